This is an optimization exercise on Yosys and OpenROAD, whose aim is small area and few clock cycles per item, not a production implementation. Where RTL was checked, it was by simulation tests only, not by an equivalence proof against the original. Runs are listed by start time; runs that overlapped did not see each other's results, and the first one shown may already differ from the original design. The series may have gaps, and a smaller design here may also do less where the tests do not look. Function not checked in runs 11 and 12: the RTL went through the layout flow alone. Power figures rest on the tool's default switching activity, not on a simulated workload.

### design.v
package ols_pkg;
   localparam int OLS_DEPTH     = 16;
   localparam int OLS_WORD_BITS = 32;
   localparam int OP_BITS     = 3;
   localparam int VALUE_BITS  = 32;
   localparam int POS_BITS    = 6;
   localparam int STATUS_BITS = 3;
   localparam int COUNT_BITS  = 5;
   localparam logic [VALUE_BITS-1:0] NEG_ONE = '1;
   typedef enum logic [OP_BITS-1:0] {
      OP_PUSH_BACK    = 3'd0,
      OP_POP_BACK     = 3'd1,
      OP_PUSH_FRONT   = 3'd2,
      OP_POP_FRONT    = 3'd3,
      OP_INSERT_AFTER = 3'd4,
      OP_READ_AT      = 3'd5,
      OP_FIND         = 3'd6
   } ols_op_type;
   typedef enum logic [STATUS_BITS-1:0] {
      ST_OK       = 3'd0,
      ST_INDEX    = 3'd1,
      ST_EMPTY    = 3'd2,
      ST_NOTFOUND = 3'd3,
      ST_FULL     = 3'd4
   } ols_status_type;
   typedef struct packed {
      logic load_new;
      logic take_prev;
      logic take_next;
   } ols_cell_ctl_type;
endpackage
import ols_pkg::*;
module ordered_list_store (
   input  logic                          clock,
   input  logic                          reset,
   input  logic                          req_valid,
   output logic                          req_ready,
   input  logic        [OP_BITS-1:0]     req_operation,
   input  logic signed [VALUE_BITS-1:0]  req_value,
   input  logic signed [POS_BITS-1:0]    req_position,
   output logic                          rsp_valid,
   input  logic                          rsp_ready,
   output logic signed [VALUE_BITS-1:0]  rsp_result_word,
   output logic        [STATUS_BITS-1:0] rsp_status,
   output logic        [COUNT_BITS-1:0]  rsp_count
);
   localparam int D = 16;
   logic [4:0]  count_ff;
   logic [3:0]  ord   [D];
   logic [31:0] slot  [D];
   logic        rsp_valid_ff;
   logic [2:0]  rsp_status_ff;
   logic [3:0]  rsp_sel_ff;
   logic        rsp_data_ff;
   logic        accept;
   assign req_ready = !rsp_valid_ff || rsp_ready;
   assign accept    = req_valid && req_ready;
   logic [2:0]  op;
   logic        is_ins, is_pop, is_popf, is_read, is_find;
   logic        full, empty;
   logic        pos_neg, pos_lt;      
   logic        ins_ok, pop_ok, read_ok;
   logic [4:0]  q;                    
   logic [3:0]  ridx;                 
   logic [3:0]  rslot;
   assign op      = req_operation;
   assign is_ins  = (op == 3'd0) || (op == 3'd2) || (op == 3'd4);
   assign is_pop  = (op == 3'd1) || (op == 3'd3);
   assign is_popf = (op == 3'd3);
   assign is_read = (op == 3'd5);
   assign is_find = (op == 3'd6);
   assign full    = count_ff[4];
   assign empty   = (count_ff == 5'd0);
   assign pos_neg = req_position[5];
   assign pos_lt  = pos_neg || ({1'b0, req_position[4:0]} < {1'b0, count_ff});
   always_comb begin
      ins_ok = 1'b0;
      q      = 5'd0;
      unique case (op)
         3'd0: begin q = count_ff; ins_ok = !full; end
         3'd2: begin q = 5'd0;     ins_ok = !full; end
         3'd4: begin
            q      = req_position[4:0] + 5'd1;
            ins_ok = !full && pos_lt && (!pos_neg || req_position == 6'h3f);
         end
         default: ;
      endcase
   end
   assign pop_ok  = is_pop && !empty;
   assign read_ok = is_read && !pos_neg && pos_lt;
   assign ridx    = (op == 3'd1) ? (count_ff[3:0] - 4'd1) :
                    (op == 3'd3) ? 4'd0 : req_position[3:0];
   assign rslot   = ord[ridx];
   logic [D-1:0] hit, hpos;
   logic [3:0]   fidx;
   logic         found;
   always_comb begin
      for (int s = 0; s < D; s++) hit[s] = (slot[s] == req_value);
      for (int p = 0; p < D; p++) hpos[p] = hit[ord[p]] && (5'(p) < count_ff);
      found = |hpos;
      fidx  = 4'd0;
      for (int p = D - 1; p >= 0; p--) if (hpos[p]) fidx = 4'(p);
   end
   logic [2:0] st;
   logic [3:0] sel;
   logic       isdata;
   always_comb begin
      st     = 3'd0;
      sel    = 4'd0;
      isdata = 1'b0;
      if (is_ins) begin
         if (op == 3'd4 && !(pos_lt && (!pos_neg || req_position == 6'h3f))) st = 3'd1;
         else if (full) st = 3'd4;
      end else if (is_pop) begin
         if (empty) st = 3'd2;
         else begin sel = rslot; isdata = 1'b1; end
      end else if (is_read) begin
         if (!read_ok) st = 3'd1;
         else begin sel = rslot; isdata = 1'b1; end
      end else if (is_find) begin
         if (!found) st = 3'd3;
         else sel = fidx;
      end
   end
   logic do_ins, do_popf;
   assign do_ins  = accept && ins_ok;
   assign do_popf = accept && pop_ok && is_popf;
   always_ff @(posedge clock) begin
      for (int i = 0; i < D; i++) begin
         if (reset) ord[i] <= 4'(i);
         else if (do_ins && 5'(i) >= q) ord[i] <= (5'(i) == q) ? ord[D-1] : ord[(i+D-1)%D];
         else if (do_popf) ord[i] <= ord[(i+1)%D];
      end
   end
   always_ff @(posedge clock) begin
      for (int s = 0; s < D; s++)
         if (do_ins && ord[D-1] == 4'(s)) slot[s] <= req_value;
   end
   always_ff @(posedge clock) begin
      if (reset) begin
         count_ff     <= '0;
         rsp_valid_ff <= 1'b0;
      end else begin
         if (accept) begin
            count_ff     <= count_ff + 5'(ins_ok) - 5'(pop_ok);
            rsp_valid_ff <= 1'b1;
         end else if (rsp_ready) begin
            rsp_valid_ff <= 1'b0;
         end
      end
   end
   always_ff @(posedge clock) begin
      if (accept) begin
         rsp_status_ff <= st;
         rsp_sel_ff    <= sel;
         rsp_data_ff   <= isdata;
      end
   end
   assign rsp_valid       = rsp_valid_ff;
   assign rsp_status      = rsp_status_ff;
   assign rsp_count       = count_ff;
   assign rsp_result_word = rsp_data_ff ? slot[rsp_sel_ff]
                          : {{28{rsp_status_ff != 3'd0}}, rsp_sel_ff | {4{rsp_status_ff != 3'd0}}};
endmodule
### run.sh
#!/bin/bash
# synth_recipe.tcl (not shown) runs the flow's synth.tcl, then flattens the netlist and writes it again
# the make line also repeats each setting of config.mk as NAME=value (left out here)
make -C /OpenROAD-flow-scripts/flow DESIGN_CONFIG=/design/flow/config.mk WORK_HOME=/design/flow/orfs CLKGATE_MAP_FILE= SYNTH_SCRIPT=/design/flow/synth_recipe.tcl finish
### config.mk
export PLATFORM = sky130hd
export DESIGN_NAME = ordered_list_store
export DESIGN_NICKNAME = ordered_list_store
export VERILOG_FILES = /design/flow/design.v
export SDC_FILE = /design/flow/constraint.sdc
export NUM_CORES = 4
export LEC_CHECK = 0
export CAP_MARGIN = 20
export CORE_MARGIN = 2
export CORE_UTILIZATION = 40
export SLEW_MARGIN = 20
### constraint.sdc
create_clock -name core_clock -period 6.0 [get_ports {clock}]
set_input_delay 1.2000 -clock core_clock [delete_from_list [all_inputs] [get_ports {clock}]]
set_output_delay 1.2000 -clock core_clock [all_outputs]
set_load 0.01 [all_outputs]
==> results of run 1 <==
state kept, by name, summed over array words and instances, names as in the netlist:
name,flops
count_ff,5
ord,64
rsp_data_ff,1
rsp_sel_ff,4
rsp_status_ff,3
rsp_valid_ff,1
slot,512
through the flow:
step | hold WS (ps) | cells
3_5_place_dp | 509 | 3892
3_3_place_gp | 491 | 3891
4_1_cts | 515 | 4011
6_report | 528 | 4016
5_1_grt | 544 | 4011
2_1_floorplan | 470 | 2757
worst max-delay path by stage:
stage                    start             endpoint  slack, ps  depth (start not counted)
3_3_place_gp     req_value[20]     rsp_status_ff[0]        230                         16
5_1_grt          rsp_sel_ff[2]  rsp_result_word[29]        410                          8
4_1_cts          rsp_sel_ff[3]  rsp_result_word[13]        560                          8
2_1_floorplan  req_position[1]           slot[0][0]        170                         10
6_report         rsp_sel_ff[2]  rsp_result_word[29]        340                          8
3_5_place_dp     req_value[20]     rsp_status_ff[1]        190                         16
power breakdown:
part	switching, mW	internal, mW	total [mW]
Sequential	0.152	4.52	4.68
Combinational	1.06	0.543	1.60
Clock	1.82	2.28	4.09
Total	3.02	7.34	10.4
final cells by class:
class | instances | area [um^2] | area share
clock buffers | 87 | 1790 | 0.0473
repair buffers | 279 | 2670 | 0.0704
clock inverters | 32 | 332 | 0.00875
multi-input cells | 1908 | 14600 | 0.385
flip-flops and latches | 590 | 17000 | 0.449
inverters | 45 | 169 | 0.00446
well taps | 1070 | 1340 | 0.0353
diodes | 5 | 12.5 | 0.000330
worst max-delay path: stages, from the launching register on:
cell,delay [ps]
edfxtp_1,750
nand2b_1,380
nor2_4,580
buf_4,490
a22oi_1,200
nand4_1,140
o221ai_1,450
nand2_1,210
clkdlybuf4s50_1,560
routing by layer:
metal  share of wire  vias to the layer above  GRT usage
met5         0.00031                        -          0
met4           0.088                        8      0.256
met3            0.11                      517     0.0832
met2            0.44                     2321      0.538
met1            0.36                    13700      0.443
li1                -                    10900          -
cell usage after synthesis, drive strengths merged, types with 19 or more instances:
cell,n,share of area
nor2,114,0.013
nand3,61,0.0093
a221oi,33,0.0088
inv,43,0.0049
o21ai,39,0.0059
clkbuf,127,0.014
a22o,25,0.0067
nand4,98,0.019
nor3,44,0.0067
xor2,419,0.11
dfxtp,70,0.043
mux4,45,0.032
a22oi,184,0.042
edfxtp,520,0.47
o221ai,43,0.011
nor4,115,0.022
a211oi,21,0.0048
mux2i,50,0.015
a21oi,101,0.015
xnor2,99,0.026
ha,19,0.0072
o211ai,21,0.0048
buf,87,0.029
a311oi,21,0.0056
nand2,158,0.018
kinds of logic after synthesis:
| logic type | Yosys count | share of synthesized area |
|---|---|---|
| mux | 107 | 0.0512 |
| fa+ha+maj | 20 | 0.00783 |
| flops | 590 | 0.517 |
| xor+xnor | 518 | 0.138 |
| buf+inv | 259 | 0.0481 |
| compound gates | 593 | 0.133 |
| simple gates | 670 | 0.105 |
==> impl_metrics.py, run 1 <==
metrics = {
    "grt": {
        "grt_pass1_wl_mm": 211,
        "grt_use_total": 0.354,
        "first_global_vias": 25900,
        "grt_overflow": 0,
        "antenna_found_initial": 8,
        "grt_max_degree": 59,
    },
    "place": {
        "hpwl_mm": 107,
        "place_area_mm2": 0.0358,
        "gp_congestion": 1.07,
        "place_ws_ps": 193,
        "port_buffers": 86,
    },
    "floorplan": {
        "die_h_um": 291,
        "boundaryPins": 87,
        "start_util": 0.402,
        "die_w_um": 291,
        "dieArea_mm2": 0.0846,
        "core-area_mm2": 0.0818,
        "num_rows": 105,
    },
    "cts": {
        "clockRootBuffer": "clkbuf_16",
        "cts_resized": 0,
        "cts-htree-levels": 3,
        "numCtsBuffers": 69,
        "post_cts_buffers": 0,
        "clk_pin_slew_worst_paths_ps": 60,
        "clock_tree.buffer_depth": 3,
        "cts_tree": "done",
        "clkLatencyLatePin_ps": 640,
        "numClockSinks": 590,
        "cts_hold_buf": 0,
    },
    "worst_hold_path": {
        "whs_endpoint": "ord[1][2]",
        "hp-class": "reg2reg",
        "hold_depth": 2,
        "hold_path_startpoint": "ord[2][2]",
    },
    "setup_path": {
        "worstSetupPathType": "reg2out",
        "endpoint_kind": "primary output",
        "rrSetupSlack_ps": 1610,
        "r2r_end": "slot[6][27]",
        "ff2ff_path_depth": 11,
        "crit_required_ps": 4800,
        "r2r_start": "count_ff[1]",
        "crit_arrival_ps": 4460,
        "worstSetupStartpointType": "flop",
        "worstPathMaxFanout": 19,
    },
    "logic_synthesis": {
        "syn-cell-area_mm2": 0.0329,
        "syn-num-nets": 2822,
        "yosysSeqAreaShare": 0.517,
        "yosysWarnings": 3,
        "syn_inst": 2757,
        "synth_cell_type_count": 87,
        "ys_async_sr_fraction": 0,
        "synth_top_flop_cell": "edfxtp_1",
        "syn_avg_cell_area_um2": 11.9,
        "synth-seq-cells": 590,
        "synth_edf_count": 520,
    },
    "drt": {
        "vias": 27400,
        "vias_per_cell": 6.83,
        "route.detailed.drc": 0,
        "avgRoutedWirePerCell_um": 38.2,
        "initialDrtViolationCount": 4612,
        "dr.pass1.iters": 6,
        "totalWireLength_mm": 153,
        "antenna_left": 0,
    },
    "timing": {
        "min_period_over_period": 0.943,
        "finClkSkew_ps": 30.7,
        "slew_violations": 0,
        "rsz0062_at_grt": "false",
        "clock.fmax_ghz": 0.177,
        "setup_viol": 0,
        "finalSetupTns_ps": 0,
        "slew_headroom": 0.138,
        "worst_slack_ps": 341,
        "final-hold-violation-count": 0,
        "worstMarginPinSlew_ps": 1280,
        "finalWorstPathRequiredPeriod_ps": 5660,
    },
    "layout": {
        "final_cell_mix": "520 x edfxtp_1, 418 x xor2_1, 184 x a22oi_1",
        "final_util": 0.463,
        "fillers": 7453,
        "drive_gt1_frac": 0.136,
        "stdcell_area_mm2": 0.0379,
        "final_common_cell": "edfxtp_1",
        "area_growth_pct": 15.1,
        "finalNetCount": 2958,
    },
    "pwr": {
        "irDropWorstVdd_mv": 0.208,
        "p_total_mw": 10.4,
        "powerDensity_mw_per_mm2": 273,
        "p_leak_nw": 12.8,
    },
    "status": {
        "status": "finished clean",
    },
    "run": {
        "cap_violations": 0,
    },
}
Testbench counts, summed over its fixed seeds: cycles 16,008, items 16,000.
==> run 2, diff against run 1 <==
--- a/config.mk
+++ b/config.mk
@@ -7,5 +7,8 @@
 export LEC_CHECK = 0
 export CAP_MARGIN = 20
 export CORE_MARGIN = 2
-export CORE_UTILIZATION = 40
+export CORE_UTILIZATION = 60
+export CTS_BUF_LIST = sky130_fd_sc_hd__clkbuf_4 sky130_fd_sc_hd__clkbuf_8
+export HOLD_SLACK_MARGIN = 0
+export PLACE_DENSITY = 0.7
 export SLEW_MARGIN = 20
==> run 2 against run 1 <==
Cell count down 7.5%. Maximum frequency down 1.5%. Non-clock buffer count up 16. Clock power down about 10%. Hold slack worse by 1.1 ps. Critical path type is now in2reg.
==> impl_metrics.py, run 2 <==
metrics = {
    "status": {
        "status": "finished clean",
    },
    "layout": {
        "drive_gt1_frac": 0.159,
        "reg_top3": "slot x512, ord x64, count_ff x5",
        "final_util": 0.693,
        "regMostFlops": "slot",
        "largest_register_ffs": 512,
        "finalNetCount": 3002,
        "area_growth_pct": 13.8,
        "stdcell_count": 3714,
        "final_cell_mix": "520 x edfxtp_1, 414 x xor2_1, 184 x a22oi_1",
        "stdcell_area_mm2": 0.0375,
        "final_common_cell": "edfxtp_1",
    },
    "floorplan": {
        "start_util": 0.609,
        "dieArea_mm2": 0.0568,
        "core-area_mm2": 0.0540,
        "boundaryPins": 87,
        "die_w_um": 238,
        "num_rows": 85,
        "die_h_um": 238,
    },
    "cts": {
        "clkLatencyLatePin_ps": 750,
        "post_cts_buffers": 0,
        "cts_resized": 0,
        "clockRootBuffer": "clkbuf_8",
        "cts_tree": "done",
        "numCtsBuffers": 97,
        "clk_pin_slew_worst_paths_ps": 70,
        "numClockSinks": 590,
        "clock_tree.buffer_depth": 3,
        "cts_hold_buf": 0,
        "cts-htree-levels": 3,
    },
    "pwr": {
        "irDropWorstVdd_mv": 0.271,
        "powerDensity_mw_per_mm2": 266,
        "p_leak_nw": 12.9,
        "p_total_mw": 9.96,
    },
    "setup_path": {
        "r2r_end": "rsp_sel_ff[1]",
        "worstPathMaxFanout": 32,
        "crit_start": "req_value[10]",
        "crit_required_ps": 6540,
        "worstSetupPathType": "in2reg",
        "r2r_start": "slot[14][10]",
        "worstSetupStartpointType": "input port",
        "rrSetupSlack_ps": 960,
        "ff2ff_path_depth": 12,
        "worstSetupEndpoint": "rsp_sel_ff[1]",
        "endpoint_kind": "flop",
        "crit_arrival_ps": 6280,
    },
    "timing": {
        "setup_viol": 0,
        "holdWs_ps": 527,
        "slew_headroom": 0.111,
        "finalSetupTns_ps": 0,
        "rsz0062_at_grt": "false",
        "final-hold-violation-count": 0,
        "worst_slack_ps": 258,
        "min_period_over_period": 0.957,
        "clock.fmax_ghz": 0.174,
        "worstMarginPinSlew_ps": 1320,
        "finalWorstPathRequiredPeriod_ps": 5740,
        "finClkSkew_ps": 43.7,
        "slew_violations": 0,
    },
    "grt": {
        "antenna_found_initial": 9,
        "grt_max_degree": 59,
        "grt_overflow": 0,
        "grt_use_total": 0.518,
        "first_global_vias": 26600,
        "grt_pass1_wl_mm": 204,
    },
    "logic_synthesis": {
        "syn_avg_cell_area_um2": 11.9,
        "syn-cell-area_mm2": 0.0329,
        "synth_top_flop_cell": "edfxtp_1",
        "ys_async_sr_fraction": 0,
        "yosys.area.top_type_share": 0.474,
        "synth_cell_type_count": 87,
        "synth-seq-cells": 590,
        "yosysSeqAreaShare": 0.517,
        "synth_commonest_cells": "520 x edfxtp_1, 418 x xor2_1, 184 x a22oi_1, 158 x nand2_1, 127 x clkbuf_1",
        "synth_top_cell_by_area": "edfxtp_1",
        "syn_inst": 2757,
        "yosysWarnings": 3,
        "yosysMostFrequentCell": "edfxtp_1",
        "syn-num-nets": 2822,
        "synth_edf_count": 520,
        "synth_area_leaders": "edfxtp_1 47%, xor2_1 11%, dfxtp_1 4.3%",
    },
    "run": {
        "cap_violations": 0,
    },
    "place": {
        "gp_congestion": 1.14,
        "hpwl_mm": 101,
        "place_ws_ps": -135,
        "placed_cells": 3532,
        "port_buffers": 86,
        "place_area_mm2": 0.0354,
    },
    "drt": {
        "vias": 28300,
        "totalWireLength_mm": 147,
        "initialDrtViolationCount": 5298,
        "dr.pass1.iters": 6,
        "avgRoutedWirePerCell_um": 39.6,
        "route.detailed.drc": 0,
        "antenna_left": 0,
        "vias_per_cell": 7.63,
    },
    "worst_hold_path": {
        "hp-class": "reg2reg",
        "hold_depth": 2,
    },
}
-- run 2: cell counts after synthesis --
No cell type changed its count.
-- run 2: worst min path at each step --
stage / from / to / slack, ps
after floorplan: ord[8][0] / ord[8][0] / 470
after global placement: ord[2][2] / ord[1][2] / 510
after detailed placement: ord[2][2] / ord[1][2] / 510
after CTS: ord[2][2] / ord[1][2] / 530
after global routing: ord[0][1] / ord[0][1] / 560
final: ord[2][2] / ord[1][2] / 530
-- run 2: area by class of cell --
cell class	instances	area, um^2
Inverter	45	169
Clock buffer	128	1610
Tap cell	696	871
Fill cell	3827	16600
Sequential cell	590	17000
Timing Repair Buffer	295	2830
Antenna cell	5	12.5
Multi-Input combinational cell	1908	14600
Clock inverter	47	335
-- run 2: where the power goes --
group	leakage, nW	switching (mW)	internal (mW)
clock network	1.03	1.77	1.90
logic	6.57	1.07	0.558
registers	5.26	0.138	4.52
-- run 2: cells by family after synthesis --
family | Yosys count | share of synthesized area
adders and majority gates | 20 | 0.00783
and+or+nand+nor | 670 | 0.105
xor gates and xnor gates | 518 | 0.138
AOI/OAI and AO/OA | 593 | 0.133
DFF | 590 | 0.517
muxes | 107 | 0.0512
buffers and inverters | 259 | 0.0481
-- run 2: layer usage --
metal	global-route usage	wire length, um	vias to the layer above
met2	0.763	62900	3003
met5	0	49	-
met3	0.191	21300	832
met4	0.454	16900	8
met1	0.596	46000	13500
li1	-	-	11000
-- run 2: critical path: stages --
cell,delay (ps)
clkdlybuf4s50_1,510
buf_12,220
xor2_1,170
nor4_1,980
nand4_1,480
nor2_1,530
buf_4,220
mux4_2,230
nor2_1,40
a2111oi_0,870
a31o_2,280
or4b_4,160
nor3_1,50
o32ai_1,300
==> run 3, diff against run 2 <==
--- a/config.mk
+++ b/config.mk
@@ -7,8 +7,8 @@
 export LEC_CHECK = 0
 export CAP_MARGIN = 20
 export CORE_MARGIN = 2
-export CORE_UTILIZATION = 60
-export CTS_BUF_LIST = sky130_fd_sc_hd__clkbuf_4 sky130_fd_sc_hd__clkbuf_8
-export HOLD_SLACK_MARGIN = 0
-export PLACE_DENSITY = 0.7
+export CORE_UTILIZATION = 40
+export CTS_BUF_LIST = sky130_fd_sc_hd__clkbuf_16
+export CTS_CLUSTER_DIAMETER = 100
+export CTS_CLUSTER_SIZE = 30
 export SLEW_MARGIN = 20
==> run 3 against run 2 <==
Die area rose by 49%. Area after synthesis did not move. Critical endpoint is now rsp_result_word[29]. Setup slack improved by 170 ps. Highest routed layer unchanged. Flip-flop and latch count did not move. Sequential power barely moved. Still clean. Sequential share of layout area rose by 0.95 points. Non-clock buffer count fell by 16. Clock power fell by 34%. Global-route usage fell by 17 points.
==> impl_metrics.py, run 3 <==
metrics = {
    "cts": {
        "cts_hold_buf": 0,
        "clkLatencyLatePin_ps": 690,
        "cts-htree-levels": 1,
        "clk_pin_slew_worst_paths_ps": 90,
        "post_cts_buffers": 0,
        "clockRootBuffer": "clkbuf_16",
        "numCtsBuffers": 29,
        "clock_tree.buffer_depth": 3,
        "numClockSinks": 590,
        "cts_resized": 0,
        "cts_tree": "done",
    },
    "floorplan": {
        "die_w_um": 291,
        "start_util": 0.402,
        "die_h_um": 291,
        "dieArea_mm2": 0.0846,
        "boundaryPins": 87,
        "num_rows": 105,
        "core-area_mm2": 0.0818,
    },
    "timing": {
        "finClkSkew_ps": 50.9,
        "finalWorstPathRequiredPeriod_ps": 5570,
        "final-hold-violation-count": 0,
        "slew_violations": 0,
        "worstMarginPinSlew_ps": 1270,
        "rsz0062_at_grt": "false",
        "clock.fmax_ghz": 0.180,
        "min_period_over_period": 0.928,
        "setup_viol": 0,
        "finalSetupTns_ps": 0,
        "slew_headroom": 0.149,
    },
    "layout": {
        "seqCellArea_mm2": 0.0170,
        "stdcell_area_mm2": 0.0367,
        "finalNetCount": 2918,
        "largest_register_ffs": 512,
        "drive_gt1_frac": 0.123,
        "reg_top3": "slot x512, ord x64, count_ff x5",
        "fillers": 7551,
        "final_common_cell": "edfxtp_1",
        "multi_input_area_mm2": 0.0146,
        "final_cell_mix": "520 x edfxtp_1, 418 x xor2_1, 184 x a22oi_1",
        "area_growth_pct": 11.5,
        "stdcell_count": 3940,
        "regMostFlops": "slot",
    },
    "place": {
        "gp_congestion": 1.07,
        "port_buffers": 86,
        "hpwl_mm": 107,
        "place_area_mm2": 0.0358,
        "placed_cells": 3892,
    },
    "setup_path": {
        "critical-path-top-delay-family": "simple AND/OR/NAND/NOR gates",
        "worstSetupPathType": "reg2out",
        "worstSetupEndpoint": "rsp_result_word[29]",
        "r2r_start": "count_ff[1]",
        "ff2ff_path_depth": 11,
        "r2r_end": "slot[6][20]",
        "slowest_stage": "edfxtp_1",
        "cpPeakStageDelay_ps": 750,
        "crit_arrival_ps": 4370,
        "worstPathMaxFanout": 19,
        "crit_top_cell": "nand2_1",
        "crit_start": "rsp_sel_ff[1]",
        "path_buf_inv": 2,
        "endpoint_kind": "primary output",
        "worst-path-stages": 8,
        "crit_chain": "nand2_1 > nor2_4 > buf_4 > a22oi_1 > nand4_1 > o221ai_1 > nand2_1 > clkdlybuf4s50_1",
        "crit_required_ps": 4800,
        "worstSetupStartpointType": "flop",
        "rrSetupSlack_ps": 1620,
    },
    "logic_synthesis": {
        "yosysSeqAreaShare": 0.517,
        "synth_cell_type_count": 87,
        "synth_xor_area_frac": 0.138,
        "synth-seq-cells": 590,
        "synth_top_cell_by_area": "edfxtp_1",
        "syn-cell-area_mm2": 0.0329,
        "yosysWarnings": 3,
        "ys_async_sr_fraction": 0,
        "syn-num-nets": 2822,
        "yosysMostFrequentCell": "edfxtp_1",
        "synth_compound_area_frac": 0.133,
        "synth_top_flop_cell": "edfxtp_1",
        "synth_area_leaders": "edfxtp_1 47%, xor2_1 11%, dfxtp_1 4.3%",
        "yosys.area_share.simple": 0.105,
        "synth_adder_area_share": 0.00783,
        "synth_edf_count": 520,
        "syn_inst": 2757,
        "yosys.area.top_type_share": 0.474,
        "synth_commonest_cells": "520 x edfxtp_1, 418 x xor2_1, 184 x a22oi_1, 158 x nand2_1, 127 x clkbuf_1",
        "synth_comb_area_leader": "XOR/XNOR gates",
        "syn_avg_cell_area_um2": 11.9,
        "synth.area.mux_share": 0.0512,
    },
    "drt": {
        "antenna_left": 0,
        "avgRoutedWirePerCell_um": 38.3,
        "initialDrtViolationCount": 4315,
        "dr.pass1.iters": 5,
        "vias_per_cell": 6.84,
        "vias": 26900,
        "route.detailed.drc": 0,
        "totalWireLength_mm": 151,
    },
    "grt": {
        "grt_max_degree": 59,
        "antenna_found_initial": 10,
        "grtUsageMet2": 0.531,
        "grt_use_total": 0.347,
        "top_usage_layer": "met2",
        "first_global_vias": 25500,
        "grt_overflow": 0,
        "grt.met3_usage": 0.0686,
        "grtUsageMet1": 0.446,
        "grt_pass1_wl_mm": 208,
    },
    "run": {
        "cap_violations": 0,
    },
    "status": {
        "status": "finished clean",
    },
    "pwr": {
        "powerDensity_mw_per_mm2": 237,
        "irDropWorstVdd_mv": 0.243,
        "p_total_mw": 8.69,
        "p_leak_nw": 12.2,
    },
    "worst_hold_path": {
        "hp-class": "reg2reg",
    },
}
==> run 3: layout make-up <==
| cell class | instances | share of cell area |
|---|---|---|
| sequential | 590 | 0.464 |
| multi-input combinational | 1908 | 0.397 |
| timing repair buffer | 279 | 0.0727 |
| tap | 1070 | 0.0365 |
| clock buffer | 29 | 0.0198 |
| clock inverter | 16 | 0.00539 |
| inverter | 45 | 0.00460 |
| antenna | 3 | 0.000205 |
==> run 3: worst register-to-register path, stage by stage (launching register included) <==
cell       delay [ps]
dfxtp_1           590
inv_1             270
ha_1              350
a21o_1            150
a21o_1            170
a21o_1            180
a211o_1           320
a21o_1            210
a2111oi_4         420
nand3_1           420
nor3_4            250
buf_4             600
==> run 3: worst min-delay path by stage <==
| stage | start | end | slack [ps] | cells past startpoint |
|---|---|---|---|---|
| final | ord[2][2] | ord[1][2] | 540 | 2 |
| after global routing | ord[2][2] | ord[1][2] | 560 | 2 |
| after CTS | ord[2][2] | ord[1][2] | 530 | 2 |
| after detailed placement | ord[2][2] | ord[1][2] | 510 | 2 |
| after global placement | ord[2][2] | ord[1][2] | 490 | 2 |
| after floorplan | ord[8][0] | ord[8][0] | 470 | 2 |
==> run 3: cells by family (layout without fill, tap and decap cells) <==
logic type | count (synthesis) | after routing
AO/OA/AOI/OAI | 593 | 593
XOR/XNOR | 518 | 518
adder cells (fa/ha/maj) | 20 | 20
buffers and inverters | 259 | 369
flip-flops | 590 | 590
multiplexers | 107 | 107
other | 0 | 3
AND/OR/NAND/NOR | 670 | 670
==> run 3: where the power goes <==
part | switching [mW] | internal (mW)
sequential | 0.150 | 4.52
clock | 1.49 | 0.937
combinational | 1.05 | 0.543
total | 2.69 | 6.00
==> run 3: routing by layer <==
layer  part of all wire  wire [um]  vias up
met2               0.44      65800     2167
met1               0.37      55600    13500
met4              0.087      13200       10
met3               0.11      16400      482
li1                   -          -    10800
met5            0.00046         69        -
==> run 3: stage by stage <==
step	hold WS (ps)	utilization	setup slack, ps
global route	560	0.448	404
floorplan	470	-	169
finish	540	0.448	433
CTS	529	0.448	555
detailed placement	509	0.437	193
global placement	491	0.437	233
==> run 4, diff against run 3 <==
==> flow/run.sh (new file) <==
#!/bin/bash
# Own layout flow: the standard flow (standard.sh) with a clock tree
# without dummy loads, smaller port buffers, and power recovery (which
# downsizes gates off the critical paths) after global routing.
set -euo pipefail
cd "$(dirname "$0")/.."
bash standard.sh \
  "CTS_ARGS=-sink_clustering_enable -repair_clock_nets -dont_use_dummy_load -buf_list sky130_fd_sc_hd__clkbuf_16 -sink_clustering_size 20 -sink_clustering_max_diameter 60" \
  "BUFFER_PORTS_ARGS=-buffer_cell sky130_fd_sc_hd__buf_2" \
  RECOVER_POWER=100 \
  finish > flow_make.log 2>&1
==> standard.sh (new file) <==
#!/bin/bash
# synth_recipe.tcl (not shown) runs the flow's synth.tcl, then flattens the netlist and writes it again
# the make line also repeats each setting of config.mk as NAME=value (left out here)
make -C /OpenROAD-flow-scripts/flow DESIGN_CONFIG=/design/flow/config.mk WORK_HOME=/design/flow/orfs CLKGATE_MAP_FILE= SYNTH_SCRIPT=/design/flow/synth_recipe.tcl "${@:-finish}"
--- a/config.mk
+++ b/config.mk
@@ -8,7 +8,4 @@
 export CAP_MARGIN = 20
 export CORE_MARGIN = 2
 export CORE_UTILIZATION = 40
-export CTS_BUF_LIST = sky130_fd_sc_hd__clkbuf_16
-export CTS_CLUSTER_DIAMETER = 100
-export CTS_CLUSTER_SIZE = 30
 export SLEW_MARGIN = 20
removed: run.sh
==> run 4 against run 3 <==
Now fails the layout checks on max-capacitance violations, max-slew violations. Sequential power is essentially flat. Maximum frequency shrank 2.9%. Setup slack lost 160 ps. Area after synthesis is the same. Hold slack lost 24 ps.
==> impl_metrics.py, run 4 <==
metrics = {
    "status": {
        "status": "failed layout checks",
        "violations": "max-capacitance violations, max-slew violations",
    },
    "grt": {
        "grt_overflow": 0,
        "antenna_found_initial": 10,
        "grt_use_total": 0.352,
        "grt_max_degree": 58,
        "grt_pass1_wl_mm": 209,
        "first_global_vias": 25200,
    },
    "cts": {
        "cts_tree": "done",
        "clkLatencyLatePin_ps": 680,
        "cts_resized": 0,
        "cts-htree-levels": 2,
        "clock_tree.buffer_depth": 3,
        "post_cts_buffers": 0,
        "cts_hold_buf": 0,
        "clockRootBuffer": "clkbuf_16",
        "numClockSinks": 590,
        "numCtsBuffers": 53,
        "clk_pin_slew_worst_paths_ps": 60,
    },
    "floorplan": {
        "num_rows": 105,
        "die_w_um": 291,
        "die_h_um": 291,
        "boundaryPins": 87,
        "dieArea_mm2": 0.0846,
        "start_util": 0.402,
        "core-area_mm2": 0.0818,
    },
    "timing": {
        "min_period_over_period": 0.955,
        "finClkSkew_ps": 116,
        "clock.fmax_ghz": 0.174,
        "worst_slack_ps": 268,
        "final-hold-violation-count": 0,
        "rsz0062_at_grt": "false",
        "finalWorstPathRequiredPeriod_ps": 5730,
        "setup_viol": 0,
        "slew_headroom": -0.946,
        "worstMarginPinSlew_ps": 2920,
        "slew_violations": 567,
    },
    "logic_synthesis": {
        "yosysWarnings": 3,
        "synth_area_leaders": "edfxtp_1 47%, xor2_1 11%, dfxtp_1 4.3%",
        "yosysMostFrequentCell": "edfxtp_1",
        "ys_async_sr_fraction": 0,
        "syn_avg_cell_area_um2": 11.9,
        "synth_commonest_cells": "520 x edfxtp_1, 418 x xor2_1, 184 x a22oi_1, 158 x nand2_1, 127 x clkbuf_1",
        "synth_edf_count": 520,
        "syn-cell-area_mm2": 0.0329,
        "synth_cell_type_count": 87,
        "synth-seq-cells": 590,
        "synth_top_cell_by_area": "edfxtp_1",
        "syn-num-nets": 2822,
        "synth_top_flop_cell": "edfxtp_1",
        "yosysSeqAreaShare": 0.517,
        "syn_inst": 2757,
        "yosys.area.top_type_share": 0.474,
    },
    "pwr": {
        "intPower_mw": 6.50,
        "pwr-share-comb": 0.161,
        "p_leak_nw": 11.8,
        "powerDensity_mw_per_mm2": 257,
        "p_sw_frac": 0.292,
        "pwr-share-seq": 0.508,
        "irDropWorstVdd_mv": 0.236,
        "p_sw_mw": 2.69,
        "power_frac_clock": 0.331,
    },
    "setup_path": {
        "path_buf_inv": 2,
        "crit_chain": "clkbuf_1 > buf_4 > xor2_1 > nor4_1 > nand4_1 > nor2_1 > mux4_1 > nor3_1 > or4_1 > a21boi_0 > or4_1 > a31o_2",
        "worstPathMaxFanout": 26,
        "cpPeakStageDelay_ps": 1020,
        "worstSetupPathType": "in2reg",
        "endpoint_kind": "flop",
        "crit_arrival_ps": 6060,
        "crit_required_ps": 6330,
        "crit_top_cell": "or4_1",
        "critical-path-top-delay-family": "simple AND/OR/NAND/NOR gates",
        "slowest_stage": "clkbuf_1",
        "worstSetupStartpointType": "input port",
    },
    "layout": {
        "largest_register_ffs": 512,
        "final_common_cell": "edfxtp_1",
        "drive_gt1_frac": 0.103,
        "finalNetCount": 2896,
        "regMostFlops": "slot",
        "area_growth_pct": 8.59,
        "reg_top3": "slot x512, ord x64, count_ff x5",
        "final_cell_mix": "520 x edfxtp_1, 418 x xor2_1, 184 x a22oi_1",
        "final_util": 0.437,
    },
    "run": {
        "cap_violations": 18,
    },
    "place": {
        "port_buffers": 86,
        "place_ws_ps": -241,
        "gp_congestion": 1.05,
        "hpwl_mm": 107,
    },
    "drt": {
        "avgRoutedWirePerCell_um": 39.2,
        "vias": 27000,
        "route.detailed.drc": 0,
        "vias_per_cell": 6.91,
        "dr.pass1.iters": 6,
        "totalWireLength_mm": 153,
        "antenna_left": 0,
        "initialDrtViolationCount": 4804,
    },
    "worst_hold_path": {
        "hp-class": "reg2reg",
    },
}
-- run 4: metal layers --
| layer | GRT usage | wire length, um | up-vias |
|---|---|---|---|
| li1 | - | - | 10700 |
| met1 | 0.452 | 54500 | 13300 |
| met2 | 0.535 | 66100 | 2328 |
| met3 | 0.0779 | 18700 | 581 |
| met4 | 0.231 | 13400 | 12 |
| met5 | 0.00510 | 149 | - |
-- run 4: stage by stage --
| step | cells | total power [mW] | hold WS [ps] | instance area (um^2) | TNS, ps |
|---|---|---|---|---|---|
| 5_1_grt | 3899 | 9.38 | 532 | 35700 | 0 |
| 3_5_place_dp | 3846 | 6.20 | 505 | 34800 | -985 |
| 2_1_floorplan | 2757 | 5.54 | 470 | 32900 | 0 |
| 6_report | 3901 | 9.19 | 516 | 35800 | 0 |
| 4_1_cts | 3899 | 9.15 | 514 | 36100 | 0 |
| 3_3_place_gp | 3846 | 6.19 | 505 | 34700 | -626 |
-- run 4: cell type report --
| cell class | count | area (um^2) |
|---|---|---|
| Multi-Input combinational cell | 1908 | 14500 |
| Sequential cell | 590 | 17000 |
| Clock buffer | 53 | 1330 |
| Antenna cell | 2 | 5.00 |
| Tap cell | 1070 | 1340 |
| Inverter | 45 | 169 |
| Timing Repair Buffer | 233 | 1360 |
| Fill cell | 7591 | 46100 |
-- run 4: cell families (layout without fill, tap and decap cells) --
logic type	count (synthesis)	in the layout	share of synthesized area
other	0	2	0
AO/OA/AOI/OAI	593	593	0.133
XOR/XNOR	518	518	0.138
AND/OR/NAND/NOR	670	670	0.105
multiplexers	107	107	0.0512
buffers and inverters	259	331	0.0481
flip-flops	590	590	0.517
adder cells (fa/ha/maj)	20	20	0.00783
-- run 4: power groups by stage --
| stage | Clock (mW) | Sequential, mW | Combinational (mW) |
|---|---|---|---|
| 4_1_cts | 3.04 | 4.66 | 1.45 |
| 3_5_place_dp | 0 | 4.75 | 1.45 |
| 6_report | 3.04 | 4.67 | 1.48 |
| 5_1_grt | 3.18 | 4.67 | 1.54 |
| 3_3_place_gp | 0 | 4.75 | 1.44 |
| 2_1_floorplan | 0 | 4.65 | 0.888 |
-- run 4: path summary, 6_finish.rpt --
kind / start / endpoint / slack [ps] / cells after the start
max: req_value[25] / rsp_sel_ff[0] / 270 / 12
min: ord[2][2] / ord[1][2] / 520 / 2
max reg2reg: count_ff[1] / slot[15][13] / 490 / 11
min reg2reg: ord[2][2] / ord[1][2] / 520 / 2
-- run 4: worst register-to-register path, cell delays in order, from the launching register on --
cell	delay, ps
dfxtp_1	610
inv_1	270
ha_1	340
a21o_1	160
a21o_1	170
a21o_1	160
a211o_1	320
a21o_1	210
a2111oi_4	500
nand3_1	360
nor2_1	1750
buf_4	440
==> run 5, diff against run 4 <==
==> run.sh (new file) <==
#!/bin/bash
# synth_recipe.tcl (not shown) runs the flow's synth.tcl, then flattens the netlist and writes it again
# the make line also repeats each setting of config.mk as NAME=value (left out here)
make -C /OpenROAD-flow-scripts/flow DESIGN_CONFIG=/design/flow/config.mk WORK_HOME=/design/flow/orfs CLKGATE_MAP_FILE= SYNTH_SCRIPT=/design/flow/synth_recipe.tcl finish
--- a/config.mk
+++ b/config.mk
@@ -8,4 +8,7 @@
 export CAP_MARGIN = 20
 export CORE_MARGIN = 2
 export CORE_UTILIZATION = 40
+export CTS_BUF_LIST = sky130_fd_sc_hd__clkbuf_16
+export CTS_CLUSTER_DIAMETER = 60
+export CTS_CLUSTER_SIZE = 20
 export SLEW_MARGIN = 20
removed: flow/run.sh
removed: standard.sh
==> run 5 against run 4 <==
Critical endpoint is now rsp_result_word[13]. Core utilization rose by 2.2 points. Non-clock buffer count increased by 46. Cell area is 5.1% higher. Now clean on timing, DRC and antenna. Cell count is 2.3% higher.
==> impl_metrics.py, run 5 <==
metrics = {
    "status": {
        "status": "finished clean",
    },
    "layout": {
        "area_growth_pct": 14.1,
        "largest_register_ffs": 512,
        "stdcell_area_mm2": 0.0376,
        "seqCellArea_mm2": 0.0170,
        "fillers": 7476,
        "final_util": 0.459,
        "reg_top3": "slot x512, ord x64, count_ff x5",
        "final_cell_mix": "520 x edfxtp_1, 418 x xor2_1, 184 x a22oi_1",
        "finalNetCount": 2941,
        "final_common_cell": "edfxtp_1",
        "drive_gt1_frac": 0.136,
        "multi_input_area_mm2": 0.0146,
        "regMostFlops": "slot",
    },
    "setup_path": {
        "worstPathMaxFanout": 14,
        "crit_arrival_ps": 4380,
        "rrSetupSlack_ps": 1590,
        "worstSetupStartpointType": "flop",
        "slowest_stage": "nor3_2",
        "crit_required_ps": 4800,
        "r2r_end": "rsp_sel_ff[1]",
        "path_buf_inv": 2,
        "crit_top_cell": "nand2_1",
        "ff2ff_path_depth": 11,
        "critical-path-top-delay-family": "simple AND/OR/NAND/NOR gates",
        "r2r_start": "slot[1][3]",
        "endpoint_kind": "primary output",
        "worstSetupPathType": "reg2out",
        "crit_chain": "nand2_1 > nor3_2 > buf_4 > a22oi_1 > nand4_1 > o221ai_1 > nand2_1 > clkdlybuf4s50_1",
        "cpPeakStageDelay_ps": 850,
    },
    "logic_synthesis": {
        "synth_top_cell_by_area": "edfxtp_1",
        "yosysSeqAreaShare": 0.517,
        "yosysWarnings": 3,
        "synth_top_flop_cell": "edfxtp_1",
        "synth_cell_type_count": 87,
        "syn-num-nets": 2822,
        "yosysMostFrequentCell": "edfxtp_1",
        "synth.area.mux_share": 0.0512,
        "syn_avg_cell_area_um2": 11.9,
        "synth_edf_count": 520,
        "syn-cell-area_mm2": 0.0329,
        "yosys.area.top_type_share": 0.474,
        "syn_inst": 2757,
        "synth_area_leaders": "edfxtp_1 47%, xor2_1 11%, dfxtp_1 4.3%",
        "synth_xor_area_frac": 0.138,
        "synth_adder_area_share": 0.00783,
        "ys_async_sr_fraction": 0,
        "synth_commonest_cells": "520 x edfxtp_1, 418 x xor2_1, 184 x a22oi_1, 158 x nand2_1, 127 x clkbuf_1",
        "synth_compound_area_frac": 0.133,
        "synth-seq-cells": 590,
        "synth_comb_area_leader": "XOR/XNOR gates",
        "yosys.area_share.simple": 0.105,
    },
    "pwr": {
        "powerDensity_mw_per_mm2": 263,
        "p_total_mw": 9.90,
        "p_leak_nw": 12.6,
        "irDropWorstVdd_mv": 0.236,
    },
    "grt": {
        "grt_max_degree": 59,
        "antenna_found_initial": 7,
        "grt_overflow": 0,
        "grt_use_total": 0.351,
        "first_global_vias": 25700,
        "grt_pass1_wl_mm": 209,
    },
    "timing": {
        "min_period_over_period": 0.930,
        "setup_viol": 0,
        "slew_headroom": 0.188,
        "finClkSkew_ps": 75.5,
        "finalSetupTns_ps": 0,
        "final-hold-violation-count": 0,
        "rsz0062_at_grt": "false",
        "slew_violations": 0,
        "clock.fmax_ghz": 0.179,
        "holdWs_ps": 541,
        "worstMarginPinSlew_ps": 1210,
        "finalWorstPathRequiredPeriod_ps": 5580,
    },
    "cts": {
        "cts_resized": 0,
        "cts_hold_buf": 0,
        "clkLatencyLatePin_ps": 680,
        "numClockSinks": 590,
        "clockRootBuffer": "clkbuf_16",
        "clk_pin_slew_worst_paths_ps": 60,
        "clock_tree.buffer_depth": 3,
        "cts_tree": "done",
        "post_cts_buffers": 0,
        "numCtsBuffers": 52,
        "cts-htree-levels": 2,
    },
    "floorplan": {
        "die_w_um": 291,
        "die_h_um": 291,
        "core-area_mm2": 0.0818,
        "num_rows": 105,
        "dieArea_mm2": 0.0846,
        "start_util": 0.402,
        "boundaryPins": 87,
    },
    "run": {
        "cap_violations": 0,
    },
    "drt": {
        "dr.pass1.iters": 6,
        "antenna_left": 0,
        "avgRoutedWirePerCell_um": 38.2,
        "initialDrtViolationCount": 4192,
        "vias": 27300,
        "route.detailed.drc": 0,
        "vias_per_cell": 6.84,
        "totalWireLength_mm": 152,
    },
    "worst_hold_path": {
        "whs_endpoint": "ord[1][2]",
        "hold_depth": 2,
        "hold_path_startpoint": "ord[2][2]",
        "hp-class": "reg2reg",
    },
    "place": {
        "port_buffers": 86,
        "place_area_mm2": 0.0358,
        "hpwl_mm": 107,
        "gp_congestion": 1.07,
    },
}
## run 5: cell counts after synthesis
No cell type changed its count.
## run 5: cells by family after synthesis
logic type | count (synthesis)
simple gates | 670
buf+inv | 259
xor+xnor | 518
compound gates | 593
fa+ha+maj | 20
mux | 107
flops | 590
## run 5: through the flow
step                instances  setup WS [ps]
floorplan                2757            169
global placement         3891            233
detailed placement       3892            193
CTS                      3987            590
global route             3987            484
finish                   3991            421
## run 5: how the worst max path moves through the flow
| stage | start | endpoint | slack [ps] | depth (start not counted) |
|---|---|---|---|---|
| final | rsp_sel_ff[3] | rsp_result_word[13] | 420 | 8 |
| after global routing | rsp_sel_ff[3] | rsp_result_word[6] | 480 | 8 |
| after global placement | req_value[20] | rsp_status_ff[0] | 230 | 16 |
| after detailed placement | req_value[20] | rsp_status_ff[1] | 190 | 16 |
| after floorplan | req_position[1] | slot[0][0] | 170 | 10 |
| after CTS | rsp_sel_ff[3] | rsp_result_word[13] | 590 | 8 |
## run 5: worst register-to-register path: cells and delay by family, from the launching register on
kind            cells  cell delay [ps]
simple gates        6             1920
compound gates      3              780
mux                 1              540
xor+xnor            1              500
flops               1              420
## run 5: where the power goes
part	internal (mW)	leakage, nW	total, mW	switching, mW
combinational	0.544	6.47	1.60	1.06
clock	1.88	0.889	3.63	1.75
sequential	4.52	5.26	4.67	0.152
## run 5: final cells by class
type | instances | area share
Clock inverter | 42 | 0.0127
Timing Repair Buffer | 279 | 0.0710
Multi-Input combinational cell | 1908 | 0.388
Tap cell | 1070 | 0.0356
Sequential cell | 590 | 0.453
Inverter | 45 | 0.00449
Antenna cell | 4 | 0.000266
Clock buffer | 53 | 0.0353
## run 5: layer usage
| metal | global-route usage | share of wire |
|---|---|---|
| met2 | 0.532 | 0.43 |
| met5 | 0 | 0.00014 |
| met1 | 0.447 | 0.36 |
| met4 | 0.254 | 0.089 |
| met3 | 0.0714 | 0.11 |
==> run 6, diff against run 5 <==
==> flow/run.sh (new file) <==
#!/bin/bash
# Own layout flow: the standard flow (standard.sh) with three changes.
#  1. Synthesis is ORFS's own, run by standard.sh, with an area-oriented ABC
#     mapping script in place of the speed script (a copy of ORFS's scripts
#     folder with only abc_speed.script replaced); registers are unchanged.
#  2. Port buffers are buf_2 cells.
#  3. The clock tree uses clkbuf_16 only, larger sink clusters and no dummy
#     loads.
# Each tool's output goes to the ORFS logs under orfs/logs and to the
# flow_*.log files here.
set -euo pipefail
cd "$(dirname "$0")/.."
W=$PWD
rm -rf "$W/scripts_area"
cp -r "$FLOW_HOME/scripts" "$W/scripts_area"
cat > "$W/scripts_area/abc_speed.script" <<'ABC'
&get -n
&st
&dch -f
&nf -a -R 1000
&put
ABC
bash standard.sh SCRIPTS_DIR="$W/scripts_area" synth > flow_synth.log 2>&1
bash standard.sh \
  "CTS_ARGS=-sink_clustering_enable -repair_clock_nets -dont_use_dummy_load -buf_list sky130_fd_sc_hd__clkbuf_16 -sink_clustering_size 25 -sink_clustering_max_diameter 70" \
  "BUFFER_PORTS_ARGS=-buffer_cell sky130_fd_sc_hd__buf_2" \
  finish > flow_layout.log 2>&1
==> standard.sh (new file) <==
#!/bin/bash
# synth_recipe.tcl (not shown) runs the flow's synth.tcl, then flattens the netlist and writes it again
# the make line also repeats each setting of config.mk as NAME=value (left out here)
make -C /OpenROAD-flow-scripts/flow DESIGN_CONFIG=/design/flow/config.mk WORK_HOME=/design/flow/orfs CLKGATE_MAP_FILE= SYNTH_SCRIPT=/design/flow/synth_recipe.tcl "${@:-finish}"
--- a/config.mk
+++ b/config.mk
@@ -8,7 +8,4 @@
 export CAP_MARGIN = 20
 export CORE_MARGIN = 2
 export CORE_UTILIZATION = 40
-export CTS_BUF_LIST = sky130_fd_sc_hd__clkbuf_16
-export CTS_CLUSTER_DIAMETER = 60
-export CTS_CLUSTER_SIZE = 20
 export SLEW_MARGIN = 20
removed: run.sh
==> run 6 against run 5 <==
Sequential share of layout area grew 3.1 points. Cell area shrank 6.4%. Global-route usage fell by 8.9 points. Hold slack worse by 5.1 ps. Core utilization up 0.34 points. Flip-flop and latch count stayed put. Sequential power increased by 2%. Clock skew increased by 44 ps. Highest routed layer is now met4.
==> impl_metrics.py, run 6 <==
metrics = {
    "status": {
        "status": "finished clean",
    },
    "floorplan": {
        "core-area_mm2": 0.0761,
        "dieArea_mm2": 0.0792,
        "die_h_um": 281,
        "die_w_um": 281,
        "start_util": 0.405,
        "num_rows": 101,
        "boundaryPins": 87,
    },
    "logic_synthesis": {
        "yosysWarnings": 3,
        "ys_async_sr_fraction": 0,
        "synth-seq-cells": 590,
        "synth_area_leaders": "edfxtp_1 51%, xor2_1 10%, dfxtp_1 4.6%",
        "synth_edf_count": 520,
        "syn-num-nets": 2625,
        "yosysSeqAreaShare": 0.553,
        "synth_top_flop_cell": "edfxtp_1",
        "syn-cell-area_mm2": 0.0308,
        "syn_avg_cell_area_um2": 12.0,
        "syn_inst": 2560,
        "synth_cell_type_count": 49,
        "yosysMostFrequentCell": "edfxtp_1",
        "synth_top_cell_by_area": "edfxtp_1",
        "yosys.area.top_type_share": 0.507,
        "synth_commonest_cells": "520 x edfxtp_1, 355 x xor2_1, 192 x a21oi_1, 160 x xnor2_1",
    },
    "grt": {
        "grt_pass1_wl_mm": 155,
        "antenna_found_initial": 3,
        "grt_max_degree": 71,
        "first_global_vias": 23800,
        "grt_overflow": 0,
        "grt_use_total": 0.261,
    },
    "timing": {
        "slew_headroom": 0.284,
        "setup_viol": 0,
        "slew_violations": 0,
        "clock.fmax_ghz": 0.173,
        "min_period_over_period": 0.963,
        "worstMarginPinSlew_ps": 1070,
        "rsz0062_at_grt": "false",
        "finalWorstPathRequiredPeriod_ps": 5780,
        "final-hold-violation-count": 0,
        "finClkSkew_ps": 119,
    },
    "drt": {
        "route.detailed.drc": 0,
        "dr.pass1.iters": 8,
        "vias_per_cell": 6.30,
        "antenna_left": 0,
        "initialDrtViolationCount": 3401,
        "avgRoutedWirePerCell_um": 27.2,
        "vias": 24600,
        "totalWireLength_mm": 106,
    },
    "run": {
        "cap_violations": 0,
    },
    "place": {
        "place_area_mm2": 0.0341,
        "placed_cells": 3859,
        "port_buffers": 86,
        "hpwl_mm": 74.1,
        "gp_congestion": 0.960,
    },
    "setup_path": {
        "crit_start": "req_value[22]",
        "crit_arrival_ps": 6060,
        "worstSetupStartpointType": "input port",
        "rrSetupSlack_ps": 1000,
        "crit_top_cell": "o21ai_0",
        "worstSetupEndpoint": "rsp_sel_ff[0]",
        "worstSetupPathType": "in2reg",
        "r2r_start": "slot[4][22]",
        "ff2ff_path_depth": 21,
        "crit_chain": "buf_2 > buf_4 > xor2_1 > nor4_1 > nand4_1 > nor2_1 > buf_4 > clkinv_1 > o21ai_0 > a311oi_1 > a31oi_1 > buf_4 > nand3_1 > nand2_1 > a21boi_0 > o21ai_0 > a21oi_1 > o21ai_0 > a21oi_1 > o21ai_0 > nand2_1 > nand3_1 > o21ai_0",
        "r2r_end": "rsp_sel_ff[0]",
        "crit_required_ps": 6280,
        "cpPeakStageDelay_ps": 870,
        "slowest_stage": "nor4_1",
        "endpoint_kind": "flop",
        "worstPathMaxFanout": 23,
    },
    "layout": {
        "regMostFlops": "slot",
        "largest_register_ffs": 512,
        "finalNetCount": 2938,
        "stdcell_count": 3902,
        "final_common_cell": "edfxtp_1",
        "area_growth_pct": 14.3,
        "final_cell_mix": "520 x edfxtp_1, 355 x xor2_1, 192 x a21oi_1",
        "drive_gt1_frac": 0.124,
        "reg_top3": "slot x512, ord x64, count_ff x5",
        "fillers": 6945,
        "final_util": 0.463,
        "stdcell_area_mm2": 0.0352,
    },
    "pwr": {
        "p_leak_nw": 11.4,
        "p_sw_frac": 0.283,
        "pwr-share-seq": 0.543,
        "pwr-share-comb": 0.163,
        "p_sw_mw": 2.49,
        "irDropWorstVdd_mv": 0.202,
        "powerDensity_mw_per_mm2": 250,
        "intPower_mw": 6.30,
        "power_frac_clock": 0.294,
    },
    "cts": {
        "cts_hold_buf": 0,
        "clk_pin_slew_worst_paths_ps": 70,
        "cts_tree": "done",
        "cts-htree-levels": 2,
        "clock_tree.buffer_depth": 3,
        "cts_resized": 0,
        "clockRootBuffer": "clkbuf_16",
        "clkLatencyLatePin_ps": 630,
        "numCtsBuffers": 42,
        "post_cts_buffers": 0,
        "numClockSinks": 590,
    },
    "worst_hold_path": {
        "hp-class": "reg2reg",
        "hold_depth": 2,
    },
}
==> run 6: cell count changes in the layout (fill, tap and decap cells not counted), sizes merged, moves of 36 or more <==
cell / before / now
a21oi: 101 / 192
a222oi: 1 / 49
a22o: 25 / 61
a22oi: 184 / 80
buf: 205 / 270
clkdlybuf4s50: 73 / 0
inv: 60 / 0
o21ai: 39 / 125
o221ai: 43 / 7
xnor2: 99 / 160
xor2: 419 / 355
==> run 6: stage by stage <==
stage               setup slack, ps  power (mW)  hold WS [ps]  TNS [ps]
finish                          220        8.79           536         0
global route                    118        9.08           602         0
CTS                             565        8.80           540         0
detailed placement             29.3        6.25           528         0
global placement              -11.0        6.23           513     -12.7
floorplan                       425        5.53           475         0
==> run 6: power groups by stage <==
stage                     combinational [mW]  sequential, mW  clock, mW
after floorplan                        0.766            4.76          0
after global placement                  1.39            4.85          0
after detailed placement                1.40            4.85          0
after CTS                               1.41            4.75       2.64
after global routing                    1.54            4.77       2.77
final                                   1.43            4.77       2.59
==> run 6: worst min path at each step <==
stage                    to          from
2_1_floorplan     ord[0][3]     ord[1][3]
3_3_place_gp   rsp_valid_ff  rsp_valid_ff
3_5_place_dp   rsp_valid_ff  rsp_valid_ff
4_1_cts        rsp_valid_ff  rsp_valid_ff
5_1_grt        rsp_valid_ff  rsp_valid_ff
6_report       rsp_valid_ff  rsp_valid_ff
==> run 6: worst max-delay path, delay by kind of cell <==
kind,cells,cell delay (ps)
AND/OR/NAND/NOR,7,2070
AO/OA/AOI/OAI,10,1550
buffers and inverters,5,1140
XOR/XNOR,1,80
==> run 6: final cells by class <==
| cell class | count | area, um^2 | area share |
|---|---|---|---|
| antenna | 1 | 2.50 | 0.0000711 |
| clock buffer | 42 | 1050 | 0.0299 |
| inverter | 22 | 82.6 | 0.00235 |
| multi-input combinational | 1947 | 13900 | 0.394 |
| sequential | 590 | 17000 | 0.484 |
| tap | 1030 | 1290 | 0.0366 |
| timing repair buffer | 270 | 1890 | 0.0536 |
==> run 6: logic make-up (layout without fill, tap and decap cells) <==
family	after synthesis	count (layout)	share of synthesized area
AO/OA/AOI/OAI	744	744	0.167
AND/OR/NAND/NOR	598	598	0.0951
flip-flops	590	590	0.553
XOR/XNOR	515	515	0.147
multiplexers	70	70	0.0271
buffers and inverters	23	334	0.00293
adder cells (fa/ha/maj)	20	20	0.00837
other	0	1	0
==> run 6: layer usage <==
layer  wire [um]  track usage  up-vias
li1            -            -    10800
met1       45000        0.367    12300
met2       48500        0.415     1260
met3        9470       0.0431      157
met4        3180       0.0798        0
met5           0            0        -
==> run 7, diff against run 6 <==
--- a/config.mk
+++ b/config.mk
@@ -8,4 +8,5 @@
 export CAP_MARGIN = 20
 export CORE_MARGIN = 2
 export CORE_UTILIZATION = 40
+export GPL_TIMING_DRIVEN = 0
 export SLEW_MARGIN = 20
==> run 7 against run 6 <==
Total power is 2.1% lower. First-iteration DRC count fell by 3.2%. Via count decreased by 3.0%. Setup slack worse by 170 ps. Critical path depth down 19. Highest routed layer unchanged. Clock-buffer cell count decreased by 3. Clock skew fell by 53 ps. Still clean. Critical path type is now reg2out. Register-to-register slack worse by 220 ps. Non-clock buffer count is 98 lower. Global-route usage fell by 1.4 points.
==> impl_metrics.py, run 7 <==
metrics = {
    "status": {
        "status": "finished clean",
    },
    "layout": {
        "reg_top3": "slot x512, ord x64, count_ff x5",
        "regMostFlops": "slot",
        "area_growth_pct": 13.7,
        "fillers": 6921,
        "final_common_cell": "edfxtp_1",
        "finalNetCount": 2837,
        "stdcell_area_mm2": 0.0350,
        "n_antenna_cell": 0,
        "final_cell_mix": "520 x edfxtp_1, 355 x xor2_1, 192 x a21oi_1",
        "multi_input_area_mm2": 0.0141,
        "largest_register_ffs": 512,
        "seqCellArea_mm2": 0.0170,
        "stdcell_count": 3800,
        "drive_gt1_frac": 0.104,
    },
    "logic_synthesis": {
        "yosysMostFrequentCell": "edfxtp_1",
        "syn_inst": 2560,
        "synth_top_flop_cell": "edfxtp_1",
        "yosysSeqAreaShare": 0.553,
        "synth_edf_count": 520,
        "syn-cell-area_mm2": 0.0308,
        "yosysWarnings": 3,
        "syn-num-nets": 2625,
        "synth-seq-cells": 590,
        "synth_commonest_cells": "520 x edfxtp_1, 355 x xor2_1, 192 x a21oi_1, 160 x xnor2_1",
        "synth_cell_type_count": 49,
        "ys_async_sr_fraction": 0,
        "syn_avg_cell_area_um2": 12.0,
        "yosys.area.top_type_share": 0.507,
        "synth_area_leaders": "edfxtp_1 51%, xor2_1 10%, dfxtp_1 4.6%",
        "synth_top_cell_by_area": "edfxtp_1",
    },
    "place": {
        "place_area_mm2": 0.0337,
        "hpwl_mm": 71.4,
        "gp_congestion": 0.957,
        "placed_cells": 3750,
        "port_buffers": 86,
        "place_ws_ps": -1470,
    },
    "timing": {
        "worst_slack_ps": 54.4,
        "rsz0062_at_grt": "false",
        "slew_violations": 0,
        "worstMarginPinSlew_ps": 1160,
        "finalWorstPathRequiredPeriod_ps": 5950,
        "finClkSkew_ps": 65.7,
        "setup_viol": 0,
        "min_period_over_period": 0.991,
        "clock.fmax_ghz": 0.168,
        "slew_headroom": 0.219,
        "final-hold-violation-count": 0,
    },
    "grt": {
        "grt_pass1_wl_mm": 148,
        "grt_max_degree": 71,
        "grt_use_total": 0.248,
        "antenna_found_initial": 1,
        "first_global_vias": 22700,
        "grt_overflow": 0,
    },
    "cts": {
        "clk_pin_slew_worst_paths_ps": 90,
        "clkLatencyLatePin_ps": 600,
        "cts-htree-levels": 2,
        "numCtsBuffers": 39,
        "clockRootBuffer": "clkbuf_16",
        "cts_tree": "done",
        "clock_tree.buffer_depth": 3,
        "numClockSinks": 590,
    },
    "drt": {
        "vias": 23800,
        "dr.pass1.iters": 9,
        "initialDrtViolationCount": 3291,
        "antenna_left": 0,
        "vias_per_cell": 6.27,
        "totalWireLength_mm": 100,
        "avgRoutedWirePerCell_um": 26.4,
        "route.detailed.drc": 0,
    },
    "setup_path": {
        "worstPathMaxFanout": 28,
        "ff2ff_path_depth": 16,
        "rrSetupSlack_ps": 780,
        "crit_arrival_ps": 4750,
        "r2r_end": "rsp_sel_ff[2]",
        "r2r_start": "slot[5][22]",
        "worstSetupPathType": "reg2out",
        "worstSetupStartpointType": "flop",
        "endpoint_kind": "primary output",
        "crit_required_ps": 4800,
    },
    "pwr": {
        "irDropWorstVdd_mv": 0.293,
        "p_leak_nw": 11.0,
        "powerDensity_mw_per_mm2": 246,
    },
    "worst_hold_path": {
        "whs_endpoint": "rsp_valid_ff",
        "hold_path_startpoint": "rsp_valid_ff",
        "hold_depth": 2,
        "hp-class": "reg2reg",
    },
    "floorplan": {
        "boundaryPins": 87,
        "die_h_um": 281,
        "die_w_um": 281,
        "core-area_mm2": 0.0761,
        "num_rows": 101,
        "dieArea_mm2": 0.0792,
        "start_util": 0.405,
    },
    "run": {
        "cap_violations": 0,
    },
}
==> run 7: cell counts after synthesis <==
No cell type changed its count.
==> run 7: through the flow <==
| stage | TNS, ps | hold slack (ps) | util | power [mW] |
|---|---|---|---|---|
| final | 0 | 527 | 0.460 | 8.60 |
| after floorplan | 0 | 475 | - | 5.53 |
| after global routing | 0 | 562 | 0.460 | 8.91 |
| after detailed placement | -6140 | 523 | 0.444 | 6.19 |
| after CTS | 0 | 534 | 0.458 | 8.62 |
| after global placement | -664740 | 503 | 0.427 | 6.10 |
==> run 7: cell families after synthesis <==
| kind of cell | after synthesis | share of synthesized area |
|---|---|---|
| xor gates and xnor gates | 515 | 0.147 |
| DFF | 590 | 0.553 |
| muxes | 70 | 0.0271 |
| AOI/OAI and AO/OA | 744 | 0.167 |
| and+or+nand+nor | 598 | 0.0951 |
| adders and majority gates | 20 | 0.00837 |
| buffers and inverters | 23 | 0.00293 |
==> run 7: what timing repair did <==
action | in CTS | in global routing
endpoints found under the setup margin | 5 | 3
resized for setup | 19 | 32
hold endpoints to repair | 0 | 0
hold buffers | 0 | 0
setup buffers | 9 | 2
pin swaps | 4 | 2
==> run 7: report_power, final <==
group          internal (mW)  total [mW]  switching [mW]
Clock                   1.15        2.46            1.31
Sequential              4.55        4.77           0.217
Combinational          0.497        1.37           0.875
Total                   6.20        8.60            2.40
==> run 7: cell type report <==
class | instances | area share
tap | 1030 | 0.0368
inverter | 22 | 0.00236
timing repair buffer | 171 | 0.0450
sequential | 590 | 0.486
multi-input combinational | 1947 | 0.402
buffer | 1 | 0.000214
clock buffer | 39 | 0.0279
==> run 7: how the worst max path moves through the flow <==
stage,startpoint,cells after the start,end,slack (ps)
6_report,rsp_data_ff,4,rsp_result_word[13],50
4_1_cts,req_value[11],18,rsp_sel_ff[2],20
3_3_place_gp,req_position[2],11,slot[2][11],-2870
5_1_grt,req_value[9],18,rsp_sel_ff[2],6
2_1_floorplan,req_position[4],10,slot[3][0],430
3_5_place_dp,req_value[23],17,rsp_sel_ff[2],-1470
==> run 7: worst max-delay path, stage by stage (launching register included) <==
cell      delay [ps]
edfxtp_1        1050
clkinv_1        1250
nand2_2         1090
o21ai_0          470
buf_2            270
==> run 7: metal layers <==
metal | up-vias | global-route usage | part of all wire
met2 | 1160 | 0.391 | 0.46
met1 | 11900 | 0.352 | 0.42
met4 | 0 | 0.0788 | 0.028
li1 | 10600 | - | -
met5 | - | 0 | 0
met3 | 139 | 0.0364 | 0.089
==> run 8, diff against run 7 <==
--- a/design.v
+++ b/design.v
@@ -159,6 +159,13 @@
    assign rsp_valid       = rsp_valid_ff;
    assign rsp_status      = rsp_status_ff;
    assign rsp_count       = count_ff;
-   assign rsp_result_word = rsp_data_ff ? slot[rsp_sel_ff]
-                          : {{28{rsp_status_ff != 3'd0}}, rsp_sel_ff | {4{rsp_status_ff != 3'd0}}};
+   logic        rsp_err;
+   logic [31:0] rsp_slot_word;
+   assign rsp_err = |rsp_status_ff;
+   always_comb begin
+      rsp_slot_word = '0;
+      for (int s = 0; s < D; s++)
+         rsp_slot_word = rsp_slot_word | (slot[s] & {32{rsp_data_ff && rsp_sel_ff == 4'(s)}});
+   end
+   assign rsp_result_word = rsp_slot_word | {32{rsp_err}} | {28'b0, rsp_sel_ff & {4{!rsp_data_ff}}};
 endmodule
==> run 8 against run 7 <==
Highest routed layer is now met5. Setup slack improved by 180 ps. Largest power group unchanged. Sequential power fell by 3%. Total power down 6.1%. Global-route usage shrank 0.96 points. Wire length decreased by 3.8%. Largest cell class unchanged. Clock skew rose by 30 ps. First-iteration DRC count grew 1.0%. Clock power barely moved. Hold slack gained 17 ps.
==> impl_metrics.py, run 8 <==
metrics = {
    "grt": {
        "grt_overflow": 0,
        "grt_max_degree": 71,
        "grt_use_total": 0.238,
        "grt_pass1_wl_mm": 143,
        "antenna_found_initial": 1,
        "first_global_vias": 22700,
    },
    "setup_path": {
        "r2r_start": "count_ff[1]",
        "worstPathMaxFanout": 32,
        "r2r_end": "ord[10][3]",
        "ff2ff_path_depth": 20,
        "crit_arrival_ps": 6180,
        "worstSetupPathType": "in2reg",
        "endpoint_kind": "flop",
        "worstSetupEndpoint": "rsp_sel_ff[0]",
        "worstSetupStartpointType": "input port",
        "crit_start": "req_value[27]",
        "crit_required_ps": 6420,
        "rrSetupSlack_ps": 920,
    },
    "floorplan": {
        "die_h_um": 281,
        "core-area_mm2": 0.0759,
        "die_w_um": 281,
        "num_rows": 101,
        "boundaryPins": 87,
        "start_util": 0.405,
        "dieArea_mm2": 0.0790,
    },
    "layout": {
        "final_util": 0.459,
        "final_cell_mix": "520 x edfxtp_1, 292 x xor2_1, 225 x xnor2_1",
        "stdcell_count": 3785,
        "regMostFlops": "slot",
        "area_growth_pct": 13.4,
        "largest_register_ffs": 512,
        "final_common_cell": "edfxtp_1",
        "finalNetCount": 2823,
        "n_antenna_cell": 0,
        "reg_top3": "slot x512, ord x64, count_ff x5",
        "drive_gt1_frac": 0.0984,
    },
    "drt": {
        "initialDrtViolationCount": 3324,
        "route.met3.wl_mm": 7.34,
        "totalWireLength_mm": 96.5,
        "vias_per_cell": 6.21,
        "avgRoutedWirePerCell_um": 25.5,
        "dr.pass1.iters": 7,
        "vias": 23500,
        "antenna_left": 0,
        "drt-met1-wl_mm": 41.0,
        "route.detailed.drc": 0,
        "met2_length_mm": 45.1,
        "top_layer_used": "met5",
    },
    "timing": {
        "min_period_over_period": 0.960,
        "rsz0062_at_grt": "false",
        "clock.fmax_ghz": 0.174,
        "slew_violations": 0,
        "finalWorstPathRequiredPeriod_ps": 5760,
        "setup_viol": 0,
        "finalSetupTns_ps": 0,
        "worstMarginPinSlew_ps": 1130,
        "slew_headroom": 0.241,
        "final-hold-violation-count": 0,
        "finClkSkew_ps": 95.7,
    },
    "logic_synthesis": {
        "yosysSeqAreaShare": 0.554,
        "syn_avg_cell_area_um2": 12.0,
        "yosys.area.top_type_share": 0.508,
        "synth_top_flop_cell": "edfxtp_1",
        "synth_edf_count": 520,
        "yosysWarnings": 3,
        "synth_area_leaders": "edfxtp_1 51%, xor2_1 8.3%, xnor2_1 6.4%",
        "synth.area.mux_share": 0.0265,
        "synth_compound_area_frac": 0.152,
        "syn-num-nets": 2617,
        "synth_commonest_cells": "520 x edfxtp_1, 292 x xor2_1, 225 x xnor2_1, 196 x nand2_1, 167 x nor2_1",
        "synth_top_cell_by_area": "edfxtp_1",
        "synth_xor_area_frac": 0.147,
        "synth_comb_area_leader": "compound AO/OA/AOI/OAI gates",
        "yosysMostFrequentCell": "edfxtp_1",
        "synth_adder_area_share": 0.00880,
        "synth-seq-cells": 590,
        "yosys.area_share.simple": 0.110,
        "ys_async_sr_fraction": 0,
        "syn-cell-area_mm2": 0.0307,
        "syn_inst": 2551,
        "synth_cell_type_count": 54,
    },
    "place": {
        "hpwl_mm": 68.4,
        "gp_congestion": 0.969,
        "port_buffers": 86,
        "placed_cells": 3735,
    },
    "cts": {
        "clkLatencyLatePin_ps": 600,
        "cts-htree-levels": 2,
        "cts_hold_buf": 0,
        "clockRootBuffer": "clkbuf_16",
        "clk_pin_slew_worst_paths_ps": 100,
        "numCtsBuffers": 39,
        "numClockSinks": 590,
        "clock_tree.buffer_depth": 3,
        "cts_tree": "done",
    },
    "pwr": {
        "irDropWorstVdd_mv": 0.168,
        "p_total_mw": 8.08,
        "p_leak_nw": 10.8,
        "powerDensity_mw_per_mm2": 232,
    },
    "status": {
        "status": "finished clean",
    },
    "run": {
        "cap_violations": 0,
    },
    "worst_hold_path": {
        "hp-class": "reg2reg",
    },
}
==> run 8: kinds of logic after synthesis <==
logic type,count (synthesis)
simple gates,694
compound gates,639
flops,590
xor+xnor,517
mux,74
fa+ha+maj,21
buf+inv,16
==> run 8: stage by stage <==
stage | area [um^2] | setup WS (ps) | hold slack, ps
6_report | 34800 | 238 | 544
2_1_floorplan | 30700 | 478 | 475
4_1_cts | 34700 | 11.9 | 545
3_3_place_gp | 32400 | -2650 | 502
5_1_grt | 34800 | 12.7 | 574
3_5_place_dp | 33700 | -780 | 526
==> run 8: layout make-up <==
| type | count | area [um^2] |
|---|---|---|
| buffer | 1 | 7.51 |
| clock buffer | 39 | 976 |
| fill | 6820 | 41100 |
| inverter | 15 | 56.3 |
| multi-input combinational | 1945 | 14000 |
| sequential | 590 | 17000 |
| tap | 1030 | 1290 |
| timing repair buffer | 165 | 1510 |
==> run 8: critical path: stages <==
cell	delay, ps
buf_2	570
xnor2_1	200
nand4_1	180
nor4_1	980
nand2_2	580
nor2_1	220
a21oi_1	60
mux4_2	490
nand2_1	100
nand3_1	160
o21ai_0	140
a21oi_1	90
o21ai_0	210
a21oi_1	100
o21ai_0	170
nand2_1	80
nand2_1	70
a21oi_1	70
nor3_1	240
a21oi_1	70
nand2_1	170
==> run 8: repair_timing <==
| item | CTS | global route |
|---|---|---|
| endpoints found under the setup margin | 3 | 3 |
| setup buffers | 0 | 9 |
| gates resized for setup | 1 | 16 |
| pin swaps | 1 | 3 |
==> run 8: how the worst min path moves through the flow <==
stage / from / end / slack [ps] / depth (start not counted)
after floorplan: ord[1][3] / ord[0][3] / 480 / 2
after global placement: rsp_valid_ff / rsp_valid_ff / 500 / 2
after detailed placement: rsp_valid_ff / rsp_valid_ff / 530 / 2
after CTS: rsp_valid_ff / rsp_valid_ff / 550 / 2
after global routing: rsp_valid_ff / rsp_valid_ff / 570 / 2
final: rsp_valid_ff / rsp_valid_ff / 540 / 2
==> run 8: metal layers <==
layer  track usage  vias up
met3        0.0317      177
li1              -    10600
met1         0.330    11700
met5             0        -
met2         0.388     1055
met4        0.0725        2
==> run 8: where the power goes <==
part | internal (mW) | switching (mW) | total [mW]
sequential | 4.51 | 0.131 | 4.64
clock | 1.15 | 1.30 | 2.45
combinational | 0.355 | 0.634 | 0.988
Testbench counts for the RTL of run 8, summed over its fixed seeds: cycles 16,008, items 16,000.
==> run 9, diff against run 8 <==
--- a/flow/run.sh
+++ b/flow/run.sh
@@ -22,6 +22,6 @@
 ABC
 bash standard.sh SCRIPTS_DIR="$W/scripts_area" synth > flow_synth.log 2>&1
 bash standard.sh \
-  "CTS_ARGS=-sink_clustering_enable -repair_clock_nets -dont_use_dummy_load -buf_list sky130_fd_sc_hd__clkbuf_16 -sink_clustering_size 25 -sink_clustering_max_diameter 70" \
+  "CTS_ARGS=-sink_clustering_enable -repair_clock_nets -dont_use_dummy_load -buf_list sky130_fd_sc_hd__clkbuf_16 -sink_clustering_size 30 -sink_clustering_max_diameter 60" \
   "BUFFER_PORTS_ARGS=-buffer_cell sky130_fd_sc_hd__buf_2" \
   finish > flow_layout.log 2>&1
==> run 9 against run 8 <==
Hold slack got worse by 3.8 ps. Global-route usage barely moved. Sequential share of layout area shrank 0.41 points. Synthesized cell count did not move. Die area did not move. Area after synthesis did not move. Flip-flop and latch count stayed put. Non-clock buffer count unchanged. Clock skew is 18 ps higher. Clock power is 16% higher.
==> impl_metrics.py, run 9 <==
metrics = {
    "drt": {
        "antenna_left": 0,
        "vias": 23700,
        "vias_per_cell": 6.24,
        "dr.pass1.iters": 10,
        "initialDrtViolationCount": 3212,
        "route.detailed.drc": 0,
        "totalWireLength_mm": 96.8,
        "avgRoutedWirePerCell_um": 25.5,
    },
    "pwr": {
        "powerDensity_mw_per_mm2": 241,
        "irDropWorstVdd_mv": 0.239,
        "p_leak_nw": 11.0,
        "p_total_mw": 8.48,
    },
    "floorplan": {
        "die_w_um": 281,
        "start_util": 0.405,
        "num_rows": 101,
        "dieArea_mm2": 0.0790,
        "core-area_mm2": 0.0759,
        "die_h_um": 281,
        "boundaryPins": 87,
    },
    "cts": {
        "clkLatencyLatePin_ps": 650,
        "clk_pin_slew_worst_paths_ps": 80,
        "numCtsBuffers": 51,
        "cts_tree": "done",
        "clock_tree.buffer_depth": 3,
        "cts_hold_buf": 0,
        "clockRootBuffer": "clkbuf_16",
        "numClockSinks": 590,
        "cts-htree-levels": 2,
    },
    "layout": {
        "regMostFlops": "slot",
        "drive_gt1_frac": 0.102,
        "multi_input_area_mm2": 0.0140,
        "seqCellArea_mm2": 0.0170,
        "reg_top3": "slot x512, ord x64, count_ff x5",
        "finalNetCount": 2835,
        "final_util": 0.463,
        "final_cell_mix": "520 x edfxtp_1, 292 x xor2_1, 225 x xnor2_1",
        "largest_register_ffs": 512,
        "final_common_cell": "edfxtp_1",
        "fillers": 6780,
        "area_growth_pct": 14.3,
        "n_antenna_cell": 0,
    },
    "logic_synthesis": {
        "syn_avg_cell_area_um2": 12.0,
        "synth_top_flop_cell": "edfxtp_1",
        "synth_area_leaders": "edfxtp_1 51%, xor2_1 8.3%, xnor2_1 6.4%",
        "synth-seq-cells": 590,
        "syn_inst": 2551,
        "synth_commonest_cells": "520 x edfxtp_1, 292 x xor2_1, 225 x xnor2_1, 196 x nand2_1, 167 x nor2_1",
        "yosysWarnings": 3,
        "yosys.area.top_type_share": 0.508,
        "yosysSeqAreaShare": 0.554,
        "ys_async_sr_fraction": 0,
        "yosysMostFrequentCell": "edfxtp_1",
        "synth_edf_count": 520,
        "synth_top_cell_by_area": "edfxtp_1",
        "syn-cell-area_mm2": 0.0307,
        "synth_cell_type_count": 54,
        "syn-num-nets": 2617,
    },
    "setup_path": {
        "worstSetupStartpointType": "input port",
        "crit_arrival_ps": 6070,
        "worstSetupPathType": "in2reg",
        "crit_required_ps": 6300,
        "worstPathMaxFanout": 32,
        "endpoint_kind": "flop",
    },
    "grt": {
        "grt.met3_usage": 0.0294,
        "first_global_vias": 22800,
        "top_usage_layer": "met2",
        "grt_pass1_wl_mm": 143,
        "grt_max_degree": 71,
        "grtUsageMet2": 0.387,
        "antenna_found_initial": 0,
        "grt_overflow": 0,
        "grt_use_total": 0.238,
        "grtUsageMet1": 0.331,
    },
    "worst_hold_path": {
        "hp-class": "reg2reg",
    },
    "timing": {
        "min_period_over_period": 0.961,
        "finalWorstPathRequiredPeriod_ps": 5760,
        "setup_viol": 0,
        "slew_violations": 0,
        "finClkSkew_ps": 114,
        "worstMarginPinSlew_ps": 1080,
        "clock.fmax_ghz": 0.173,
        "rsz0062_at_grt": "false",
        "final-hold-violation-count": 0,
        "slew_headroom": 0.274,
    },
    "place": {
        "gp_congestion": 0.969,
        "port_buffers": 86,
        "hpwl_mm": 68.4,
    },
    "run": {
        "cap_violations": 0,
    },
    "status": {
        "status": "finished clean",
    },
}
[run 9: cell types whose count changed in the layout (fill, tap and decap cells not counted)]
cell / previous run / this run
clkbuf_16: 39 / 51
buf_2: 82 / 84
clkbuf_4: 4 / 2
nor2_2: 6 / 5
nor2_4: 25 / 26
nor4_1: 83 / 84
nor4_2: 8 / 7
[run 9: cells by family (layout without fill, tap and decap cells)]
kind of cell | Yosys count | in the layout | synth area share
and+or+nand+nor | 694 | 694 | 0.110
buffers and inverters | 16 | 232 | 0.00208
AOI/OAI and AO/OA | 639 | 639 | 0.152
DFF | 590 | 590 | 0.554
muxes | 74 | 74 | 0.0265
adders and majority gates | 21 | 21 | 0.00880
xor gates and xnor gates | 517 | 517 | 0.147
[run 9: report_power, final]
part / switching (mW) / leakage, nW / internal (mW)
logic: 0.632 / 5.11 / 0.354
registers: 0.131 / 5.25 / 4.51
clock network: 1.37 / 0.628 / 1.48
[run 9: worst max-delay path, cell delays in order]
cell and delay, ps:
buf_2 590, xnor2_1 190, nand4_1 220, nor4_1 950
nand2_1 400, clkinv_1 470, nand2_1 110, o211ai_1 120
a31oi_1 100, o21ai_0 120, nand2_1 190, a311oi_1 300
o21ai_0 170, a21oi_1 160, o21ai_0 90, nand2_1 90
nand2_1 50, a21oi_1 170, nor3_1 80, a21oi_1 110
nand2_1 120
[run 9: final timing paths]
check / startpoint / to / slack [ps] / cells after the start
worst max register to register: count_ff[1] / ord[10][3] / 950 / 19
worst max-delay path: req_value[8] / rsp_sel_ff[0] / 240 / 21
worst min register to register: rsp_valid_ff / rsp_valid_ff / 540 / 2
worst min-delay path: rsp_valid_ff / rsp_valid_ff / 540 / 2
[run 9: layout make-up]
type | instances | area share
plain buffers | 1 | 0.000214
flip-flops and latches | 590 | 0.485
multi-input cells | 1945 | 0.398
repair buffers | 165 | 0.0428
inverters | 15 | 0.00160
clock buffers | 51 | 0.0363
well taps | 1030 | 0.0367
[run 9: layer usage]
| layer | routed length (um) | share of wire |
|---|---|---|
| met5 | 0 | 0 |
| met3 | 7240 | 0.075 |
| met4 | 3210 | 0.033 |
| met2 | 45100 | 0.47 |
| met1 | 41200 | 0.43 |
[run 9: stage by stage]
stage                     setup TNS (ps)  std cells  hold WS, ps  setup WS [ps]  instance area (um^2)
after CTS                              0       3786          539           7.54                 35000
final                                  0       3797          540            236                 35100
after detailed placement           -2530       3735          526           -780                 33700
after floorplan                        0       2551          475            478                 30700
after global placement           -608650       3667          502          -2650                 32400
after global routing                   0       3797          562           18.2                 35100
[run 9: timing repair]
action                     4_1_cts  5_1_grt
setup endpoints to repair        3        3
gates resized for setup          1       14
setup buffers                    0        9
pin swaps                        0        3
==> run 10, diff against run 9 <==
--- a/flow/run.sh
+++ b/flow/run.sh
@@ -16,12 +16,13 @@
 cat > "$W/scripts_area/abc_speed.script" <<'ABC'
 &get -n
 &st
+&deepsyn -T 60
 &dch -f
 &nf -a -R 1000
 &put
 ABC
 bash standard.sh SCRIPTS_DIR="$W/scripts_area" synth > flow_synth.log 2>&1
 bash standard.sh \
-  "CTS_ARGS=-sink_clustering_enable -repair_clock_nets -dont_use_dummy_load -buf_list sky130_fd_sc_hd__clkbuf_16 -sink_clustering_size 30 -sink_clustering_max_diameter 60" \
+  "CTS_ARGS=-sink_clustering_enable -repair_clock_nets -dont_use_dummy_load -buf_list sky130_fd_sc_hd__clkbuf_16 -sink_clustering_size 25 -sink_clustering_max_diameter 70" \
   "BUFFER_PORTS_ARGS=-buffer_cell sky130_fd_sc_hd__buf_2" \
   finish > flow_layout.log 2>&1
==> run 10 against run 9 <==
Non-clock buffer count up 30. Maximum frequency down 5.3%. Critical endpoint unchanged. Synthesized cell count up 2.7%. Via count up 33%. Largest cell class unchanged. The layout now fails its checks (negative setup slack). First-iteration DRC count up 140%. Hold slack better by 5.7 ps. Highest routed layer is now met5. Core utilization up 0.63 points. Die area down 1.5%.
==> impl_metrics.py, run 10 <==
metrics = {
    "status": {
        "status": "failed layout checks",
        "violations": "negative setup slack",
    },
    "cts": {
        "numCtsBuffers": 42,
        "clk_pin_slew_worst_paths_ps": 70,
        "clockRootBuffer": "clkbuf_16",
        "cts_hold_buf": 0,
        "cts_tree": "done",
        "clock_tree.buffer_depth": 3,
        "cts-htree-levels": 2,
        "numClockSinks": 590,
        "clkLatencyLatePin_ps": 650,
    },
    "worst_hold_path": {
        "hold_path_startpoint": "rsp_valid_ff",
        "hold_depth": 2,
        "hp-class": "reg2reg",
    },
    "timing": {
        "holdWs_ps": 546,
        "finClkSkew_ps": 72.7,
        "slew_violations": 0,
        "min_period_over_period": 1.01,
        "clock.fmax_ghz": 0.164,
        "final-hold-violation-count": 0,
        "finalWorstPathRequiredPeriod_ps": 6090,
        "worstMarginPinSlew_ps": 1270,
        "finalSetupTns_ps": -86.9,
        "worst_slack_ps": -86.9,
        "setup_viol": 1,
        "rsz0062_at_grt": "false",
        "slew_headroom": 0.154,
    },
    "setup_path": {
        "rrSetupSlack_ps": 190,
        "r2r_end": "rsp_sel_ff[0]",
        "cpPeakStageDelay_ps": 640,
        "crit_arrival_ps": 6390,
        "worstSetupPathType": "in2reg",
        "crit_required_ps": 6310,
        "worstSetupStartpointType": "input port",
        "slowest_stage": "a2111oi_4",
        "critical-path-top-delay-family": "compound AO/OA/AOI/OAI gates",
        "ff2ff_path_depth": 21,
        "worstSetupEndpoint": "rsp_sel_ff[0]",
        "crit_chain": "clkbuf_4 > a221oi_4 > nand4_1 > a2111oi_4 > nand4_1 > nor4_4 > buf_4 > buf_2 > buf_2 > nor2b_1 > a311oi_1 > a311oi_1 > a2111oi_2 > a21oi_1 > o21ai_1 > nand2_1 > a21oi_1 > o21ai_0 > a21o_1 > a21oi_1 > o22ai_1",
        "path_buf_inv": 4,
        "endpoint_kind": "flop",
        "crit_top_cell": "a21oi_1",
        "crit_start": "req_value[10]",
        "worst-path-stages": 21,
        "r2r_start": "slot[12][10]",
        "worstPathMaxFanout": 25,
    },
    "place": {
        "gp_congestion": 1.08,
        "placed_cells": 3767,
        "hpwl_mm": 138,
        "port_buffers": 86,
    },
    "grt": {
        "antenna_found_initial": 12,
        "first_global_vias": 27700,
        "grt_use_total": 0.471,
        "grt_pass1_wl_mm": 249,
        "grt_overflow": 0,
        "grt_max_degree": 43,
    },
    "drt": {
        "totalWireLength_mm": 189,
        "antenna_left": 0,
        "avgRoutedWirePerCell_um": 49.4,
        "vias": 31500,
        "route.met3.wl_mm": 34.6,
        "top_layer_used": "met5",
        "route.detailed.drc": 0,
        "initialDrtViolationCount": 7731,
        "met2_length_mm": 71.9,
        "dr.pass1.iters": 10,
        "vias_per_cell": 8.23,
        "drt-met1-wl_mm": 69.2,
    },
    "floorplan": {
        "core-area_mm2": 0.0747,
        "num_rows": 100,
        "start_util": 0.405,
        "boundaryPins": 87,
        "die_h_um": 279,
        "dieArea_mm2": 0.0778,
        "die_w_um": 279,
    },
    "logic_synthesis": {
        "syn_inst": 2621,
        "ys_async_sr_fraction": 0,
        "synth_top_flop_cell": "edfxtp_1",
        "syn-num-nets": 2687,
        "syn_avg_cell_area_um2": 11.5,
        "synth_top_cell_by_area": "edfxtp_1",
        "yosysMostFrequentCell": "edfxtp_1",
        "yosys.area.top_type_share": 0.516,
        "synth_edf_count": 520,
        "synth_commonest_cells": "520 x edfxtp_1, 193 x nor2_1, 184 x o22ai_1, 170 x nand2_1, 157 x clkinv_1",
        "yosysSeqAreaShare": 0.563,
        "yosysWarnings": 3,
        "synth-seq-cells": 590,
        "synth_cell_type_count": 59,
        "syn-cell-area_mm2": 0.0302,
        "synth_area_leaders": "edfxtp_1 52%, dfxtp_1 4.6%, a222oi_1 4.4%",
    },
    "pwr": {
        "p_total_mw": 9.58,
        "powerDensity_mw_per_mm2": 273,
        "p_leak_nw": 10.8,
        "irDropWorstVdd_mv": 0.181,
    },
    "run": {
        "cap_violations": 0,
    },
    "layout": {
        "stdcell_count": 3833,
        "area_growth_pct": 15.8,
        "fillers": 6855,
        "regMostFlops": "slot",
        "finalNetCount": 2927,
        "largest_register_ffs": 512,
        "drive_gt1_frac": 0.118,
        "final_common_cell": "edfxtp_1",
        "final_cell_mix": "520 x edfxtp_1, 184 x o22ai_1, 170 x nand2_1",
        "reg_top3": "slot x512, ord x64, count_ff x5",
    },
}
run 10: kinds of logic after synthesis:
kind of cell               synth area share
AOI/OAI and AO/OA                     0.249
xor gates and xnor gates             0.0371
adders and majority gates           0.00894
buffers and inverters                0.0197
DFF                                   0.563
muxes                              0.000331
and+or+nand+nor                       0.123
run 10: where the power goes:
group          total (mW)  switching [mW]  internal, mW
logic                2.01            1.40         0.605
registers            4.86           0.304          4.56
clock network        2.71            1.47          1.24
total                9.58            3.17          6.40
run 10: final cells by class:
class	instances	area, um^2	area share
flip-flops and latches	590	17000	0.486
inverters	157	788	0.0225
well taps	969	1210	0.0346
diodes	5	12.5	0.000357
clock buffers	42	1050	0.0300
plain buffers	1	7.51	0.000214
repair buffers	195	1820	0.0519
repair inverters	1	8.76	0.000250
multi-input cells	1873	13100	0.374
run 10: routing by layer:
layer / GRT usage / vias to the layer above
met4: 0.244 / 6
met1: 0.636 / 15700
met3: 0.218 / 640
li1: - / 11600
met5: 0.0100 / -
met2: 0.624 / 3574
run 10: how the worst min path moves through the flow:
stage	to	slack, ps
finish	rsp_valid_ff	550
global route	rsp_valid_ff	580
CTS	rsp_valid_ff	530
detailed placement	rsp_valid_ff	530
global placement	rsp_valid_ff	500
floorplan	ord[0][3]	470
run 10: timing repair:
item                       in CTS  in global routing
gates cloned                    0                  1
pin swaps                       3                  8
hold endpoints to repair        0                  0
resized for setup              97                 36
setup endpoints to repair       6                  6
setup buffers                   6                 11
run 10: through the flow:
stage / utilization / area [um^2] / setup WS, ps
after floorplan: - / 30300 / 71.4
after global placement: 0.427 / 31900 / -6120
after detailed placement: 0.447 / 33400 / -3270
after CTS: 0.466 / 34800 / 1.04
after global routing: 0.469 / 35000 / 8.96
final: 0.469 / 35000 / -86.9
run 10: tightest hold or removal path: stages (launching register included):
cell and delay (ps):
dfxtp_1 310, nand2b_1 110, a21oi_1 80
==> run 11, diff against run 10 <==
--- a/design.v
+++ b/design.v
@@ -48,10 +48,11 @@
    logic [4:0]  count_ff;
    logic [3:0]  ord   [D];
    logic [31:0] slot  [D];
-   logic        rsp_valid_ff;
-   logic [2:0]  rsp_status_ff;
-   logic [3:0]  rsp_sel_ff;
-   logic        rsp_data_ff;
+   logic         rsp_valid_ff;
+   logic [2:0]   rsp_status_ff;
+   logic [D-1:0] rsp_vec_ff;
+   logic         rsp_data_ff;
+   logic         rsp_find_ff;
    logic        accept;
    assign req_ready = !rsp_valid_ff || rsp_ready;
    assign accept    = req_valid && req_ready;
@@ -91,35 +92,28 @@
    assign ridx    = (op == 3'd1) ? (count_ff[3:0] - 4'd1) :
                     (op == 3'd3) ? 4'd0 : req_position[3:0];
    assign rslot   = ord[ridx];
-   logic [D-1:0] hit, hpos;
-   logic [3:0]   fidx;
-   logic         found;
-   always_comb begin
+   logic [D-1:0] hit;
+   always_comb
       for (int s = 0; s < D; s++) hit[s] = (slot[s] == req_value);
-      for (int p = 0; p < D; p++) hpos[p] = hit[ord[p]] && (5'(p) < count_ff);
-      found = |hpos;
-      fidx  = 4'd0;
-      for (int p = D - 1; p >= 0; p--) if (hpos[p]) fidx = 4'(p);
-   end
-   logic [2:0] st;
-   logic [3:0] sel;
-   logic       isdata;
+   logic [2:0]   st;
+   logic [D-1:0] vec;
+   logic         isdata;
    always_comb begin
       st     = 3'd0;
-      sel    = 4'd0;
+      vec    = '0;
       isdata = 1'b0;
       if (is_ins) begin
          if (op == 3'd4 && !(pos_lt && (!pos_neg || req_position == 6'h3f))) st = 3'd1;
          else if (full) st = 3'd4;
       end else if (is_pop) begin
          if (empty) st = 3'd2;
-         else begin sel = rslot; isdata = 1'b1; end
+         else begin vec = D'(1) << rslot; isdata = 1'b1; end
       end else if (is_read) begin
          if (!read_ok) st = 3'd1;
-         else begin sel = rslot; isdata = 1'b1; end
+         else begin vec = D'(1) << rslot; isdata = 1'b1; end
       end else if (is_find) begin
-         if (!found) st = 3'd3;
-         else sel = fidx;
+         st  = 3'd3;                  
+         vec = hit;
       end
    end
    logic do_ins, do_popf;
@@ -152,20 +146,29 @@
    always_ff @(posedge clock) begin
       if (accept) begin
          rsp_status_ff <= st;
-         rsp_sel_ff    <= sel;
+         rsp_vec_ff    <= vec;
          rsp_data_ff   <= isdata;
+         rsp_find_ff   <= is_find;
       end
    end
+   logic [D-1:0] hpos;
+   logic [3:0]   fidx;
+   logic         found;
+   always_comb begin
+      for (int p = 0; p < D; p++)
+         hpos[p] = rsp_find_ff && rsp_vec_ff[ord[p]] && (5'(p) < count_ff);
+      found = |hpos;
+      fidx  = 4'd0;
+      for (int p = D - 1; p >= 0; p--) if (hpos[p]) fidx = 4'(p);
+   end
+   logic [31:0] slot_word;
+   always_comb begin
+      slot_word = '0;
+      for (int s = 0; s < D; s++)
+         slot_word = slot_word | (slot[s] & {32{rsp_data_ff && rsp_vec_ff[s]}});
+   end
    assign rsp_valid       = rsp_valid_ff;
-   assign rsp_status      = rsp_status_ff;
+   assign rsp_status      = rsp_status_ff & {3{!found}};
    assign rsp_count       = count_ff;
-   logic        rsp_err;
-   logic [31:0] rsp_slot_word;
-   assign rsp_err = |rsp_status_ff;
-   always_comb begin
-      rsp_slot_word = '0;
-      for (int s = 0; s < D; s++)
-         rsp_slot_word = rsp_slot_word | (slot[s] & {32{rsp_data_ff && rsp_sel_ff == 4'(s)}});
-   end
-   assign rsp_result_word = rsp_slot_word | {32{rsp_err}} | {28'b0, rsp_sel_ff & {4{!rsp_data_ff}}};
+   assign rsp_result_word = slot_word | {32{|rsp_status}} | {28'b0, fidx};
 endmodule
==> run 11 against run 10 <==
Cell area rose by 0.83%. Maximum frequency barely moved. The layout still fails its checks (negative setup slack). Combinational power is 59% higher. Die area increased by 1.4%. Flip-flop and latch count increased by 13. Sequential power rose by 4%.
==> impl_metrics.py, run 11 <==
metrics = {
    "status": {
        "status": "failed layout checks",
        "violations": "negative setup slack",
    },
    "setup_path": {
        "worstPathMaxFanout": 8,
        "crit_arrival_ps": 4880,
        "endpoint_kind": "primary output",
        "crit_required_ps": 4800,
        "crit_top_cell": "buf_4",
        "crit_chain": "buf_4 > mux4_2 > mux4_2 > nand2_1 > nand4_1 > nor3_4 > and2_4 > nor3_4 > buf_4 > buf_6 > buf_4 > buf_6 > nand4_1 > buf_2",
        "worstSetupPathType": "reg2out",
        "critical-path-top-delay-family": "simple AND/OR/NAND/NOR gates",
        "slowest_stage": "edfxtp_1",
        "rrSetupSlack_ps": 460,
        "cpPeakStageDelay_ps": 580,
        "worstSetupStartpointType": "flop",
        "path_buf_inv": 6,
    },
    "logic_synthesis": {
        "yosysWarnings": 3,
        "synth_edf_count": 533,
        "yosysSeqAreaShare": 0.568,
        "yosys.area.top_type_share": 0.522,
        "synth_cell_type_count": 59,
        "syn-cell-area_mm2": 0.0307,
        "yosysMostFrequentCell": "edfxtp_1",
        "synth-seq-cells": 603,
        "synth_top_cell_by_area": "edfxtp_1",
        "syn_inst": 2664,
        "syn_avg_cell_area_um2": 11.5,
        "syn-num-nets": 2729,
        "synth_top_flop_cell": "edfxtp_1",
        "ys_async_sr_fraction": 0,
        "synth_area_leaders": "edfxtp_1 52%, a222oi_1 4.8%, dfxtp_1 4.6%",
        "synth_commonest_cells": "533 x edfxtp_1, 195 x nand2_1, 194 x o22ai_1, 192 x nor2_1, 190 x clkinv_1",
    },
    "pwr": {
        "p_total_mw": 11.1,
        "pwr-share-comb": 0.289,
        "pwr-share-seq": 0.455,
        "p_sw_mw": 4.13,
        "p_leak_nw": 11.1,
        "p_sw_frac": 0.372,
        "power_frac_clock": 0.256,
        "powerDensity_mw_per_mm2": 314,
        "intPower_mw": 6.97,
        "irDropWorstVdd_mv": 0.220,
    },
    "floorplan": {
        "dieArea_mm2": 0.0789,
        "start_util": 0.404,
        "num_rows": 101,
        "die_h_um": 281,
        "core-area_mm2": 0.0759,
        "die_w_um": 281,
        "boundaryPins": 87,
    },
    "timing": {
        "slew_headroom": 0.122,
        "worstMarginPinSlew_ps": 1310,
        "setup_viol": 1,
        "finalWorstPathRequiredPeriod_ps": 6080,
        "min_period_over_period": 1.01,
        "slew_violations": 0,
        "holdWs_ps": 554,
        "rsz0062_at_grt": "false",
        "worst_slack_ps": -81.1,
        "clock.fmax_ghz": 0.164,
        "final-hold-violation-count": 0,
        "finClkSkew_ps": 71.2,
    },
    "layout": {
        "regMostFlops": "slot",
        "stdcell_count": 3955,
        "final_util": 0.465,
        "stdcell_area_mm2": 0.0353,
        "area_growth_pct": 15.1,
        "fillers": 6998,
        "drive_gt1_frac": 0.119,
        "multi_input_area_mm2": 0.0128,
        "finalNetCount": 2981,
        "seqCellArea_mm2": 0.0174,
        "reg_top3": "slot x512, ord x64, rsp_vec_ff x16",
        "final_cell_mix": "533 x edfxtp_1, 194 x nand2_1, 194 x o22ai_1",
        "final_common_cell": "edfxtp_1",
        "largest_register_ffs": 512,
    },
    "grt": {
        "grt_max_degree": 47,
        "grt_use_total": 0.507,
        "grt_overflow": 0,
        "grt_pass1_wl_mm": 267,
        "antenna_found_initial": 16,
        "first_global_vias": 29100,
    },
    "cts": {
        "clkLatencyLatePin_ps": 650,
        "numCtsBuffers": 45,
        "clock_tree.buffer_depth": 3,
        "cts-htree-levels": 2,
        "numClockSinks": 603,
        "cts_tree": "done",
        "clockRootBuffer": "clkbuf_16",
        "cts_hold_buf": 0,
        "clk_pin_slew_worst_paths_ps": 100,
    },
    "drt": {
        "vias_per_cell": 8.08,
        "antenna_left": 0,
        "route.detailed.drc": 0,
        "totalWireLength_mm": 203,
        "avgRoutedWirePerCell_um": 51.3,
        "dr.pass1.iters": 14,
        "vias": 32000,
        "initialDrtViolationCount": 7240,
    },
    "place": {
        "hpwl_mm": 141,
        "port_buffers": 86,
        "placed_cells": 3837,
        "place_area_mm2": 0.0335,
        "gp_congestion": 1.10,
    },
    "worst_hold_path": {
        "hp-class": "reg2reg",
    },
    "run": {
        "cap_violations": 0,
    },
}
[run 11: layout make-up]
cell class	count	share of cell area
Multi-Input combinational cell	1870	0.362
Timing Repair Buffer	205	0.0540
Inverter	190	0.0210
Sequential cell	603	0.493
Buffer	1	0.000213
Antenna cell	11	0.000779
Clock buffer	45	0.0319
Tap cell	1030	0.0365
[run 11: worst paths after layout]
| kind | from | to | cells after the start |
|---|---|---|---|
| max | rsp_vec_ff[2] | rsp_result_word[23] | 14 |
| min | rsp_valid_ff | rsp_valid_ff | 2 |
| max reg2reg | count_ff[2] | ord[0][3] | 18 |
| min reg2reg | rsp_valid_ff | rsp_valid_ff | 2 |
[run 11: timing repair]
item | CTS | global route
gates resized for setup | 19 | 15
endpoints found under the setup margin | 32 | 17
pin swaps | 1 | 4
setup buffers | 55 | 2
cloned | 0 | 0
[run 11: routing by layer]
metal  vias up  wire, um  GRT usage
li1      11700         -          -
met5         -        76    0.00813
met4        12     23500      0.447
met2      3548     83300      0.731
met1     15700     65400      0.567
met3       949     30800      0.222
[run 11: metrics by stage]
stage | worst slack, ps | TNS [ps]
after floorplan | 366 | 0
after global placement | -7100 | -1779240
after detailed placement | -843 | -11380
after CTS | 0.409 | 0
after global routing | 16.5 | 0
final | -81.1 | -81.1
[run 11: logic make-up (layout without fill, tap and decap cells)]
| logic type | count (synthesis) | count (layout) | synth area share |
|---|---|---|---|
| AOI/OAI and AO/OA | 944 | 944 | 0.237 |
| xor gates and xnor gates | 113 | 113 | 0.0323 |
| adders and majority gates | 20 | 20 | 0.00840 |
| DFF | 603 | 603 | 0.568 |
| muxes | 12 | 12 | 0.00800 |
| other | 0 | 11 | 0 |
| buffers and inverters | 191 | 441 | 0.0235 |
| and+or+nand+nor | 781 | 781 | 0.123 |
[run 11: worst min-delay path, cell delays in order, from the launching register on]
cell and delay [ps]:
dfxtp_1 300, nand2b_1 120, a21oi_1 80
[run 11: power by group through the flow]
| stage | logic (mW) | registers [mW] | clock network (mW) |
|---|---|---|---|
| finish | 3.20 | 5.05 | 2.85 |
| global route | 3.23 | 5.04 | 2.95 |
| CTS | 2.92 | 5.02 | 2.81 |
| detailed placement | 2.76 | 5.17 | 0 |
| global placement | 2.46 | 5.16 | 0 |
| floorplan | 1.33 | 4.96 | 0 |
==> run 12, diff against run 11 <==
--- a/flow/run.sh
+++ b/flow/run.sh
@@ -16,7 +16,6 @@
 cat > "$W/scripts_area/abc_speed.script" <<'ABC'
 &get -n
 &st
-&deepsyn -T 60
 &dch -f
 &nf -a -R 1000
 &put
==> run 12 against run 11 <==
The run now finishes clean. Clock-buffer cell count is 7 lower. Die area is 2.1% higher. First-iteration DRC count is 57% lower. Total power is 20% lower. Maximum frequency is 4.8% higher. Critical path type unchanged.
==> impl_metrics.py, run 12 <==
metrics = {
    "status": {
        "status": "finished clean",
    },
    "logic_synthesis": {
        "synth_cell_type_count": 59,
        "synth_commonest_cells": "533 x edfxtp_1, 352 x xor2_1, 154 x nand2_1, 136 x nor2_1, 102 x a222oi_1",
        "yosys.area.top_type_share": 0.511,
        "synth_edf_count": 533,
        "synth_top_cell_by_area": "edfxtp_1",
        "synth-seq-cells": 603,
        "synth_top_flop_cell": "edfxtp_1",
        "syn-cell-area_mm2": 0.0313,
        "ys_async_sr_fraction": 0,
        "yosysWarnings": 3,
        "syn-num-nets": 2494,
        "yosysSeqAreaShare": 0.556,
        "yosysMostFrequentCell": "edfxtp_1",
        "synth_area_leaders": "edfxtp_1 51%, xor2_1 9.8%, mux4_2 5.6%",
        "syn_inst": 2429,
        "syn_avg_cell_area_um2": 12.9,
    },
    "cts": {
        "clock_tree.buffer_depth": 3,
        "clockRootBuffer": "clkbuf_16",
        "numCtsBuffers": 38,
        "numClockSinks": 603,
        "clk_pin_slew_worst_paths_ps": 70,
        "clkLatencyLatePin_ps": 640,
        "cts_hold_buf": 0,
        "cts-htree-levels": 2,
        "cts_tree": "done",
    },
    "drt": {
        "vias_per_cell": 6.38,
        "initialDrtViolationCount": 3080,
        "vias": 23200,
        "antenna_left": 0,
        "avgRoutedWirePerCell_um": 28.2,
        "route.detailed.drc": 0,
        "totalWireLength_mm": 102,
        "dr.pass1.iters": 10,
    },
    "grt": {
        "grt_pass1_wl_mm": 150,
        "grt_use_total": 0.246,
        "grt_max_degree": 71,
        "grt_overflow": 0,
        "first_global_vias": 22500,
        "antenna_found_initial": 1,
    },
    "floorplan": {
        "boundaryPins": 87,
        "die_w_um": 284,
        "num_rows": 102,
        "core-area_mm2": 0.0775,
        "dieArea_mm2": 0.0805,
        "die_h_um": 284,
        "start_util": 0.404,
    },
    "timing": {
        "worstMarginPinSlew_ps": 1230,
        "min_period_over_period": 0.967,
        "finalWorstPathRequiredPeriod_ps": 5800,
        "finClkSkew_ps": 118,
        "holdWs_ps": 507,
        "slew_headroom": 0.178,
        "setup_viol": 0,
        "slew_violations": 0,
        "final-hold-violation-count": 0,
        "clock.fmax_ghz": 0.172,
        "rsz0062_at_grt": "false",
        "worst_slack_ps": 196,
    },
    "setup_path": {
        "ff2ff_path_depth": 15,
        "worstSetupStartpointType": "flop",
        "crit_chain": "mux4_2 > mux4_2 > or3b_1 > nand2_1 > nor3_1 > nand2_1 > nor2_1 > and2_0 > nor3_4 > buf_4 > buf_4 > buf_4 > nand4_1 > buf_2",
        "endpoint_kind": "primary output",
        "worst-path-stages": 14,
        "cpPeakStageDelay_ps": 700,
        "worstSetupPathType": "reg2out",
        "worstPathMaxFanout": 17,
        "crit_top_cell": "buf_4",
        "crit_arrival_ps": 4600,
        "slowest_stage": "edfxtp_1",
        "path_buf_inv": 4,
        "crit_required_ps": 4800,
        "critical-path-top-delay-family": "simple AND/OR/NAND/NOR gates",
    },
    "pwr": {
        "irDropWorstVdd_mv": 0.274,
        "p_total_mw": 8.84,
        "powerDensity_mw_per_mm2": 254,
        "p_leak_nw": 11.1,
    },
    "layout": {
        "finalNetCount": 2663,
        "regMostFlops": "slot",
        "final_cell_mix": "533 x edfxtp_1, 352 x xor2_1, 154 x nand2_1",
        "stdcell_area_mm2": 0.0348,
        "fillers": 7068,
        "final_common_cell": "edfxtp_1",
        "final_util": 0.449,
        "area_growth_pct": 11.1,
        "n_antenna_cell": 0,
        "largest_register_ffs": 512,
        "reg_top3": "slot x512, ord x64, rsp_vec_ff x16",
        "drive_gt1_frac": 0.112,
    },
    "place": {
        "place_area_mm2": 0.0338,
        "hpwl_mm": 72.6,
        "port_buffers": 86,
        "place_ws_ps": 187,
        "gp_congestion": 0.961,
    },
    "run": {
        "cap_violations": 0,
    },
    "worst_hold_path": {
        "hp-class": "reg2reg",
        "hold_depth": 2,
    },
}
## run 12: changes by cell type after synthesis, moves of 41 or more
| cell | previous run | this run |
|---|---|---|
| clkinv_1 | 190 | 72 |
| nor4_1 | 51 | 97 |
| a221oi_1 | 119 | 61 |
| o22ai_1 | 194 | 30 |
| a222oi_1 | 148 | 102 |
| mux2i_1 | 2 | 51 |
| xnor2_1 | 27 | 81 |
| nor2_1 | 192 | 136 |
| mux4_2 | 10 | 78 |
| nand2_1 | 195 | 154 |
| nor3_1 | 93 | 35 |
| xor2_1 | 86 | 352 |
| a21oi_1 | 53 | 97 |
## run 12: power by group
part | internal, mW | switching [mW]
Combinational | 0.567 | 0.943
Sequential | 4.64 | 0.203
Clock | 1.13 | 1.36
## run 12: cell type report
type,count,area (um^2),area share
Sequential cell,603,17400,0.500
Multi-Input combinational cell,1753,13800,0.396
Tap cell,1040,1300,0.0374
Timing Repair Buffer,129,1060,0.0306
Clock buffer,38,951,0.0273
Inverter,72,270,0.00777
Buffer,1,7.51,0.000216
## run 12: path summary, 6_finish.rpt
| kind | from | end | slack, ps |
|---|---|---|---|
| min reg2reg | rsp_valid_ff | rsp_valid_ff | 510 |
| max | rsp_vec_ff[2] | rsp_result_word[19] | 200 |
| min | rsp_valid_ff | rsp_valid_ff | 510 |
| max reg2reg | count_ff[2] | slot[1][30] | 460 |
## run 12: metal layers
layer,share of wire,global-route usage,routed length (um)
met5,0,0,0
met4,0.050,0.114,5120
met3,0.080,0.0349,8150
met2,0.48,0.409,49400
met1,0.39,0.318,39600
## run 12: repair_timing
action | CTS | global route
gates resized for setup | 2 | 2
endpoints found under the setup margin | 4 | 8
cloned | 0 | 0
setup buffers | 0 | 1
## run 12: tightest hold or removal path: stages, from the launching register on
cell      delay [ps]
dfxtp_1          300
nand2b_1          90
a21oi_1           60
## run 12: stage by stage
stage	TNS, ps	std cells
detailed placement	0	3596
global placement	-677230	3555
floorplan	0	2429
CTS	0	3634
finish	0	3636
global route	0	3636
## run 12: kinds of logic (layout without fill, tap and decap cells)
group           count (synthesis)  count (layout)  share of synthesized area
fa+ha+maj                      20              20                    0.00823
xor+xnor                      433             433                      0.121
compound gates                533             533                      0.131
buf+inv                        73             240                    0.00887
simple gates                  630             630                     0.0998
mux                           137             137                     0.0753
flops                         603             603                      0.556
==> run 13, diff against run 12 <==
--- a/design.v
+++ b/design.v
@@ -51,8 +51,7 @@
    logic         rsp_valid_ff;
    logic [2:0]   rsp_status_ff;
    logic [D-1:0] rsp_vec_ff;
-   logic         rsp_data_ff;
-   logic         rsp_find_ff;
+   logic         rsp_find;        
    logic        accept;
    assign req_ready = !rsp_valid_ff || rsp_ready;
    assign accept    = req_valid && req_ready;
@@ -97,20 +96,18 @@
       for (int s = 0; s < D; s++) hit[s] = (slot[s] == req_value);
    logic [2:0]   st;
    logic [D-1:0] vec;
-   logic         isdata;
    always_comb begin
       st     = 3'd0;
       vec    = '0;
-      isdata = 1'b0;
       if (is_ins) begin
          if (op == 3'd4 && !(pos_lt && (!pos_neg || req_position == 6'h3f))) st = 3'd1;
          else if (full) st = 3'd4;
       end else if (is_pop) begin
          if (empty) st = 3'd2;
-         else begin vec = D'(1) << rslot; isdata = 1'b1; end
+         else begin vec = D'(1) << rslot; end
       end else if (is_read) begin
          if (!read_ok) st = 3'd1;
-         else begin vec = D'(1) << rslot; isdata = 1'b1; end
+         else begin vec = D'(1) << rslot; end
       end else if (is_find) begin
          st  = 3'd3;                  
          vec = hit;
@@ -147,16 +144,15 @@
       if (accept) begin
          rsp_status_ff <= st;
          rsp_vec_ff    <= vec;
-         rsp_data_ff   <= isdata;
-         rsp_find_ff   <= is_find;
       end
    end
+   assign rsp_find = (rsp_status_ff == 3'd3);
    logic [D-1:0] hpos;
    logic [3:0]   fidx;
    logic         found;
    always_comb begin
       for (int p = 0; p < D; p++)
-         hpos[p] = rsp_find_ff && rsp_vec_ff[ord[p]] && (5'(p) < count_ff);
+         hpos[p] = rsp_find && rsp_vec_ff[ord[p]] && (5'(p) < count_ff);
       found = |hpos;
       fidx  = 4'd0;
       for (int p = D - 1; p >= 0; p--) if (hpos[p]) fidx = 4'(p);
@@ -165,7 +161,7 @@
    always_comb begin
       slot_word = '0;
       for (int s = 0; s < D; s++)
-         slot_word = slot_word | (slot[s] & {32{rsp_data_ff && rsp_vec_ff[s]}});
+         slot_word = slot_word | (slot[s] & {32{!rsp_find && rsp_vec_ff[s]}});
    end
    assign rsp_valid       = rsp_valid_ff;
    assign rsp_status      = rsp_status_ff & {3{!found}};
--- a/config.mk
+++ b/config.mk
@@ -7,6 +7,7 @@
 export LEC_CHECK = 0
 export CAP_MARGIN = 20
 export CORE_MARGIN = 2
-export CORE_UTILIZATION = 40
+export CORE_UTILIZATION = 50
 export GPL_TIMING_DRIVEN = 0
+export PLACE_DENSITY = 0.65
 export SLEW_MARGIN = 20
==> run 13 against run 12 <==
Still clean on timing, DRC and antenna. Core utilization grew 12 points. Via count is 1.6% lower. Sequential share of layout area fell by 0.28 points. Synthesized cell count about the same. First-iteration DRC count up 6.9%. Flip-flop and latch count is 2 lower. Sequential power about the same. Critical path type unchanged. Largest power group unchanged.
==> impl_metrics.py, run 13 <==
metrics = {
    "layout": {
        "largest_register_ffs": 512,
        "area_growth_pct": 11.8,
        "seqCellArea_mm2": 0.0174,
        "multi_input_area_mm2": 0.0139,
        "n_antenna_cell": 0,
        "reg_top3": "slot x512, ord x64, rsp_vec_ff x16",
        "final_cell_mix": "531 x edfxtp_1, 482 x xnor2_1, 199 x nand2_1",
        "finalNetCount": 2677,
        "final_common_cell": "edfxtp_1",
        "regMostFlops": "slot",
        "fillers": 5004,
        "drive_gt1_frac": 0.116,
        "stdcell_count": 3447,
    },
    "timing": {
        "finClkSkew_ps": 84.5,
        "final-hold-violation-count": 0,
        "finalWorstPathRequiredPeriod_ps": 5860,
        "slew_headroom": 0.227,
        "min_period_over_period": 0.976,
        "setup_viol": 0,
        "finalSetupTns_ps": 0,
        "clock.fmax_ghz": 0.171,
        "worst_slack_ps": 144,
        "worstMarginPinSlew_ps": 1160,
        "slew_violations": 0,
        "rsz0062_at_grt": "false",
    },
    "pwr": {
        "pwr-share-comb": 0.153,
        "p_leak_nw": 10.5,
        "powerDensity_mw_per_mm2": 250,
        "p_sw_frac": 0.268,
        "pwr-share-seq": 0.552,
        "power_frac_clock": 0.295,
        "intPower_mw": 6.37,
        "p_sw_mw": 2.33,
        "p_total_mw": 8.71,
        "irDropWorstVdd_mv": 0.173,
    },
    "status": {
        "status": "finished clean",
    },
    "floorplan": {
        "start_util": 0.506,
        "die_h_um": 254,
        "dieArea_mm2": 0.0644,
        "die_w_um": 254,
        "num_rows": 91,
        "core-area_mm2": 0.0617,
        "boundaryPins": 87,
    },
    "setup_path": {
        "crit_arrival_ps": 4660,
        "critical-path-top-delay-family": "simple AND/OR/NAND/NOR gates",
        "crit_chain": "mux4_2 > mux4_2 > nand2b_1 > a21oi_1 > or2_0 > or3_1 > nor2_1 > and3_1 > nor3_2 > buf_4 > buf_4 > and3_1 > o211ai_1 > buf_2",
        "endpoint_kind": "primary output",
        "rrSetupSlack_ps": 670,
        "r2r_start": "count_ff[2]",
        "worstSetupStartpointType": "flop",
        "ff2ff_path_depth": 16,
        "crit_required_ps": 4800,
        "slowest_stage": "edfxtp_1",
        "worstSetupPathType": "reg2out",
        "r2r_end": "ord[0][0]",
        "path_buf_inv": 3,
        "worstPathMaxFanout": 17,
        "cpPeakStageDelay_ps": 760,
    },
    "logic_synthesis": {
        "synth_commonest_cells": "531 x edfxtp_1, 482 x xnor2_1, 199 x nand2_1, 151 x nand4_1, 150 x nor2_1",
        "syn_avg_cell_area_um2": 12.8,
        "synth_cell_type_count": 49,
        "yosys.area.top_type_share": 0.511,
        "synth_top_flop_cell": "edfxtp_1",
        "syn_inst": 2428,
        "syn-num-nets": 2493,
        "synth-seq-cells": 601,
        "syn-cell-area_mm2": 0.0312,
        "synth_top_cell_by_area": "edfxtp_1",
        "yosysMostFrequentCell": "edfxtp_1",
        "synth_area_leaders": "edfxtp_1 51%, xnor2_1 14%, mux4_2 5.6%",
        "yosysSeqAreaShare": 0.556,
        "synth_edf_count": 531,
        "ys_async_sr_fraction": 0,
        "yosysWarnings": 3,
    },
    "grt": {
        "grt_use_total": 0.288,
        "grt_overflow": 0,
        "grt_max_degree": 71,
        "grt_pass1_wl_mm": 139,
        "antenna_found_initial": 3,
        "first_global_vias": 21900,
    },
    "cts": {
        "cts_tree": "done",
        "cts-htree-levels": 2,
        "clkLatencyLatePin_ps": 630,
        "clk_pin_slew_worst_paths_ps": 90,
        "numClockSinks": 601,
        "clockRootBuffer": "clkbuf_16",
        "cts_hold_buf": 0,
        "numCtsBuffers": 41,
        "clock_tree.buffer_depth": 3,
    },
    "run": {
        "cap_violations": 0,
    },
    "place": {
        "port_buffers": 86,
        "hpwl_mm": 66.0,
        "placed_cells": 3406,
        "gp_congestion": 1.07,
        "place_ws_ps": 52.9,
    },
    "drt": {
        "dr.pass1.iters": 7,
        "initialDrtViolationCount": 3292,
        "route.detailed.drc": 0,
        "vias_per_cell": 6.63,
        "totalWireLength_mm": 93.5,
        "avgRoutedWirePerCell_um": 27.1,
        "antenna_left": 0,
        "vias": 22900,
    },
    "worst_hold_path": {
        "whs_endpoint": "rsp_valid_ff",
        "hold_path_startpoint": "rsp_valid_ff",
        "hold_depth": 2,
        "hp-class": "reg2reg",
    },
}
run 13: cell count changes after synthesis, moves of 11 or more:
| cell | before | now |
|---|---|---|
| o2bb2ai_1 | 11 | 0 |
| a221oi_1 | 61 | 40 |
| nor3_1 | 35 | 21 |
| xor2_1 | 352 | 35 |
| nor4_1 | 97 | 41 |
| nand3_1 | 56 | 84 |
| mux2i_1 | 51 | 36 |
| nand2_1 | 154 | 199 |
| nand4_1 | 82 | 151 |
| nor2_1 | 136 | 150 |
| clkinv_1 | 72 | 23 |
| xnor2_1 | 81 | 482 |
| o22ai_1 | 30 | 1 |
run 13: what timing repair did:
| action | CTS | global route |
|---|---|---|
| gates resized for setup | 1 | 0 |
| setup buffers | 0 | 0 |
| endpoints found under the hold margin | 0 | 0 |
| setup endpoints to repair | 1 | 0 |
run 13: worst min-delay path: cells and delay by family (launching register included):
kind	cells	cell delay (ps)
flip-flops	1	310
AND/OR/NAND/NOR	1	100
AO/OA/AOI/OAI	1	70
run 13: cells by family after synthesis:
family	Yosys count	synth area share
AO/OA/AOI/OAI	435	0.107
adder cells (fa/ha/maj)	20	0.00826
XOR/XNOR	517	0.145
multiplexers	121	0.0700
AND/OR/NAND/NOR	709	0.111
flip-flops	601	0.556
buffers and inverters	25	0.00313
run 13: final cells by class:
| cell class | count | area share |
|---|---|---|
| sequential | 601 | 0.498 |
| multi-input combinational | 1802 | 0.399 |
| timing repair buffer | 141 | 0.0409 |
| tap | 837 | 0.0300 |
| clock buffer | 41 | 0.0294 |
| inverter | 23 | 0.00248 |
| buffer | 2 | 0.000323 |
run 13: power by group through the flow:
stage          logic [mW]  clock network [mW]  registers, mW
4_1_cts              1.31                2.61           4.80
2_1_floorplan       0.780                   0           4.81
5_1_grt              1.43                2.74           4.81
3_3_place_gp         1.20                   0           4.89
3_5_place_dp         1.31                   0           4.89
6_report             1.33                2.57           4.81
run 13: routing by layer:
layer | GRT usage | share of wire | wire length [um]
met5 | 0 | 0.00029 | 27
met4 | 0.147 | 0.055 | 5140
met3 | 0.0473 | 0.088 | 8240
met2 | 0.438 | 0.45 | 41600
met1 | 0.402 | 0.41 | 38500
run 13: how the worst max path moves through the flow:
stage,from,to,slack (ps),cells after the start
global route,rsp_status_ff[2],rsp_result_word[0],5,15
floorplan,req_position[4],slot[3][0],240,10
global placement,ord[15][2],rsp_result_word[17],-3700,10
detailed placement,req_position[2],ord[0][2],50,16
CTS,ord[15][1],rsp_result_word[0],150,14
finish,rsp_vec_ff[15],rsp_result_word[0],140,14
run 13: metrics by stage:
stage          hold slack (ps)  area (um^2)   util
6_report                   523        34900  0.565
5_1_grt                    548        34900  0.565
4_1_cts                    525        34900  0.565
3_5_place_dp               520        33800  0.548
3_3_place_gp               510        32700  0.530
2_1_floorplan              477        31200      -
Testbench counts for the RTL of run 13, summed over its fixed seeds: cycles 16,008, items 16,000.
==> run 14, diff against run 13 <==
==> config.mk (replaced) <==
export PLATFORM = sky130hd
export DESIGN_NAME = ordered_list_store
export DESIGN_NICKNAME = ordered_list_store
export VERILOG_FILES = /design/flow/design.v
export SDC_FILE = /design/flow/constraint.sdc
export NUM_CORES = 4
export LEC_CHECK = 0
export CAP_MARGIN = 10
export CORE_MARGIN = 2
export CORE_UTILIZATION = 40
export GPL_TIMING_DRIVEN = 0
export SLEW_MARGIN = 10
==> run 14 against run 13 <==
Critical path depth shrank 2. Die area is 25% higher. Global-route usage decreased by 6.0 points. Hold slack better by 8.2 ps. Combinational power hardly changed. Non-clock buffer count shrank 7.
==> impl_metrics.py, run 14 <==
metrics = {
    "status": {
        "status": "finished clean",
    },
    "place": {
        "gp_congestion": 0.949,
        "port_buffers": 86,
        "placed_cells": 3591,
        "hpwl_mm": 65.4,
    },
    "setup_path": {
        "worstPathMaxFanout": 17,
        "ff2ff_path_depth": 16,
        "crit_required_ps": 4800,
        "crit_start": "rsp_vec_ff[6]",
        "rrSetupSlack_ps": 710,
        "worstSetupStartpointType": "flop",
        "r2r_end": "ord[0][2]",
        "crit_arrival_ps": 4500,
        "endpoint_kind": "primary output",
        "worstSetupPathType": "reg2out",
        "r2r_start": "count_ff[2]",
    },
    "logic_synthesis": {
        "synth-seq-cells": 601,
        "syn-cell-area_mm2": 0.0312,
        "synth_comb_area_leader": "XOR/XNOR gates",
        "synth_adder_area_share": 0.00826,
        "synth_xor_area_frac": 0.145,
        "syn_inst": 2428,
        "yosys.area.top_type_share": 0.511,
        "synth.area.mux_share": 0.0700,
        "syn_avg_cell_area_um2": 12.8,
        "ys_async_sr_fraction": 0,
        "yosysWarnings": 3,
        "synth_area_leaders": "edfxtp_1 51%, xnor2_1 14%, mux4_2 5.6%",
        "yosysSeqAreaShare": 0.556,
        "synth_top_cell_by_area": "edfxtp_1",
        "synth_top_flop_cell": "edfxtp_1",
        "synth_cell_type_count": 49,
        "synth_compound_area_frac": 0.107,
        "yosys.area_share.simple": 0.111,
        "synth_edf_count": 531,
        "synth_commonest_cells": "531 x edfxtp_1, 482 x xnor2_1, 199 x nand2_1, 151 x nand4_1, 150 x nor2_1",
        "yosysMostFrequentCell": "edfxtp_1",
        "syn-num-nets": 2493,
    },
    "timing": {
        "min_period_over_period": 0.950,
        "rsz0062_at_grt": "false",
        "worstMarginPinSlew_ps": 1130,
        "finalWorstPathRequiredPeriod_ps": 5700,
        "slew_violations": 0,
        "finClkSkew_ps": 102,
        "clock.fmax_ghz": 0.176,
        "setup_viol": 0,
        "holdWs_ps": 531,
        "final-hold-violation-count": 0,
        "slew_headroom": 0.246,
    },
    "drt": {
        "vias": 22600,
        "dr.pass1.iters": 9,
        "antenna_left": 0,
        "initialDrtViolationCount": 2883,
        "totalWireLength_mm": 94.4,
        "avgRoutedWirePerCell_um": 25.9,
        "route.detailed.drc": 0,
        "vias_per_cell": 6.20,
    },
    "layout": {
        "stdcell_count": 3642,
        "n_antenna_cell": 0,
        "final_cell_mix": "531 x edfxtp_1, 482 x xnor2_1, 199 x nand2_1",
        "reg_top3": "slot x512, ord x64, rsp_vec_ff x16",
        "largest_register_ffs": 512,
        "drive_gt1_frac": 0.114,
        "final_common_cell": "edfxtp_1",
        "finalNetCount": 2669,
        "regMostFlops": "slot",
        "area_growth_pct": 11.7,
    },
    "pwr": {
        "p_sw_frac": 0.268,
        "p_sw_mw": 2.32,
        "powerDensity_mw_per_mm2": 248,
        "p_leak_nw": 10.3,
        "irDropWorstVdd_mv": 0.191,
        "pwr-share-comb": 0.152,
        "power_frac_clock": 0.293,
        "pwr-share-seq": 0.555,
        "intPower_mw": 6.32,
    },
    "floorplan": {
        "core-area_mm2": 0.0773,
        "start_util": 0.403,
        "die_w_um": 283,
        "num_rows": 102,
        "dieArea_mm2": 0.0802,
        "boundaryPins": 87,
        "die_h_um": 283,
    },
    "cts": {
        "numClockSinks": 601,
        "clock_tree.buffer_depth": 3,
        "numCtsBuffers": 40,
        "clockRootBuffer": "clkbuf_16",
        "cts_tree": "done",
        "cts_hold_buf": 0,
        "clkLatencyLatePin_ps": 620,
        "clk_pin_slew_worst_paths_ps": 90,
        "cts-htree-levels": 2,
    },
    "worst_hold_path": {
        "hp-class": "reg2reg",
        "hold_path_startpoint": "rsp_valid_ff",
        "hold_depth": 2,
        "whs_endpoint": "rsp_valid_ff",
    },
    "grt": {
        "antenna_found_initial": 0,
        "first_global_vias": 21900,
        "grt_overflow": 0,
        "grt_max_degree": 71,
        "grt_pass1_wl_mm": 141,
        "grt_use_total": 0.229,
    },
    "run": {
        "cap_violations": 0,
    },
}
run 14: kinds of logic (layout without fill, tap and decap cells):
| family | after synthesis | after routing |
|---|---|---|
| xor gates and xnor gates | 517 | 517 |
| adders and majority gates | 20 | 20 |
| buffers and inverters | 25 | 199 |
| DFF | 601 | 601 |
| muxes | 121 | 121 |
| and+or+nand+nor | 709 | 709 |
| AOI/OAI and AO/OA | 435 | 435 |
run 14: power groups by stage:
stage	Combinational, mW	Clock, mW	Sequential [mW]
after global routing	1.41	2.73	4.80
after CTS	1.28	2.60	4.79
after floorplan	0.780	0	4.81
after global placement	1.22	0	4.88
final	1.31	2.53	4.79
after detailed placement	1.27	0	4.88
run 14: timing repair:
item,in CTS,in global routing
resized for setup,5,5
setup buffers,0,10
pin swaps,0,0
setup endpoints to repair,27,21
run 14: per-layer routing:
layer  routed length [um]  track usage  vias up
li1                     -            -     9997
met1                40200        0.319    11300
met2                43000        0.360     1079
met3                 7190       0.0343      192
met4                 3980       0.0889        0
met5                    0            0        -
run 14: how the worst max path moves through the flow:
stage	endpoint	slack, ps
floorplan	slot[3][0]	240
global placement	rsp_result_word[17]	-4780
detailed placement	ord[0][2]	-1
CTS	rsp_result_word[18]	110
global route	rsp_result_word[21]	80
finish	rsp_result_word[21]	300
run 14: critical path, stage by stage, from the launching register on:
cell and delay [ps]:
edfxtp_1 970, mux4_2 400, mux2i_1 60, o21ai_0 520, and3_1 300, or3_1 150
nor2_1 70, and3_1 200, nor3_4 480, buf_6 270, buf_6 170, nand3_1 150
buf_2 190
run 14: through the flow:
| step | power [mW] | area, um^2 | utilization | worst slack [ps] | setup TNS [ps] |
|---|---|---|---|---|---|
| global placement | 6.10 | 32900 | 0.426 | -4780 | -903850 |
| finish | 8.63 | 34800 | 0.450 | 302 | 0 |
| global route | 8.94 | 34800 | 0.450 | 76.9 | 0 |
| CTS | 8.67 | 34700 | 0.449 | 105 | 0 |
| floorplan | 5.59 | 31200 | - | 239 | 0 |
| detailed placement | 6.16 | 33700 | 0.436 | -1.12 | -1.12 |
run 14: area by class of cell:
cell class,count,area [um^2]
fillers,7080,42500
flip-flops and latches,601,17400
multi-input cells,1802,13900
well taps,1040,1300
repair buffers,134,1150
clock buffers,40,1000
inverters,23,87.6
plain buffers,2,11.3
==> run 15, diff against run 14 <==
--- a/flow/run.sh
+++ b/flow/run.sh
@@ -4,7 +4,8 @@
 #     mapping script in place of the speed script (a copy of ORFS's scripts
 #     folder with only abc_speed.script replaced); registers are unchanged.
 #  2. Port buffers are buf_2 cells.
-#  3. The clock tree uses clkbuf_16 only, larger sink clusters and no dummy
+#  3. Repair buffers stop at buf_6 (buf_8 and up are not used).
+#  4. The clock tree uses clkbuf_16 only, larger sink clusters and no dummy
 #     loads.
 # Each tool's output goes to the ORFS logs under orfs/logs and to the
 # flow_*.log files here.
@@ -21,6 +22,7 @@
 &put
 ABC
 bash standard.sh SCRIPTS_DIR="$W/scripts_area" synth > flow_synth.log 2>&1
+DONT_USE_CELLS="sky130_fd_sc_hd__buf_8 sky130_fd_sc_hd__buf_12 sky130_fd_sc_hd__buf_16 sky130_fd_sc_hd__bufbuf_8 sky130_fd_sc_hd__bufbuf_16" \
 bash standard.sh \
   "CTS_ARGS=-sink_clustering_enable -repair_clock_nets -dont_use_dummy_load -buf_list sky130_fd_sc_hd__clkbuf_16 -sink_clustering_size 25 -sink_clustering_max_diameter 70" \
   "BUFFER_PORTS_ARGS=-buffer_cell sky130_fd_sc_hd__buf_2" \
==> run 15 against run 14 <==
Area after synthesis did not move. Synthesized cell count unchanged. Clock-buffer cell count is the same. Critical path type unchanged. Global-route usage stayed put. Die area is the same. Register-to-register slack about the same. Sequential power about the same. Still clean on timing, DRC and antenna. Critical endpoint unchanged. Cell area did not move. First-iteration DRC count is the same. Clock power about the same. Flip-flop and latch count unchanged.
==> impl_metrics.py, run 15 <==
metrics = {
    "drt": {
        "route.detailed.drc": 0,
        "dr.pass1.iters": 9,
        "vias_per_cell": 6.20,
        "initialDrtViolationCount": 2883,
        "vias": 22600,
        "antenna_left": 0,
        "avgRoutedWirePerCell_um": 25.9,
        "totalWireLength_mm": 94.4,
    },
    "pwr": {
        "intPower_mw": 6.32,
        "p_sw_mw": 2.32,
        "pwr-share-comb": 0.152,
        "powerDensity_mw_per_mm2": 248,
        "irDropWorstVdd_mv": 0.191,
        "power_frac_clock": 0.293,
        "p_sw_frac": 0.268,
        "pwr-share-seq": 0.555,
        "p_leak_nw": 10.3,
    },
    "grt": {
        "antenna_found_initial": 0,
        "grt_overflow": 0,
        "first_global_vias": 21900,
        "grt_max_degree": 71,
        "grt_pass1_wl_mm": 141,
        "grt_use_total": 0.229,
    },
    "layout": {
        "final_cell_mix": "531 x edfxtp_1, 482 x xnor2_1, 199 x nand2_1",
        "regMostFlops": "slot",
        "area_growth_pct": 11.7,
        "finalNetCount": 2669,
        "final_common_cell": "edfxtp_1",
        "reg_top3": "slot x512, ord x64, rsp_vec_ff x16",
        "n_antenna_cell": 0,
        "fillers": 7080,
        "drive_gt1_frac": 0.114,
        "final_util": 0.450,
        "stdcell_count": 3642,
        "largest_register_ffs": 512,
    },
    "place": {
        "port_buffers": 86,
        "place_ws_ps": -1.12,
        "hpwl_mm": 65.4,
        "gp_congestion": 0.949,
        "placed_cells": 3591,
    },
    "timing": {
        "min_period_over_period": 0.950,
        "worstMarginPinSlew_ps": 1130,
        "rsz0062_at_grt": "false",
        "finalSetupTns_ps": 0,
        "slew_headroom": 0.246,
        "finalWorstPathRequiredPeriod_ps": 5700,
        "setup_viol": 0,
        "holdWs_ps": 531,
        "final-hold-violation-count": 0,
        "slew_violations": 0,
        "worst_slack_ps": 302,
        "clock.fmax_ghz": 0.176,
        "finClkSkew_ps": 102,
    },
    "cts": {
        "clock_tree.buffer_depth": 3,
        "numClockSinks": 601,
        "cts-htree-levels": 2,
        "clk_pin_slew_worst_paths_ps": 90,
        "cts_tree": "done",
        "numCtsBuffers": 40,
        "clkLatencyLatePin_ps": 620,
        "cts_hold_buf": 0,
        "clockRootBuffer": "clkbuf_16",
    },
    "floorplan": {
        "start_util": 0.403,
        "core-area_mm2": 0.0773,
        "dieArea_mm2": 0.0802,
        "num_rows": 102,
        "boundaryPins": 87,
        "die_h_um": 283,
        "die_w_um": 283,
    },
    "setup_path": {
        "worstSetupPathType": "reg2out",
        "crit_chain": "mux4_2 > mux2i_1 > o21ai_0 > and3_1 > or3_1 > nor2_1 > and3_1 > nor3_4 > buf_6 > buf_6 > nand3_1 > buf_2",
        "r2r_start": "count_ff[2]",
        "slowest_stage": "edfxtp_1",
        "worstPathMaxFanout": 17,
        "crit_start": "rsp_vec_ff[6]",
        "cpPeakStageDelay_ps": 970,
        "worstSetupStartpointType": "flop",
        "crit_arrival_ps": 4500,
        "crit_required_ps": 4800,
        "endpoint_kind": "primary output",
    },
    "logic_synthesis": {
        "synth_commonest_cells": "531 x edfxtp_1, 482 x xnor2_1, 199 x nand2_1, 151 x nand4_1, 150 x nor2_1",
        "yosysSeqAreaShare": 0.556,
        "synth_area_leaders": "edfxtp_1 51%, xnor2_1 14%, mux4_2 5.6%",
        "synth_cell_type_count": 49,
        "syn-cell-area_mm2": 0.0312,
        "synth_top_cell_by_area": "edfxtp_1",
        "yosysMostFrequentCell": "edfxtp_1",
        "synth-seq-cells": 601,
        "synth_edf_count": 531,
        "syn_inst": 2428,
        "ys_async_sr_fraction": 0,
        "yosys.area.top_type_share": 0.511,
        "yosysWarnings": 3,
        "syn_avg_cell_area_um2": 12.8,
        "syn-num-nets": 2493,
        "synth_top_flop_cell": "edfxtp_1",
    },
    "worst_hold_path": {
        "hp-class": "reg2reg",
        "hold_path_startpoint": "rsp_valid_ff",
    },
    "run": {
        "cap_violations": 0,
    },
    "status": {
        "status": "finished clean",
    },
}
run 15: critical path, delay by kind of cell (launching register included):
kind,cells,cell delay (ps)
AND/OR/NAND/NOR,6,1350
flip-flops,1,970
buffers and inverters,3,630
AO/OA/AOI/OAI,1,520
multiplexers,2,460
run 15: worst paths after layout:
| check | slack (ps) | depth (start not counted) | to |
|---|---|---|---|
| max reg2reg | 710 | 16 | ord[0][2] |
| max | 300 | 12 | rsp_result_word[21] |
| min reg2reg | 530 | 2 | rsp_valid_ff |
| min | 530 | 2 | rsp_valid_ff |
run 15: power groups by stage:
stage | Clock, mW | Combinational, mW | Sequential, mW
floorplan | 0 | 0.780 | 4.81
global placement | 0 | 1.22 | 4.88
detailed placement | 0 | 1.27 | 4.88
CTS | 2.60 | 1.28 | 4.79
global route | 2.73 | 1.41 | 4.80
finish | 2.53 | 1.31 | 4.79
run 15: cells by family (layout without fill, tap and decap cells):
family | after synthesis | after routing | share of synthesized area
compound gates | 435 | 435 | 0.107
mux | 121 | 121 | 0.0700
fa+ha+maj | 20 | 20 | 0.00826
flops | 601 | 601 | 0.556
xor+xnor | 517 | 517 | 0.145
simple gates | 709 | 709 | 0.111
buf+inv | 25 | 199 | 0.00313
run 15: what timing repair did:
| item | CTS | global route |
|---|---|---|
| setup endpoints to repair | 27 | 21 |
| setup buffers | 0 | 10 |
| pin swaps | 0 | 0 |
| gates cloned | 0 | 0 |
| gates resized for setup | 5 | 5 |
run 15: cell type report:
type | count | area [um^2] | share of cell area
flip-flops and latches | 601 | 17400 | 0.498
multi-input cells | 1802 | 13900 | 0.400
well taps | 1040 | 1300 | 0.0374
repair buffers | 134 | 1150 | 0.0330
clock buffers | 40 | 1000 | 0.0287
inverters | 23 | 87.6 | 0.00251
plain buffers | 2 | 11.3 | 0.000323
run 15: metrics by stage:
stage / area [um^2] / power [mW]
2_1_floorplan: 31200 / 5.59
3_3_place_gp: 32900 / 6.10
6_report: 34800 / 8.63
5_1_grt: 34800 / 8.94
3_5_place_dp: 33700 / 6.16
4_1_cts: 34700 / 8.67
run 15: metal layers:
layer / wire, um / GRT usage / share of wire / vias up
li1: - / - / - / 9997
met1: 40200 / 0.319 / 0.43 / 11300
met2: 43000 / 0.360 / 0.46 / 1079
met3: 7190 / 0.0343 / 0.076 / 192
met4: 3980 / 0.0889 / 0.042 / 0
met5: 0 / 0 / 0 / -
==> run 16, diff against run 15 <==
==> flow/run.sh (replaced) <==
#!/bin/bash
# Own layout flow: the standard flow (standard.sh) with three changes.
#  1. Synthesis is ORFS's own, run by standard.sh, with an area-oriented ABC
#     mapping script in place of the speed script (a copy of ORFS's scripts
#     folder with only abc_speed.script replaced); registers are unchanged.
#  2. Port buffers are buf_2 cells.
#  3. The clock tree uses clkbuf_16 only, larger sink clusters and no dummy
#     loads.
# Each tool's output goes to the ORFS logs under orfs/logs and to the
# flow_*.log files here.
set -euo pipefail
cd "$(dirname "$0")/.."
W=$PWD
rm -rf "$W/scripts_area"
cp -r "$FLOW_HOME/scripts" "$W/scripts_area"
cat > "$W/scripts_area/abc_speed.script" <<'ABC'
&get -n
&st
&dch -f
&nf -a -R 1000
&put
ABC
bash standard.sh SCRIPTS_DIR="$W/scripts_area" synth > flow_synth.log 2>&1
bash standard.sh \
  "CTS_ARGS=-sink_clustering_enable -repair_clock_nets -dont_use_dummy_load -buf_list sky130_fd_sc_hd__clkbuf_16 -sink_clustering_size 35 -sink_clustering_max_diameter 90" \
  "BUFFER_PORTS_ARGS=-buffer_cell sky130_fd_sc_hd__buf_2" \
  finish > flow_layout.log 2>&1
==> run 16 against run 15 <==
Still clean. Sequential share of layout area grew 0.38 points. Clock skew rose by 13 ps. Hold slack hardly changed. Setup slack got worse by 72 ps. Highest routed layer unchanged. First-iteration DRC count is 0.42% lower. Total power is 3.9% lower. Wire length down 0.36%. Largest cell class unchanged. Core utilization decreased by 0.34 points. Cell area shrank 0.76%. Flip-flop and latch count stayed put.
==> impl_metrics.py, run 16 <==
metrics = {
    "grt": {
        "antenna_found_initial": 0,
        "first_global_vias": 21700,
        "grt_pass1_wl_mm": 140,
        "grt_use_total": 0.227,
        "grt_overflow": 0,
        "grt_max_degree": 71,
    },
    "run": {
        "cap_violations": 0,
    },
    "logic_synthesis": {
        "synth_comb_area_leader": "XOR/XNOR gates",
        "synth_cell_type_count": 49,
        "synth_area_leaders": "edfxtp_1 51%, xnor2_1 14%, mux4_2 5.6%",
        "synth_compound_area_frac": 0.107,
        "synth.area.mux_share": 0.0700,
        "yosysWarnings": 3,
        "syn_avg_cell_area_um2": 12.8,
        "synth_top_cell_by_area": "edfxtp_1",
        "synth_edf_count": 531,
        "syn-num-nets": 2493,
        "yosys.area.top_type_share": 0.511,
        "synth_top_flop_cell": "edfxtp_1",
        "synth-seq-cells": 601,
        "yosysSeqAreaShare": 0.556,
        "synth_xor_area_frac": 0.145,
        "yosysMostFrequentCell": "edfxtp_1",
        "syn-cell-area_mm2": 0.0312,
        "ys_async_sr_fraction": 0,
        "yosys.area_share.simple": 0.111,
        "synth_commonest_cells": "531 x edfxtp_1, 482 x xnor2_1, 199 x nand2_1, 151 x nand4_1, 150 x nor2_1",
        "syn_inst": 2428,
        "synth_adder_area_share": 0.00826,
    },
    "cts": {
        "numClockSinks": 601,
        "numCtsBuffers": 31,
        "clockRootBuffer": "clkbuf_16",
        "clock_tree.buffer_depth": 3,
        "cts-htree-levels": 1,
        "clk_pin_slew_worst_paths_ps": 90,
        "cts_tree": "done",
        "clkLatencyLatePin_ps": 700,
        "cts_hold_buf": 0,
    },
    "timing": {
        "slew_headroom": 0.206,
        "final-hold-violation-count": 0,
        "min_period_over_period": 0.962,
        "worstMarginPinSlew_ps": 1180,
        "finalWorstPathRequiredPeriod_ps": 5770,
        "setup_viol": 0,
        "finClkSkew_ps": 115,
        "clock.fmax_ghz": 0.173,
        "rsz0062_at_grt": "false",
        "slew_violations": 0,
    },
    "setup_path": {
        "slowest_stage": "edfxtp_1",
        "crit_chain": "mux4_2 > mux2i_1 > o21ai_0 > and3_1 > or3_1 > nor2_1 > and3_1 > nor3_4 > buf_6 > buf_6 > nand3_1 > buf_2",
        "crit_required_ps": 4800,
        "ff2ff_path_depth": 16,
        "worstSetupStartpointType": "flop",
        "worstPathMaxFanout": 17,
        "crit_arrival_ps": 4570,
        "cpPeakStageDelay_ps": 990,
        "worstSetupPathType": "reg2out",
        "rrSetupSlack_ps": 750,
        "endpoint_kind": "primary output",
    },
    "place": {
        "gp_congestion": 0.949,
        "placed_cells": 3591,
        "place_area_mm2": 0.0337,
        "port_buffers": 86,
        "hpwl_mm": 65.4,
    },
    "floorplan": {
        "die_w_um": 283,
        "dieArea_mm2": 0.0802,
        "boundaryPins": 87,
        "start_util": 0.403,
        "num_rows": 102,
        "core-area_mm2": 0.0773,
        "die_h_um": 283,
    },
    "layout": {
        "fillers": 7099,
        "stdcell_count": 3630,
        "final_common_cell": "edfxtp_1",
        "final_cell_mix": "531 x edfxtp_1, 482 x xnor2_1, 199 x nand2_1",
        "finalNetCount": 2656,
        "drive_gt1_frac": 0.109,
        "stdcell_area_mm2": 0.0346,
        "reg_top3": "slot x512, ord x64, rsp_vec_ff x16",
        "final_util": 0.447,
        "area_growth_pct": 10.8,
        "regMostFlops": "slot",
        "largest_register_ffs": 512,
    },
    "drt": {
        "antenna_left": 0,
        "vias_per_cell": 6.20,
        "dr.pass1.iters": 9,
        "vias": 22500,
        "route.detailed.drc": 0,
        "avgRoutedWirePerCell_um": 25.9,
        "totalWireLength_mm": 94.1,
        "initialDrtViolationCount": 2871,
    },
    "pwr": {
        "p_sw_mw": 2.25,
        "intPower_mw": 6.04,
        "pwr-share-seq": 0.578,
        "powerDensity_mw_per_mm2": 240,
        "power_frac_clock": 0.265,
        "p_leak_nw": 10.2,
        "pwr-share-comb": 0.157,
        "p_sw_frac": 0.271,
        "irDropWorstVdd_mv": 0.257,
    },
    "worst_hold_path": {
        "hold_depth": 2,
        "hp-class": "reg2reg",
    },
    "status": {
        "status": "finished clean",
    },
}
-- run 16: changes by cell type in the layout (fill, tap and decap cells not counted), sizes merged --
cell	change
diode	+1
buf	-4
clkbuf	-9
-- run 16: power groups by stage --
stage	registers [mW]	clock network, mW	logic, mW
after global placement	4.88	0	1.22
final	4.79	2.20	1.30
after global routing	4.80	2.37	1.41
after floorplan	4.81	0	0.780
after detailed placement	4.88	0	1.27
after CTS	4.79	2.26	1.28
-- run 16: logic make-up after synthesis --
kind of cell / count (synthesis)
and+or+nand+nor: 709
DFF: 601
xor gates and xnor gates: 517
AOI/OAI and AO/OA: 435
muxes: 121
buffers and inverters: 25
adders and majority gates: 20
-- run 16: final timing paths --
| kind | from | end |
|---|---|---|
| hold / removal | rsp_valid_ff | rsp_valid_ff |
| setup reg to reg | count_ff[2] | ord[0][2] |
| setup / recovery | rsp_vec_ff[4] | rsp_result_word[21] |
| hold reg to reg | rsp_valid_ff | rsp_valid_ff |
-- run 16: metrics by stage --
step	hold slack [ps]	setup WS, ps	total power, mW	setup TNS, ps
6_report	531	231	8.29	0
5_1_grt	565	17.3	8.58	0
4_1_cts	535	36.4	8.32	0
3_5_place_dp	527	-1.12	6.16	-1.12
3_3_place_gp	507	-4780	6.10	-903850
2_1_floorplan	477	239	5.59	0
-- run 16: metal layers --
metal	vias up	share of wire	track usage	wire, um
met2	1066	0.46	0.359	42900
met4	0	0.042	0.0811	3970
met5	-	0	0	0
li1	9968	-	-	-
met1	11300	0.42	0.320	39900
met3	171	0.077	0.0315	7280
-- run 16: what timing repair did --
item / in CTS / in global routing
endpoints found under the setup margin: 31 / 31
setup buffers: 0 / 6
endpoints found under the hold margin: 0 / 0
gates resized for setup: 5 / 5
-- run 16: cell type report --
type	instances	area [um^2]	area share
multi-input cells	1802	13900	0.403
clock buffers	31	776	0.0224
repair buffers	130	1110	0.0320
diodes	1	2.50	0.0000724
flip-flops and latches	601	17400	0.502
inverters	23	87.6	0.00253
well taps	1040	1300	0.0376
plain buffers	2	11.3	0.000326
-- run 16: critical path: cells and delay by family, from the launching register on --
| kind | cells | cell delay, ps |
|---|---|---|
| muxes | 2 | 460 |
| AOI/OAI and AO/OA | 1 | 510 |
| and+or+nand+nor | 6 | 1350 |
| buffers and inverters | 3 | 620 |
| DFF | 1 | 990 |
==> run 17, diff against run 16 <==
==> flow/run.sh (replaced) <==
#!/bin/bash
# Own layout flow: the standard flow (standard.sh) with three changes.
#  1. Synthesis is ORFS's own, run by standard.sh, with an area-oriented ABC
#     mapping script in place of the speed script (a copy of ORFS's scripts
#     folder with only abc_speed.script replaced); registers are unchanged.
#  2. Port buffers are buf_2 cells.
#  3. Repair buffers stop at buf_6 (buf_8 and up are not used).
#  4. The clock tree uses clkbuf_16 only, larger sink clusters and no dummy
#     loads.
# Each tool's output goes to the ORFS logs under orfs/logs and to the
# flow_*.log files here.
set -euo pipefail
cd "$(dirname "$0")/.."
W=$PWD
rm -rf "$W/scripts_area"
cp -r "$FLOW_HOME/scripts" "$W/scripts_area"
cat > "$W/scripts_area/abc_speed.script" <<'ABC'
&get -n
&st
&dch -f
&nf -a -R 1000
&put
ABC
bash standard.sh SCRIPTS_DIR="$W/scripts_area" synth > flow_synth.log 2>&1
# The platform's don't-use cells, and the larger buffers.
DONT_USE="
  sky130_fd_sc_hd__probe_p_8 \
  sky130_fd_sc_hd__probec_p_8 \
  sky130_fd_sc_hd__lpflow_bleeder_1 \
  sky130_fd_sc_hd__lpflow_clkbufkapwr_1 \
  sky130_fd_sc_hd__lpflow_clkbufkapwr_16 \
  sky130_fd_sc_hd__lpflow_clkbufkapwr_2 \
  sky130_fd_sc_hd__lpflow_clkbufkapwr_4 \
  sky130_fd_sc_hd__lpflow_clkbufkapwr_8 \
  sky130_fd_sc_hd__lpflow_clkinvkapwr_1 \
  sky130_fd_sc_hd__lpflow_clkinvkapwr_16 \
  sky130_fd_sc_hd__lpflow_clkinvkapwr_2 \
  sky130_fd_sc_hd__lpflow_clkinvkapwr_4 \
  sky130_fd_sc_hd__lpflow_clkinvkapwr_8 \
  sky130_fd_sc_hd__lpflow_decapkapwr_12 \
  sky130_fd_sc_hd__lpflow_decapkapwr_3 \
  sky130_fd_sc_hd__lpflow_decapkapwr_4 \
  sky130_fd_sc_hd__lpflow_decapkapwr_6 \
  sky130_fd_sc_hd__lpflow_decapkapwr_8 \
  sky130_fd_sc_hd__lpflow_inputiso0n_1 \
  sky130_fd_sc_hd__lpflow_inputiso0p_1 \
  sky130_fd_sc_hd__lpflow_inputiso1n_1 \
  sky130_fd_sc_hd__lpflow_inputiso1p_1 \
  sky130_fd_sc_hd__lpflow_inputisolatch_1 \
  sky130_fd_sc_hd__lpflow_isobufsrc_1 \
  sky130_fd_sc_hd__lpflow_isobufsrc_16 \
  sky130_fd_sc_hd__lpflow_isobufsrc_2 \
  sky130_fd_sc_hd__lpflow_isobufsrc_4 \
  sky130_fd_sc_hd__lpflow_isobufsrc_8 \
  sky130_fd_sc_hd__lpflow_isobufsrckapwr_16 \
  sky130_fd_sc_hd__lpflow_lsbuf_lh_hl_isowell_tap_1 \
  sky130_fd_sc_hd__lpflow_lsbuf_lh_hl_isowell_tap_2 \
  sky130_fd_sc_hd__lpflow_lsbuf_lh_hl_isowell_tap_4 \
  sky130_fd_sc_hd__lpflow_lsbuf_lh_isowell_4 \
  sky130_fd_sc_hd__lpflow_lsbuf_lh_isowell_tap_1 \
  sky130_fd_sc_hd__lpflow_lsbuf_lh_isowell_tap_2 \
  sky130_fd_sc_hd__lpflow_lsbuf_lh_isowell_tap_4 \
  sky130_fd_sc_hd__buf_8 \
  sky130_fd_sc_hd__buf_12 \
  sky130_fd_sc_hd__buf_16 \
  sky130_fd_sc_hd__bufbuf_8 \
  sky130_fd_sc_hd__bufbuf_16"
bash standard.sh \
  "DONT_USE_CELLS=$(echo $DONT_USE)" \
  "CTS_ARGS=-sink_clustering_enable -repair_clock_nets -dont_use_dummy_load -buf_list sky130_fd_sc_hd__clkbuf_16 -sink_clustering_size 30 -sink_clustering_max_diameter 80" \
  "BUFFER_PORTS_ARGS=-buffer_cell sky130_fd_sc_hd__buf_2" \
  finish > flow_layout.log 2>&1
==> run 17 against run 16 <==
First-iteration DRC count shrank 5.2%. Clock power is about 10% higher. Clock-buffer cell count up 6. Combinational power hardly changed. Cell area is 0.51% lower. Non-clock buffer count fell by 6. Flip-flop and latch count stayed put. Sequential power is essentially flat. Largest cell class unchanged. Area after synthesis did not move. Die area did not move. Critical endpoint unchanged. Sequential share of layout area rose by 0.26 points. Register-to-register slack about the same.
==> impl_metrics.py, run 17 <==
metrics = {
    "status": {
        "status": "finished clean",
    },
    "logic_synthesis": {
        "syn_inst": 2428,
        "yosys.area.top_type_share": 0.511,
        "syn-cell-area_mm2": 0.0312,
        "synth-seq-cells": 601,
        "yosysMostFrequentCell": "edfxtp_1",
        "synth_edf_count": 531,
        "synth_area_leaders": "edfxtp_1 51%, xnor2_1 14%, mux4_2 5.6%",
        "ys_async_sr_fraction": 0,
        "synth_cell_type_count": 49,
        "synth_top_cell_by_area": "edfxtp_1",
        "synth_top_flop_cell": "edfxtp_1",
        "syn-num-nets": 2493,
        "yosysSeqAreaShare": 0.556,
        "yosysWarnings": 3,
        "syn_avg_cell_area_um2": 12.8,
        "synth_commonest_cells": "531 x edfxtp_1, 482 x xnor2_1, 199 x nand2_1, 151 x nand4_1, 150 x nor2_1",
    },
    "layout": {
        "final_cell_mix": "531 x edfxtp_1, 482 x xnor2_1, 199 x nand2_1",
        "final_util": 0.445,
        "regMostFlops": "slot",
        "final_common_cell": "edfxtp_1",
        "area_growth_pct": 10.3,
        "largest_register_ffs": 512,
        "stdcell_count": 3629,
        "n_antenna_cell": 0,
        "reg_top3": "slot x512, ord x64, rsp_vec_ff x16",
        "drive_gt1_frac": 0.109,
        "finalNetCount": 2656,
    },
    "floorplan": {
        "num_rows": 102,
        "die_w_um": 283,
        "start_util": 0.403,
        "boundaryPins": 87,
        "core-area_mm2": 0.0773,
        "dieArea_mm2": 0.0802,
        "die_h_um": 283,
    },
    "setup_path": {
        "crit_arrival_ps": 4530,
        "ff2ff_path_depth": 16,
        "crit_required_ps": 4800,
        "worstSetupPathType": "reg2out",
        "endpoint_kind": "primary output",
        "worstPathMaxFanout": 17,
        "worstSetupStartpointType": "flop",
    },
    "drt": {
        "antenna_left": 0,
        "avgRoutedWirePerCell_um": 25.9,
        "vias_per_cell": 6.20,
        "totalWireLength_mm": 93.9,
        "vias": 22500,
        "dr.pass1.iters": 9,
        "initialDrtViolationCount": 2721,
        "route.detailed.drc": 0,
    },
    "cts": {
        "clockRootBuffer": "clkbuf_16",
        "numClockSinks": 601,
        "clkLatencyLatePin_ps": 590,
        "clock_tree.buffer_depth": 3,
        "numCtsBuffers": 37,
        "cts-htree-levels": 2,
        "clk_pin_slew_worst_paths_ps": 110,
        "cts_hold_buf": 0,
        "cts_tree": "done",
    },
    "pwr": {
        "p_leak_nw": 10.2,
        "powerDensity_mw_per_mm2": 247,
        "irDropWorstVdd_mv": 0.210,
    },
    "timing": {
        "setup_viol": 0,
        "finClkSkew_ps": 94.5,
        "finalWorstPathRequiredPeriod_ps": 5730,
        "min_period_over_period": 0.954,
        "slew_headroom": 0.251,
        "worstMarginPinSlew_ps": 1120,
        "worst_slack_ps": 274,
        "slew_violations": 0,
        "holdWs_ps": 531,
        "rsz0062_at_grt": "false",
        "final-hold-violation-count": 0,
        "clock.fmax_ghz": 0.175,
    },
    "grt": {
        "grt_pass1_wl_mm": 140,
        "grt_use_total": 0.228,
        "grtUsageMet2": 0.358,
        "top_usage_layer": "met2",
        "first_global_vias": 21700,
        "antenna_found_initial": 0,
        "grt.met3_usage": 0.0342,
        "grt_overflow": 0,
        "grtUsageMet1": 0.319,
        "grt_max_degree": 71,
    },
    "place": {
        "port_buffers": 86,
        "placed_cells": 3591,
        "hpwl_mm": 65.1,
        "place_ws_ps": 76.0,
        "gp_congestion": 0.949,
    },
    "worst_hold_path": {
        "hold_depth": 2,
        "hp-class": "reg2reg",
    },
    "run": {
        "cap_violations": 0,
    },
}
-- run 17: final timing paths --
| check | from | to | slack [ps] |
|---|---|---|---|
| worst max-delay path | rsp_vec_ff[5] | rsp_result_word[21] | 270 |
| worst min-delay path | rsp_valid_ff | rsp_valid_ff | 530 |
| worst max register to register | count_ff[2] | ord[0][2] | 750 |
| worst min register to register | rsp_valid_ff | rsp_valid_ff | 530 |
-- run 17: layer usage --
| layer | share of wire | vias to the layer above |
|---|---|---|
| li1 | - | 9963 |
| met3 | 0.080 | 176 |
| met2 | 0.46 | 1084 |
| met4 | 0.042 | 0 |
| met1 | 0.42 | 11300 |
| met5 | 0 | - |
-- run 17: power breakdown --
part | switching [mW] | total (mW) | internal (mW)
Sequential | 0.180 | 4.80 | 4.62
Combinational | 0.777 | 1.28 | 0.498
Clock | 1.32 | 2.42 | 1.10
Total | 2.28 | 8.50 | 6.22
-- run 17: what timing repair did --
item / 4_1_cts / 5_1_grt
setup buffers: 0 / 0
gates resized for setup: 4 / 6
endpoints found under the setup margin: 31 / 19
pin swaps: 0 / 0
-- run 17: critical path: stages, from the launching register on --
cell	delay, ps
edfxtp_1	970
mux4_2	410
mux2i_1	60
o21ai_0	480
and3_1	290
or3_1	160
nor2_1	70
and3_1	200
nor3_4	420
buf_4	340
buf_6	180
nand3_1	160
buf_2	190
-- run 17: layout make-up --
class	count	area [um^2]
inverter	23	87.6
clock buffer	37	926
buffer	2	11.3
sequential	601	17400
timing repair buffer	124	791
multi-input combinational	1802	13900
tap	1040	1300
fill	7076	42900
-- run 17: cell families after synthesis --
group / share of synthesized area
compound gates: 0.107
fa+ha+maj: 0.00826
buf+inv: 0.00313
flops: 0.556
mux: 0.0700
simple gates: 0.111
xor+xnor: 0.145
-- run 17: stage by stage --
stage / instance area, um^2 / total power, mW / TNS, ps
3_5_place_dp: 33400 / 6.15 / 0
4_1_cts: 34400 / 8.54 / 0
2_1_floorplan: 31200 / 5.59 / 0
6_report: 34400 / 8.50 / 0
5_1_grt: 34400 / 8.80 / 0
3_3_place_gp: 32900 / 6.10 / -903850
==> run 18, diff against run 17 <==
--- a/config.mk
+++ b/config.mk
@@ -9,4 +9,5 @@
 export CORE_MARGIN = 2
 export CORE_UTILIZATION = 40
 export GPL_TIMING_DRIVEN = 0
+export PLACE_DENSITY = 0.7
 export SLEW_MARGIN = 10
==> run 18 against run 17 <==
Core utilization fell by 0.052 points. Via count rose by 1.0%. Still clean on timing, DRC and antenna. Register-to-register slack got worse by 30 ps. Sequential power barely moved. Cell area fell by 0.12%. Clock-buffer cell count fell by 1. Setup slack got worse by 94 ps. Total power fell by 0.70%. Die area did not move. Largest power group unchanged.
==> impl_metrics.py, run 18 <==
metrics = {
    "layout": {
        "drive_gt1_frac": 0.108,
        "area_growth_pct": 10.1,
        "final_common_cell": "edfxtp_1",
        "largest_register_ffs": 512,
        "finalNetCount": 2652,
        "final_cell_mix": "531 x edfxtp_1, 482 x xnor2_1, 199 x nand2_1",
        "stdcell_area_mm2": 0.0344,
        "n_antenna_cell": 0,
        "reg_top3": "slot x512, ord x64, rsp_vec_ff x16",
        "regMostFlops": "slot",
        "fillers": 7027,
    },
    "grt": {
        "grt_max_degree": 71,
        "first_global_vias": 21900,
        "grt_pass1_wl_mm": 136,
        "antenna_found_initial": 3,
        "grt.met3_usage": 0.0373,
        "grt_use_total": 0.220,
        "grtUsageMet2": 0.346,
        "grt_overflow": 0,
        "top_usage_layer": "met2",
        "grtUsageMet1": 0.301,
    },
    "logic_synthesis": {
        "yosysMostFrequentCell": "edfxtp_1",
        "ys_async_sr_fraction": 0,
        "synth_cell_type_count": 49,
        "synth_commonest_cells": "531 x edfxtp_1, 482 x xnor2_1, 199 x nand2_1, 151 x nand4_1, 150 x nor2_1",
        "synth_comb_area_leader": "XOR/XNOR gates",
        "synth.area.mux_share": 0.0700,
        "yosysWarnings": 3,
        "syn-cell-area_mm2": 0.0312,
        "yosysSeqAreaShare": 0.556,
        "syn-num-nets": 2493,
        "synth_compound_area_frac": 0.107,
        "yosys.area_share.simple": 0.111,
        "synth_edf_count": 531,
        "synth_xor_area_frac": 0.145,
        "syn_inst": 2428,
        "synth_top_cell_by_area": "edfxtp_1",
        "synth_area_leaders": "edfxtp_1 51%, xnor2_1 14%, mux4_2 5.6%",
        "syn_avg_cell_area_um2": 12.8,
        "synth_adder_area_share": 0.00826,
        "synth-seq-cells": 601,
        "synth_top_flop_cell": "edfxtp_1",
        "yosys.area.top_type_share": 0.511,
    },
    "timing": {
        "final-hold-violation-count": 0,
        "clock.fmax_ghz": 0.172,
        "slew_violations": 0,
        "min_period_over_period": 0.970,
        "slew_headroom": 0.202,
        "finClkSkew_ps": 71.3,
        "setup_viol": 0,
        "finalWorstPathRequiredPeriod_ps": 5820,
        "rsz0062_at_grt": "false",
        "worstMarginPinSlew_ps": 1190,
    },
    "place": {
        "port_buffers": 86,
        "place_area_mm2": 0.0334,
        "hpwl_mm": 63.2,
        "gp_congestion": 0.973,
    },
    "cts": {
        "clk_pin_slew_worst_paths_ps": 50,
        "clock_tree.buffer_depth": 3,
        "numCtsBuffers": 36,
        "numClockSinks": 601,
        "clkLatencyLatePin_ps": 600,
        "clockRootBuffer": "clkbuf_16",
        "cts-htree-levels": 2,
        "cts_tree": "done",
    },
    "setup_path": {
        "endpoint_kind": "primary output",
        "worstPathMaxFanout": 32,
        "ff2ff_path_depth": 16,
        "worstSetupPathType": "reg2out",
        "crit_arrival_ps": 4620,
        "crit_required_ps": 4800,
        "worstSetupStartpointType": "flop",
    },
    "floorplan": {
        "num_rows": 102,
        "die_h_um": 283,
        "dieArea_mm2": 0.0802,
        "core-area_mm2": 0.0773,
        "start_util": 0.403,
        "boundaryPins": 87,
        "die_w_um": 283,
    },
    "pwr": {
        "pwr-share-comb": 0.151,
        "p_sw_mw": 2.25,
        "p_total_mw": 8.44,
        "power_frac_clock": 0.281,
        "intPower_mw": 6.19,
        "irDropWorstVdd_mv": 0.173,
        "powerDensity_mw_per_mm2": 246,
        "p_sw_frac": 0.267,
        "pwr-share-seq": 0.569,
        "p_leak_nw": 10.1,
    },
    "drt": {
        "initialDrtViolationCount": 3115,
        "antenna_left": 0,
        "dr.pass1.iters": 9,
        "avgRoutedWirePerCell_um": 25.3,
        "route.detailed.drc": 0,
        "totalWireLength_mm": 91.7,
        "vias": 22700,
        "vias_per_cell": 6.27,
    },
    "worst_hold_path": {
        "hp-class": "reg2reg",
        "hold_depth": 2,
    },
    "run": {
        "cap_violations": 0,
    },
    "status": {
        "status": "finished clean",
    },
}
-- run 18: cell types whose count changed in the layout (fill, tap and decap cells not counted), sizes merged --
cell    previous run  this run
clkbuf            38        36
buf              125       123
-- run 18: repair_timing --
action,in CTS,in global routing
endpoints found under the hold margin,0,0
setup buffers,0,0
endpoints found under the setup margin,13,26
gates resized for setup,3,5
hold buffers,0,0
-- run 18: worst max-delay path, cell delays in order, from the launching register on --
cell and delay [ps]:
edfxtp_1 440, or2_0 560, and2_2 660, a222oi_1 740
clkinv_1 150, a221oi_1 230, nand3_1 100, a221o_1 290
a221o_1 260, a221oi_1 240, nand3_1 210, buf_2 190
-- run 18: area by class of cell --
class / instances / area, um^2 / share of cell area
timing repair buffer: 121 / 771 / 0.0224
inverter: 23 / 87.6 / 0.00255
buffer: 2 / 11.3 / 0.000328
multi-input combinational: 1802 / 13900 / 0.406
sequential: 601 / 17400 / 0.505
tap: 1040 / 1300 / 0.0379
clock buffer: 36 / 901 / 0.0262
-- run 18: worst paths after layout --
path / slack (ps) / endpoint / startpoint
worst max-delay path: 180 / rsp_result_word[21] / rsp_status_ff[2]
worst min-delay path: 520 / rsp_valid_ff / rsp_valid_ff
worst max register to register: 720 / ord[0][1] / count_ff[2]
worst min register to register: 520 / rsp_valid_ff / rsp_valid_ff
-- run 18: stage by stage --
step / cells / hold slack, ps / setup TNS (ps) / setup slack [ps] / util
after floorplan: 2428 / 477 / 0 / 239 / -
after global placement: 3554 / 498 / -840410 / -4940 / 0.426
after detailed placement: 3589 / 523 / 0 / 55.5 / 0.432
after CTS: 3625 / 532 / 0 / 29.0 / 0.444
after global routing: 3625 / 553 / 0 / 20.6 / 0.444
final: 3625 / 520 / 0 / 179 / 0.444
-- run 18: cells by family (layout without fill, tap and decap cells) --
| logic type | count (synthesis) | in the layout |
|---|---|---|
| mux | 121 | 121 |
| xor+xnor | 517 | 517 |
| compound gates | 435 | 435 |
| simple gates | 709 | 709 |
| buf+inv | 25 | 182 |
| fa+ha+maj | 20 | 20 |
| flops | 601 | 601 |
-- run 18: routing by layer --
metal	up-vias	part of all wire	routed length, um
li1	9955	-	-
met1	11300	0.41	37400
met2	1285	0.45	41600
met3	222	0.090	8260
met4	4	0.048	4420
met5	-	0.00029	27
-- run 18: power by group through the flow --
stage | Sequential [mW] | Clock [mW] | Combinational [mW]
floorplan | 4.81 | 0 | 0.780
global placement | 4.88 | 0 | 1.20
detailed placement | 4.88 | 0 | 1.25
CTS | 4.79 | 2.43 | 1.26
global route | 4.81 | 2.56 | 1.37
finish | 4.80 | 2.37 | 1.27
==> run 19, diff against run 18 <==
--- a/config.mk
+++ b/config.mk
@@ -8,6 +8,6 @@
 export CAP_MARGIN = 10
 export CORE_MARGIN = 2
 export CORE_UTILIZATION = 40
-export GPL_TIMING_DRIVEN = 0
-export PLACE_DENSITY = 0.7
+export GPL_TIMING_DRIVEN = 1
+export PLACE_DENSITY = 0.8
 export SLEW_MARGIN = 10
==> run 19 against run 18 <==
Sequential share of layout area up 0.23 points. Non-clock buffer count up 38. Clock-buffer cell count down 7. Cell area down 0.48%. Die area unchanged. Still clean. Combinational power up 5%. Sequential power about the same. Largest cell class unchanged. Setup slack better by 69 ps.
==> impl_metrics.py, run 19 <==
metrics = {
    "status": {
        "status": "finished clean",
    },
    "layout": {
        "regMostFlops": "slot",
        "drive_gt1_frac": 0.110,
        "final_util": 0.442,
        "reg_top3": "slot x512, ord x64, rsp_vec_ff x16",
        "final_cell_mix": "531 x edfxtp_1, 482 x xnor2_1, 199 x nand2_1",
        "stdcell_count": 3656,
        "area_growth_pct": 9.60,
        "n_antenna_cell": 0,
        "largest_register_ffs": 512,
        "final_common_cell": "edfxtp_1",
        "stdcell_area_mm2": 0.0342,
        "finalNetCount": 2683,
    },
    "cts": {
        "cts_resized": 0,
        "cts_tree": "done",
        "cts_hold_buf": 0,
        "clockRootBuffer": "clkbuf_16",
        "clock_tree.buffer_depth": 3,
        "clkLatencyLatePin_ps": 660,
        "post_cts_buffers": 0,
        "cts-htree-levels": 1,
        "numClockSinks": 601,
        "numCtsBuffers": 29,
        "clk_pin_slew_worst_paths_ps": 60,
    },
    "place": {
        "gp_congestion": 1.05,
        "port_buffers": 86,
        "place_area_mm2": 0.0335,
        "placed_cells": 3626,
        "hpwl_mm": 67.8,
        "place_ws_ps": 929,
    },
    "floorplan": {
        "core-area_mm2": 0.0773,
        "num_rows": 102,
        "boundaryPins": 87,
        "die_h_um": 283,
        "die_w_um": 283,
        "dieArea_mm2": 0.0802,
        "start_util": 0.403,
    },
    "timing": {
        "clock.fmax_ghz": 0.174,
        "finalWorstPathRequiredPeriod_ps": 5750,
        "slew_violations": 0,
        "worstMarginPinSlew_ps": 1260,
        "finClkSkew_ps": 122,
        "min_period_over_period": 0.959,
        "finalSetupTns_ps": 0,
        "worst_slack_ps": 249,
        "holdWs_ps": 525,
        "rsz0062_at_grt": "false",
        "slew_headroom": 0.161,
        "final-hold-violation-count": 0,
        "setup_viol": 0,
    },
    "logic_synthesis": {
        "syn_inst": 2428,
        "synth_top_flop_cell": "edfxtp_1",
        "synth_top_cell_by_area": "edfxtp_1",
        "synth_area_leaders": "edfxtp_1 51%, xnor2_1 14%, mux4_2 5.6%",
        "yosys.area.top_type_share": 0.511,
        "syn_avg_cell_area_um2": 12.8,
        "yosysWarnings": 3,
        "synth_cell_type_count": 49,
        "synth_edf_count": 531,
        "yosysMostFrequentCell": "edfxtp_1",
        "ys_async_sr_fraction": 0,
        "synth_commonest_cells": "531 x edfxtp_1, 482 x xnor2_1, 199 x nand2_1, 151 x nand4_1, 150 x nor2_1",
        "syn-num-nets": 2493,
        "syn-cell-area_mm2": 0.0312,
        "synth-seq-cells": 601,
        "yosysSeqAreaShare": 0.556,
    },
    "drt": {
        "totalWireLength_mm": 98.2,
        "dr.pass1.iters": 14,
        "vias_per_cell": 6.47,
        "route.detailed.drc": 0,
        "avgRoutedWirePerCell_um": 26.9,
        "initialDrtViolationCount": 4449,
        "antenna_left": 0,
        "vias": 23700,
    },
    "setup_path": {
        "r2r_start": "count_ff[2]",
        "worstPathMaxFanout": 25,
        "crit_start": "rsp_status_ff[2]",
        "endpoint_kind": "primary output",
        "crit_arrival_ps": 4550,
        "worstSetupStartpointType": "flop",
        "worstSetupPathType": "reg2out",
        "crit_required_ps": 4800,
    },
    "worst_hold_path": {
        "hp-class": "reg2reg",
        "hold_path_startpoint": "rsp_valid_ff",
    },
    "pwr": {
        "pwr-share-comb": 0.161,
        "intPower_mw": 5.98,
        "powerDensity_mw_per_mm2": 241,
        "irDropWorstVdd_mv": 0.291,
        "p_sw_frac": 0.274,
        "p_total_mw": 8.23,
        "power_frac_clock": 0.257,
        "p_sw_mw": 2.26,
        "pwr-share-seq": 0.582,
        "p_leak_nw": 10.2,
    },
    "grt": {
        "first_global_vias": 22300,
        "antenna_found_initial": 2,
        "grt_overflow": 0,
        "grt_pass1_wl_mm": 145,
        "grt_max_degree": 60,
        "grt_use_total": 0.235,
    },
    "run": {
        "cap_violations": 0,
    },
}
[run 19: power by group through the flow]
stage | combinational [mW] | clock [mW] | sequential [mW]
5_1_grt | 1.41 | 2.26 | 4.80
6_report | 1.33 | 2.12 | 4.79
3_3_place_gp | 1.27 | 0 | 4.87
2_1_floorplan | 0.780 | 0 | 4.81
3_5_place_dp | 1.29 | 0 | 4.87
4_1_cts | 1.30 | 2.13 | 4.78
[run 19: final timing paths]
kind	to	slack, ps	cells past startpoint
worst min register to register	rsp_valid_ff	530	2
worst min-delay path	rsp_valid_ff	530	2
worst max-delay path	rsp_result_word[10]	250	11
worst max register to register	slot[3][1]	1060	12
[run 19: kinds of logic (layout without fill, tap and decap cells)]
logic type | after synthesis | after routing | share of synthesized area
xor gates and xnor gates | 517 | 517 | 0.145
AOI/OAI and AO/OA | 435 | 435 | 0.107
DFF | 601 | 601 | 0.556
muxes | 121 | 121 | 0.0700
buffers and inverters | 25 | 213 | 0.00313
and+or+nand+nor | 709 | 709 | 0.111
adders and majority gates | 20 | 20 | 0.00826
[run 19: layer usage]
layer,up-vias,track usage,wire [um]
met1,11500,0.320,36400
met2,1858,0.369,44700
met5,-,0,13
met3,261,0.0494,12500
li1,10000,-,-
met4,2,0.0914,4500
[run 19: area by class of cell]
| class | instances | area (um^2) |
|---|---|---|
| fillers | 6901 | 43100 |
| flip-flops and latches | 601 | 17300 |
| multi-input cells | 1802 | 13900 |
| well taps | 1040 | 1300 |
| repair buffers | 161 | 838 |
| clock buffers | 29 | 726 |
| inverters | 23 | 86.3 |
[run 19: worst max-delay path: stages (launching register included)]
cell	delay, ps
edfxtp_1	440
or2_0	470
and2_1	670
a222oi_1	510
a21boi_0	310
nand3_1	150
a221o_1	280
a221o_1	260
a221o_1	270
a221oi_1	250
nand2_1	200
buf_2	200
==> run 20, diff against run 19 <==
--- a/flow/run.sh
+++ b/flow/run.sh
@@ -3,7 +3,7 @@
 #  1. Synthesis is ORFS's own, run by standard.sh, with an area-oriented ABC
 #     mapping script in place of the speed script (a copy of ORFS's scripts
 #     folder with only abc_speed.script replaced); registers are unchanged.
-#  2. Port buffers are buf_2 cells.
+#  2. Port buffers are buf_1 cells.
 #  3. Repair buffers stop at buf_6 (buf_8 and up are not used).
 #  4. The clock tree uses clkbuf_16 only, larger sink clusters and no dummy
 #     loads.
@@ -68,5 +68,5 @@
 bash standard.sh \
   "DONT_USE_CELLS=$(echo $DONT_USE)" \
   "CTS_ARGS=-sink_clustering_enable -repair_clock_nets -dont_use_dummy_load -buf_list sky130_fd_sc_hd__clkbuf_16 -sink_clustering_size 30 -sink_clustering_max_diameter 80" \
-  "BUFFER_PORTS_ARGS=-buffer_cell sky130_fd_sc_hd__buf_2" \
+  "BUFFER_PORTS_ARGS=-buffer_cell sky130_fd_sc_hd__buf_1" \
   finish > flow_layout.log 2>&1
==> run 20 against run 19 <==
Still clean. Sequential share of layout area about the same. Cell area hardly changed. Clock power is essentially flat. Synthesized cell count did not move. Sequential power about the same. Highest routed layer unchanged.
==> impl_metrics.py, run 20 <==
metrics = {
    "logic_synthesis": {
        "yosysMostFrequentCell": "edfxtp_1",
        "synth_commonest_cells": "531 x edfxtp_1, 482 x xnor2_1, 199 x nand2_1, 151 x nand4_1, 150 x nor2_1",
        "syn-cell-area_mm2": 0.0312,
        "synth_xor_area_frac": 0.145,
        "synth_compound_area_frac": 0.107,
        "yosys.area.top_type_share": 0.511,
        "yosysWarnings": 3,
        "synth-seq-cells": 601,
        "syn_avg_cell_area_um2": 12.8,
        "synth_cell_type_count": 49,
        "syn-num-nets": 2493,
        "synth.area.mux_share": 0.0700,
        "synth_top_cell_by_area": "edfxtp_1",
        "synth_edf_count": 531,
        "syn_inst": 2428,
        "yosys.area_share.simple": 0.111,
        "synth_top_flop_cell": "edfxtp_1",
        "ys_async_sr_fraction": 0,
        "synth_comb_area_leader": "XOR/XNOR gates",
        "synth_adder_area_share": 0.00826,
        "synth_area_leaders": "edfxtp_1 51%, xnor2_1 14%, mux4_2 5.6%",
        "yosysSeqAreaShare": 0.556,
    },
    "setup_path": {
        "ff2ff_path_depth": 16,
        "worstSetupPathType": "reg2out",
        "r2r_start": "count_ff[4]",
        "r2r_end": "ord[10][2]",
        "rrSetupSlack_ps": 1470,
        "worstPathMaxFanout": 17,
        "worstSetupStartpointType": "flop",
        "crit_required_ps": 4800,
        "endpoint_kind": "primary output",
        "crit_arrival_ps": 4560,
    },
    "timing": {
        "min_period_over_period": 0.960,
        "final-hold-violation-count": 0,
        "slew_violations": 0,
        "finClkSkew_ps": 130,
        "finalSetupTns_ps": 0,
        "setup_viol": 0,
        "clock.fmax_ghz": 0.174,
        "slew_headroom": 0.148,
        "worstMarginPinSlew_ps": 1280,
        "finalWorstPathRequiredPeriod_ps": 5760,
        "rsz0062_at_grt": "false",
        "holdWs_ps": 523,
    },
    "floorplan": {
        "start_util": 0.403,
        "num_rows": 102,
        "dieArea_mm2": 0.0802,
        "die_h_um": 283,
        "core-area_mm2": 0.0773,
        "die_w_um": 283,
        "boundaryPins": 87,
    },
    "grt": {
        "grtUsageMet1": 0.318,
        "grt_max_degree": 60,
        "grt.met3_usage": 0.0563,
        "first_global_vias": 22300,
        "grt_pass1_wl_mm": 143,
        "top_usage_layer": "met2",
        "grt_use_total": 0.231,
        "antenna_found_initial": 2,
        "grtUsageMet2": 0.355,
        "grt_overflow": 0,
    },
    "drt": {
        "totalWireLength_mm": 96.4,
        "initialDrtViolationCount": 4757,
        "route.detailed.drc": 0,
        "vias": 23700,
        "dr.pass1.iters": 9,
        "avgRoutedWirePerCell_um": 26.3,
        "vias_per_cell": 6.47,
        "antenna_left": 0,
    },
    "place": {
        "placed_cells": 3631,
        "place_area_mm2": 0.0334,
        "hpwl_mm": 66.7,
        "port_buffers": 86,
        "gp_congestion": 1.02,
    },
    "status": {
        "status": "finished clean",
    },
    "pwr": {
        "irDropWorstVdd_mv": 0.246,
        "p_leak_nw": 10.1,
        "powerDensity_mw_per_mm2": 242,
    },
    "cts": {
        "clock_tree.buffer_depth": 3,
        "numClockSinks": 601,
        "cts_hold_buf": 0,
        "clk_pin_slew_worst_paths_ps": 120,
        "cts-htree-levels": 1,
        "numCtsBuffers": 29,
        "clockRootBuffer": "clkbuf_16",
        "cts_tree": "done",
        "clkLatencyLatePin_ps": 670,
    },
    "layout": {
        "largest_register_ffs": 512,
        "finalNetCount": 2692,
        "drive_gt1_frac": 0.0937,
        "regMostFlops": "slot",
        "final_common_cell": "edfxtp_1",
        "stdcell_area_mm2": 0.0342,
        "n_antenna_cell": 0,
        "final_cell_mix": "531 x edfxtp_1, 482 x xnor2_1, 199 x nand2_1",
        "reg_top3": "slot x512, ord x64, rsp_vec_ff x16",
        "final_util": 0.442,
        "stdcell_count": 3665,
        "area_growth_pct": 9.58,
    },
    "worst_hold_path": {
        "hold_depth": 2,
        "hp-class": "reg2reg",
        "whs_endpoint": "rsp_valid_ff",
        "hold_path_startpoint": "rsp_valid_ff",
    },
    "run": {
        "cap_violations": 0,
    },
}
## run 20: cell counts after synthesis
Identical to the previous run, type by type.
## run 20: cell type report
cell class / count / area (um^2)
Fill cell: 7008 / 43200
Sequential cell: 601 / 17300
Multi-Input combinational cell: 1802 / 13900
Tap cell: 1040 / 1300
Timing Repair Buffer: 170 / 823
Clock buffer: 29 / 726
Inverter: 23 / 86.3
## run 20: worst max-delay path, cell delays in order (launching register included)
cell and delay (ps):
edfxtp_1 710, mux4_2 550, nor2b_1 140, a31oi_1 160
o21ai_0 220, and3_1 290, or3_1 430, nor2_1 140
and3_1 230, nor3_4 50, buf_4 190, buf_2 210
nand4_1 400, buf_1 210
## run 20: where the power goes
| part | total [mW] | switching (mW) | internal [mW] |
|---|---|---|---|
| clock | 2.14 | 1.28 | 0.860 |
| sequential | 4.78 | 0.158 | 4.62 |
| combinational | 1.34 | 0.837 | 0.503 |
| total | 8.26 | 2.27 | 5.98 |
## run 20: routing by layer
layer | up-vias | part of all wire
met5 | - | 0.00029
met1 | 11600 | 0.38
met3 | 255 | 0.13
li1 | 10100 | -
met4 | 4 | 0.043
met2 | 1786 | 0.44
## run 20: what timing repair did
item                                    CTS  global route
gates resized for setup                   1             5
pin swaps                                 0             2
endpoints found under the setup margin    1            18
setup buffers                             0             5
## run 20: cells by family after synthesis
kind of cell               count (synthesis)
buffers and inverters                     25
muxes                                    121
and+or+nand+nor                          709
xor gates and xnor gates                 517
DFF                                      601
AOI/OAI and AO/OA                        435
adders and majority gates                 20
## run 20: how the worst max path moves through the flow
stage                           from                  end  cells after the start
CTS                 rsp_status_ff[2]  rsp_result_word[15]                     13
floorplan            req_position[4]           slot[3][0]                     10
finish                rsp_vec_ff[14]  rsp_result_word[15]                     13
global route        rsp_status_ff[2]   rsp_result_word[4]                     12
detailed placement  rsp_status_ff[2]  rsp_result_word[15]                     13
global placement    rsp_status_ff[2]  rsp_result_word[15]                     13
## run 20: per-stage QoR
stage	power, mW	setup WS [ps]
global route	8.48	41.4
detailed placement	6.15	542
floorplan	5.59	239
global placement	6.12	693
finish	8.26	239
CTS	8.21	154
==> run 21, diff against run 20 <==
--- a/design.v
+++ b/design.v
@@ -116,13 +116,24 @@
    logic do_ins, do_popf;
    assign do_ins  = accept && ins_ok;
    assign do_popf = accept && pop_ok && is_popf;
-   always_ff @(posedge clock) begin
+   logic [D-1:0] sel_prev, sel_bus, sel_hold;
+   logic         sel_next;
+   logic [3:0]   ord_in [D];
+   always_comb begin
+      sel_next = do_popf && !reset;
       for (int i = 0; i < D; i++) begin
-         if (reset) ord[i] <= 4'(i);
-         else if (do_ins && 5'(i) >= q) ord[i] <= (5'(i) == q) ? ord[D-1] : ord[(i+D-1)%D];
-         else if (do_popf) ord[i] <= ord[(i+1)%D];
+         sel_bus[i]  = do_ins && !reset && (5'(i) == q);
+         sel_prev[i] = do_ins && !reset && (5'(i) > q);
+         sel_hold[i] = !reset && !sel_next && !sel_bus[i] && !sel_prev[i];
+         ord_in[i]   = ({4{sel_prev[i]}} & ord[(i+D-1)%D])
+                     | ({4{sel_next}}    & ord[(i+1)%D])
+                     | ({4{sel_bus[i]}}  & ord[D-1])
+                     | ({4{sel_hold[i]}} & ord[i])
+                     | ({4{reset}}       & 4'(i));
       end
    end
+   always_ff @(posedge clock)
+      for (int i = 0; i < D; i++) ord[i] <= ord_in[i];
    always_ff @(posedge clock) begin
       for (int s = 0; s < D; s++)
          if (do_ins && ord[D-1] == 4'(s)) slot[s] <= req_value;
--- a/flow/run.sh
+++ b/flow/run.sh
@@ -3,7 +3,7 @@
 #  1. Synthesis is ORFS's own, run by standard.sh, with an area-oriented ABC
 #     mapping script in place of the speed script (a copy of ORFS's scripts
 #     folder with only abc_speed.script replaced); registers are unchanged.
-#  2. Port buffers are buf_1 cells.
+#  2. Port buffers are buf_2 cells.
 #  3. Repair buffers stop at buf_6 (buf_8 and up are not used).
 #  4. The clock tree uses clkbuf_16 only, larger sink clusters and no dummy
 #     loads.
@@ -68,5 +68,5 @@
 bash standard.sh \
   "DONT_USE_CELLS=$(echo $DONT_USE)" \
   "CTS_ARGS=-sink_clustering_enable -repair_clock_nets -dont_use_dummy_load -buf_list sky130_fd_sc_hd__clkbuf_16 -sink_clustering_size 30 -sink_clustering_max_diameter 80" \
-  "BUFFER_PORTS_ARGS=-buffer_cell sky130_fd_sc_hd__buf_1" \
+  "BUFFER_PORTS_ARGS=-buffer_cell sky130_fd_sc_hd__buf_2" \
   finish > flow_layout.log 2>&1
==> run 21 against run 20 <==
Cell area shrank 1.2%. Still clean on timing, DRC and antenna. Maximum frequency grew 0.67%. Register-to-register slack lost 110 ps. Highest routed layer is now met4. Wire length shrank 4.6%. Via count shrank 3.8%. Synthesized cell count shrank 2.7%. Flip-flop and latch count is the same. Clock power is essentially flat. Global-route usage shrank 0.60 points. First-iteration DRC count shrank 11%. Non-clock buffer count shrank 20.
==> impl_metrics.py, run 21 <==
metrics = {
    "place": {
        "placed_cells": 3541,
        "hpwl_mm": 64.6,
        "gp_congestion": 1.00,
        "place_area_mm2": 0.0330,
        "port_buffers": 86,
    },
    "layout": {
        "area_growth_pct": 9.58,
        "regMostFlops": "slot",
        "reg_top3": "slot x512, ord x64, rsp_vec_ff x16",
        "largest_register_ffs": 512,
        "finalNetCount": 2608,
        "stdcell_area_mm2": 0.0338,
        "final_common_cell": "edfxtp_1",
        "final_cell_mix": "531 x edfxtp_1, 402 x xor2_1, 207 x nand2_1",
        "stdcell_count": 3573,
        "drive_gt1_frac": 0.110,
    },
    "pwr": {
        "power_frac_clock": 0.262,
        "pwr-share-seq": 0.587,
        "p_total_mw": 8.22,
        "irDropWorstVdd_mv": 0.190,
        "intPower_mw": 5.98,
        "p_sw_frac": 0.272,
        "p_leak_nw": 10.9,
        "p_sw_mw": 2.24,
        "pwr-share-comb": 0.151,
        "powerDensity_mw_per_mm2": 243,
    },
    "floorplan": {
        "boundaryPins": 87,
        "die_w_um": 282,
        "die_h_um": 282,
        "num_rows": 101,
        "dieArea_mm2": 0.0793,
        "core-area_mm2": 0.0761,
        "start_util": 0.405,
    },
    "grt": {
        "grt_max_degree": 44,
        "antenna_found_initial": 2,
        "grt_overflow": 0,
        "grt_use_total": 0.225,
        "first_global_vias": 21600,
        "grt_pass1_wl_mm": 136,
    },
    "logic_synthesis": {
        "syn_inst": 2363,
        "synth_cell_type_count": 51,
        "syn-num-nets": 2428,
        "synth_top_cell_by_area": "edfxtp_1",
        "synth-seq-cells": 601,
        "syn-cell-area_mm2": 0.0308,
        "synth_edf_count": 531,
        "synth_commonest_cells": "531 x edfxtp_1, 402 x xor2_1, 207 x nand2_1, 115 x a222oi_1, 113 x nor4_1",
        "syn_avg_cell_area_um2": 13.0,
        "yosysMostFrequentCell": "edfxtp_1",
        "yosys.area.top_type_share": 0.518,
        "yosysSeqAreaShare": 0.563,
        "ys_async_sr_fraction": 0,
        "synth_top_flop_cell": "edfxtp_1",
        "synth_area_leaders": "edfxtp_1 52%, xor2_1 11%, mux4_2 5.8%",
        "yosysWarnings": 4,
    },
    "setup_path": {
        "ff2ff_path_depth": 12,
        "crit_arrival_ps": 4520,
        "endpoint_kind": "primary output",
        "r2r_start": "count_ff[1]",
        "rrSetupSlack_ps": 1360,
        "worstSetupPathType": "reg2out",
        "worstSetupStartpointType": "flop",
        "crit_required_ps": 4800,
        "r2r_end": "slot[13][27]",
        "worstPathMaxFanout": 17,
    },
    "worst_hold_path": {
        "hold_path_startpoint": "ord[14][3]",
        "whs_endpoint": "ord[14][3]",
        "hold_depth": 2,
        "hp-class": "reg2reg",
    },
    "timing": {
        "finClkSkew_ps": 89.0,
        "slew_headroom": 0.240,
        "final-hold-violation-count": 0,
        "setup_viol": 0,
        "finalWorstPathRequiredPeriod_ps": 5720,
        "finalSetupTns_ps": 0,
        "rsz0062_at_grt": "false",
        "clock.fmax_ghz": 0.175,
        "slew_violations": 0,
        "worstMarginPinSlew_ps": 1140,
        "min_period_over_period": 0.954,
    },
    "drt": {
        "dr.pass1.iters": 10,
        "route.detailed.drc": 0,
        "antenna_left": 0,
        "totalWireLength_mm": 92.0,
        "initialDrtViolationCount": 4254,
        "vias": 22800,
        "vias_per_cell": 6.39,
        "avgRoutedWirePerCell_um": 25.7,
    },
    "cts": {
        "post_cts_buffers": 0,
        "cts_tree": "done",
        "clockRootBuffer": "clkbuf_16",
        "cts-htree-levels": 1,
        "numCtsBuffers": 30,
        "clkLatencyLatePin_ps": 640,
        "numClockSinks": 601,
        "clk_pin_slew_worst_paths_ps": 60,
        "cts_hold_buf": 0,
        "clock_tree.buffer_depth": 3,
    },
    "status": {
        "status": "finished clean",
    },
    "run": {
        "cap_violations": 0,
    },
}
==> run 21: changes by cell type after synthesis, sizes merged, moves of 35 or more <==
cell,before,now
nor2,150,108
a21oi,96,30
mux2i,36,1
nand4,151,79
nor4,41,113
xnor2,482,98
xor2,35,402
==> run 21: final cells by class <==
class	count	area, um^2
Antenna cell	2	5.00
Clock buffer	30	751
Fill cell	6869	42300
Inverter	42	158
Multi-Input combinational cell	1718	13400
Sequential cell	601	17300
Tap cell	1030	1290
Timing Repair Buffer	150	796
==> run 21: logic make-up (layout without fill, tap and decap cells) <==
family                   count (synthesis)  in the layout  synth area share
AO/OA/AOI/OAI                          428            428             0.113
XOR/XNOR                               500            500             0.142
adder cells (fa/ha/maj)                 20             20           0.00837
buffers and inverters                   44            222           0.00548
flip-flops                             601            601             0.563
multiplexers                            80             80            0.0581
other                                    0              2                 0
AND/OR/NAND/NOR                        690            690             0.110
==> run 21: power by group through the flow <==
stage                     Clock, mW  Sequential, mW  Combinational [mW]
after floorplan                   0            4.85               0.718
after global placement            0            4.91                1.19
after detailed placement          0            4.91                1.21
after CTS                      2.16            4.82                1.22
after global routing           2.30            4.84                1.33
final                          2.15            4.83                1.24
==> run 21: per-stage QoR <==
stage | utilization | setup WS, ps | hold slack, ps
after detailed placement | 0.434 | 918 | 524
after global routing | 0.444 | 48.5 | 570
final | 0.444 | 277 | 537
after floorplan | - | 484 | 459
after global placement | 0.434 | 1010 | 504
after CTS | 0.444 | 290 | 533
==> run 21: routing by layer <==
metal  wire length, um  track usage  vias up
met3             10100       0.0398      200
met2             42400        0.357     1524
met1             35600        0.308    11200
li1                  -            -     9843
met4              3880       0.0854        0
met5                 0            0        -
==> run 21: how the worst max path moves through the flow <==
stage	depth (start not counted)	slack, ps	startpoint	endpoint
2_1_floorplan	12	480	count_ff[3]	rsp_result_word[1]
3_3_place_gp	12	1010	rsp_status_ff[2]	rsp_result_word[18]
3_5_place_dp	12	920	rsp_status_ff[2]	rsp_result_word[18]
4_1_cts	12	290	rsp_status_ff[2]	rsp_result_word[18]
5_1_grt	12	50	rsp_status_ff[2]	rsp_result_word[18]
6_report	12	280	rsp_status_ff[2]	rsp_result_word[20]
==> run 21: repair_timing <==
| item | 4_1_cts | 5_1_grt |
|---|---|---|
| endpoints found under the hold margin | 0 | 0 |
| gates resized for setup | 0 | 1 |
| setup endpoints to repair | 0 | 2 |
==> run 21: critical path, stage by stage, from the launching register on <==
cell	delay [ps]
edfxtp_1	430
or2_0	560
and2_1	600
buf_2	380
a222oi_1	340
clkinv_1	110
a221oi_1	240
nand3_1	110
a221o_1	280
a221o_1	260
a221oi_1	300
nand3_1	110
buf_2	200
Testbench counts for the RTL of run 21, summed over its fixed seeds: cycles 16,008, items 16,000.
==> run 22, diff against run 21 <==
--- a/flow/run.sh
+++ b/flow/run.sh
@@ -67,6 +67,6 @@
   sky130_fd_sc_hd__bufbuf_16"
 bash standard.sh \
   "DONT_USE_CELLS=$(echo $DONT_USE)" \
-  "CTS_ARGS=-sink_clustering_enable -repair_clock_nets -dont_use_dummy_load -buf_list sky130_fd_sc_hd__clkbuf_16 -sink_clustering_size 30 -sink_clustering_max_diameter 80" \
+  "CTS_ARGS=-sink_clustering_enable -repair_clock_nets -dont_use_dummy_load -buf_list sky130_fd_sc_hd__clkbuf_16 -sink_clustering_size 24 -sink_clustering_max_diameter 60" \
   "BUFFER_PORTS_ARGS=-buffer_cell sky130_fd_sc_hd__buf_2" \
   finish > flow_layout.log 2>&1
==> run 22 against run 21 <==
Still clean. Sequential power hardly changed. Combinational power hardly changed. Hold slack worse by 4.4 ps. Maximum frequency is 0.40% lower. Critical path type unchanged. Largest cell class unchanged.
==> impl_metrics.py, run 22 <==
metrics = {
    "layout": {
        "finalNetCount": 2621,
        "regMostFlops": "slot",
        "stdcell_area_mm2": 0.0341,
        "final_common_cell": "edfxtp_1",
        "final_cell_mix": "531 x edfxtp_1, 402 x xor2_1, 207 x nand2_1",
        "largest_register_ffs": 512,
        "area_growth_pct": 10.6,
        "reg_top3": "slot x512, ord x64, rsp_vec_ff x16",
        "drive_gt1_frac": 0.114,
    },
    "cts": {
        "cts_hold_buf": 0,
        "cts_tree": "done",
        "numCtsBuffers": 43,
        "numClockSinks": 601,
        "clkLatencyLatePin_ps": 650,
        "clockRootBuffer": "clkbuf_16",
        "post_cts_buffers": 0,
        "clock_tree.buffer_depth": 3,
        "cts-htree-levels": 2,
        "clk_pin_slew_worst_paths_ps": 50,
    },
    "drt": {
        "route.detailed.drc": 0,
        "antenna_left": 0,
        "totalWireLength_mm": 92.4,
        "vias": 23000,
        "dr.pass1.iters": 9,
        "vias_per_cell": 6.41,
        "initialDrtViolationCount": 4229,
        "avgRoutedWirePerCell_um": 25.8,
    },
    "pwr": {
        "powerDensity_mw_per_mm2": 255,
        "p_total_mw": 8.70,
        "irDropWorstVdd_mv": 0.190,
        "p_leak_nw": 11.1,
    },
    "setup_path": {
        "critical-path-top-delay-family": "compound AO/OA/AOI/OAI gates",
        "worstSetupPathType": "reg2out",
        "cpPeakStageDelay_ps": 600,
        "crit_chain": "or2_0 > and2_1 > buf_2 > a222oi_1 > clkinv_1 > a221oi_1 > nand3_1 > a221o_1 > a221o_1 > a221oi_1 > nand3_1 > buf_2",
        "endpoint_kind": "primary output",
        "worstPathMaxFanout": 17,
        "slowest_stage": "and2_1",
        "crit_required_ps": 4800,
        "worstSetupStartpointType": "flop",
        "crit_arrival_ps": 4550,
        "path_buf_inv": 3,
    },
    "timing": {
        "worstMarginPinSlew_ps": 1190,
        "finClkSkew_ps": 120,
        "clock.fmax_ghz": 0.174,
        "setup_viol": 0,
        "rsz0062_at_grt": "false",
        "holdWs_ps": 533,
        "slew_violations": 0,
        "finalSetupTns_ps": 0,
        "final-hold-violation-count": 0,
        "finalWorstPathRequiredPeriod_ps": 5750,
        "slew_headroom": 0.206,
        "min_period_over_period": 0.958,
    },
    "grt": {
        "grt_use_total": 0.227,
        "grt_pass1_wl_mm": 137,
        "first_global_vias": 21600,
        "grt_max_degree": 44,
        "grt_overflow": 0,
        "antenna_found_initial": 1,
    },
    "floorplan": {
        "die_w_um": 282,
        "start_util": 0.405,
        "core-area_mm2": 0.0761,
        "boundaryPins": 87,
        "num_rows": 101,
        "dieArea_mm2": 0.0793,
        "die_h_um": 282,
    },
    "status": {
        "status": "finished clean",
    },
    "worst_hold_path": {
        "hp-class": "reg2reg",
    },
    "logic_synthesis": {
        "synth_area_leaders": "edfxtp_1 52%, xor2_1 11%, mux4_2 5.8%",
        "synth_top_cell_by_area": "edfxtp_1",
        "synth_top_flop_cell": "edfxtp_1",
        "synth_edf_count": 531,
        "syn_inst": 2363,
        "yosysSeqAreaShare": 0.563,
        "syn-num-nets": 2428,
        "syn-cell-area_mm2": 0.0308,
        "yosys.area.top_type_share": 0.518,
        "ys_async_sr_fraction": 0,
        "yosysMostFrequentCell": "edfxtp_1",
        "synth_cell_type_count": 51,
        "yosysWarnings": 4,
        "synth-seq-cells": 601,
        "syn_avg_cell_area_um2": 13.0,
        "synth_commonest_cells": "531 x edfxtp_1, 402 x xor2_1, 207 x nand2_1, 115 x a222oi_1, 113 x nor4_1",
    },
    "run": {
        "cap_violations": 0,
    },
    "place": {
        "port_buffers": 86,
        "place_area_mm2": 0.0330,
        "hpwl_mm": 64.6,
        "gp_congestion": 1.00,
    },
}
## run 22: cell counts after synthesis
Identical to the previous run, type by type.
## run 22: kinds of logic after synthesis
family,synth area share
xor+xnor,0.142
flops,0.563
simple gates,0.110
compound gates,0.113
buf+inv,0.00548
fa+ha+maj,0.00837
mux,0.0581
## run 22: layout make-up
| class | count | area (um^2) |
|---|---|---|
| multi-input combinational | 1718 | 13400 |
| sequential | 601 | 17300 |
| fill | 6820 | 42000 |
| antenna | 1 | 2.50 |
| tap | 1030 | 1290 |
| timing repair buffer | 150 | 796 |
| clock buffer | 43 | 1080 |
| inverter | 42 | 158 |
## run 22: report_power, final
group,switching (mW),total (mW),internal (mW)
Clock,1.36,2.63,1.26
Combinational,0.782,1.24,0.459
Sequential,0.192,4.83,4.64
Total,2.34,8.70,6.36
## run 22: worst paths after layout
kind                         start                   to  slack (ps)  cells past startpoint
setup / recovery  rsp_status_ff[2]  rsp_result_word[18]         250                     12
hold / removal          ord[14][3]           ord[14][3]         530                      2
setup reg to reg       count_ff[1]         slot[13][18]        1360                     12
hold reg to reg         ord[14][3]           ord[14][3]         530                      2
## run 22: through the flow
step | setup slack [ps] | instances | util
finish | 254 | 3585 | 0.448
global route | 53.0 | 3584 | 0.448
CTS | 261 | 3584 | 0.448
detailed placement | 918 | 3541 | 0.434
global placement | 1010 | 3541 | 0.434
floorplan | 484 | 2363 | -
## run 22: timing repair
| item | CTS | global route |
|---|---|---|
| endpoints found under the hold margin | 0 | 0 |
| resized for setup | 0 | 1 |
| setup endpoints to repair | 0 | 1 |
## run 22: routing by layer
layer  wire length (um)  global-route usage  part of all wire
met5                  0                   0                 0
met3              10200              0.0433              0.11
met2              42200               0.357              0.46
met4               4300              0.0944             0.047
met1              35700               0.310              0.39
## run 22: tightest hold or removal path, stage by stage, from the launching register on
cell and delay (ps):
dfxtp_1 360, nand2_1 80, nand2_1 40
==> run 23, diff against run 22 <==
--- a/flow/run.sh
+++ b/flow/run.sh
@@ -67,6 +67,6 @@
   sky130_fd_sc_hd__bufbuf_16"
 bash standard.sh \
   "DONT_USE_CELLS=$(echo $DONT_USE)" \
-  "CTS_ARGS=-sink_clustering_enable -repair_clock_nets -dont_use_dummy_load -buf_list sky130_fd_sc_hd__clkbuf_16 -sink_clustering_size 24 -sink_clustering_max_diameter 60" \
+  "CTS_ARGS=-sink_clustering_enable -repair_clock_nets -dont_use_dummy_load -buf_list sky130_fd_sc_hd__clkbuf_16 -sink_clustering_size 25 -sink_clustering_max_diameter 70" \
   "BUFFER_PORTS_ARGS=-buffer_cell sky130_fd_sc_hd__buf_2" \
   finish > flow_layout.log 2>&1
==> run 23 against run 22 <==
Highest routed layer unchanged. Cell area is 0.44% lower. Combinational power is essentially flat. Largest power group unchanged. Maximum frequency shrank 0.36%. Clock power shrank 8.4%.
==> impl_metrics.py, run 23 <==
metrics = {
    "layout": {
        "final_util": 0.446,
        "area_growth_pct": 10.1,
        "finalNetCount": 2615,
        "regMostFlops": "slot",
        "largest_register_ffs": 512,
        "final_cell_mix": "531 x edfxtp_1, 402 x xor2_1, 207 x nand2_1",
        "reg_top3": "slot x512, ord x64, rsp_vec_ff x16",
        "drive_gt1_frac": 0.112,
        "fillers": 6853,
        "final_common_cell": "edfxtp_1",
    },
    "run": {
        "cap_violations": 0,
    },
    "setup_path": {
        "worstPathMaxFanout": 17,
        "slowest_stage": "and2_1",
        "path_buf_inv": 3,
        "cpPeakStageDelay_ps": 600,
        "crit_required_ps": 4800,
        "crit_arrival_ps": 4570,
        "critical-path-top-delay-family": "compound AO/OA/AOI/OAI gates",
        "worstSetupStartpointType": "flop",
        "worstSetupPathType": "reg2out",
        "crit_chain": "or2_0 > and2_1 > buf_2 > a222oi_1 > clkinv_1 > a221oi_1 > nand3_1 > a221o_1 > a221o_1 > a221oi_1 > nand3_1 > buf_2",
        "endpoint_kind": "primary output",
    },
    "pwr": {
        "powerDensity_mw_per_mm2": 250,
        "irDropWorstVdd_mv": 0.187,
        "p_leak_nw": 11.0,
    },
    "cts": {
        "cts_tree": "done",
        "cts_hold_buf": 0,
        "clock_tree.buffer_depth": 3,
        "cts_resized": 0,
        "numClockSinks": 601,
        "clkLatencyLatePin_ps": 600,
        "numCtsBuffers": 37,
        "cts-htree-levels": 2,
        "post_cts_buffers": 0,
        "clk_pin_slew_worst_paths_ps": 50,
        "clockRootBuffer": "clkbuf_16",
    },
    "logic_synthesis": {
        "synth_top_flop_cell": "edfxtp_1",
        "synth_commonest_cells": "531 x edfxtp_1, 402 x xor2_1, 207 x nand2_1, 115 x a222oi_1, 113 x nor4_1",
        "yosysWarnings": 4,
        "yosys.area.top_type_share": 0.518,
        "syn-cell-area_mm2": 0.0308,
        "yosysMostFrequentCell": "edfxtp_1",
        "syn_inst": 2363,
        "synth-seq-cells": 601,
        "syn-num-nets": 2428,
        "yosysSeqAreaShare": 0.563,
        "synth_edf_count": 531,
        "synth_top_cell_by_area": "edfxtp_1",
        "synth_area_leaders": "edfxtp_1 52%, xor2_1 11%, mux4_2 5.8%",
        "ys_async_sr_fraction": 0,
        "synth_cell_type_count": 51,
        "syn_avg_cell_area_um2": 13.0,
    },
    "place": {
        "hpwl_mm": 64.6,
        "port_buffers": 86,
        "gp_congestion": 1.00,
    },
    "grt": {
        "grt_max_degree": 44,
        "antenna_found_initial": 1,
        "grt_pass1_wl_mm": 136,
        "first_global_vias": 21400,
        "grt_overflow": 0,
        "grt_use_total": 0.227,
    },
    "drt": {
        "avgRoutedWirePerCell_um": 25.9,
        "route.detailed.drc": 0,
        "dr.pass1.iters": 10,
        "antenna_left": 0,
        "vias": 22900,
        "vias_per_cell": 6.38,
        "totalWireLength_mm": 92.7,
        "initialDrtViolationCount": 4129,
    },
    "timing": {
        "worstMarginPinSlew_ps": 1210,
        "final-hold-violation-count": 0,
        "slew_violations": 0,
        "setup_viol": 0,
        "finalSetupTns_ps": 0,
        "min_period_over_period": 0.961,
        "clock.fmax_ghz": 0.173,
        "finalWorstPathRequiredPeriod_ps": 5770,
        "slew_headroom": 0.194,
        "rsz0062_at_grt": "false",
        "finClkSkew_ps": 98.7,
    },
    "status": {
        "status": "finished clean",
    },
    "floorplan": {
        "core-area_mm2": 0.0761,
        "start_util": 0.405,
        "boundaryPins": 87,
        "dieArea_mm2": 0.0793,
        "die_h_um": 282,
        "num_rows": 101,
        "die_w_um": 282,
    },
    "worst_hold_path": {
        "hp-class": "reg2reg",
    },
}
[run 23: cell counts after synthesis]
Identical to the previous run, type by type.
[run 23: kinds of logic (layout without fill, tap and decap cells)]
family,Yosys count,after routing,share of synthesized area
and+or+nand+nor,690,690,0.110
buffers and inverters,44,229,0.00548
adders and majority gates,20,20,0.00837
other,0,1,0
DFF,601,601,0.563
xor gates and xnor gates,500,500,0.142
muxes,80,80,0.0581
AOI/OAI and AO/OA,428,428,0.113
[run 23: area by class of cell]
type,count,area (um^2),area share
well taps,1030,1290,0.0380
clock buffers,37,926,0.0273
repair buffers,150,796,0.0235
multi-input cells,1718,13400,0.395
inverters,42,158,0.00465
flip-flops and latches,601,17300,0.511
diodes,1,2.50,0.0000737
[run 23: path summary, 6_finish.rpt]
path | from | endpoint | slack, ps | cells after the start
setup reg to reg | count_ff[1] | slot[13][18] | 1430 | 12
hold / removal | rsp_valid_ff | rsp_valid_ff | 540 | 2
hold reg to reg | rsp_valid_ff | rsp_valid_ff | 540 | 2
setup / recovery | rsp_status_ff[2] | rsp_result_word[20] | 230 | 12
[run 23: stage by stage]
step | hold slack [ps] | power, mW | instances | cell area [um^2] | worst slack, ps
6_report | 536 | 8.48 | 3579 | 33900 | 234
5_1_grt | 568 | 8.74 | 3578 | 33900 | 26.7
4_1_cts | 533 | 8.48 | 3578 | 33900 | 325
3_5_place_dp | 524 | 6.13 | 3541 | 33000 | 918
3_3_place_gp | 504 | 6.10 | 3541 | 33000 | 1010
2_1_floorplan | 459 | 5.57 | 2363 | 30800 | 484
[run 23: layer usage]
layer | track usage | share of wire | vias up
li1 | - | - | 9864
met1 | 0.311 | 0.38 | 11200
met2 | 0.356 | 0.45 | 1600
met3 | 0.0389 | 0.11 | 214
met4 | 0.0951 | 0.048 | 0
met5 | 0 | 0 | -
[run 23: worst min-delay path, stage by stage (launching register included)]
cell and delay (ps):
dfxtp_1 310, nand2b_1 110, a21oi_1 70
[run 23: power by group]
group,switching [mW],internal [mW],total (mW)
Clock,1.31,1.10,2.41
Sequential,0.191,4.64,4.83
Combinational,0.785,0.459,1.24
==> run 24, diff against run 23 <==
--- a/flow/run.sh
+++ b/flow/run.sh
@@ -15,6 +15,15 @@
 rm -rf "$W/scripts_area"
 cp -r "$FLOW_HOME/scripts" "$W/scripts_area"
 cat > "$W/scripts_area/abc_speed.script" <<'ABC'
+&get -n
+&st
+&syn2
+&if -g -K 6
+&synch2
+&dch -f
+&nf -a -R 1000
+&put
+strash
 &get -n
 &st
 &dch -f
==> run 24 against run 23 <==
Now fails the layout checks on max-capacitance violations. Register-to-register slack lost 870 ps. Clock-buffer cell count down 6. Non-clock buffer count fell by 1. Total power decreased by 2.9%. Cell count is 0.73% lower. Wire length grew 16%. Die area fell by 0.52%.
==> impl_metrics.py, run 24 <==
metrics = {
    "timing": {
        "rsz0062_at_grt": "false",
        "min_period_over_period": 0.968,
        "finalWorstPathRequiredPeriod_ps": 5810,
        "slew_headroom": -0.0108,
        "final-hold-violation-count": 0,
        "worst_slack_ps": 194,
        "finClkSkew_ps": 102,
        "slew_violations": 2,
        "clock.fmax_ghz": 0.172,
        "worstMarginPinSlew_ps": 1500,
        "setup_viol": 0,
        "finalSetupTns_ps": 0,
    },
    "drt": {
        "initialDrtViolationCount": 5588,
        "antenna_left": 0,
        "route.detailed.drc": 0,
        "vias": 24400,
        "totalWireLength_mm": 108,
        "dr.pass1.iters": 13,
        "vias_per_cell": 6.86,
        "avgRoutedWirePerCell_um": 30.3,
    },
    "floorplan": {
        "boundaryPins": 87,
        "dieArea_mm2": 0.0788,
        "num_rows": 101,
        "die_w_um": 281,
        "die_h_um": 281,
        "core-area_mm2": 0.0759,
        "start_util": 0.404,
    },
    "logic_synthesis": {
        "synth_cell_type_count": 52,
        "synth_edf_count": 531,
        "synth-seq-cells": 601,
        "yosysMostFrequentCell": "edfxtp_1",
        "syn_avg_cell_area_um2": 13.1,
        "yosys.area.top_type_share": 0.520,
        "yosysWarnings": 4,
        "syn-cell-area_mm2": 0.0306,
        "syn-num-nets": 2409,
        "ys_async_sr_fraction": 0,
        "synth_top_flop_cell": "edfxtp_1",
        "synth_commonest_cells": "531 x edfxtp_1, 263 x xnor2_1, 233 x xor2_1, 194 x nand2_1, 129 x a222oi_1",
        "synth_area_leaders": "edfxtp_1 52%, xnor2_1 7.5%, xor2_1 6.7%",
        "yosysSeqAreaShare": 0.566,
        "syn_inst": 2344,
        "synth_top_cell_by_area": "edfxtp_1",
    },
    "setup_path": {
        "worstSetupStartpointType": "flop",
        "worstSetupPathType": "reg2out",
        "worstPathMaxFanout": 22,
        "crit_arrival_ps": 4610,
        "endpoint_kind": "primary output",
        "crit_required_ps": 4800,
        "ff2ff_path_depth": 16,
    },
    "place": {
        "hpwl_mm": 74.1,
        "place_ws_ps": 388,
        "gp_congestion": 1.05,
        "port_buffers": 86,
        "placed_cells": 3521,
    },
    "cts": {
        "cts_hold_buf": 0,
        "clock_tree.buffer_depth": 3,
        "cts_tree": "done",
        "clk_pin_slew_worst_paths_ps": 110,
        "clkLatencyLatePin_ps": 680,
        "clockRootBuffer": "clkbuf_16",
        "numClockSinks": 601,
        "numCtsBuffers": 31,
        "cts-htree-levels": 1,
    },
    "layout": {
        "finalNetCount": 2589,
        "largest_register_ffs": 512,
        "drive_gt1_frac": 0.107,
        "stdcell_count": 3553,
        "area_growth_pct": 9.78,
        "reg_top3": "slot x512, ord x64, rsp_vec_ff x16",
        "regMostFlops": "slot",
        "final_cell_mix": "531 x edfxtp_1, 263 x xnor2_1, 233 x xor2_1",
        "final_common_cell": "edfxtp_1",
    },
    "grt": {
        "grt_max_degree": 44,
        "grt_overflow": 0,
        "grt_pass1_wl_mm": 155,
        "antenna_found_initial": 3,
        "first_global_vias": 22500,
        "grt_use_total": 0.265,
    },
    "run": {
        "cap_violations": 1,
    },
    "pwr": {
        "irDropWorstVdd_mv": 0.259,
        "p_leak_nw": 10.6,
        "powerDensity_mw_per_mm2": 245,
    },
    "worst_hold_path": {
        "hp-class": "reg2reg",
        "hold_depth": 2,
    },
    "status": {
        "violations": "max-capacitance violations",
        "status": "failed layout checks",
    },
}
[run 24: critical path, cell delays in order, from the launching register on]
cell and delay [ps]:
edfxtp_1 700, mux4_2 550, mux4_2 490, and2_0 160, a22oi_1 210, o21ai_0 210
nor2_1 240, o31a_1 390, nand2_4 370, and3_1 330, nand3_1 140, buf_2 160
[run 24: power by group]
part	total, mW	internal (mW)	leakage, nW	switching (mW)
clock network	2.23	0.913	0.382	1.31
logic	1.25	0.433	4.84	0.812
registers	4.77	4.61	5.37	0.163
total	8.24	5.95	10.6	2.29
[run 24: area by class of cell]
cell class,count,area [um^2]
Antenna cell,1,2.50
Clock buffer,31,776
Fill cell,6771,42300
Inverter,44,165
Multi-Input combinational cell,1697,13300
Sequential cell,601,17300
Tap cell,1030,1290
Timing Repair Buffer,149,798
[run 24: cell families after synthesis]
| family | after synthesis | synth area share |
|---|---|---|
| buf+inv | 46 | 0.00576 |
| simple gates | 608 | 0.0982 |
| fa+ha+maj | 20 | 0.00841 |
| mux | 87 | 0.0547 |
| compound gates | 486 | 0.125 |
| xor+xnor | 496 | 0.142 |
| flops | 601 | 0.566 |
[run 24: routing by layer]
metal / global-route usage / wire, um
met1: 0.352 / 36800
met5: 0 / 26
met4: 0.139 / 7310
met3: 0.0712 / 17100
met2: 0.397 / 46400
[run 24: worst paths after layout]
check	start	to	slack, ps
setup / recovery	rsp_vec_ff[12]	rsp_result_word[5]	190
hold / removal	rsp_valid_ff	rsp_valid_ff	520
setup reg to reg	count_ff[2]	ord[2][1]	560
hold reg to reg	rsp_valid_ff	rsp_valid_ff	520
[run 24: metrics by stage]
stage,total power [mW],hold slack [ps],instance area [um^2],util
2_1_floorplan,5.47,460,30600,-
3_3_place_gp,6.02,498,32900,0.433
3_5_place_dp,6.04,516,32900,0.433
4_1_cts,8.17,527,33600,0.443
5_1_grt,8.43,559,33600,0.443
6_report,8.24,524,33600,0.443
[run 24: what timing repair did]
action | in CTS | in global routing
setup buffers | 0 | 0
setup endpoints to repair | 0 | 17
gates resized for setup | 0 | 1
==> run 25, diff against run 24 <==
--- a/config.mk
+++ b/config.mk
@@ -5,7 +5,7 @@
 export SDC_FILE = /design/flow/constraint.sdc
 export NUM_CORES = 4
 export LEC_CHECK = 0
-export CAP_MARGIN = 10
+export CAP_MARGIN = 20
 export CORE_MARGIN = 2
 export CORE_UTILIZATION = 40
 export GPL_TIMING_DRIVEN = 1
==> run 25 against run 24 <==
Now clean on timing, DRC and antenna. Non-clock buffer count grew 3. Flip-flop and latch count is the same. Total power shrank 0.13%. Clock-buffer cell count is the same. Area after synthesis is the same. Hold slack gained 6.4 ps. Wire length shrank 0.37%. Core utilization is essentially flat. Clock power is essentially flat. Critical path type unchanged.
==> impl_metrics.py, run 25 <==
metrics = {
    "setup_path": {
        "crit_chain": "mux4_2 > mux4_2 > and2_0 > a22oi_1 > o21ai_0 > nor2_1 > o31a_1 > nand2_4 > buf_4 > nand3_1 > buf_2",
        "slowest_stage": "edfxtp_1",
        "crit_required_ps": 4800,
        "crit_arrival_ps": 4660,
        "worstPathMaxFanout": 22,
        "critical-path-top-delay-family": "multiplexers",
        "crit_start": "rsp_vec_ff[3]",
        "cpPeakStageDelay_ps": 700,
        "endpoint_kind": "primary output",
        "crit_top_cell": "mux4_2",
        "r2r_start": "count_ff[2]",
        "worstSetupPathType": "reg2out",
        "worstSetupStartpointType": "flop",
        "path_buf_inv": 2,
    },
    "layout": {
        "area_growth_pct": 9.86,
        "regMostFlops": "slot",
        "final_common_cell": "edfxtp_1",
        "fillers": 6777,
        "final_util": 0.443,
        "largest_register_ffs": 512,
        "drive_gt1_frac": 0.109,
        "final_cell_mix": "531 x edfxtp_1, 263 x xnor2_1, 233 x xor2_1",
        "finalNetCount": 2592,
        "reg_top3": "slot x512, ord x64, rsp_vec_ff x16",
    },
    "floorplan": {
        "dieArea_mm2": 0.0788,
        "die_w_um": 281,
        "start_util": 0.404,
        "core-area_mm2": 0.0759,
        "die_h_um": 281,
        "boundaryPins": 87,
        "num_rows": 101,
    },
    "cts": {
        "clock_tree.buffer_depth": 3,
        "cts_tree": "done",
        "cts_hold_buf": 0,
        "cts-htree-levels": 1,
        "numCtsBuffers": 31,
        "clockRootBuffer": "clkbuf_16",
        "numClockSinks": 601,
        "post_cts_buffers": 0,
        "clk_pin_slew_worst_paths_ps": 100,
        "clkLatencyLatePin_ps": 670,
    },
    "timing": {
        "slew_headroom": 0.176,
        "worstMarginPinSlew_ps": 1220,
        "rsz0062_at_grt": "false",
        "finalSetupTns_ps": 0,
        "min_period_over_period": 0.977,
        "finalWorstPathRequiredPeriod_ps": 5860,
        "finClkSkew_ps": 59.8,
        "setup_viol": 0,
        "slew_violations": 0,
        "final-hold-violation-count": 0,
        "holdWs_ps": 530,
        "clock.fmax_ghz": 0.171,
    },
    "grt": {
        "first_global_vias": 22500,
        "grt_use_total": 0.263,
        "grt_pass1_wl_mm": 154,
        "grt_max_degree": 44,
        "grt_overflow": 0,
        "antenna_found_initial": 5,
    },
    "logic_synthesis": {
        "synth_area_leaders": "edfxtp_1 52%, xnor2_1 7.5%, xor2_1 6.7%",
        "yosysSeqAreaShare": 0.566,
        "yosys.area.top_type_share": 0.520,
        "synth-seq-cells": 601,
        "syn-num-nets": 2409,
        "yosysMostFrequentCell": "edfxtp_1",
        "syn_inst": 2344,
        "ys_async_sr_fraction": 0,
        "yosysWarnings": 4,
        "synth_edf_count": 531,
        "syn_avg_cell_area_um2": 13.1,
        "syn-cell-area_mm2": 0.0306,
        "synth_top_cell_by_area": "edfxtp_1",
        "synth_top_flop_cell": "edfxtp_1",
        "synth_commonest_cells": "531 x edfxtp_1, 263 x xnor2_1, 233 x xor2_1, 194 x nand2_1, 129 x a222oi_1",
        "synth_cell_type_count": 52,
    },
    "drt": {
        "vias_per_cell": 6.83,
        "route.detailed.drc": 0,
        "vias": 24300,
        "dr.pass1.iters": 12,
        "antenna_left": 0,
        "initialDrtViolationCount": 5705,
        "totalWireLength_mm": 107,
        "avgRoutedWirePerCell_um": 30.1,
    },
    "place": {
        "hpwl_mm": 74.4,
        "port_buffers": 86,
        "gp_congestion": 1.05,
    },
    "pwr": {
        "p_leak_nw": 10.6,
        "irDropWorstVdd_mv": 0.255,
        "powerDensity_mw_per_mm2": 244,
        "p_total_mw": 8.23,
    },
    "run": {
        "cap_violations": 0,
    },
    "worst_hold_path": {
        "hp-class": "reg2reg",
        "hold_path_startpoint": "rsp_valid_ff",
    },
    "status": {
        "status": "finished clean",
    },
}
==> run 25: cell counts after synthesis <==
Identical to the previous run, type by type.
==> run 25: cells by family (layout without fill, tap and decap cells) <==
logic type                 Yosys count  after routing  share of synthesized area
DFF                                601            601                      0.566
adders and majority gates           20             20                    0.00841
buffers and inverters               46            227                    0.00576
muxes                               87             87                     0.0547
and+or+nand+nor                    608            608                     0.0982
xor gates and xnor gates           496            496                      0.142
other                                0              1                          0
AOI/OAI and AO/OA                  486            486                      0.125
==> run 25: repair_timing <==
| action | 4_1_cts | 5_1_grt |
|---|---|---|
| endpoints found under the setup margin | 0 | 18 |
| gates resized for setup | 0 | 1 |
| endpoints found under the hold margin | 0 | 0 |
==> run 25: worst paths after layout <==
check,end,slack (ps),cells past startpoint
worst min register to register,rsp_valid_ff,530,2
worst min-delay path,rsp_valid_ff,530,2
worst max register to register,ord[2][1],470,16
worst max-delay path,rsp_result_word[19],140,11
==> run 25: worst register-to-register path: stages (launching register included) <==
cell	delay [ps]
dfxtp_1	490
clkinv_1	220
buf_2	230
ha_1	300
a21oi_1	130
a21oi_1	80
a2111oi_0	780
a31oi_1	90
nor3_1	310
o21ai_0	190
or2_0	440
or3_1	550
nor2_1	490
nand2_1	290
nor2_1	340
nor3_1	150
a221o_1	330
==> run 25: report_power, final <==
group          switching (mW)  leakage [nW]  internal (mW)
Combinational           0.811          4.85          0.434
Sequential              0.162          5.37           4.61
Clock                    1.30         0.382          0.914
Total                    2.28          10.6           5.96
==> run 25: area by class of cell <==
class                           count  area (um^2)  share of cell area
Sequential cell                   601        17300               0.515
Multi-Input combinational cell   1697        13300               0.394
Tap cell                         1030         1290              0.0383
Timing Repair Buffer              152          825              0.0245
Clock buffer                       31          776              0.0230
Inverter                           44          165             0.00491
Antenna cell                        1         2.50           0.0000743
==> run 25: per-layer routing <==
layer,global-route usage,share of wire,wire [um],up-vias
li1,-,-,-,9844
met1,0.350,0.35,37400,11700
met2,0.398,0.43,46400,2300
met3,0.0673,0.15,16100,434
met4,0.135,0.068,7290,6
met5,0,0.00030,32,-
==> run 25: through the flow <==
stage	std cells	setup WS [ps]	cell area [um^2]
CTS	3553	56.8	33600
floorplan	2344	4.56	30600
detailed placement	3522	320	32900
global placement	3521	581	32900
finish	3556	136	33700
global route	3555	99.1	33700
==> run 26, diff against run 25 <==
--- a/flow/run.sh
+++ b/flow/run.sh
@@ -17,17 +17,8 @@
 cat > "$W/scripts_area/abc_speed.script" <<'ABC'
 &get -n
 &st
-&syn2
-&if -g -K 6
-&synch2
 &dch -f
-&nf -a -R 1000
-&put
-strash
-&get -n
-&st
-&dch -f
-&nf -a -R 1000
+&nf -p -R 1000 -C 32
 &put
 ABC
 bash standard.sh SCRIPTS_DIR="$W/scripts_area" synth > flow_synth.log 2>&1
--- a/config.mk
+++ b/config.mk
@@ -5,7 +5,7 @@
 export SDC_FILE = /design/flow/constraint.sdc
 export NUM_CORES = 4
 export LEC_CHECK = 0
-export CAP_MARGIN = 20
+export CAP_MARGIN = 10
 export CORE_MARGIN = 2
 export CORE_UTILIZATION = 40
 export GPL_TIMING_DRIVEN = 1
==> run 26 against run 25 <==
Core utilization is essentially flat. Combinational power is essentially flat. Global-route usage shrank 3.4 points. Sequential power grew 1%. Maximum frequency grew 6.0%. Non-clock buffer count shrank 21. Critical endpoint is now rsp_result_word[6]. Largest power group unchanged. Highest routed layer unchanged.
==> impl_metrics.py, run 26 <==
metrics = {
    "cts": {
        "clockRootBuffer": "clkbuf_16",
        "clkLatencyLatePin_ps": 600,
        "cts-htree-levels": 2,
        "cts_resized": 0,
        "clk_pin_slew_worst_paths_ps": 100,
        "clock_tree.buffer_depth": 3,
        "numCtsBuffers": 37,
        "cts_tree": "done",
        "numClockSinks": 601,
        "cts_hold_buf": 0,
        "post_cts_buffers": 0,
    },
    "pwr": {
        "p_sw_mw": 2.28,
        "pwr-share-seq": 0.568,
        "intPower_mw": 6.22,
        "p_total_mw": 8.50,
        "p_sw_frac": 0.268,
        "irDropWorstVdd_mv": 0.188,
        "power_frac_clock": 0.283,
        "pwr-share-comb": 0.149,
        "p_leak_nw": 10.2,
        "powerDensity_mw_per_mm2": 252,
    },
    "layout": {
        "reg_top3": "slot x512, ord x64, rsp_vec_ff x16",
        "largest_register_ffs": 512,
        "area_growth_pct": 9.88,
        "regMostFlops": "slot",
        "final_common_cell": "edfxtp_1",
        "stdcell_area_mm2": 0.0337,
        "finalNetCount": 2539,
        "final_cell_mix": "531 x edfxtp_1, 418 x xnor2_1, 213 x nand2_1",
        "drive_gt1_frac": 0.108,
    },
    "setup_path": {
        "worstPathMaxFanout": 32,
        "rrSetupSlack_ps": 1210,
        "worst-path-stages": 14,
        "worstSetupStartpointType": "flop",
        "r2r_end": "ord[14][0]",
        "slowest_stage": "edfxtp_1",
        "critical-path-top-delay-family": "simple AND/OR/NAND/NOR gates",
        "worstSetupEndpoint": "rsp_result_word[6]",
        "r2r_start": "count_ff[1]",
        "crit_start": "rsp_vec_ff[9]",
        "cpPeakStageDelay_ps": 690,
        "path_buf_inv": 2,
        "worstSetupPathType": "reg2out",
        "crit_chain": "mux4_2 > nor2b_1 > a31oi_1 > o21ai_0 > nand3_1 > nor2b_1 > nor3b_1 > nand4_1 > nor2_1 > and2_0 > nor3_2 > clkbuf_4 > nand4_1 > buf_2",
        "crit_required_ps": 4800,
        "ff2ff_path_depth": 14,
        "endpoint_kind": "primary output",
        "crit_arrival_ps": 4330,
    },
    "place": {
        "place_area_mm2": 0.0328,
        "gp_congestion": 1.00,
        "port_buffers": 86,
        "hpwl_mm": 64.0,
    },
    "logic_synthesis": {
        "synth_adder_area_share": 0.00840,
        "synth_xor_area_frac": 0.143,
        "yosys.area.top_type_share": 0.520,
        "yosys.area_share.simple": 0.107,
        "synth_edf_count": 531,
        "syn-num-nets": 2371,
        "synth_commonest_cells": "531 x edfxtp_1, 418 x xnor2_1, 213 x nand2_1, 153 x nand4_1, 152 x a222oi_1",
        "syn_inst": 2306,
        "synth_area_leaders": "edfxtp_1 52%, xnor2_1 12%, mux4_2 5.8%",
        "syn-cell-area_mm2": 0.0307,
        "yosysSeqAreaShare": 0.566,
        "synth-seq-cells": 601,
        "yosysWarnings": 4,
        "synth_cell_type_count": 52,
        "syn_avg_cell_area_um2": 13.3,
        "synth_compound_area_frac": 0.114,
        "synth_comb_area_leader": "XOR/XNOR gates",
        "synth_top_flop_cell": "edfxtp_1",
        "synth.area.mux_share": 0.0583,
        "yosysMostFrequentCell": "edfxtp_1",
        "synth_top_cell_by_area": "edfxtp_1",
        "ys_async_sr_fraction": 0,
    },
    "status": {
        "status": "finished clean",
    },
    "floorplan": {
        "dieArea_mm2": 0.0789,
        "boundaryPins": 87,
        "die_h_um": 281,
        "die_w_um": 281,
        "num_rows": 101,
        "core-area_mm2": 0.0759,
        "start_util": 0.404,
    },
    "timing": {
        "min_period_over_period": 0.922,
        "final-hold-violation-count": 0,
        "slew_violations": 0,
        "finClkSkew_ps": 90.8,
        "worstMarginPinSlew_ps": 1360,
        "finalWorstPathRequiredPeriod_ps": 5530,
        "slew_headroom": 0.0873,
        "finalSetupTns_ps": 0,
        "clock.fmax_ghz": 0.181,
        "setup_viol": 0,
        "rsz0062_at_grt": "false",
    },
    "grt": {
        "grt_overflow": 0,
        "grt_max_degree": 44,
        "grt_use_total": 0.229,
        "first_global_vias": 21500,
        "antenna_found_initial": 7,
        "grt_pass1_wl_mm": 137,
    },
    "run": {
        "cap_violations": 0,
    },
    "drt": {
        "dr.pass1.iters": 12,
        "totalWireLength_mm": 92.0,
        "initialDrtViolationCount": 4188,
        "avgRoutedWirePerCell_um": 26.3,
        "antenna_left": 0,
        "vias": 22500,
        "route.detailed.drc": 0,
        "vias_per_cell": 6.43,
    },
    "worst_hold_path": {
        "hp-class": "reg2reg",
    },
}
==> run 26: worst min path at each step <==
| stage | from | endpoint | slack (ps) | cells after the start |
|---|---|---|---|---|
| finish | ord[5][3] | ord[4][3] | 510 | 2 |
| floorplan | ord[14][3] | ord[14][3] | 460 | 2 |
| global route | ord[5][3] | ord[4][3] | 540 | 2 |
| global placement | rsp_valid_ff | rsp_valid_ff | 510 | 2 |
| detailed placement | ord[5][3] | ord[4][3] | 520 | 2 |
| CTS | ord[5][3] | ord[4][3] | 510 | 2 |
==> run 26: power groups by stage <==
stage	sequential (mW)	combinational [mW]	clock (mW)
finish	4.83	1.27	2.40
global route	4.84	1.36	2.55
CTS	4.82	1.24	2.42
detailed placement	4.91	1.24	0
global placement	4.90	1.22	0
floorplan	4.85	0.740	0
==> run 26: logic make-up (layout without fill, tap and decap cells) <==
| family | Yosys count | count (layout) |
|---|---|---|
| AND/OR/NAND/NOR | 644 | 644 |
| flip-flops | 601 | 601 |
| XOR/XNOR | 500 | 500 |
| AO/OA/AOI/OAI | 427 | 427 |
| multiplexers | 80 | 80 |
| buffers and inverters | 34 | 200 |
| adder cells (fa/ha/maj) | 20 | 20 |
| other | 0 | 1 |
==> run 26: tightest hold or removal path, stage by stage (launching register included) <==
cell	delay, ps
dfxtp_1	370
nand2_1	80
nand2_1	40
==> run 26: final cells by class <==
class                      count  area, um^2
multi-input combinational   1671       13300
tap                         1030        1290
timing repair buffer         131         701
antenna                        1        2.50
fill                        6709       42200
clock buffer                  37         926
inverter                      32         120
sequential                   601       17300
==> run 26: stage by stage <==
| step | cells | util | worst slack [ps] | hold WS, ps |
|---|---|---|---|---|
| CTS | 3502 | 0.444 | 237 | 510 |
| global route | 3503 | 0.444 | 69.2 | 540 |
| floorplan | 2306 | - | 551 | 459 |
| finish | 3503 | 0.444 | 467 | 512 |
| detailed placement | 3465 | 0.431 | 826 | 522 |
| global placement | 3465 | 0.431 | 973 | 513 |
==> run 26: metal layers <==
metal | part of all wire | track usage
met1 | 0.38 | 0.305
met2 | 0.46 | 0.361
met3 | 0.11 | 0.0487
met4 | 0.052 | 0.101
met5 | 0.00076 | 0
==> run 27, diff against run 26 <==
--- a/flow/run.sh
+++ b/flow/run.sh
@@ -67,6 +67,6 @@
   sky130_fd_sc_hd__bufbuf_16"
 bash standard.sh \
   "DONT_USE_CELLS=$(echo $DONT_USE)" \
-  "CTS_ARGS=-sink_clustering_enable -repair_clock_nets -dont_use_dummy_load -buf_list sky130_fd_sc_hd__clkbuf_16 -sink_clustering_size 25 -sink_clustering_max_diameter 70" \
+  "CTS_ARGS=-sink_clustering_enable -repair_clock_nets -dont_use_dummy_load -buf_list sky130_fd_sc_hd__clkbuf_16 -sink_clustering_size 30 -sink_clustering_max_diameter 80" \
   "BUFFER_PORTS_ARGS=-buffer_cell sky130_fd_sc_hd__buf_2" \
   finish > flow_layout.log 2>&1
==> run 27 against run 26 <==
Still clean on timing, DRC and antenna. Register-to-register slack better by 20 ps. Via count fell by 0.34%. Cell count fell by 0.11%. Maximum frequency down 0.39%. Critical path depth decreased by 2. Setup slack got worse by 22 ps. Clock skew increased by 32 ps. Total power is 1.2% lower. Clock power shrank 4%. Area after synthesis unchanged. Critical path type unchanged. Largest power group unchanged.
==> impl_metrics.py, run 27 <==
metrics = {
    "status": {
        "status": "finished clean",
    },
    "logic_synthesis": {
        "syn-num-nets": 2371,
        "syn_inst": 2306,
        "synth_edf_count": 531,
        "syn-cell-area_mm2": 0.0307,
        "syn_avg_cell_area_um2": 13.3,
        "yosysMostFrequentCell": "edfxtp_1",
        "synth_top_flop_cell": "edfxtp_1",
        "yosysWarnings": 4,
        "synth_cell_type_count": 52,
        "yosysSeqAreaShare": 0.566,
        "synth_top_cell_by_area": "edfxtp_1",
        "ys_async_sr_fraction": 0,
        "synth_area_leaders": "edfxtp_1 52%, xnor2_1 12%, mux4_2 5.8%",
        "yosys.area.top_type_share": 0.520,
        "synth-seq-cells": 601,
        "synth_commonest_cells": "531 x edfxtp_1, 418 x xnor2_1, 213 x nand2_1, 153 x nand4_1, 152 x a222oi_1",
    },
    "layout": {
        "regMostFlops": "slot",
        "largest_register_ffs": 512,
        "n_antenna_cell": 0,
        "fillers": 6739,
        "final_cell_mix": "531 x edfxtp_1, 418 x xnor2_1, 213 x nand2_1",
        "final_util": 0.443,
        "area_growth_pct": 9.62,
        "reg_top3": "slot x512, ord x64, rsp_vec_ff x16",
        "final_common_cell": "edfxtp_1",
        "stdcell_area_mm2": 0.0336,
        "finalNetCount": 2536,
        "drive_gt1_frac": 0.107,
    },
    "pwr": {
        "p_leak_nw": 10.2,
        "powerDensity_mw_per_mm2": 250,
        "irDropWorstVdd_mv": 0.156,
    },
    "place": {
        "port_buffers": 86,
        "gp_congestion": 1.00,
        "place_area_mm2": 0.0328,
        "hpwl_mm": 64.0,
    },
    "timing": {
        "min_period_over_period": 0.926,
        "rsz0062_at_grt": "false",
        "worstMarginPinSlew_ps": 1380,
        "slew_headroom": 0.0763,
        "finalSetupTns_ps": 0,
        "finalWorstPathRequiredPeriod_ps": 5560,
        "finClkSkew_ps": 123,
        "slew_violations": 0,
        "setup_viol": 0,
        "final-hold-violation-count": 0,
        "clock.fmax_ghz": 0.180,
    },
    "drt": {
        "initialDrtViolationCount": 4149,
        "avgRoutedWirePerCell_um": 26.2,
        "antenna_left": 0,
        "vias_per_cell": 6.42,
        "vias": 22500,
        "route.detailed.drc": 0,
        "dr.pass1.iters": 9,
        "totalWireLength_mm": 91.8,
    },
    "worst_hold_path": {
        "hp-class": "reg2reg",
    },
    "floorplan": {
        "core-area_mm2": 0.0759,
        "start_util": 0.404,
        "die_h_um": 281,
        "boundaryPins": 87,
        "die_w_um": 281,
        "num_rows": 101,
        "dieArea_mm2": 0.0789,
    },
    "setup_path": {
        "crit_arrival_ps": 4360,
        "crit_required_ps": 4800,
        "rrSetupSlack_ps": 1230,
        "worstSetupStartpointType": "flop",
        "endpoint_kind": "primary output",
        "crit_chain": "mux4_2 > mux4_2 > nor3b_1 > nor2b_1 > nor3b_1 > nand4_1 > nor2_1 > and2_0 > nor3_2 > clkbuf_4 > nand4_1 > buf_2",
        "worstPathMaxFanout": 32,
        "worstSetupPathType": "reg2out",
        "slowest_stage": "edfxtp_1",
        "cpPeakStageDelay_ps": 700,
    },
    "cts": {
        "clockRootBuffer": "clkbuf_16",
        "cts_tree": "done",
        "clock_tree.buffer_depth": 3,
        "numCtsBuffers": 34,
        "cts-htree-levels": 2,
        "cts_hold_buf": 0,
        "clkLatencyLatePin_ps": 620,
        "numClockSinks": 601,
        "clk_pin_slew_worst_paths_ps": 110,
    },
    "grt": {
        "antenna_found_initial": 8,
        "first_global_vias": 21400,
        "grt_overflow": 0,
        "grt_use_total": 0.228,
        "grt_pass1_wl_mm": 137,
        "grt_max_degree": 44,
    },
    "run": {
        "cap_violations": 0,
    },
}
==> run 27: changes by cell type in the layout (fill, tap and decap cells not counted), sizes merged <==
| cell | previous run | this run |
|---|---|---|
| diode | 1 | 0 |
| clkbuf | 38 | 35 |
==> run 27: path summary, 6_finish.rpt <==
path	start	to	cells past startpoint
worst min-delay path	ord[5][3]	ord[4][3]	2
worst max register to register	count_ff[1]	ord[14][0]	14
worst min register to register	ord[5][3]	ord[4][3]	2
worst max-delay path	rsp_vec_ff[2]	rsp_result_word[23]	12
==> run 27: timing repair <==
item,4_1_cts,5_1_grt
gates resized for setup,0,1
endpoints found under the setup margin,0,24
setup buffers,0,0
==> run 27: logic make-up (layout without fill, tap and decap cells) <==
family	count (synthesis)	after routing	share of synthesized area
multiplexers	80	80	0.0583
flip-flops	601	601	0.566
XOR/XNOR	500	500	0.143
buffers and inverters	34	197	0.00428
AND/OR/NAND/NOR	644	644	0.107
adder cells (fa/ha/maj)	20	20	0.00840
AO/OA/AOI/OAI	427	427	0.114
==> run 27: critical path, delay by kind of cell, from the launching register on <==
kind | cells | cell delay [ps]
muxes | 2 | 1080
buffers and inverters | 2 | 520
and+or+nand+nor | 8 | 1410
DFF | 1 | 700
==> run 27: layer usage <==
layer  vias to the layer above  GRT usage  part of all wire
li1                       9682          -                 -
met3                       192     0.0468              0.11
met5                         -          0            0.0011
met4                        16     0.0919             0.044
met1                     11000      0.305              0.38
met2                      1586      0.364              0.47
==> run 27: layout make-up <==
class / count / area (um^2) / area share
tap: 1030 / 1290 / 0.0383
sequential: 601 / 17300 / 0.516
clock buffer: 34 / 851 / 0.0253
inverter: 32 / 120 / 0.00357
timing repair buffer: 131 / 701 / 0.0208
multi-input combinational: 1671 / 13300 / 0.396
==> run 27: report_power, final <==
part	leakage [nW]	switching [mW]	internal [mW]
Combinational	4.36	0.782	0.482
Sequential	5.38	0.191	4.64
Clock	0.419	1.29	1.01
Total	10.2	2.26	6.13
==> run 27: stage by stage <==
step                power (mW)  cells  worst slack [ps]  hold slack (ps)
floorplan                 5.59   2306               551              459
finish                    8.39   3499               445              500
CTS                       8.38   3499               234              498
detailed placement        6.15   3465               826              522
global route              8.64   3499              63.9              524
global placement          6.12   3465               973              513
==> run 28, diff against run 27 <==
--- a/config.mk
+++ b/config.mk
@@ -9,5 +9,5 @@
 export CORE_MARGIN = 2
 export CORE_UTILIZATION = 40
 export GPL_TIMING_DRIVEN = 1
-export PLACE_DENSITY = 0.8
+export PLACE_DENSITY = 0.85
 export SLEW_MARGIN = 10
==> run 28 against run 27 <==
Core utilization is essentially flat. Largest power group unchanged. Clock skew shrank 50 ps. Highest routed layer unchanged. Via count grew 3.1%. Still clean on timing, DRC and antenna. Non-clock buffer count grew 31. Die area is the same.
==> impl_metrics.py, run 28 <==
metrics = {
    "timing": {
        "final-hold-violation-count": 0,
        "worstMarginPinSlew_ps": 1360,
        "slew_violations": 0,
        "clock.fmax_ghz": 0.171,
        "worst_slack_ps": 136,
        "min_period_over_period": 0.977,
        "finalWorstPathRequiredPeriod_ps": 5860,
        "rsz0062_at_grt": "false",
        "finalSetupTns_ps": 0,
        "finClkSkew_ps": 72.9,
        "slew_headroom": 0.0898,
        "setup_viol": 0,
    },
    "place": {
        "place_area_mm2": 0.0328,
        "hpwl_mm": 63.7,
        "port_buffers": 86,
        "gp_congestion": 1.01,
        "placed_cells": 3473,
        "place_ws_ps": 771,
    },
    "logic_synthesis": {
        "yosysSeqAreaShare": 0.566,
        "synth_cell_type_count": 52,
        "synth_edf_count": 531,
        "synth-seq-cells": 601,
        "yosysMostFrequentCell": "edfxtp_1",
        "yosys.area.top_type_share": 0.520,
        "yosysWarnings": 4,
        "syn-cell-area_mm2": 0.0307,
        "syn_avg_cell_area_um2": 13.3,
        "synth_area_leaders": "edfxtp_1 52%, xnor2_1 12%, mux4_2 5.8%",
        "ys_async_sr_fraction": 0,
        "syn_inst": 2306,
        "synth_commonest_cells": "531 x edfxtp_1, 418 x xnor2_1, 213 x nand2_1, 153 x nand4_1, 152 x a222oi_1",
        "syn-num-nets": 2371,
        "synth_top_flop_cell": "edfxtp_1",
        "synth_top_cell_by_area": "edfxtp_1",
    },
    "grt": {
        "grt_use_total": 0.225,
        "grt_max_degree": 44,
        "first_global_vias": 21300,
        "grt_pass1_wl_mm": 135,
        "antenna_found_initial": 6,
        "grt_overflow": 0,
    },
    "worst_hold_path": {
        "whs_endpoint": "ord[4][3]",
        "hold_path_startpoint": "ord[5][3]",
        "hold_depth": 2,
        "hp-class": "reg2reg",
    },
    "setup_path": {
        "crit_required_ps": 4800,
        "r2r_end": "ord[14][0]",
        "crit_start": "rsp_vec_ff[6]",
        "r2r_start": "count_ff[2]",
        "crit_arrival_ps": 4660,
        "ff2ff_path_depth": 14,
        "worstSetupStartpointType": "flop",
        "worstPathMaxFanout": 17,
        "worstSetupPathType": "reg2out",
        "endpoint_kind": "primary output",
        "rrSetupSlack_ps": 1480,
    },
    "cts": {
        "clock_tree.buffer_depth": 3,
        "cts_hold_buf": 0,
        "numClockSinks": 601,
        "cts-htree-levels": 1,
        "clockRootBuffer": "clkbuf_16",
        "clkLatencyLatePin_ps": 620,
        "numCtsBuffers": 29,
        "clk_pin_slew_worst_paths_ps": 120,
        "cts_tree": "done",
    },
    "layout": {
        "final_util": 0.443,
        "largest_register_ffs": 512,
        "n_antenna_cell": 0,
        "drive_gt1_frac": 0.117,
        "area_growth_pct": 9.71,
        "final_cell_mix": "531 x edfxtp_1, 418 x xnor2_1, 213 x nand2_1",
        "reg_top3": "slot x512, ord x64, rsp_vec_ff x16",
        "finalNetCount": 2562,
        "stdcell_count": 3525,
        "final_common_cell": "edfxtp_1",
        "stdcell_area_mm2": 0.0336,
        "regMostFlops": "slot",
    },
    "floorplan": {
        "die_h_um": 281,
        "dieArea_mm2": 0.0789,
        "start_util": 0.404,
        "num_rows": 101,
        "core-area_mm2": 0.0759,
        "boundaryPins": 87,
        "die_w_um": 281,
    },
    "drt": {
        "dr.pass1.iters": 9,
        "route.detailed.drc": 0,
        "avgRoutedWirePerCell_um": 26.0,
        "vias_per_cell": 6.57,
        "antenna_left": 0,
        "initialDrtViolationCount": 4937,
        "totalWireLength_mm": 91.7,
        "vias": 23200,
    },
    "status": {
        "status": "finished clean",
    },
    "pwr": {
        "irDropWorstVdd_mv": 0.216,
        "p_leak_nw": 10.2,
        "powerDensity_mw_per_mm2": 244,
    },
    "run": {
        "cap_violations": 0,
    },
}
## run 28: kinds of logic after synthesis
group	after synthesis	share of synthesized area
muxes	80	0.0583
buffers and inverters	34	0.00428
adders and majority gates	20	0.00840
and+or+nand+nor	644	0.107
xor gates and xnor gates	500	0.143
DFF	601	0.566
AOI/OAI and AO/OA	427	0.114
## run 28: layout make-up
| cell class | instances | area [um^2] |
|---|---|---|
| fillers | 6627 | 42300 |
| flip-flops and latches | 601 | 17300 |
| multi-input cells | 1671 | 13300 |
| well taps | 1030 | 1290 |
| repair buffers | 162 | 848 |
| clock buffers | 29 | 726 |
| inverters | 32 | 120 |
## run 28: worst max-delay path: stages (launching register included)
cell and delay [ps]:
edfxtp_1 820, mux4_2 370, mux2i_1 60, o21ai_0 550
nand3_1 180, nor2b_1 180, nor3b_1 160, nand4_1 110
nor2_1 70, and2_0 180, nor3_2 220, buf_2 480
nand4_1 380, buf_2 260
## run 28: repair_timing
item | CTS | global route
endpoints found under the setup margin | 0 | 18
gates resized for setup | 0 | 4
setup buffers | 0 | 23
hold endpoints to repair | 0 | 0
## run 28: how the worst max path moves through the flow
stage,end,slack (ps),cells past startpoint
2_1_floorplan,slot[3][0],550,10
3_3_place_gp,rsp_result_word[1],770,13
3_5_place_dp,rsp_result_word[1],770,13
4_1_cts,rsp_result_word[1],90,13
5_1_grt,rsp_result_word[28],20,13
6_report,rsp_result_word[28],140,13
## run 28: through the flow
step,power (mW),hold WS (ps)
after global routing,8.42,575
final,8.20,545
after global placement,6.12,504
after CTS,8.15,543
after floorplan,5.59,459
after detailed placement,6.15,515
## run 28: report_power, final
group	internal, mW	leakage, nW	switching [mW]
Sequential	4.64	5.38	0.184
Combinational	0.491	4.49	0.801
Clock	0.858	0.357	1.23
## run 28: metal layers
layer | wire length [um] | track usage | part of all wire | up-vias
met5 | 87 | 0 | 0.00095 | -
met4 | 4770 | 0.0956 | 0.052 | 12
met3 | 11900 | 0.0437 | 0.13 | 289
met2 | 41400 | 0.351 | 0.45 | 1888
met1 | 33500 | 0.308 | 0.37 | 11200
li1 | - | - | - | 9755
==> run 29, diff against run 28 <==
--- a/config.mk
+++ b/config.mk
@@ -7,7 +7,7 @@
 export LEC_CHECK = 0
 export CAP_MARGIN = 10
 export CORE_MARGIN = 2
-export CORE_UTILIZATION = 40
+export CORE_UTILIZATION = 55
 export GPL_TIMING_DRIVEN = 1
-export PLACE_DENSITY = 0.85
+export PLACE_DENSITY = 0.8
 export SLEW_MARGIN = 10
==> run 29 against run 28 <==
Non-clock buffer count decreased by 15. Sequential share of layout area increased by 0.58 points. Clock power increased by 4%. Via count decreased by 0.21%. Highest routed layer is now met4. Still clean on timing, DRC and antenna. Cell area decreased by 1.1%. First-iteration DRC count decreased by 19%. Hold slack got worse by 31 ps. Clock skew decreased by 14 ps.
==> impl_metrics.py, run 29 <==
metrics = {
    "status": {
        "status": "finished clean",
    },
    "setup_path": {
        "worstSetupPathType": "reg2out",
        "crit_chain": "mux4_2 > mux4_2 > nor3b_1 > nor2b_1 > nor3b_1 > nand4_1 > nor2_1 > and2_0 > nor3_2 > buf_2 > nand4_1 > buf_2",
        "crit_required_ps": 4800,
        "slowest_stage": "edfxtp_1",
        "path_buf_inv": 2,
        "ff2ff_path_depth": 16,
        "r2r_start": "count_ff[2]",
        "cpPeakStageDelay_ps": 780,
        "endpoint_kind": "primary output",
        "worstSetupStartpointType": "flop",
        "crit_arrival_ps": 4620,
        "worstPathMaxFanout": 17,
        "rrSetupSlack_ps": 1320,
        "critical-path-top-delay-family": "simple AND/OR/NAND/NOR gates",
        "r2r_end": "rsp_vec_ff[4]",
    },
    "layout": {
        "stdcell_count": 3231,
        "regMostFlops": "slot",
        "seqCellArea_mm2": 0.0173,
        "largest_register_ffs": 512,
        "reg_top3": "slot x512, ord x64, rsp_vec_ff x16",
        "final_common_cell": "edfxtp_1",
        "multi_input_area_mm2": 0.0133,
        "final_util": 0.604,
        "stdcell_area_mm2": 0.0333,
        "fillers": 4260,
        "final_cell_mix": "531 x edfxtp_1, 418 x xnor2_1, 213 x nand2_1",
        "finalNetCount": 2549,
        "drive_gt1_frac": 0.112,
        "area_growth_pct": 8.49,
    },
    "timing": {
        "slew_violations": 0,
        "min_period_over_period": 0.970,
        "holdWs_ps": 515,
        "finalWorstPathRequiredPeriod_ps": 5820,
        "finalSetupTns_ps": 0,
        "final-hold-violation-count": 0,
        "slew_headroom": 0.120,
        "clock.fmax_ghz": 0.172,
        "finClkSkew_ps": 58.9,
        "worst_slack_ps": 177,
        "worstMarginPinSlew_ps": 1310,
        "setup_viol": 0,
        "rsz0062_at_grt": "false",
    },
    "logic_synthesis": {
        "syn_avg_cell_area_um2": 13.3,
        "syn-num-nets": 2371,
        "synth_cell_type_count": 52,
        "yosysMostFrequentCell": "edfxtp_1",
        "synth_area_leaders": "edfxtp_1 52%, xnor2_1 12%, mux4_2 5.8%",
        "synth_top_flop_cell": "edfxtp_1",
        "synth_top_cell_by_area": "edfxtp_1",
        "synth_edf_count": 531,
        "synth_commonest_cells": "531 x edfxtp_1, 418 x xnor2_1, 213 x nand2_1, 153 x nand4_1, 152 x a222oi_1",
        "syn_inst": 2306,
        "yosys.area.top_type_share": 0.520,
        "ys_async_sr_fraction": 0,
        "synth-seq-cells": 601,
        "syn-cell-area_mm2": 0.0307,
        "yosysSeqAreaShare": 0.566,
        "yosysWarnings": 4,
    },
    "cts": {
        "clockRootBuffer": "clkbuf_16",
        "clk_pin_slew_worst_paths_ps": 110,
        "numCtsBuffers": 31,
        "cts_resized": 0,
        "cts_hold_buf": 0,
        "cts_tree": "done",
        "clock_tree.buffer_depth": 3,
        "numClockSinks": 601,
        "post_cts_buffers": 0,
        "clkLatencyLatePin_ps": 640,
        "cts-htree-levels": 1,
    },
    "drt": {
        "route.detailed.drc": 0,
        "totalWireLength_mm": 94.2,
        "dr.pass1.iters": 10,
        "vias_per_cell": 7.15,
        "antenna_left": 0,
        "vias": 23100,
        "initialDrtViolationCount": 3999,
        "avgRoutedWirePerCell_um": 29.2,
    },
    "pwr": {
        "irDropWorstVdd_mv": 0.319,
        "p_sw_mw": 2.25,
        "powerDensity_mw_per_mm2": 249,
        "pwr-share-comb": 0.153,
        "intPower_mw": 6.04,
        "p_sw_frac": 0.271,
        "p_total_mw": 8.28,
        "power_frac_clock": 0.262,
        "p_leak_nw": 10.2,
        "pwr-share-seq": 0.584,
    },
    "place": {
        "place_area_mm2": 0.0325,
        "port_buffers": 86,
        "placed_cells": 3199,
        "hpwl_mm": 65.5,
        "place_ws_ps": 945,
        "gp_congestion": 1.01,
    },
    "worst_hold_path": {
        "whs_endpoint": "rsp_valid_ff",
        "hold_path_startpoint": "rsp_valid_ff",
        "hold_depth": 2,
        "hp-class": "reg2reg",
    },
    "grt": {
        "grt_use_total": 0.325,
        "grt_pass1_wl_mm": 140,
        "grt_overflow": 0,
        "first_global_vias": 22100,
        "grt_max_degree": 44,
        "antenna_found_initial": 0,
    },
    "floorplan": {
        "die_w_um": 240,
        "num_rows": 86,
        "boundaryPins": 87,
        "dieArea_mm2": 0.0577,
        "die_h_um": 240,
        "core-area_mm2": 0.0551,
        "start_util": 0.557,
    },
    "run": {
        "cap_violations": 0,
    },
}
[run 29: layer usage]
metal,track usage,vias up,part of all wire,wire [um]
li1,-,9734,-,-
met3,0.0572,312,0.11,10500
met2,0.519,1712,0.46,43700
met4,0.153,0,0.057,5340
met5,0,-,0,0
met1,0.435,11300,0.37,34700
[run 29: how the worst max path moves through the flow]
stage               cells past startpoint  slack, ps                  end             from
finish                                 12        180  rsp_result_word[23]    rsp_vec_ff[1]
global route                           12         20  rsp_result_word[13]   rsp_vec_ff[11]
global placement                       14        970  rsp_result_word[11]      count_ff[4]
floorplan                              10        550           slot[3][0]  req_position[4]
CTS                                    12        290  rsp_result_word[13]    rsp_vec_ff[1]
detailed placement                     14        940  rsp_result_word[13]       ord[15][0]
[run 29: cells by family after synthesis]
kind of cell,after synthesis,synth area share
xor gates and xnor gates,500,0.143
and+or+nand+nor,644,0.107
muxes,80,0.0583
AOI/OAI and AO/OA,427,0.114
DFF,601,0.566
buffers and inverters,34,0.00428
adders and majority gates,20,0.00840
[run 29: power groups by stage]
stage / clock [mW] / sequential [mW] / combinational, mW
6_report: 2.17 / 4.84 / 1.27
5_1_grt: 2.33 / 4.84 / 1.35
3_5_place_dp: 0 / 4.92 / 1.24
4_1_cts: 2.20 / 4.83 / 1.24
2_1_floorplan: 0 / 4.85 / 0.740
3_3_place_gp: 0 / 4.92 / 1.21
[run 29: area by class of cell]
type	count	share of cell area
sequential	601	0.521
timing repair buffer	147	0.0233
multi-input combinational	1671	0.400
antenna	1	0.0000752
inverter	32	0.00361
tap	748	0.0281
clock buffer	31	0.0233
[run 29: worst reg2reg max path, cell delays in order (launching register included)]
cell      delay [ps]
dfxtp_1          610
clkinv_1         340
ha_1             370
nand2_1          110
nand2_1           70
xnor2_1          170
o21ai_0          330
nand2_1          180
nor2_1           260
a22o_1           190
a221oi_1          50
nand4_1          180
a221oi_1          70
a21oi_1          830
nor3b_1          470
nand2_1           90
o21ai_0          180

separate check: timing with driven ports:
The flow's constraints put no driver on any port. The routed layouts listed below were extracted and timed again, unchanged, in two steps.
Step 1 sets driving cells, clkbuf_16 on the clock port and buf_2 on the other inputs (assumed; they add their load-dependent delay and slew).
Step 2 also shifts input and output timing later by t, the mid clock arrival at the registers, as if the neighbouring blocks saw the same clock.
Three values: ideal ports, drivers, drivers and shift; two values: the first two.
| run | t (ns) | setup slack, ns | hold slack, ns | clock arrival spread, ns | worst data-port slew with drivers (ns) |
|---|---|---|---|---|---|
| run 1 | 0.703 | 0.341 / 0.268 / 0.080 | 0.528 / 0.528 / 0.528 | 0.046 / 0.045 | 0.09 |
| run 2 | 0.791 | 0.258 / 0.295 / -0.496 | 0.527 / 0.527 / 0.527 | 0.048 / 0.048 | 0.04 |
| run 3 | 0.731 | 0.433 / 0.357 / 0.132 | 0.540 / 0.540 / 0.540 | 0.066 / 0.066 | 0.10 |
| run 4 | 0.683 | 0.268 / 0.272 / -0.411 | 0.516 / 0.516 / 0.516 | 0.116 / 0.116 | 0.12 |
| run 5 | 0.710 | 0.421 / 0.353 / 0.074 | 0.541 / 0.541 / 0.541 | 0.082 / 0.082 | 0.10 |
| run 6 | 0.635 | 0.220 / 0.164 / -0.472 | 0.536 / 0.536 / 0.536 | 0.126 / 0.125 | 0.11 |
| run 7 | 0.624 | 0.054 / -0.009 / -0.477 | 0.527 / 0.527 / 0.527 | 0.083 / 0.082 | 0.09 |
| run 8 | 0.626 | 0.238 / 0.280 / -0.346 | 0.544 / 0.544 / 0.544 | 0.105 / 0.104 | 0.04 |
| run 9 | 0.653 | 0.236 / 0.278 / -0.375 | 0.540 / 0.540 / 0.540 | 0.131 / 0.131 | 0.04 |
| run 10 | 0.683 | -0.087 / -0.037 / -0.720 | 0.546 / 0.546 / 0.546 | 0.073 / 0.073 | 0.06 |
| run 11 | 0.674 | -0.081 / -0.149 / -0.505 | 0.554 / 0.554 / 0.554 | 0.094 / 0.095 | 0.21 |
| run 12 | 0.637 | 0.196 / 0.134 / 0.055 | 0.507 / 0.507 / 0.507 | 0.141 / 0.140 | 0.06 |
| run 13 | 0.650 | 0.144 / 0.077 / 0.319 | 0.523 / 0.523 / 0.523 | 0.093 / 0.093 | 0.04 |
| run 14 | 0.631 | 0.302 / 0.237 / 0.229 | 0.531 / 0.531 / 0.531 | 0.128 / 0.129 | 0.04 |
| run 15 | 0.631 | 0.302 / 0.237 / 0.229 | 0.531 / 0.531 / 0.531 | 0.128 / 0.129 | 0.04 |
| run 16 | 0.696 | 0.231 / 0.163 / 0.271 | 0.531 / 0.531 / 0.531 | 0.144 / 0.144 | 0.04 |
| run 17 | 0.623 | 0.274 / 0.204 / 0.306 | 0.531 / 0.531 / 0.531 | 0.109 / 0.110 | 0.04 |
| run 18 | 0.624 | 0.179 / 0.113 / 0.298 | 0.520 / 0.520 / 0.520 | 0.088 / 0.088 | 0.05 |
| run 19 | 0.660 | 0.249 / 0.186 / 0.753 | 0.525 / 0.525 / 0.525 | 0.122 / 0.122 | 0.05 |
| run 20 | 0.668 | 0.239 / 0.175 / 0.648 | 0.523 / 0.523 / 0.523 | 0.131 / 0.130 | 0.06 |
| run 21 | 0.658 | 0.277 / 0.220 / 0.878 | 0.537 / 0.537 / 0.537 | 0.090 / 0.091 | 0.04 |
| run 22 | 0.651 | 0.254 / 0.187 / 0.839 | 0.533 / 0.533 / 0.533 | 0.121 / 0.121 | 0.04 |
| run 23 | 0.618 | 0.234 / 0.170 / 0.788 | 0.536 / 0.536 / 0.536 | 0.101 / 0.100 | 0.04 |
| run 24 | 0.699 | 0.194 / 0.127 / 0.151 | 0.524 / 0.524 / 0.524 | 0.102 / 0.102 | 0.08 |
| run 25 | 0.698 | 0.136 / 0.069 / 0.031 | 0.530 / 0.530 / 0.530 | 0.068 / 0.068 | 0.08 |
| run 26 | 0.624 | 0.467 / 0.402 / 0.765 | 0.512 / 0.512 / 0.512 | 0.093 / 0.092 | 0.06 |
| run 27 | 0.626 | 0.445 / 0.381 / 0.855 | 0.500 / 0.500 / 0.500 | 0.124 / 0.124 | 0.06 |
| run 28 | 0.651 | 0.136 / 0.071 / 0.722 | 0.545 / 0.545 / 0.545 | 0.079 / 0.079 | 0.08 |
| run 29 | 0.680 | 0.177 / 0.113 / 0.793 | 0.515 / 0.515 / 0.515 | 0.067 / 0.067 | 0.05 |
For run 2, which loses most, drivers alone change the setup slack by +0.037 ns; drivers and shift together by -0.754 ns.
